Background: an optimization exercise with open tools, aiming at small area. Do not read the settings as production practice.
RTL that was checked went through simulation tests only; none was proved equivalent to the original.
The runs stand in the order in which they began. Some may have run side by side, so a run need not build on the results above it, and the first need not be the original design.
Not every run is shown, and edits may drop behaviour that the tests do not exercise.
Only the layout flow was run in runs 1 and 17; the RTL was not checked for function there.
Power and IR drop assume default switching activity.

<file path="flow/design.v">
package cnn_dim_pkg;
    localparam int CONV_DIM    = 8;
    localparam int NUM_LANES   = 4;
    localparam int POOL_DIM    = CONV_DIM / 2;
    localparam int POOL_WORDS  = POOL_DIM * POOL_DIM;
    localparam int NUM_CLASSES = 10;
    localparam int ACC_W  = 18;
    localparam int DATA_W = 16;
    localparam int PIX_W   = $clog2(CONV_DIM);
    localparam int POOL_AW = $clog2(POOL_WORDS);
    localparam int CLASS_W = $clog2(NUM_CLASSES);
    localparam int LANE_W  = $clog2(NUM_LANES);
    localparam int LANE_ACC_W  = NUM_LANES * ACC_W;
    localparam int LANE_DATA_W = NUM_LANES * DATA_W;
    localparam int BEAT_W = 1 + LANE_ACC_W;
    localparam int FMAP_WR_W = 1 + POOL_AW + LANE_DATA_W;
endpackage
package cnn_ctrl_pkg;
    localparam logic [1:0] CONV_PROCESS = 2'd0;
    localparam logic [1:0] FC_PROCESS   = 2'd1;
    localparam logic [1:0] CLASSIFY     = 2'd2;
    localparam int BIAS_AW = 4;
    localparam logic [BIAS_AW-1:0] BIAS_CONV_ADDR = 4'd0;
    localparam logic [BIAS_AW-1:0] BIAS_FC_BASE = 4'd1;
endpackage
`timescale 1ns/100ps
module rcv_sequencer
(
    input  logic                                clk,
    input  logic                                rst,
    input  logic                                mac_valid_i,
    output logic [cnn_ctrl_pkg::BIAS_AW-1:0]    bias_addr_o,
    output logic [1:0]                          bias_lane_o,
    output logic                                fc_o,
    output logic                                op_conv_o,
    output logic                                op_x_odd_o,
    output logic                                op_y_odd_o,
    output logic                                op_fc_o,
    output logic                                op_first_o,
    output logic [cnn_dim_pkg::CLASS_W-1:0]     op_class_o,
    output logic                                wr_en_o,
    output logic [cnn_dim_pkg::POOL_AW-1:0]     wr_addr_o,
    output logic                                digit_valid_o,
    output logic                                conv_phase_o
);
    logic [5:0] cnt;
    logic       fc;
    logic       cls;
    logic       conv;
    logic       fc_last;
    logic       op_conv;
    logic       op_fc;
    logic [2:0] dly;
    assign cls     = op_fc & ~fc;
    assign conv    = ~fc & ~cls;
    assign fc_last = fc & cnt[3] & cnt[0];
    always_ff @(posedge clk or posedge rst)
    begin
        if (rst)
        begin
            cnt     <= '0;
            fc      <= 1'b0;
            op_conv <= 1'b0;
            op_fc   <= 1'b0;
            dly     <= '0;
        end
        else
        begin
            if (mac_valid_i & ~cls)
            begin
                cnt <= fc_last ? 6'd0 : cnt + 6'd1;
            end
            if (mac_valid_i & conv & (&cnt))
            begin
                fc <= 1'b1;
            end
            else if (mac_valid_i & fc_last)
            begin
                fc <= 1'b0;
            end
            op_conv <= mac_valid_i & conv;
            op_fc   <= mac_valid_i & fc;
            dly     <= {~dly[0] & (dly[2] | cls), dly[2:1]};
        end
    end
    assign op_conv_o  = op_conv;
    assign op_x_odd_o = ~cnt[0];
    assign op_y_odd_o = cnt[3] ^ ~(cnt[2] | cnt[1] | cnt[0]);
    assign op_fc_o    = op_fc;
    assign op_first_o = fc & (cnt[3:0] == 4'd1);
    assign op_class_o = cls ? 4'd9 : cnt[3:0] - 4'd1;
    assign wr_en_o   = op_conv & op_x_odd_o & op_y_odd_o;
    assign wr_addr_o = {cnt[5] ^ ~(cnt[4] | cnt[3]), cnt[4] ^ ~cnt[3], cnt[2] ^ ~cnt[1], ~cnt[1]};
    assign digit_valid_o = dly[0] & ~dly[1];
    assign conv_phase_o  = conv;
    assign fc_o          = fc;
    assign bias_addr_o = {2'b00, fc & (cnt[3] | cnt[2]), fc & ~cnt[2]};
    assign bias_lane_o = cnt[1:0] & {2{fc}};
endmodule
`timescale 1ns/100ps
module bias_relu_pool
#(
    parameter bit FC_LANE = 1'b0
)
(
    input  logic                              clk,
    input  logic [cnn_dim_pkg::DATA_W-1:0]    acc_i,
    input  logic [cnn_dim_pkg::DATA_W-1:0]    bias_i,
    input  logic                              fc_i,
    input  logic                              op_conv_i,
    input  logic                              op_x_odd_i,
    input  logic                              op_y_odd_i,
    input  logic                              best_load_i,
    output logic [cnn_dim_pkg::DATA_W-1:0]    score_o,
    output logic [cnn_dim_pkg::DATA_W-1:0]    best_o,
    output logic [cnn_dim_pkg::DATA_W-1:0]    wr_data_o
);
    localparam int DW = cnn_dim_pkg::DATA_W;
    logic [DW-1:0] s;
    logic          s_co;
    logic [DW-1:0] pix;
    logic [DW-1:0] pix_q;
    logic [DW:0]   addend;
    logic [DW:0]   sum;
    logic          sum_co;
    logic [DW:0]   e0;
    logic [DW-1:0] e1;
    logic [DW-1:0] e2;
    logic [DW-1:0] e3;
    rca #(.W(DW)) u_bias_add (.a(acc_i), .b(bias_i), .s(s), .co(s_co));
    generate
        if (FC_LANE)
        begin : g_fc
            assign pix = {fc_i & s[DW-1], s[DW-2:0] & {(DW-1){fc_i | ~s[DW-1]}}};
        end
        else
        begin : g_conv
            assign pix = {1'b0, s[DW-2:0] & {(DW-1){~s[DW-1]}}};
        end
    endgenerate
    always_ff @(posedge clk)
    begin
        pix_q <= pix;
    end
    assign addend = (op_conv_i & (op_x_odd_i | op_y_odd_i)) ? e0 : '0;
    rca #(.W(DW+1)) u_win_add (.a(addend), .b((DW+1)'(pix_q)), .s(sum), .co(sum_co));
    always_ff @(posedge clk)
    begin
        if (op_conv_i)
        begin
            e0 <= op_x_odd_i ? {1'b0, e1} : sum;
        end
        if (op_conv_i & op_x_odd_i)
        begin
            e1 <= e2;
            e2 <= e3;
        end
        if ((op_conv_i & op_x_odd_i) | best_load_i)
        begin
            e3 <= sum[DW-1:0];
        end
    end
    assign score_o   = pix_q;
    assign best_o    = e3;
    assign wr_data_o = {1'b0, sum[DW:2]};
endmodule
module rca
#(
    parameter int W = 16
)
(
    input  logic [W-1:0] a,
    input  logic [W-1:0] b,
    output logic [W-1:0] s,
    output logic         co
);
    logic [W:0] c;
    assign c[0] = 1'b0;
    genvar i;
    generate
        for (i = 0; i < W; i++)
        begin : g_bit
            assign s[i]   = a[i] ^ b[i] ^ c[i];
            assign c[i+1] = (a[i] & b[i]) | (c[i] & (a[i] ^ b[i]));
        end
    endgenerate
    assign co = c[W];
endmodule
`timescale 1ns/100ps
module score_argmax
(
    input  logic                                clk,
    input  logic                                op_fc_i,
    input  logic                                op_first_i,
    input  logic [cnn_dim_pkg::CLASS_W-1:0]     op_class_i,
    input  logic [cnn_dim_pkg::DATA_W-1:0]      score_i,
    input  logic [cnn_dim_pkg::DATA_W-1:0]      best_i,
    output logic                                load_o,
    output logic [cnn_dim_pkg::CLASS_W-1:0]     digit_o
);
    assign load_o = op_fc_i & (op_first_i | ($signed(score_i) >= $signed(best_i)));
    always_ff @(posedge clk)
    begin
        if (load_o)
        begin
            digit_o <= op_class_i;
        end
    end
endmodule
`timescale 1ns/100ps
module cnn_receiver
(
    input  logic                                   clk,
    input  logic                                   rst,
    input  logic [cnn_dim_pkg::BEAT_W-1:0]         mac_i,
    input  logic [cnn_dim_pkg::LANE_DATA_W-1:0]    bias_q_i,
    output logic [cnn_ctrl_pkg::BIAS_AW-1:0]       bias_addr_o,
    output logic [cnn_dim_pkg::FMAP_WR_W-1:0]      fmap_wr_o,
    output logic                                   conv_phase_o,
    output logic [cnn_dim_pkg::CLASS_W-1:0]        digit_o,
    output logic                                   digit_valid_o
);
    localparam int DW = cnn_dim_pkg::DATA_W;
    localparam int AW = cnn_dim_pkg::ACC_W;
    logic                                mac_valid;
    logic [1:0]                          bias_lane;
    logic                                fc;
    logic                                op_conv;
    logic                                op_x_odd;
    logic                                op_y_odd;
    logic                                op_fc;
    logic                                op_first;
    logic [cnn_dim_pkg::CLASS_W-1:0]     op_class;
    logic                                wr_en;
    logic [cnn_dim_pkg::POOL_AW-1:0]     wr_addr;
    logic [cnn_dim_pkg::LANE_DATA_W-1:0] wr_data;
    logic [DW-1:0]                       bias0;
    logic [DW-1:0]                       score;
    logic [DW-1:0]                       best;
    logic                                best_load;
    assign mac_valid = mac_i[cnn_dim_pkg::BEAT_W-1];
    rcv_sequencer u_seq
    (
        .clk           (clk),
        .rst           (rst),
        .mac_valid_i   (mac_valid),
        .bias_addr_o   (bias_addr_o),
        .bias_lane_o   (bias_lane),
        .fc_o          (fc),
        .op_conv_o     (op_conv),
        .op_x_odd_o    (op_x_odd),
        .op_y_odd_o    (op_y_odd),
        .op_fc_o       (op_fc),
        .op_first_o    (op_first),
        .op_class_o    (op_class),
        .wr_en_o       (wr_en),
        .wr_addr_o     (wr_addr),
        .digit_valid_o (digit_valid_o),
        .conv_phase_o  (conv_phase_o)
    );
    assign bias0 = bias_q_i[bias_lane*DW +: DW];
    genvar k;
    generate
        for (k = 0; k < cnn_dim_pkg::NUM_LANES; k++)
        begin : g_lane
            logic [DW-1:0] sc;
            logic [DW-1:0] b;
            if (k == 0)
            begin : g_l0
                bias_relu_pool #(.FC_LANE(1'b1)) u_lane
                (
                    .clk         (clk),
                    .acc_i       (mac_i[k*AW +: DW]),
                    .bias_i      (bias0),
                    .fc_i        (fc),
                    .op_conv_i   (op_conv),
                    .op_x_odd_i  (op_x_odd),
                    .op_y_odd_i  (op_y_odd),
                    .best_load_i (best_load),
                    .score_o     (score),
                    .best_o      (best),
                    .wr_data_o   (wr_data[k*DW +: DW])
                );
            end
            else
            begin : g_ln
                bias_relu_pool #(.FC_LANE(1'b0)) u_lane
                (
                    .clk         (clk),
                    .acc_i       (mac_i[k*AW +: DW]),
                    .bias_i      (bias_q_i[k*DW +: DW]),
                    .fc_i        (1'b0),
                    .op_conv_i   (op_conv),
                    .op_x_odd_i  (op_x_odd),
                    .op_y_odd_i  (op_y_odd),
                    .best_load_i (1'b0),
                    .score_o     (sc),
                    .best_o      (b),
                    .wr_data_o   (wr_data[k*DW +: DW])
                );
            end
        end
    endgenerate
    score_argmax u_argmax
    (
        .clk        (clk),
        .op_fc_i    (op_fc),
        .op_first_i (op_first),
        .op_class_i (op_class),
        .score_i    (score),
        .best_i     (best),
        .load_o     (best_load),
        .digit_o    (digit_o)
    );
    assign fmap_wr_o = {wr_en, wr_addr, wr_data};
endmodule
</file>
<file path="flow/run.sh">
#!/bin/bash
# synth_recipe.tcl (not shown) runs the flow's synth.tcl, then flattens the netlist and writes it again
# the make line also repeats each setting of config.mk as NAME=value (left out here)
make -C /OpenROAD-flow-scripts/flow DESIGN_CONFIG=/design/flow/config.mk WORK_HOME=/design/flow/orfs CLKGATE_MAP_FILE= SYNTH_SCRIPT=/design/flow/synth_recipe.tcl finish
</file>
<file path="flow/config.mk">
export PLATFORM = sky130hd
export DESIGN_NAME = cnn_receiver
export DESIGN_NICKNAME = cnn_receiver
export VERILOG_FILES = /design/flow/design.v
export SDC_FILE = /design/flow/constraint.sdc
export NUM_CORES = 4
export LEC_CHECK = 0
export CAP_MARGIN = 20
export CORE_MARGIN = 2
export CORE_UTILIZATION = 40
export SLEW_MARGIN = 20
</file>
<file path="flow/constraint.sdc">
create_clock -name core_clock -period 10.0 [get_ports {clk}]
set_input_delay 2.0000 -clock core_clock [delete_from_list [all_inputs] [get_ports {clk}]]
set_output_delay 2.0000 -clock core_clock [all_outputs]
set_load 0.01 [all_outputs]
</file>
==> results of run 1 <==
final cells by class:
type | count | area (um2)
fillers | 3302 | 19300
flip-flops and latches | 337 | 9460
multi-input cells | 532 | 5260
repair buffers | 224 | 2230
clock buffers | 51 | 1090
well taps | 518 | 648
inverters | 163 | 612
clock inverters | 18 | 219
diodes | 2 | 5.00
per-layer routing:
layer / vias up / global-route usage, % / wire, um
met3: 67 / 2.76 / 1290
met2: 212 / 27.5 / 16400
met1: 4332 / 25.2 / 16600
li1: 3988 / - / -
met5: - / 0 / 0
met4: 0 / 8.52 / 1590
worst paths after layout:
| kind | from | endpoint | slack, ns | depth (start not counted) |
|---|---|---|---|---|
| min in group asynchronous | rst | u_seq.dly[0] | 1.79 | 2 |
| max | u_seq.op_conv | fmap_wr_o[61] | 0.30 | 24 |
| min | u_seq.dly[2] | u_seq.dly[1] | 0.38 | 0 |
| max reg2reg | u_seq.cnt[0] | g_lane[0].g_l0.u_lane.pix_q[0] | 1.40 | 29 |
| min reg2reg | u_seq.dly[2] | u_seq.dly[1] | 0.38 | 0 |
| max in group asynchronous | rst | u_seq.op_conv | 7.84 | 2 |
sequential cells by signal, summed over array words and instances, names as in the netlist:
name,flops
g_lane.g_ln.u_lane.e0,51
g_lane.g_ln.u_lane.e1,48
g_lane.g_ln.u_lane.e2,48
g_lane.g_ln.u_lane.e3,48
g_lane.g_ln.u_lane.pix_q,45
g_lane.g_l0.u_lane.e0,17
g_lane.g_l0.u_lane.e1,16
g_lane.g_l0.u_lane.e2,16
g_lane.g_l0.u_lane.e3,16
g_lane.g_l0.u_lane.pix_q,16
u_seq.cnt,6
u_argmax.digit_o,4
u_seq.dly,3
u_seq.fc,1
u_seq.op_conv,1
u_seq.op_fc,1
repair_timing:
item	4_1_cts	5_1_grt
resized for setup	34	19
cloned	0	0
setup endpoints to repair	12	11
hold buffers	0	0
pin swaps	4	3
power groups by stage:
stage	clock network, mW	logic [mW]	registers [mW]
after CTS	1.49	2.12	2.32
final	1.44	2.08	2.31
after detailed placement	0	2.08	2.33
after global routing	1.54	2.31	2.36
after global placement	0	2.05	2.32
after floorplan	0	1.38	2.32
Yosys cell counts (2+ instances only):
| cell | n | area (um2) |
|---|---|---|
| a211oi_1 | 14 | 105 |
| a21oi_1 | 16 | 80.1 |
| a31oi_1 | 15 | 93.8 |
| and2_1 | 62 | 388 |
| and3_1 | 3 | 18.8 |
| buf_2 | 17 | 85.1 |
| buf_4 | 68 | 510 |
| clkbuf_1 | 15 | 56.3 |
| dfrtp_1 | 12 | 300 |
| dfxtp_1 | 61 | 1220 |
| edfxtp_1 | 264 | 7930 |
| fa_1 | 113 | 2260 |
| ha_1 | 35 | 438 |
| inv_1 | 163 | 612 |
| mux2_2 | 58 | 653 |
| nand2_1 | 55 | 206 |
| nand3_1 | 4 | 20.0 |
| nand4_1 | 5 | 31.3 |
| nor2_1 | 85 | 319 |
| nor2b_1 | 18 | 113 |
| o211ai_1 | 2 | 15.0 |
| o21a_1 | 2 | 15.0 |
| o21ai_0 | 4 | 20.0 |
| xnor2_1 | 16 | 140 |
| xor2_1 | 4 | 35.0 |
logic make-up (layout without fill, tap and decap cells):
| family | after synthesis | count (layout) | share of synthesized area (%) |
|---|---|---|---|
| multiplexers | 59 | 59 | 4.20 |
| flip-flops | 337 | 337 | 59.8 |
| other | 1 | 8 | 0.0237 |
| adder cells (fa/ha/maj) | 148 | 148 | 17.1 |
| AND/OR/NAND/NOR | 238 | 238 | 7.29 |
| AO/OA/AOI/OAI | 61 | 61 | 2.52 |
| XOR/XNOR | 20 | 20 | 1.11 |
| buffers and inverters | 263 | 456 | 8.00 |
per-stage QoR:
stage	total power, mW	setup TNS, ns	std cells	setup WS, ns
finish	5.84	0	1845	0.299
global route	6.21	-0.00616	1845	-0.00616
CTS	5.92	0	1843	0.00628
detailed placement	4.41	-0.110	1774	-0.108
global placement	4.38	-0.103	1773	-0.103
floorplan	3.69	0	1132	0.108
placed cells by master, fill, tap and decap left out, types with 3 or more instances in the layout:
| cell | count |
|---|---|
| inv_1 | 163 |
| and2_1 | 62 |
| o21ai_0 | 4 |
| nand3_1 | 4 |
| conb_1 | 6 |
| nand2_1 | 55 |
| and3_1 | 3 |
| xnor2_2 | 3 |
| a31oi_1 | 14 |
| ha_1 | 33 |
| xor2_1 | 4 |
| clkdlybuf4s50_1 | 192 |
| clkdlybuf4s15_2 | 3 |
| nor2_1 | 85 |
| edfxtp_1 | 264 |
| dlymetal6s2s_1 | 4 |
| a21oi_1 | 16 |
| mux2_2 | 58 |
| nor2b_1 | 17 |
| clkbuf_16 | 42 |
| bufinv_16 | 5 |
| a211oi_1 | 14 |
| clkbuf_1 | 8 |
| clkinv_2 | 7 |
| xnor2_1 | 13 |
| clkinv_1 | 3 |
| fa_1 | 83 |
| dlygate4sd2_1 | 3 |
| nand4_1 | 5 |
| fa_2 | 30 |
| buf_4 | 18 |
| clkinvlp_4 | 3 |
| dfrtp_1 | 10 |
| dfxtp_1 | 61 |
worst register-to-register path: cells and delay by family, from the launching register on:
| family | cells | cell delay (ns) |
|---|---|---|
| adder cells (fa/ha/maj) | 15 | 5.19 |
| buffers and inverters | 7 | 1.84 |
| flip-flops | 1 | 0.42 |
| AO/OA/AOI/OAI | 2 | 0.37 |
| AND/OR/NAND/NOR | 3 | 0.34 |
| XOR/XNOR | 2 | 0.33 |
==> impl_metrics.json, run 1 <==
{
  "cp-start-kind": "flip-flop",
  "postSynthAreaPerCell_um2": 14.0,
  "crit_slowest_cell": "dfrtp_4",
  "yosys_warnings": 4,
  "syn_inst": 1127,
  "drive_gt1_share_pct": 13.7,
  "postCtsSetupBuffers": 0,
  "numCtsBuffers": 38,
  "clk_pin_slew_ns": 0.06,
  "synthesis.area_um2": 15800,
  "critPathKind": "flip-flop to output pin",
  "utilization_pct": 50.3,
  "path_buf_inv": 6,
  "cap_violations": 0,
  "min_path_type": "flip-flop to flip-flop",
  "first_iter_violations": 422,
  "synth-edff-count": 264,
  "drtPass1Iterations": 4,
  "grt_pass1_vias": 9293,
  "p_int_mw": 4.03,
  "cts_buffer_depth": 3,
  "die_h_um": 203,
  "coreArea_um2": 38800,
  "nNetsFinal": 1583,
  "routed_wl_mm": 35.9,
  "fmax_mhz": 103,
  "power_frac_seq_pct": 39.6,
  "cp_max_fo": 8,
  "finalInstanceArea_um2": 19500,
  "postRouteAntennaNets": 0,
  "synth_cell_types": 41,
  "p_leak_nw": 7.72,
  "status": "complete, no violations",
  "die-area_um2": 41100,
  "rows": 72,
  "synthToLayoutAreaGrowth_pct": 23.5,
  "ys_async_sr_fraction_pct": 3.56,
  "portBuffers": 203,
  "arrival_ns": 7.70,
  "grt_max_degree": 179,
  "hold_viol_final": 0,
  "drc": 0,
  "synth_ff_type": "edfxtp_1",
  "tightest_slew_ns": 1.08,
  "critical-path-top-delay-family": "adder cells",
  "skew_ns": 0.0122,
  "grtUsageTotal_pct": 17.9,
  "ios": 218,
  "synth_seq_area_share_pct": 59.8,
  "power_frac_comb_pct": 35.7,
  "end_kind": "output pin",
  "required_ns": 8.00,
  "clockPowerShare_pct": 24.7,
  "start_util_pct": 40.7,
  "powerDensity_nw_per_um2": 299,
  "p_sw_share_pct": 30.9,
  "root_buffer": "clkbuf_16",
  "worst_ir_drop_vdd_mv": 0.242,
  "numClockSinks": 337,
  "path_cells": "a21boi_4 > buf_4 > and2_1 > ha_1 > inv_1 > fa_2 > fa_1 > inv_1 > fa_2 > fa_2 > fa_1 > fa_1 > fa_1 > fa_2 > fa_2 > fa_2 > fa_1 > fa_1 > inv_1 > fa_1 > inv_1 > fa_1 > ha_1 > dlygate4sd2_1",
  "setup_viol": 0,
  "cts_tree": "done",
  "insertion_delay_ns": 0.53,
  "wl_per_cell_um": 19.5,
  "die_w_um": 203,
  "antenna_found_initial": 2,
  "fin_crit_ns": 9.70,
  "grt.overflow.total": 0,
  "slowest_delay_ns": 0.47,
  "dpl.hpwl_mm": 25.4,
  "cp_common_cell": "fa_1",
  "cts_max_level": 2,
  "synth-seq-cells": 337,
  "num_vias": 8599,
  "placedInstanceArea_um2": 18100,
  "grt_pass1_wl_mm": 55.2,
  "post-route-period-util_pct": 97.0,
  "p_switching_mw": 1.81,
  "hold_ws_ns": 0.380,
  "slew_violations": 0,
  "slew_headroom_pct": 28.2,
  "gp_congestion": 0.860,
  "vias_per_cell": 4.66
}
==> inputs of run 2 (changes only) <==
--- a/flow/design.v
+++ b/flow/design.v
@@ -119,7 +119,7 @@
     logic [DW-1:0] s;
     logic          s_co;
     logic [DW-1:0] pix;
-    logic [DW-1:0] pix_q;
+    logic [DW-1:0] s_q;
     logic [DW:0]   addend;
     logic [DW:0]   sum;
     logic          sum_co;
@@ -128,22 +128,22 @@
     logic [DW-1:0] e2;
     logic [DW-1:0] e3;
     rca #(.W(DW)) u_bias_add (.a(acc_i), .b(bias_i), .s(s), .co(s_co));
+    always_ff @(posedge clk)
+    begin
+        s_q <= s;
+    end
     generate
         if (FC_LANE)
         begin : g_fc
-            assign pix = {fc_i & s[DW-1], s[DW-2:0] & {(DW-1){fc_i | ~s[DW-1]}}};
+            assign pix = {~op_conv_i & s_q[DW-1], s_q[DW-2:0] & {(DW-1){~op_conv_i | ~s_q[DW-1]}}};
         end
         else
         begin : g_conv
-            assign pix = {1'b0, s[DW-2:0] & {(DW-1){~s[DW-1]}}};
+            assign pix = {1'b0, s_q[DW-2:0] & {(DW-1){~s_q[DW-1]}}};
         end
     endgenerate
-    always_ff @(posedge clk)
-    begin
-        pix_q <= pix;
-    end
     assign addend = (op_conv_i & (op_x_odd_i | op_y_odd_i)) ? e0 : '0;
-    rca #(.W(DW+1)) u_win_add (.a(addend), .b((DW+1)'(pix_q)), .s(sum), .co(sum_co));
+    rca #(.W(DW+1)) u_win_add (.a(addend), .b((DW+1)'(pix)), .s(sum), .co(sum_co));
     always_ff @(posedge clk)
     begin
         if (op_conv_i)
@@ -160,7 +160,7 @@
             e3 <= sum[DW-1:0];
         end
     end
-    assign score_o   = pix_q;
+    assign score_o   = s_q;
     assign best_o    = e3;
     assign wr_data_o = {1'b0, sum[DW:2]};
 endmodule
==> run 2 against run 1 <==
Against the previous run:
- still clean on timing, DRC and antenna
- critical path depth is 2 lower
- non-clock buffer count shrank 1
- power rose by 3.0%
- highest routed layer is now met5
==> impl_metrics.json, run 2 <==
{
  "largest_reg_flops": 51,
  "insertion_delay_ns": 0.53,
  "fin_crit_ns": 9.73,
  "slew_violations": 0,
  "vias_per_cell": 4.66,
  "nNetsFinal": 1504,
  "hold_buffers": 0,
  "hold_ws_ns": 0.384,
  "hold_depth": 0,
  "r2r-start": "u_seq.cnt[0]",
  "rr_worst_depth": 23,
  "grt_pass1_vias": 8962,
  "portBuffers": 203,
  "critPathKind": "flip-flop to output pin",
  "arrival_ns": 7.73,
  "grt_max_degree": 72,
  "postSynthAreaPerCell_um2": 15.0,
  "cp_max_fo": 21,
  "num_vias": 8234,
  "numClockSinks": 340,
  "yosys_warnings": 4,
  "ios": 218,
  "start_util_pct": 40.6,
  "r2r-end": "g_lane[0].g_l0.u_lane.s_q[15]",
  "post-synth-top-count-cell": "edfxtp_1",
  "coreArea_um2": 38600,
  "powerDensity_nw_per_um2": 312,
  "syn_inst": 1047,
  "drive_gt1_share_pct": 14.3,
  "hold_viol_final": 0,
  "postCtsSetupBuffers": 0,
  "clk_pin_slew_ns": 0.06,
  "cp-start-kind": "flip-flop",
  "wl_per_cell_um": 20.1,
  "yosys-top-cells-count": "edfxtp_1 (264), fa_1 (113), inv_1 (85), and2_1 (75), mux2_2 (68)",
  "yosysTopAreaCell": "edfxtp_1",
  "dpl.hpwl_mm": 25.5,
  "status": "complete, no violations",
  "drc": 0,
  "p_leak_nw": 7.40,
  "regMostFlops": "g_lane.g_ln.u_lane.e0",
  "cts_buffer_depth": 3,
  "synth_cell_types": 44,
  "slew_headroom_pct": 37.6,
  "die_h_um": 202,
  "r2r_setup_slack_ns": 1.94,
  "gp_congestion": 0.794,
  "synth_seq_area_share_pct": 60.6,
  "yosysTopAreaCellShare_pct": 50.5,
  "tns_ns": 0,
  "die_w_um": 202,
  "final_cells": 1766,
  "synth-seq-cells": 340,
  "grt.overflow.total": 0,
  "antenna_found_initial": 2,
  "cts_tree": "done",
  "required_ns": 8.00,
  "root_buffer": "clkbuf_16",
  "drtPass1Iterations": 5,
  "worst_ir_drop_vdd_mv": 0.159,
  "cts_max_level": 2,
  "min_from": "u_seq.dly[2]",
  "numCtsBuffers": 39,
  "rsz0062_at_grt": "no",
  "synth_area_leaders": "edfxtp_1 (51%), fa_1 (14%), dfxtp_1 (8.2%)",
  "end_kind": "output pin",
  "routed_wl_mm": 35.5,
  "post-route-period-util_pct": 97.3,
  "ys_async_sr_fraction_pct": 3.53,
  "mostFrequentLayoutCell": "edfxtp_1",
  "setup_viol": 0,
  "synth-edff-count": 264,
  "skew_ns": 0.0141,
  "die-area_um2": 40800,
  "placed_cells": 1695,
  "min_path_type": "flip-flop to flip-flop",
  "tightest_slew_ns": 0.936,
  "postRouteAntennaNets": 0,
  "n_antenna_cell": 0,
  "grtUsageTotal_pct": 18.1,
  "grt_pass1_wl_mm": 55.1,
  "cap_violations": 0,
  "fmax_mhz": 103,
  "utilization_pct": 49.8,
  "first_iter_violations": 405,
  "rows": 72,
  "min_to": "u_seq.dly[1]",
  "synth_ff_type": "edfxtp_1",
  "synthesis.area_um2": 15700,
  "layout_common_cells": "edfxtp_1 (264), clkdlybuf4s50_1 (192), fa_1 (95)",
  "synthToLayoutAreaGrowth_pct": 22.8
}
-- run 2: cell count changes after synthesis, sizes merged, moves of 11 or more --
cell,change
inv,-78
and2,+14
o21ai,+14
nor2b,+27
nor2,-64
nand3,+11
a211oi,-12
a31oi,-13
-- run 2: worst max-delay path by stage --
stage               cells after the start     startpoint       endpoint  slack, ns
finish                                 22  u_seq.op_conv  fmap_wr_o[12]       0.27
global route                           23  u_seq.op_conv  fmap_wr_o[29]      0.005
CTS                                    23  u_seq.op_conv  fmap_wr_o[46]      0.004
detailed placement                     22  u_seq.op_conv  fmap_wr_o[62]      -0.08
global placement                       22  u_seq.op_conv  fmap_wr_o[62]      -0.07
floorplan                              24  u_seq.op_conv  fmap_wr_o[62]      0.009
-- run 2: per-layer routing --
layer	wire length, um	up-vias	GRT usage, %
met5	13	-	0
met4	969	2	5.72
met3	1550	50	2.87
met2	16500	202	28.1
met1	16500	4163	26.2
li1	-	3817	-
-- run 2: layout make-up --
cell class,instances,area (um2)
Timing Repair Buffer,223,2160
Tap cell,518,648
Clock inverter,12,111
Sequential cell,340,9520
Inverter,85,319
Multi-Input combinational cell,529,5340
Clock buffer,59,1150
Fill cell,3360,19400
-- run 2: what timing repair did --
| action | 4_1_cts | 5_1_grt |
|---|---|---|
| hold endpoints to repair | 0 | 0 |
| pin swaps | 2 | 0 |
| resized for setup | 25 | 27 |
| endpoints found under the setup margin | 11 | 11 |
-- run 2: logic make-up after synthesis --
logic type      synth area share (%)
buf+inv                         6.11
mux                             4.88
fa+ha+maj                       17.1
simple gates                    7.99
other cells                   0.0239
xor+xnor                        1.06
flops                           60.6
compound gates                  2.17
-- run 2: where the power goes --
| group | total, mW | leakage (nW) | internal [mW] | switching [mW] |
|---|---|---|---|---|
| combinational | 2.26 | 3.59 | 1.05 | 1.21 |
| clock | 1.40 | 0.619 | 0.848 | 0.555 |
| sequential | 2.36 | 3.19 | 2.21 | 0.149 |
| total | 6.02 | 7.40 | 4.10 | 1.91 |
-- run 2: critical path: stages (launching register included) --
cell             delay, ns
dfrtp_4               0.46
a21boi_4              0.16
buf_4                 0.21
buf_8                 0.18
and2_1                0.17
ha_1                  0.20
inv_1                 0.07
fa_1                  0.18
fa_1                  0.20
fa_1                  0.18
inv_1                 0.05
fa_1                  0.40
fa_2                  0.38
fa_1                  0.39
fa_1                  0.41
fa_1                  0.40
fa_1                  0.39
fa_1                  0.38
fa_1                  0.39
fa_1                  0.39
fa_1                  0.39
fa_1                  0.62
clkdlybuf4s50_1       0.59
-- run 2: per-stage QoR --
| stage | setup slack (ns) | power, mW | area, um2 |
|---|---|---|---|
| after floorplan | 0.00879 | 3.83 | 15700 |
| after global placement | -0.0653 | 4.62 | 17900 |
| after detailed placement | -0.0765 | 4.66 | 17900 |
| after CTS | 0.00352 | 6.10 | 19200 |
| after global routing | 0.00521 | 6.40 | 19300 |
| final | 0.269 | 6.02 | 19300 |
==> inputs of run 3 (changes only) <==
--- a/flow/config.mk
+++ b/flow/config.mk
@@ -8,4 +8,5 @@
 export CAP_MARGIN = 20
 export CORE_MARGIN = 2
 export CORE_UTILIZATION = 40
+export CTS_BUF_LIST = sky130_fd_sc_hd__clkbuf_4
 export SLEW_MARGIN = 20
==> run 3 against run 2 <==
Against the previous run:
- sequential cell count stayed put
- register-to-register slack about the same
- fmax up 0.31%
- synthesized area unchanged
- combinational power hardly changed
- first-iteration DRC count increased by 16%
- critical path type unchanged
- largest cell class unchanged
- largest power group unchanged
- highest routed layer unchanged
==> impl_metrics.json, run 3 <==
{
  "status": "complete, no violations",
  "critPathKind": "flip-flop to output pin",
  "grt_pass1_vias": 9425,
  "arrival_ns": 7.70,
  "die_w_um": 202,
  "start_util_pct": 40.6,
  "postRouteAntennaNets": 0,
  "grt.overflow.total": 0,
  "p_sw_share_pct": 32.8,
  "power_frac_comb_pct": 38.7,
  "yosys-top-cells-count": "edfxtp_1 (264), fa_1 (113), inv_1 (85), and2_1 (75), mux2_2 (68)",
  "num_vias": 8592,
  "insertion_delay_ns": 0.75,
  "portBuffers": 203,
  "min_path_type": "flip-flop to flip-flop",
  "clockPowerShare_pct": 21.3,
  "synthesis.area_um2": 15700,
  "synth-edff-count": 264,
  "cts_max_level": 3,
  "power_frac_seq_pct": 40.0,
  "rows": 72,
  "synth_area_leaders": "edfxtp_1 (51%), fa_1 (14%), dfxtp_1 (8.2%)",
  "first_iter_violations": 470,
  "hold_viol_final": 0,
  "powerDensity_nw_per_um2": 306,
  "grt_pass1_wl_mm": 56.0,
  "cp-start-kind": "flip-flop",
  "fmax_mhz": 103,
  "mostFrequentLayoutCell": "edfxtp_1",
  "nNetsFinal": 1555,
  "cp_max_fo": 21,
  "p_leak_nw": 7.47,
  "cts_tree": "done",
  "grtUsageTotal_pct": 18.5,
  "grt_max_degree": 72,
  "end_kind": "output pin",
  "ios": 218,
  "yosysTopAreaCellShare_pct": 50.5,
  "numCtsBuffers": 90,
  "cts_buffer_depth": 3,
  "root_buffer": "clkbuf_4",
  "drtPass1Iterations": 5,
  "synth_seq_area_share_pct": 60.6,
  "drive_gt1_share_pct": 21.9,
  "worst_ir_drop_vdd_mv": 0.161,
  "ys_async_sr_fraction_pct": 3.53,
  "vias_per_cell": 4.61,
  "yosys_warnings": 4,
  "synthToLayoutAreaGrowth_pct": 22.7,
  "layout_common_cells": "edfxtp_1 (264), clkdlybuf4s50_1 (191), clkbuf_4 (146)",
  "numClockSinks": 340,
  "p_switching_mw": 1.93,
  "die_h_um": 202,
  "gp_congestion": 0.794,
  "largest_reg_flops": 51,
  "required_ns": 8.00,
  "tightest_slew_ns": 0.921,
  "skew_ns": 0.0401,
  "dpl.hpwl_mm": 25.5,
  "drc": 0,
  "routed_wl_mm": 36.1,
  "wl_per_cell_um": 19.3,
  "p_int_mw": 3.95,
  "setup_viol": 0,
  "slew_violations": 0,
  "cap_violations": 0,
  "synth_cell_types": 44,
  "synth_ff_type": "edfxtp_1",
  "postSynthAreaPerCell_um2": 15.0,
  "fin_crit_ns": 9.70,
  "utilization_pct": 49.8,
  "die-area_um2": 40800,
  "yosysTopAreaCell": "edfxtp_1",
  "regMostFlops": "g_lane.g_ln.u_lane.e0",
  "slew_headroom_pct": 38.6,
  "syn_inst": 1047,
  "finalPower_mw": 5.88,
  "synth-seq-cells": 340,
  "post-route-period-util_pct": 97.0,
  "postCtsSetupBuffers": 0,
  "coreArea_um2": 38600,
  "post-synth-top-count-cell": "edfxtp_1",
  "clk_pin_slew_ns": 0.06,
  "antenna_found_initial": 5
}
## run 3: cell counts after synthesis
No cell type changed its count.
## run 3: layout make-up
type,count,area (um2)
diodes,3,7.51
clock buffers,146,1100
clock inverters,20,105
fillers,3416,19400
inverters,85,319
multi-input cells,529,5380
flip-flops and latches,340,9520
well taps,518,648
repair buffers,223,2170
## run 3: through the flow
| stage | area [um2] | setup WS [ns] | hold slack, ns | instances | setup TNS [ns] |
|---|---|---|---|---|---|
| floorplan | 15700 | 0.00879 | 0.354 | 1052 | 0 |
| global placement | 17900 | -0.0653 | 0.366 | 1695 | -0.0653 |
| detailed placement | 17900 | -0.0765 | 0.369 | 1695 | -0.0765 |
| CTS | 19200 | 0.00324 | 0.366 | 1861 | 0 |
| global route | 19200 | -0.0177 | 0.398 | 1864 | -0.0193 |
| finish | 19200 | 0.299 | 0.373 | 1864 | 0 |
## run 3: final timing paths
check                         startpoint                             to  slack [ns]  cells after the start
max                        u_seq.op_conv                  fmap_wr_o[13]        0.30                     23
min                         u_seq.dly[2]                   u_seq.dly[1]        0.37                      0
max reg2reg                 u_seq.cnt[0]  g_lane[0].g_l0.u_lane.s_q[15]        1.94                     23
min reg2reg                 u_seq.dly[2]                   u_seq.dly[1]        0.37                      0
max in group asynchronous            rst                   u_seq.cnt[0]        8.01                      2
min in group asynchronous            rst                    u_seq.op_fc        1.61                      2
## run 3: repair_timing
action | in CTS | in global routing
gates resized for setup | 52 | 25
endpoints found under the setup margin | 14 | 12
pin swaps | 4 | 5
hold buffers | 0 | 0
## run 3: cells by family (layout without fill, tap and decap cells)
logic type | count (synthesis) | count (layout) | synth area share (%)
compound gates | 56 | 56 | 2.17
flops | 340 | 340 | 60.6
fa+ha+maj | 147 | 147 | 17.1
xor+xnor | 19 | 19 | 1.06
buf+inv | 183 | 474 | 6.11
simple gates | 233 | 233 | 7.99
other cells | 1 | 9 | 0.0239
mux | 68 | 68 | 4.88
## run 3: critical path, stage by stage (launching register included)
cell             delay (ns)
dfrtp_4                0.47
a21boi_4               0.17
buf_6                  0.17
buf_8                  0.17
and2_1                 0.17
ha_1                   0.20
inv_1                  0.06
fa_1                   0.19
fa_2                   0.21
fa_1                   0.17
inv_1                  0.05
fa_2                   0.35
fa_2                   0.39
fa_1                   0.39
fa_2                   0.36
fa_1                   0.40
fa_2                   0.36
fa_1                   0.38
fa_1                   0.39
fa_1                   0.40
fa_2                   0.35
fa_2                   0.35
fa_2                   0.57
clkdlybuf4s15_2        0.23
## run 3: metal layers
metal	share of wire (%)	GRT usage, %
met1	46	25.6
met5	0.075	0
met3	5.0	4.55
met2	46	27.8
met4	3.2	7.64
## run 3: power groups by stage
stage               combinational (mW)  sequential (mW)  clock, mW
floorplan                         1.49             2.35          0
finish                            2.28             2.35       1.25
global placement                  2.26             2.37          0
CTS                               2.32             2.36       1.30
global route                      2.52             2.41       1.37
detailed placement                2.28             2.38          0
==> inputs of run 4 (changes only) <==
--- a/flow/design.v
+++ b/flow/design.v
@@ -50,6 +50,7 @@
     logic       fc_last;
     logic       op_conv;
     logic       op_fc;
+    logic [1:0] lane;
     logic [2:0] dly;
     assign cls     = op_fc & ~fc;
     assign conv    = ~fc & ~cls;
@@ -63,6 +64,7 @@
             op_conv <= 1'b0;
             op_fc   <= 1'b0;
             dly     <= '0;
+            lane    <= '0;
         end
         else
         begin
@@ -70,6 +72,10 @@
             begin
                 cnt <= fc_last ? 6'd0 : cnt + 6'd1;
             end
+            if (mac_valid_i & fc)
+            begin
+                lane <= fc_last ? 2'd0 : lane + 2'd1;
+            end
             if (mac_valid_i & conv & (&cnt))
             begin
                 fc <= 1'b1;
@@ -95,7 +101,7 @@
     assign conv_phase_o  = conv;
     assign fc_o          = fc;
     assign bias_addr_o = {2'b00, fc & (cnt[3] | cnt[2]), fc & ~cnt[2]};
-    assign bias_lane_o = cnt[1:0] & {2{fc}};
+    assign bias_lane_o = lane;
 endmodule
 `timescale 1ns/100ps
 module bias_relu_pool
@@ -198,7 +204,20 @@
     output logic                                load_o,
     output logic [cnn_dim_pkg::CLASS_W-1:0]     digit_o
 );
-    assign load_o = op_fc_i & (op_first_i | ($signed(score_i) >= $signed(best_i)));
+    logic [cnn_dim_pkg::DATA_W:0]   ge_c;
+    logic [cnn_dim_pkg::DATA_W-1:0] ge_a;
+    logic [cnn_dim_pkg::DATA_W-1:0] ge_b;
+    assign ge_a    = {~score_i[cnn_dim_pkg::DATA_W-1], score_i[cnn_dim_pkg::DATA_W-2:0]};
+    assign ge_b    = {best_i[cnn_dim_pkg::DATA_W-1], ~best_i[cnn_dim_pkg::DATA_W-2:0]};
+    assign ge_c[0] = 1'b1;
+    genvar i;
+    generate
+        for (i = 0; i < cnn_dim_pkg::DATA_W; i++)
+        begin : g_ge
+            assign ge_c[i+1] = (ge_a[i] & ge_b[i]) | (ge_c[i] & (ge_a[i] | ge_b[i]));
+        end
+    endgenerate
+    assign load_o = op_fc_i & (op_first_i | ge_c[cnn_dim_pkg::DATA_W]);
     always_ff @(posedge clk)
     begin
         if (load_o)
--- a/flow/config.mk
+++ b/flow/config.mk
@@ -8,5 +8,6 @@
 export CAP_MARGIN = 20
 export CORE_MARGIN = 2
 export CORE_UTILIZATION = 40
-export CTS_BUF_LIST = sky130_fd_sc_hd__clkbuf_4
+export CTS_CLUSTER_DIAMETER = 100
+export CTS_CLUSTER_SIZE = 30
 export SLEW_MARGIN = 20
==> run 4 against run 3 <==
Against the previous run:
- still clean
- register-to-register slack improved by 0.49 ns
- first-iteration DRC count increased by 25%
- design area shrank 5.4%
- power is 9.9% lower
- clock-buffer cell count is 121 lower
- sequential cell count increased by 2
- wire length decreased by 8.1%
- clock power down 37%
- fmax down 0.43%
- critical path depth down 3
- critical path type unchanged
- highest routed layer unchanged
==> impl_metrics.json, run 4 <==
{
  "die_w_um": 201,
  "rsz0062_at_grt": "no",
  "crit_slowest_cell": "fa_1",
  "p_leak_nw": 6.69,
  "hold_viol_final": 0,
  "yosysTopAreaCell": "edfxtp_1",
  "die-area_um2": 40200,
  "path_buf_inv": 3,
  "finalPower_mw": 5.30,
  "fin_crit_ns": 9.74,
  "synth_seq_area_share_pct": 61.9,
  "wl_per_cell_um": 20.5,
  "clk_pin_slew_ns": 0.12,
  "gp_congestion": 0.769,
  "yosys-top-cells-count": "edfxtp_1 (264), fa_1 (113), and2_1 (73), buf_4 (73), dfxtp_1 (64)",
  "path_cells": "a21boi_4 > and2_1 > ha_1 > inv_1 > fa_1 > fa_1 > inv_1 > fa_1 > fa_1 > fa_1 > fa_1 > fa_1 > fa_1 > fa_1 > fa_1 > fa_1 > fa_1 > fa_1 > fa_1 > clkdlybuf4s50_1",
  "end_kind": "output pin",
  "cap_violations": 0,
  "dpl.hpwl_mm": 24.6,
  "portBuffers": 203,
  "tns_ns": 0,
  "status": "complete, no violations",
  "grt_pass1_wl_mm": 50.5,
  "num_vias": 7630,
  "n_antenna_cell": 0,
  "critPathKind": "flip-flop to output pin",
  "cts_tree": "done",
  "cts_max_level": 1,
  "post-route-period-util_pct": 97.4,
  "grt_pass1_vias": 8248,
  "antenna_found_initial": 1,
  "regMostFlops": "g_lane.g_ln.u_lane.e0",
  "yosysTopAreaCellShare_pct": 51.3,
  "synth_cell_types": 48,
  "syn_inst": 946,
  "skew_ns": 0.0411,
  "vias_per_cell": 4.72,
  "slew_headroom_pct": 37.6,
  "coreArea_um2": 37800,
  "grt_max_degree": 72,
  "tightest_slew_ns": 0.936,
  "ys_async_sr_fraction_pct": 4.09,
  "worst_ir_drop_vdd_mv": 0.204,
  "postSynthAreaPerCell_um2": 16.3,
  "synthToLayoutAreaGrowth_pct": 17.8,
  "hold_buffers": 0,
  "synth_area_leaders": "edfxtp_1 (51%), fa_1 (15%), dfxtp_1 (8.3%)",
  "cp_common_cell": "fa_1",
  "routed_wl_mm": 33.1,
  "drtPass1Iterations": 5,
  "synth-seq-cells": 342,
  "postRouteAntennaNets": 0,
  "critical-path-top-delay-family": "adder cells",
  "layout_common_cells": "edfxtp_1 (264), clkdlybuf4s50_1 (196), fa_1 (111)",
  "synth_ff_type": "edfxtp_1",
  "synthesis.area_um2": 15400,
  "powerDensity_nw_per_um2": 291,
  "cts_buffer_depth": 3,
  "ios": 218,
  "numCtsBuffers": 16,
  "cp_max_fo": 14,
  "drive_gt1_share_pct": 11.8,
  "mostFrequentLayoutCell": "edfxtp_1",
  "min_path_type": "flip-flop to flip-flop",
  "slew_violations": 0,
  "grt.overflow.total": 0,
  "required_ns": 8.00,
  "largest_reg_flops": 51,
  "arrival_ns": 7.74,
  "grtUsageTotal_pct": 16.6,
  "drc": 0,
  "root_buffer": "clkbuf_16",
  "first_iter_violations": 586,
  "numClockSinks": 342,
  "rows": 71,
  "fmax_mhz": 103,
  "nNetsFinal": 1366,
  "r2r_setup_slack_ns": 2.43,
  "yosys_warnings": 4,
  "start_util_pct": 40.8,
  "post-synth-top-count-cell": "edfxtp_1",
  "die_h_um": 201,
  "synth-edff-count": 264,
  "insertion_delay_ns": 0.52,
  "setup_viol": 0,
  "slowest_delay_ns": 0.58,
  "cp-start-kind": "flip-flop"
}
[run 4: cell count changes after synthesis, sizes merged, moves of 3 or more]
cell    before  now
a21oi       20   16
buf         80   88
clkbuf      18    6
ha          34   18
inv         85   52
mux2        68   57
mux4         0   16
nand2       58   21
nand2b       7   11
nand3       15    3
nor2b       45   52
o211ai       4    1
o21ai       19    4
[run 4: final cells by class]
type | instances | area, um2
clock inverter | 3 | 57.6
multi-input combinational | 462 | 5110
sequential | 342 | 9570
inverter | 53 | 199
timing repair buffer | 221 | 2170
fill | 3331 | 19600
tap | 511 | 639
clock buffer | 25 | 455
[run 4: routing by layer]
metal	track usage (%)	vias up	share of wire (%)
met5	0	-	0.048
met4	2.28	2	0.97
met3	2.76	22	4.9
met2	28.2	176	50
met1	23.1	3965	44
li1	-	3465	-
[run 4: cells by family after synthesis]
| group | count (synthesis) | synth area share (%) |
|---|---|---|
| flops | 342 | 61.9 |
| compound gates | 33 | 1.44 |
| mux | 73 | 6.49 |
| buf+inv | 147 | 5.47 |
| simple gates | 196 | 7.27 |
| other cells | 1 | 0.0243 |
| xor+xnor | 21 | 1.19 |
| fa+ha+maj | 133 | 16.2 |
[run 4: path summary, 6_finish.rpt]
check                                    from                             to  cells past startpoint
worst max-delay path            u_seq.op_conv                  fmap_wr_o[28]                     20
worst min-delay path             u_seq.dly[2]                   u_seq.dly[1]                      0
worst max register to register  u_seq.lane[0]  g_lane[0].g_l0.u_lane.s_q[15]                     19
worst min register to register   u_seq.dly[2]                   u_seq.dly[1]                      0
max in group asynchronous                 rst                  u_seq.op_conv                      2
min in group asynchronous                 rst                   u_seq.cnt[5]                      2
[run 4: per-stage QoR]
step | instances | utilization [%] | setup WS (ns) | hold slack, ns | area, um2
2_1_floorplan | 951 | - | 0.128 | 0.354 | 15500
3_3_place_gp | 1589 | 46.6 | 0.454 | 0.364 | 17700
3_5_place_dp | 1589 | 46.6 | 0.437 | 0.363 | 17700
4_1_cts | 1617 | 48.0 | 0.0107 | 0.391 | 18200
5_1_grt | 1617 | 48.1 | 0.0227 | 0.399 | 18200
6_report | 1617 | 48.1 | 0.257 | 0.387 | 18200
[run 4: what timing repair did]
item | 4_1_cts | 5_1_grt
setup buffers | 0 | 0
cloned | 0 | 0
resized for setup | 7 | 9
setup endpoints to repair | 6 | 6
[run 4: power by group]
group          switching [mW]  internal [mW]  total [mW]
registers               0.162           2.18        2.35
logic                    1.15           1.02        2.17
clock network           0.450          0.332       0.782
total                    1.76           3.54        5.30
[run 4: worst register-to-register path, stage by stage (launching register included)]
cell and delay (ns):
dfrtp_1 0.35, buf_4 0.37, mux4_2 0.58, ha_1 0.21
fa_1 0.37, fa_1 0.39, fa_1 0.43, fa_1 0.40
fa_1 0.41, fa_1 0.40, fa_1 0.42, fa_1 0.40
fa_1 0.40, fa_1 0.42, fa_1 0.40, fa_1 0.42
fa_1 0.40, fa_1 0.39, xnor2_1 0.21, xnor2_1 0.13
==> inputs of run 5 (changes only) <==
--- a/flow/config.mk
+++ b/flow/config.mk
@@ -9,5 +9,5 @@
 export CORE_MARGIN = 2
 export CORE_UTILIZATION = 40
 export CTS_CLUSTER_DIAMETER = 100
-export CTS_CLUSTER_SIZE = 30
+export CTS_CLUSTER_SIZE = 25
 export SLEW_MARGIN = 20
==> run 5 against run 4 <==
Against the previous run:
- utilization about the same
- clock-buffer cell count is 3 higher
- power up 0.34%
- cell count is essentially flat
- clock power is 2% higher
- register-to-register slack barely moved
- design area is essentially flat
- worst setup slack better by 0.0011 ns
- synthesized cell count did not move
- wire length is essentially flat
- critical path type unchanged
==> impl_metrics.json, run 5 <==
{
  "synth_area_leaders": "edfxtp_1 (51%), fa_1 (15%), dfxtp_1 (8.3%)",
  "hold_viol_final": 0,
  "nNetsFinal": 1367,
  "drive_gt1_share_pct": 11.6,
  "ys_async_sr_fraction_pct": 4.09,
  "placedInstanceArea_um2": 17700,
  "die-area_um2": 40200,
  "vias_per_cell": 4.70,
  "numClockSinks": 342,
  "grt.overflow.total": 0,
  "fmax_mhz": 103,
  "powerDensity_nw_per_um2": 292,
  "cts_max_level": 1,
  "routed_wl_mm": 33.2,
  "finalPower_mw": 5.32,
  "postSynthAreaPerCell_um2": 16.3,
  "cp_common_cell": "fa_1",
  "layout_common_cells": "edfxtp_1 (264), clkdlybuf4s50_1 (196), fa_1 (111)",
  "rsz0062_at_grt": "no",
  "yosysTopAreaCellShare_pct": 51.3,
  "cts_buffer_depth": 3,
  "synth_cell_types": 48,
  "synth_ff_type": "edfxtp_1",
  "coreArea_um2": 37800,
  "synthToLayoutAreaGrowth_pct": 17.8,
  "final_cells": 1618,
  "grtUsageTotal_pct": 16.6,
  "end_kind": "output pin",
  "mostFrequentLayoutCell": "edfxtp_1",
  "p_leak_nw": 6.69,
  "slowest_delay_ns": 0.50,
  "arrival_ns": 7.74,
  "status": "complete, no violations",
  "fin_crit_ns": 9.74,
  "insertion_delay_ns": 0.51,
  "hold_buffers": 0,
  "cp_max_fo": 14,
  "tns_ns": 0,
  "grt_max_degree": 72,
  "grt_pass1_wl_mm": 50.5,
  "ios": 218,
  "postRouteAntennaNets": 0,
  "drc": 0,
  "utilization_pct": 48.1,
  "worst_ir_drop_vdd_mv": 0.145,
  "yosysTopAreaCell": "edfxtp_1",
  "die_h_um": 201,
  "synth_seq_area_share_pct": 61.9,
  "grt_pass1_vias": 8246,
  "setup_viol": 0,
  "largest_reg_flops": 51,
  "tightest_slew_ns": 0.931,
  "dpl.hpwl_mm": 24.6,
  "yosys-top-cells-count": "edfxtp_1 (264), fa_1 (113), and2_1 (73), buf_4 (73), dfxtp_1 (64)",
  "syn_inst": 946,
  "skew_ns": 0.0133,
  "rows": 71,
  "required_ns": 8.00,
  "regMostFlops": "g_lane.g_ln.u_lane.e0",
  "first_iter_violations": 497,
  "cap_violations": 0,
  "portBuffers": 203,
  "post-synth-top-count-cell": "edfxtp_1",
  "antenna_found_initial": 1,
  "critPathKind": "flip-flop to output pin",
  "root_buffer": "clkbuf_16",
  "post-route-period-util_pct": 97.4,
  "cp-start-kind": "flip-flop",
  "cts_tree": "done",
  "clk_pin_slew_ns": 0.10,
  "drtPass1Iterations": 5,
  "path_cells": "a21boi_4 > and2_1 > ha_1 > inv_1 > fa_1 > fa_1 > inv_1 > fa_1 > fa_1 > fa_1 > fa_1 > fa_1 > fa_1 > fa_1 > fa_1 > fa_1 > fa_1 > fa_1 > fa_1 > ha_1 > xnor2_1 > clkdlybuf4s15_1",
  "wl_per_cell_um": 20.5,
  "num_vias": 7610,
  "start_util_pct": 40.8,
  "gp_congestion": 0.769,
  "placed_cells": 1589,
  "slew_violations": 0,
  "min_path_type": "flip-flop to flip-flop",
  "synthesis.area_um2": 15400,
  "synth-edff-count": 264,
  "die_w_um": 201,
  "finalInstanceArea_um2": 18200,
  "n_antenna_cell": 0,
  "crit_slowest_cell": "dfrtp_4",
  "slew_headroom_pct": 37.9,
  "synth-seq-cells": 342,
  "numCtsBuffers": 17,
  "yosys_warnings": 4
}
[run 5: cell count changes in the layout (fill, tap and decap cells not counted), sizes merged]
cell,previous run,this run
bufinv,0,1
clkbuf,26,28
clkinv,3,1
inv,53,52
dlygate4sd2,2,3
[run 5: what timing repair did]
action | CTS | global route
endpoints found under the setup margin | 5 | 6
gates resized for setup | 6 | 7
pin swaps | 0 | 0
setup buffers | 0 | 0
[run 5: final cells by class]
| type | count | area (um2) |
|---|---|---|
| tap | 511 | 639 |
| inverter | 53 | 199 |
| clock inverter | 1 | 30.0 |
| multi-input combinational | 462 | 5110 |
| clock buffer | 28 | 488 |
| sequential | 342 | 9570 |
| fill | 3327 | 19600 |
| timing repair buffer | 221 | 2170 |
[run 5: final timing paths]
kind                       cells past startpoint           from  slack (ns)                             to
max                                           22  u_seq.op_conv        0.26                  fmap_wr_o[30]
max in group asynchronous                      2            rst        7.75                  u_seq.op_conv
min reg2reg                                    0   u_seq.dly[2]        0.38                   u_seq.dly[1]
max reg2reg                                   19  u_seq.lane[0]        2.43  g_lane[0].g_l0.u_lane.s_q[15]
min in group asynchronous                      2            rst        1.84                  u_seq.lane[0]
min                                            0   u_seq.dly[2]        0.38                   u_seq.dly[1]
[run 5: per-layer routing]
| layer | vias up | track usage, % | part of all wire (%) |
|---|---|---|---|
| li1 | 3473 | - | - |
| met1 | 3936 | 22.9 | 44 |
| met2 | 176 | 28.2 | 50 |
| met3 | 23 | 3.18 | 5.3 |
| met4 | 2 | 2.30 | 1.0 |
| met5 | - | 0 | 0.048 |
[run 5: metrics by stage]
| step | setup WS (ns) | hold WS [ns] |
|---|---|---|
| finish | 0.259 | 0.383 |
| global route | 0.0131 | 0.394 |
| CTS | 0.00422 | 0.385 |
| detailed placement | 0.437 | 0.363 |
| global placement | 0.454 | 0.364 |
| floorplan | 0.128 | 0.354 |
[run 5: worst max-delay path: cells and delay by family (launching register included)]
kind | cells | cell delay, ns
compound gates | 1 | 0.20
xor+xnor | 1 | 0.19
fa+ha+maj | 16 | 5.69
buf+inv | 3 | 0.43
flops | 1 | 0.50
simple gates | 1 | 0.20
[run 5: kinds of logic after synthesis]
group	Yosys count	share of synthesized area [%]
and+or+nand+nor	196	7.27
AOI/OAI and AO/OA	33	1.44
other	1	0.0243
buffers and inverters	147	5.47
DFF	342	61.9
xor gates and xnor gates	21	1.19
muxes	73	6.49
adders and majority gates	133	16.2
[run 5: power by group]
group	internal (mW)	switching (mW)
registers	2.18	0.163
logic	1.02	1.15
clock network	0.365	0.431
==> inputs of run 6 (changes only) <==
--- a/flow/config.mk
+++ b/flow/config.mk
@@ -8,6 +8,6 @@
 export CAP_MARGIN = 20
 export CORE_MARGIN = 2
 export CORE_UTILIZATION = 40
-export CTS_CLUSTER_DIAMETER = 100
-export CTS_CLUSTER_SIZE = 25
+export CTS_CLUSTER_DIAMETER = 50
+export CTS_CLUSTER_SIZE = 35
 export SLEW_MARGIN = 20
==> run 6 against run 5 <==
Against the previous run:
- worst setup slack worse by 0.026 ns
- largest cell class unchanged
- highest routed layer unchanged
- die area stayed put
- worst hold slack worse by 0.011 ns
==> impl_metrics.json, run 6 <==
{
  "r2r-end": "g_lane[0].g_l0.u_lane.s_q[15]",
  "vias_per_cell": 4.71,
  "postRouteAntennaNets": 0,
  "synth_seq_area_share_pct": 61.9,
  "die_h_um": 201,
  "slew_violations": 0,
  "tightest_slew_ns": 0.933,
  "cts_tree": "done",
  "rows": 71,
  "largest_reg_flops": 51,
  "yosys_warnings": 4,
  "path_cells": "a21boi_4 > and2_1 > ha_1 > inv_1 > fa_1 > fa_1 > inv_1 > fa_1 > fa_1 > fa_1 > fa_1 > fa_1 > fa_1 > fa_1 > fa_1 > fa_1 > fa_1 > fa_1 > fa_1 > ha_1 > xnor2_1 > dlygate4sd2_1",
  "ys_async_sr_fraction_pct": 4.09,
  "cp_common_cell": "fa_1",
  "cp_max_fo": 14,
  "grt_pass1_wl_mm": 51.5,
  "yosysTopAreaCellShare_pct": 51.3,
  "cp-start-kind": "flip-flop",
  "layout_common_cells": "edfxtp_1 (264), clkdlybuf4s50_1 (196), fa_1 (111)",
  "critical-path-top-delay-family": "adder cells",
  "die_w_um": 201,
  "skew_ns": 0.0180,
  "slowest_delay_ns": 0.48,
  "powerDensity_nw_per_um2": 314,
  "clk_pin_slew_ns": 0.06,
  "syn_inst": 946,
  "crit_slowest_cell": "dfrtp_4",
  "cts_max_level": 2,
  "grt.overflow.total": 0,
  "wl_per_cell_um": 20.2,
  "finalInstanceArea_um2": 19000,
  "cap_violations": 0,
  "setup_viol": 0,
  "min_from": "u_seq.dly[2]",
  "fin_crit_ns": 9.77,
  "r2r_setup_slack_ns": 2.46,
  "coreArea_um2": 37800,
  "p_leak_nw": 7.11,
  "path_buf_inv": 3,
  "dpl.hpwl_mm": 24.6,
  "postCtsSetupBuffers": 0,
  "first_iter_violations": 517,
  "min_to": "u_seq.dly[1]",
  "mostFrequentLayoutCell": "edfxtp_1",
  "synth-seq-cells": 342,
  "synthesis.area_um2": 15400,
  "rsz0062_at_grt": "no",
  "nNetsFinal": 1388,
  "placedInstanceArea_um2": 17700,
  "hold_buffers": 0,
  "num_vias": 7821,
  "tns_ns": 0,
  "arrival_ns": 7.77,
  "end_kind": "output pin",
  "root_buffer": "clkbuf_16",
  "numCtsBuffers": 38,
  "ios": 218,
  "n_antenna_cell": 0,
  "placed_cells": 1589,
  "post-route-period-util_pct": 97.7,
  "cts_buffer_depth": 3,
  "post-synth-top-count-cell": "edfxtp_1",
  "portBuffers": 203,
  "insertion_delay_ns": 0.53,
  "worst_ir_drop_vdd_mv": 0.127,
  "regMostFlops": "g_lane.g_ln.u_lane.e0",
  "critPathKind": "flip-flop to output pin",
  "status": "complete, no violations",
  "synthToLayoutAreaGrowth_pct": 23.3,
  "drtPass1Iterations": 5,
  "synth-edff-count": 264,
  "hold_viol_final": 0,
  "drive_gt1_share_pct": 15.3,
  "utilization_pct": 50.3,
  "yosysTopAreaCell": "edfxtp_1",
  "required_ns": 8.00,
  "synth_ff_type": "edfxtp_1",
  "antenna_found_initial": 2,
  "yosys-top-cells-count": "edfxtp_1 (264), fa_1 (113), and2_1 (73), buf_4 (73), dfxtp_1 (64)",
  "hold_depth": 0,
  "fmax_mhz": 102,
  "r2r-start": "u_seq.lane[0]",
  "drc": 0,
  "grtUsageTotal_pct": 17.0,
  "postSynthAreaPerCell_um2": 16.3,
  "final_cells": 1659,
  "numClockSinks": 342,
  "die-area_um2": 40200,
  "synth_cell_types": 48,
  "slew_headroom_pct": 37.8,
  "grt_pass1_vias": 8475,
  "routed_wl_mm": 33.6,
  "gp_congestion": 0.769,
  "start_util_pct": 40.8,
  "grt_max_degree": 72,
  "min_path_type": "flip-flop to flip-flop",
  "synth_area_leaders": "edfxtp_1 (51%), fa_1 (15%), dfxtp_1 (8.3%)",
  "rr_worst_depth": 19
}
run 6: changes by cell type in the layout (fill, tap and decap cells not counted), sizes merged:
cell and delta:
clkinvlp +2, clkbuf +18, bufinv -1, clkdlybuf4s15 -1
clkinv +10, inv +12, dlygate4sd2 +1
run 6: timing repair:
item / in CTS / in global routing
setup endpoints to repair: 5 / 4
resized for setup: 6 / 6
pin swaps: 0 / 0
cloned: 0 / 0
run 6: cell type report:
class,instances,area (um2)
inverters,53,199
multi-input cells,462,5110
flip-flops and latches,342,9570
clock inverters,24,285
repair buffers,221,2170
well taps,511,639
fillers,3274,18800
clock buffers,46,1080
run 6: how the worst max path moves through the flow:
stage,depth (start not counted),start,slack [ns],endpoint
2_1_floorplan,22,u_seq.op_conv,0.13,fmap_wr_o[14]
3_3_place_gp,22,u_seq.op_conv,0.45,fmap_wr_o[30]
3_5_place_dp,22,u_seq.op_conv,0.44,fmap_wr_o[30]
4_1_cts,21,u_seq.op_conv,0.02,fmap_wr_o[13]
5_1_grt,22,u_seq.op_conv,0.008,fmap_wr_o[30]
6_report,22,u_seq.op_conv,0.23,fmap_wr_o[30]
run 6: stage by stage:
| step | worst slack, ns | total power [mW] | hold WS [ns] |
|---|---|---|---|
| after floorplan | 0.128 | 3.79 | 0.354 |
| after global placement | 0.454 | 4.55 | 0.364 |
| after detailed placement | 0.437 | 4.59 | 0.363 |
| after CTS | 0.0166 | 6.08 | 0.376 |
| after global routing | 0.00779 | 6.34 | 0.378 |
| final | 0.233 | 5.98 | 0.372 |
run 6: cells by family (layout without fill, tap and decap cells):
family	Yosys count	in the layout	synth area share (%)
compound gates	33	33	1.44
xor+xnor	21	21	1.19
fa+ha+maj	133	133	16.2
buf+inv	147	344	5.47
flops	342	342	61.9
mux	73	73	6.49
other cells	1	6	0.0243
simple gates	196	196	7.27
run 6: metal layers:
layer,up-vias,share of wire [%],global-route usage [%]
li1,3554,-,-
met2,192,50,28.3
met5,-,0.039,0
met3,42,5.6,3.69
met1,4031,43,23.1
met4,2,1.3,3.23
run 6: power by group:
group          switching, mW  total [mW]  internal (mW)
combinational           1.15        2.17           1.02
sequential             0.162        2.35           2.19
clock                  0.646        1.46          0.816
total                   1.96        5.98           4.02
==> inputs of run 7 (changes only) <==
--- a/flow/config.mk
+++ b/flow/config.mk
@@ -9,5 +9,5 @@
 export CORE_MARGIN = 2
 export CORE_UTILIZATION = 40
 export CTS_CLUSTER_DIAMETER = 50
-export CTS_CLUSTER_SIZE = 35
+export CTS_CLUSTER_SIZE = 30
 export SLEW_MARGIN = 20
==> run 7 against run 6 <==
Against the previous run:
- clock skew did not move
- first-iteration DRC count did not move
- non-clock buffer count did not move
- combinational power barely moved
- critical path depth did not move
- clock-buffer cell count did not move
- critical endpoint unchanged
- largest cell class unchanged
- largest power group unchanged
==> impl_metrics.json, run 7 <==
{
  "min_path_type": "flip-flop to flip-flop",
  "synthesis.area_um2": 15400,
  "p_sw_share_pct": 32.7,
  "post-route-period-util_pct": 97.7,
  "slew_headroom_pct": 37.8,
  "worst_ir_drop_vdd_mv": 0.127,
  "first_iter_violations": 517,
  "hold_viol_final": 0,
  "rr_worst_depth": 19,
  "cp-start-kind": "flip-flop",
  "coreArea_um2": 37800,
  "min_from": "u_seq.dly[2]",
  "hold_depth": 0,
  "hold_buffers": 0,
  "start_util_pct": 40.8,
  "synth_seq_area_share_pct": 61.9,
  "fin_crit_ns": 9.77,
  "die_w_um": 201,
  "ctsResizeCount": 6,
  "numClockSinks": 342,
  "skew_ns": 0.0180,
  "ios": 218,
  "clk_pin_slew_ns": 0.06,
  "fill_cells": 3274,
  "critPathKind": "flip-flop to output pin",
  "layout_common_cells": "edfxtp_1 (264), clkdlybuf4s50_1 (196), fa_1 (111)",
  "postRouteAntennaNets": 0,
  "cts_max_level": 2,
  "grtUsageTotal_pct": 17.0,
  "insertion_delay_ns": 0.53,
  "synth_cell_types": 48,
  "synth-seq-cells": 342,
  "cts_tree": "done",
  "synthToLayoutAreaGrowth_pct": 23.3,
  "gp_congestion": 0.769,
  "yosysTopAreaCell": "edfxtp_1",
  "drtPass1Iterations": 5,
  "cp_max_fo": 14,
  "die-area_um2": 40200,
  "regMostFlops": "g_lane.g_ln.u_lane.e0",
  "mostFrequentLayoutCell": "edfxtp_1",
  "die_h_um": 201,
  "required_ns": 8.00,
  "grt.overflow.total": 0,
  "critical-path-top-delay-family": "adder cells",
  "tightest_slew_ns": 0.933,
  "nNetsFinal": 1388,
  "powerDensity_nw_per_um2": 314,
  "p_int_mw": 4.02,
  "p_switching_mw": 1.96,
  "synth_area_leaders": "edfxtp_1 (51%), fa_1 (15%), dfxtp_1 (8.3%)",
  "postCtsSetupBuffers": 0,
  "finalPower_mw": 5.98,
  "status": "complete, no violations",
  "grt_pass1_wl_mm": 51.5,
  "r2r-start": "u_seq.lane[0]",
  "drc": 0,
  "critPathLaunch": "u_seq.op_conv",
  "synth-edff-count": 264,
  "cp_common_cell": "fa_1",
  "yosysTopAreaCellShare_pct": 51.3,
  "path_buf_inv": 3,
  "vias_per_cell": 4.71,
  "dpl.hpwl_mm": 24.6,
  "tns_ns": 0,
  "routed_wl_mm": 33.6,
  "ys_async_sr_fraction_pct": 4.09,
  "p_leak_nw": 7.11,
  "synth_ff_type": "edfxtp_1",
  "antenna_found_initial": 2,
  "numCtsBuffers": 38,
  "drive_gt1_share_pct": 15.3,
  "cap_violations": 0,
  "setup_viol": 0,
  "slowest_delay_ns": 0.48,
  "path_cells": "a21boi_4 > and2_1 > ha_1 > inv_1 > fa_1 > fa_1 > inv_1 > fa_1 > fa_1 > fa_1 > fa_1 > fa_1 > fa_1 > fa_1 > fa_1 > fa_1 > fa_1 > fa_1 > fa_1 > ha_1 > xnor2_1 > dlygate4sd2_1",
  "yosys_warnings": 4,
  "yosys-top-cells-count": "edfxtp_1 (264), fa_1 (113), and2_1 (73), buf_4 (73), dfxtp_1 (64)",
  "grt_pass1_vias": 8475,
  "num_vias": 7821,
  "portBuffers": 203,
  "rows": 71,
  "post-synth-top-count-cell": "edfxtp_1",
  "grt_max_degree": 72,
  "crit_slowest_cell": "dfrtp_4",
  "power_frac_comb_pct": 36.3,
  "root_buffer": "clkbuf_16",
  "n_antenna_cell": 0,
  "end_kind": "output pin",
  "rsz0062_at_grt": "no",
  "arrival_ns": 7.77,
  "clockPowerShare_pct": 24.5,
  "slew_violations": 0,
  "syn_inst": 946,
  "wl_per_cell_um": 20.2,
  "largest_reg_flops": 51,
  "cts_buffer_depth": 3,
  "worst-path-stages": 22,
  "fmax_mhz": 102,
  "power_frac_seq_pct": 39.3,
  "postSynthAreaPerCell_um2": 16.3
}
==> run 7: per-stage QoR <==
stage                     utilization [%]  hold WS (ns)  instances  setup slack (ns)  area (um2)
final                                50.3         0.372       1659             0.233       19000
after global routing                 50.3         0.378       1659           0.00779       19000
after CTS                            50.3         0.376       1659            0.0166       19000
after detailed placement             46.6         0.363       1589             0.437       17700
after global placement               46.6         0.364       1589             0.454       17700
after floorplan                         -         0.354        951             0.128       15500
==> run 7: path summary, 6_finish.rpt <==
kind	end	slack (ns)
setup reg to reg	g_lane[0].g_l0.u_lane.s_q[15]	2.46
min in group asynchronous	u_seq.lane[1]	1.83
hold / removal	u_seq.dly[1]	0.37
max in group asynchronous	u_seq.op_conv	7.76
hold reg to reg	u_seq.dly[1]	0.37
setup / recovery	fmap_wr_o[30]	0.23
==> run 7: power groups by stage <==
| stage | clock network (mW) | registers [mW] | logic, mW |
|---|---|---|---|
| 2_1_floorplan | 0 | 2.36 | 1.43 |
| 3_3_place_gp | 0 | 2.37 | 2.18 |
| 3_5_place_dp | 0 | 2.38 | 2.21 |
| 4_1_cts | 1.50 | 2.36 | 2.22 |
| 5_1_grt | 1.56 | 2.40 | 2.39 |
| 6_report | 1.46 | 2.35 | 2.17 |
==> run 7: logic make-up after synthesis <==
kind of cell	after synthesis	share of synthesized area (%)
adder cells (fa/ha/maj)	133	16.2
XOR/XNOR	21	1.19
other	1	0.0243
AO/OA/AOI/OAI	33	1.44
AND/OR/NAND/NOR	196	7.27
multiplexers	73	6.49
buffers and inverters	147	5.47
flip-flops	342	61.9
==> run 7: final cells by class <==
type / instances / area [um2] / area share, %
inverter: 53 / 199 / 1.04
multi-input combinational: 462 / 5110 / 26.8
tap: 511 / 639 / 3.36
sequential: 342 / 9570 / 50.2
clock inverter: 24 / 285 / 1.50
timing repair buffer: 221 / 2170 / 11.4
clock buffer: 46 / 1080 / 5.65
==> run 7: metal layers <==
metal,track usage [%],share of wire [%]
met1,23.1,43
met2,28.3,50
met3,3.69,5.6
met4,3.23,1.3
met5,0,0.039
==> inputs of run 8 (changes only) <==
--- a/flow/design.v
+++ b/flow/design.v
@@ -31,13 +31,13 @@
     input  logic                                mac_valid_i,
     output logic [cnn_ctrl_pkg::BIAS_AW-1:0]    bias_addr_o,
     output logic [1:0]                          bias_lane_o,
+    output logic                                conv_beat_o,
+    output logic                                fc_beat_o,
+    output logic                                x_odd_o,
+    output logic                                y_odd_o,
+    output logic                                fc_first_o,
+    output logic [cnn_dim_pkg::CLASS_W-1:0]     class_o,
     output logic                                fc_o,
-    output logic                                op_conv_o,
-    output logic                                op_x_odd_o,
-    output logic                                op_y_odd_o,
-    output logic                                op_fc_o,
-    output logic                                op_first_o,
-    output logic [cnn_dim_pkg::CLASS_W-1:0]     op_class_o,
     output logic                                wr_en_o,
     output logic [cnn_dim_pkg::POOL_AW-1:0]     wr_addr_o,
     output logic                                digit_valid_o,
@@ -48,11 +48,8 @@
     logic       cls;
     logic       conv;
     logic       fc_last;
-    logic       op_conv;
-    logic       op_fc;
     logic [1:0] lane;
     logic [2:0] dly;
-    assign cls     = op_fc & ~fc;
     assign conv    = ~fc & ~cls;
     assign fc_last = fc & cnt[3] & cnt[0];
     always_ff @(posedge clk or posedge rst)
@@ -61,8 +58,8 @@
         begin
             cnt     <= '0;
             fc      <= 1'b0;
-            op_conv <= 1'b0;
-            op_fc   <= 1'b0;
+            cls     <= 1'b0;
+            wr_en_o <= 1'b0;
             dly     <= '0;
             lane    <= '0;
         end
@@ -84,18 +81,17 @@
             begin
                 fc <= 1'b0;
             end
-            op_conv <= mac_valid_i & conv;
-            op_fc   <= mac_valid_i & fc;
+            cls     <= mac_valid_i & fc_last;
+            wr_en_o <= mac_valid_i & conv & cnt[3] & cnt[0];
             dly     <= {~dly[0] & (dly[2] | cls), dly[2:1]};
         end
     end
-    assign op_conv_o  = op_conv;
-    assign op_x_odd_o = ~cnt[0];
-    assign op_y_odd_o = cnt[3] ^ ~(cnt[2] | cnt[1] | cnt[0]);
-    assign op_fc_o    = op_fc;
-    assign op_first_o = fc & (cnt[3:0] == 4'd1);
-    assign op_class_o = cls ? 4'd9 : cnt[3:0] - 4'd1;
-    assign wr_en_o   = op_conv & op_x_odd_o & op_y_odd_o;
+    assign conv_beat_o = mac_valid_i & conv;
+    assign fc_beat_o   = mac_valid_i & fc;
+    assign x_odd_o     = cnt[0];
+    assign y_odd_o     = cnt[3];
+    assign fc_first_o  = ~(|cnt[3:0]);
+    assign class_o     = cnt[3:0];
     assign wr_addr_o = {cnt[5] ^ ~(cnt[4] | cnt[3]), cnt[4] ^ ~cnt[3], cnt[2] ^ ~cnt[1], ~cnt[1]};
     assign digit_valid_o = dly[0] & ~dly[1];
     assign conv_phase_o  = conv;
@@ -113,9 +109,9 @@
     input  logic [cnn_dim_pkg::DATA_W-1:0]    acc_i,
     input  logic [cnn_dim_pkg::DATA_W-1:0]    bias_i,
     input  logic                              fc_i,
-    input  logic                              op_conv_i,
-    input  logic                              op_x_odd_i,
-    input  logic                              op_y_odd_i,
+    input  logic                              conv_beat_i,
+    input  logic                              x_odd_i,
+    input  logic                              y_odd_i,
     input  logic                              best_load_i,
     output logic [cnn_dim_pkg::DATA_W-1:0]    score_o,
     output logic [cnn_dim_pkg::DATA_W-1:0]    best_o,
@@ -125,7 +121,7 @@
     logic [DW-1:0] s;
     logic          s_co;
     logic [DW-1:0] pix;
-    logic [DW-1:0] s_q;
+    logic          neg;
     logic [DW:0]   addend;
     logic [DW:0]   sum;
     logic          sum_co;
@@ -134,41 +130,38 @@
     logic [DW-1:0] e2;
     logic [DW-1:0] e3;
     rca #(.W(DW)) u_bias_add (.a(acc_i), .b(bias_i), .s(s), .co(s_co));
-    always_ff @(posedge clk)
-    begin
-        s_q <= s;
-    end
     generate
         if (FC_LANE)
         begin : g_fc
-            assign pix = {~op_conv_i & s_q[DW-1], s_q[DW-2:0] & {(DW-1){~op_conv_i | ~s_q[DW-1]}}};
+            assign pix = {fc_i & s[DW-1], s[DW-2:0]};
+            assign neg = ~fc_i & s[DW-1];
         end
         else
         begin : g_conv
-            assign pix = {1'b0, s_q[DW-2:0] & {(DW-1){~s_q[DW-1]}}};
+            assign pix = {1'b0, s[DW-2:0]};
+            assign neg = s[DW-1];
         end
     endgenerate
-    assign addend = (op_conv_i & (op_x_odd_i | op_y_odd_i)) ? e0 : '0;
-    rca #(.W(DW+1)) u_win_add (.a(addend), .b((DW+1)'(pix)), .s(sum), .co(sum_co));
+    assign addend = (~fc_i & x_odd_i) ? e0
+                  : (~fc_i & y_odd_i) ? {1'b0, e1}
+                  : '0;
+    rca #(.W(DW+1)) u_win_add (.a((DW+1)'(pix)), .b(addend), .s(sum), .co(sum_co));
     always_ff @(posedge clk)
     begin
-        if (op_conv_i)
+        if (conv_beat_i | best_load_i)
         begin
-            e0 <= op_x_odd_i ? {1'b0, e1} : sum;
+            e0 <= neg ? addend : sum;
         end
-        if (op_conv_i & op_x_odd_i)
+        if (conv_beat_i & ~x_odd_i)
         begin
             e1 <= e2;
             e2 <= e3;
-        end
-        if ((op_conv_i & op_x_odd_i) | best_load_i)
-        begin
-            e3 <= sum[DW-1:0];
+            e3 <= e0[DW-1:0];
         end
     end
-    assign score_o   = s_q;
-    assign best_o    = e3;
-    assign wr_data_o = {1'b0, sum[DW:2]};
+    assign score_o   = s;
+    assign best_o    = e0[DW-1:0];
+    assign wr_data_o = {1'b0, e0[DW:2]};
 endmodule
 module rca
 #(
@@ -196,9 +189,9 @@
 module score_argmax
 (
     input  logic                                clk,
-    input  logic                                op_fc_i,
-    input  logic                                op_first_i,
-    input  logic [cnn_dim_pkg::CLASS_W-1:0]     op_class_i,
+    input  logic                                fc_beat_i,
+    input  logic                                fc_first_i,
+    input  logic [cnn_dim_pkg::CLASS_W-1:0]     class_i,
     input  logic [cnn_dim_pkg::DATA_W-1:0]      score_i,
     input  logic [cnn_dim_pkg::DATA_W-1:0]      best_i,
     output logic                                load_o,
@@ -217,12 +210,12 @@
             assign ge_c[i+1] = (ge_a[i] & ge_b[i]) | (ge_c[i] & (ge_a[i] | ge_b[i]));
         end
     endgenerate
-    assign load_o = op_fc_i & (op_first_i | ge_c[cnn_dim_pkg::DATA_W]);
+    assign load_o = fc_beat_i & (fc_first_i | ge_c[cnn_dim_pkg::DATA_W]);
     always_ff @(posedge clk)
     begin
         if (load_o)
         begin
-            digit_o <= op_class_i;
+            digit_o <= class_i;
         end
     end
 endmodule
@@ -243,13 +236,13 @@
     localparam int AW = cnn_dim_pkg::ACC_W;
     logic                                mac_valid;
     logic [1:0]                          bias_lane;
+    logic                                conv_beat;
+    logic                                fc_beat;
+    logic                                x_odd;
+    logic                                y_odd;
+    logic                                fc_first;
+    logic [cnn_dim_pkg::CLASS_W-1:0]     class_idx;
     logic                                fc;
-    logic                                op_conv;
-    logic                                op_x_odd;
-    logic                                op_y_odd;
-    logic                                op_fc;
-    logic                                op_first;
-    logic [cnn_dim_pkg::CLASS_W-1:0]     op_class;
     logic                                wr_en;
     logic [cnn_dim_pkg::POOL_AW-1:0]     wr_addr;
     logic [cnn_dim_pkg::LANE_DATA_W-1:0] wr_data;
@@ -265,13 +258,13 @@
         .mac_valid_i   (mac_valid),
         .bias_addr_o   (bias_addr_o),
         .bias_lane_o   (bias_lane),
+        .conv_beat_o   (conv_beat),
+        .fc_beat_o     (fc_beat),
+        .x_odd_o       (x_odd),
+        .y_odd_o       (y_odd),
+        .fc_first_o    (fc_first),
+        .class_o       (class_idx),
         .fc_o          (fc),
-        .op_conv_o     (op_conv),
-        .op_x_odd_o    (op_x_odd),
-        .op_y_odd_o    (op_y_odd),
-        .op_fc_o       (op_fc),
-        .op_first_o    (op_first),
-        .op_class_o    (op_class),
         .wr_en_o       (wr_en),
         .wr_addr_o     (wr_addr),
         .digit_valid_o (digit_valid_o),
@@ -292,9 +285,9 @@
                     .acc_i       (mac_i[k*AW +: DW]),
                     .bias_i      (bias0),
                     .fc_i        (fc),
-                    .op_conv_i   (op_conv),
-                    .op_x_odd_i  (op_x_odd),
-                    .op_y_odd_i  (op_y_odd),
+                    .conv_beat_i (conv_beat),
+                    .x_odd_i     (x_odd),
+                    .y_odd_i     (y_odd),
                     .best_load_i (best_load),
                     .score_o     (score),
                     .best_o      (best),
@@ -309,9 +302,9 @@
                     .acc_i       (mac_i[k*AW +: DW]),
                     .bias_i      (bias_q_i[k*DW +: DW]),
                     .fc_i        (1'b0),
-                    .op_conv_i   (op_conv),
-                    .op_x_odd_i  (op_x_odd),
-                    .op_y_odd_i  (op_y_odd),
+                    .conv_beat_i (conv_beat),
+                    .x_odd_i     (x_odd),
+                    .y_odd_i     (y_odd),
                     .best_load_i (1'b0),
                     .score_o     (sc),
                     .best_o      (b),
@@ -323,9 +316,9 @@
     score_argmax u_argmax
     (
         .clk        (clk),
-        .op_fc_i    (op_fc),
-        .op_first_i (op_first),
-        .op_class_i (op_class),
+        .fc_beat_i  (fc_beat),
+        .fc_first_i (fc_first),
+        .class_i    (class_idx),
         .score_i    (score),
         .best_i     (best),
         .load_o     (best_load),
==> flow/flow/run.sh (new file) <==
#!/bin/bash
# Standard layout, with the port buffers made from the smallest buffer cell, no dummy clock
# loads and power recovery (downsizing of gates off the critical paths) after global routing
export BUFFER_PORTS_ARGS="-buffer_cell sky130_fd_sc_hd__buf_1"
export CTS_ARGS="-sink_clustering_enable -repair_clock_nets -sink_clustering_size 30 -sink_clustering_max_diameter 100 -dont_use_dummy_load"
export RECOVER_POWER=100
bash standard.sh > standard.log 2>&1
==> flow/standard.sh (new file) <==
#!/bin/bash
# synth_recipe.tcl (not shown) runs the flow's synth.tcl, then flattens the netlist and writes it again
# the make line also repeats each setting of config.mk as NAME=value (left out here)
make -C /OpenROAD-flow-scripts/flow DESIGN_CONFIG=/design/flow/config.mk WORK_HOME=/design/flow/orfs CLKGATE_MAP_FILE= SYNTH_SCRIPT=/design/flow/synth_recipe.tcl "${@:-finish}"
--- a/flow/config.mk
+++ b/flow/config.mk
@@ -8,6 +8,6 @@
 export CAP_MARGIN = 20
 export CORE_MARGIN = 2
 export CORE_UTILIZATION = 40
-export CTS_CLUSTER_DIAMETER = 50
+export CTS_CLUSTER_DIAMETER = 100
 export CTS_CLUSTER_SIZE = 30
 export SLEW_MARGIN = 20
removed: flow/run.sh
==> run 8 against run 7 <==
Against the previous run:
- the layout now fails its checks (capacitance limit, slew limit)
- largest power group is now combinational cells
- utilization decreased by 6.3 points
- cell count down 14%
- clock-buffer cell count is 33 lower
- first-iteration DRC count is 27% higher
- sequential power is 8% lower
- synthesized cell count is 14% lower
- clock skew up 0.023 ns
- highest routed layer is now met4
- critical path depth rose by 2
- via count fell by 7.7%
==> impl_metrics.json, run 8 <==
{
  "status": "finished with violations",
  "violatedChecks": "capacitance limit, slew limit",
  "synthToLayoutAreaGrowth_pct": 9.03,
  "grt_max_degree": 74,
  "seqCellArea_um2": 8280,
  "rsz0062_at_grt": "no",
  "end_kind": "flip-flop",
  "synth-seq-cells": 278,
  "synth_seq_area_share_pct": 59.6,
  "r2r-start": "u_seq.lane[0]",
  "hold_buffers": 0,
  "critPathKind": "input pin to flip-flop",
  "synthSimpleGateAreaFrac_pct": 2.01,
  "multi_input_area_um2": 4790,
  "synth-edff-count": 264,
  "yosysTopAreaCellShare_pct": 57.1,
  "tightest_slew_ns": 3.58,
  "cts_buffer_depth": 3,
  "ios": 218,
  "arrival_ns": 9.88,
  "postSynthAreaPerCell_um2": 17.1,
  "vias_per_cell": 5.07,
  "routed_wl_mm": 30.6,
  "synthAdderAreaFrac_pct": 18.1,
  "layout_common_cells": "edfxtp_1 (264), buf_1 (200), fa_1 (113)",
  "min_path_type": "flip-flop to flip-flop",
  "skew_ns": 0.0413,
  "synthesis.area_um2": 13900,
  "cts_max_level": 1,
  "antenna_found_initial": 0,
  "postRouteAntennaNets": 0,
  "drtPass1Iterations": 5,
  "cts_tree": "done",
  "grt.overflow.total": 0,
  "synth_compound_area_share_pct": 5.05,
  "drive_gt1_share_pct": 10.1,
  "numCtsBuffers": 13,
  "slew_violations": 224,
  "insertion_delay_ns": 0.49,
  "cap_violations": 4,
  "rows": 68,
  "grtUsageTotal_pct": 17.4,
  "num_vias": 7215,
  "cp-start-kind": "input pin",
  "largest_reg_flops": 51,
  "p_leak_nw": 5.34,
  "synth_xor_area_share_pct": 1.21,
  "dpl.hpwl_mm": 22.6,
  "hold_viol_final": 0,
  "post-route-period-util_pct": 97.2,
  "die-area_um2": 36200,
  "grt_pass1_vias": 7403,
  "fmax_mhz": 103,
  "min_from": "g_lane[0].g_l0.u_lane.e2[5]",
  "required_ns": 10.16,
  "synth_cell_types": 42,
  "numClockSinks": 278,
  "grt_pass1_wl_mm": 46.4,
  "yosysTopAreaCell": "edfxtp_1",
  "powerDensity_nw_per_um2": 333,
  "slew_headroom_pct": -139,
  "worst_ir_drop_vdd_mv": 0.189,
  "hold_ws_ns": 0.390,
  "die_h_um": 190,
  "placed_cells": 1409,
  "drc": 0,
  "post-synth-top-count-cell": "edfxtp_1",
  "n_antenna_cell": 0,
  "synth_ff_type": "edfxtp_1",
  "ys_async_sr_fraction_pct": 5.04,
  "portBuffers": 203,
  "critPathLaunch": "bias_q_i[16]",
  "final_cells": 1422,
  "synth_area_leaders": "edfxtp_1 (57%), fa_1 (16%), mux2_2 (3.9%)",
  "fill_cells": 3126,
  "first_iter_violations": 656,
  "synthMuxAreaShare_pct": 8.03,
  "fin_crit_ns": 9.72,
  "wl_per_cell_um": 21.5,
  "coreArea_um2": 34400,
  "die_w_um": 190,
  "mostFrequentLayoutCell": "edfxtp_1",
  "nNetsFinal": 1237,
  "setup_viol": 0,
  "root_buffer": "clkbuf_16",
  "start_util_pct": 40.4,
  "syn_inst": 810,
  "yosys-top-cells-count": "edfxtp_1 (264), fa_1 (113), buf_4 (63), inv_1 (63), a22o_1 (53)",
  "clk_pin_slew_ns": 0.11,
  "yosys_warnings": 4,
  "gp_congestion": 0.781,
  "cp_max_fo": 7,
  "synth_comb_area_leader": "adder cells",
  "regMostFlops": "g_lane.g_ln.u_lane.e0"
}
run 8: cell types whose count changed after synthesis, sizes merged, moves of 7 or more:
cell and change:
nand2b -7, clkbuf +7, xnor2 -10, dfxtp -64, buf -13, a21oi -12
inv +11, and2 -73, nor2b -49, a22o +53, a22oi +11, mux2i +9
run 8: area by class of cell:
class                      instances  share of cell area, %
inverter                          63                   1.56
sequential                       278                   54.7
timing repair buffer             227                   6.19
multi-input combinational        386                   31.7
tap                              455                   3.76
clock buffer                      13                   2.15
run 8: critical path, cell delays in order:
cell       delay, ns
clkbuf_1        0.19
mux4_1          0.57
ha_1            0.21
fa_1            0.38
fa_1            0.39
fa_1            0.46
fa_1            0.42
fa_1            0.41
fa_1            0.39
fa_1            0.39
fa_1            0.39
fa_1            0.39
fa_1            0.42
fa_1            0.39
fa_1            0.39
fa_1            0.37
inv_1           0.08
fa_1            0.48
maj3_1          0.38
a21oi_2         0.17
nand3_1         0.10
o2bb2ai_1       0.16
nand3_1         0.14
buf_4           0.19
run 8: metal layers:
metal	vias to the layer above	GRT usage, %	part of all wire [%]
li1	3184	-	-
met1	3757	25.9	45
met2	249	27.3	47
met3	25	2.58	6.2
met4	0	3.73	1.9
met5	-	0	0
run 8: path summary, 6_finish.rpt:
| check | end | slack [ns] | cells after the start |
|---|---|---|---|
| min | g_lane[0].g_l0.u_lane.e1[5] | 0.39 | 0 |
| min in group asynchronous | u_seq.cls | 1.54 | 2 |
| max | g_lane[0].g_l0.u_lane.e0[5] | 0.28 | 24 |
| max in group asynchronous | u_seq.cnt[5] | 8.09 | 2 |
| max reg2reg | g_lane[0].g_l0.u_lane.e0[5] | 1.51 | 23 |
| min reg2reg | g_lane[0].g_l0.u_lane.e1[5] | 0.39 | 0 |
run 8: where the power goes:
part / internal [mW] / switching [mW] / leakage [nW]
Sequential: 1.93 / 0.243 / 2.65
Clock: 0.236 / 0.344 / 0.160
Combinational: 1.01 / 1.28 / 2.53
run 8: cell families (layout without fill, tap and decap cells):
group | count (synthesis) | count (layout)
multiplexers | 80 | 80
XOR/XNOR | 17 | 17
buffers and inverters | 151 | 303
other | 1 | 6
flip-flops | 278 | 278
AO/OA/AOI/OAI | 88 | 88
AND/OR/NAND/NOR | 61 | 61
adder cells (fa/ha/maj) | 134 | 134
run 8: metrics by stage:
stage / setup TNS, ns / cell area [um2] / power, mW / worst slack (ns) / util (%)
final: 0 / 15100 / 5.03 / 0.281 / 44.0
after CTS: 0 / 15200 / 5.19 / 0.171 / 44.3
after floorplan: 0 / 13900 / 3.94 / 0.159 / -
after detailed placement: -6.89 / 14900 / 4.59 / -0.341 / 43.4
after global routing: 0 / 15100 / 5.45 / 0.00234 / 44.0
after global placement: -5.22 / 14900 / 4.50 / -0.272 / 43.4
run 8: timing repair:
item,in CTS,in global routing
gates resized for setup,0,1
setup buffers,0,0
setup endpoints to repair,0,17
==> inputs of run 9 (changes only) <==
==> flow/flow/run.sh (replaced) <==
#!/bin/bash
# Standard layout, with the port buffers made from the smallest buffer cell and no dummy clock loads
export BUFFER_PORTS_ARGS="-buffer_cell sky130_fd_sc_hd__buf_1"
export CTS_ARGS="-sink_clustering_enable -repair_clock_nets -sink_clustering_size 30 -sink_clustering_max_diameter 100 -dont_use_dummy_load"
bash standard.sh > standard.log 2>&1
--- a/flow/config.mk
+++ b/flow/config.mk
@@ -7,7 +7,7 @@
 export LEC_CHECK = 0
 export CAP_MARGIN = 20
 export CORE_MARGIN = 2
-export CORE_UTILIZATION = 40
+export CORE_UTILIZATION = 70
 export CTS_CLUSTER_DIAMETER = 100
 export CTS_CLUSTER_SIZE = 30
 export SLEW_MARGIN = 20
==> run 9 against run 8 <==
Against the previous run:
- the run now finishes clean
- worst setup slack better by 0.069 ns
- highest routed layer is now met5
- fmax up 0.71%
- register-to-register slack worse by 0.30 ns
- first-iteration DRC count down 8.7%
- die area shrank 42%
==> impl_metrics.json, run 9 <==
{
  "largest_reg_flops": 51,
  "drc": 0,
  "regMostFlops": "g_lane.g_ln.u_lane.e0",
  "gp_congestion": 0.902,
  "drive_gt1_share_pct": 11.1,
  "synth_comb_area_leader": "adder cells",
  "first_iter_violations": 599,
  "post-synth-top-count-cell": "edfxtp_1",
  "synthSimpleGateAreaFrac_pct": 2.01,
  "cp_common_cell": "fa_1",
  "hold_depth": 0,
  "path_cells": "buf_1 > mux4_1 > ha_1 > fa_1 > fa_1 > fa_1 > fa_1 > fa_1 > fa_1 > fa_1 > fa_1 > fa_1 > fa_1 > fa_1 > fa_1 > fa_1 > inv_1 > fa_1 > fa_1 > inv_1 > fa_1 > mux2_4",
  "yosysTopAreaCell": "edfxtp_1",
  "p_sw_share_pct": 36.5,
  "fin_crit_ns": 9.65,
  "crit_slowest_cell": "mux4_1",
  "synth-edff-count": 264,
  "fmax_mhz": 104,
  "synthAdderAreaFrac_pct": 18.1,
  "die_h_um": 145,
  "critical-path-top-delay-family": "adder cells",
  "vias_per_cell": 5.99,
  "postRouteAntennaNets": 0,
  "numClockSinks": 278,
  "numCtsBuffers": 13,
  "n_antenna_cell": 0,
  "min_from": "g_lane[2].g_ln.u_lane.e2[8]",
  "insertion_delay_ns": 0.49,
  "skew_ns": 0.0594,
  "tightest_slew_ns": 0.936,
  "ys_async_sr_fraction_pct": 5.04,
  "synth_area_leaders": "edfxtp_1 (57%), fa_1 (16%), mux2_2 (3.9%)",
  "routed_wl_mm": 28.9,
  "drtPass1Iterations": 5,
  "slew_violations": 0,
  "dpl.hpwl_mm": 21.3,
  "hold_ws_ns": 0.365,
  "grt_max_degree": 90,
  "start_util_pct": 71.3,
  "clockPowerShare_pct": 11.1,
  "required_ns": 10.25,
  "antenna_found_initial": 2,
  "synthMuxAreaShare_pct": 8.03,
  "yosys_warnings": 4,
  "p_int_mw": 3.22,
  "synthesis.area_um2": 13900,
  "die_w_um": 145,
  "arrival_ns": 9.90,
  "synth-seq-cells": 278,
  "post-route-period-util_pct": 96.5,
  "yosysTopAreaCellShare_pct": 57.1,
  "portBuffers": 203,
  "hold_viol_final": 0,
  "slew_headroom_pct": 37.6,
  "coreArea_um2": 19500,
  "cap_violations": 0,
  "slowest_delay_ns": 0.60,
  "layout_common_cells": "edfxtp_1 (264), buf_1 (203), fa_1 (113)",
  "synth_seq_area_share_pct": 59.6,
  "grtUsageTotal_pct": 28.4,
  "clk_pin_slew_ns": 0.11,
  "cts_max_level": 1,
  "ctsResizeCount": 0,
  "mostFrequentLayoutCell": "edfxtp_1",
  "path_buf_inv": 3,
  "cts_tree": "done",
  "worst_ir_drop_vdd_mv": 0.181,
  "nNetsFinal": 1231,
  "hold_buffers": 0,
  "min_path_type": "flip-flop to flip-flop",
  "cp_max_fo": 3,
  "syn_inst": 810,
  "r2r_setup_slack_ns": 1.21,
  "rsz0062_at_grt": "no",
  "synth_ff_type": "edfxtp_1",
  "finalPower_mw": 5.07,
  "grt.overflow.total": 0,
  "synth_xor_area_share_pct": 1.21,
  "cts_buffer_depth": 3,
  "die-area_um2": 21000,
  "grt_pass1_vias": 7684,
  "ios": 218,
  "wl_per_cell_um": 23.5,
  "postSynthAreaPerCell_um2": 17.1,
  "min_to": "g_lane[2].g_ln.u_lane.e1[8]",
  "tns_ns": 0,
  "critPathKind": "input pin to flip-flop",
  "yosys-top-cells-count": "edfxtp_1 (264), fa_1 (113), buf_4 (63), inv_1 (63), a22o_1 (53)",
  "setup_viol": 0,
  "postCtsSetupBuffers": 0,
  "p_switching_mw": 1.85,
  "power_frac_comb_pct": 46.5,
  "r2r-start": "u_seq.lane[0]",
  "p_leak_nw": 5.38,
  "powerDensity_nw_per_um2": 339,
  "rr_worst_depth": 22,
  "grt_pass1_wl_mm": 43.4,
  "rows": 51,
  "synthToLayoutAreaGrowth_pct": 7.67,
  "power_frac_seq_pct": 42.4,
  "root_buffer": "clkbuf_16",
  "seqCellArea_um2": 8280,
  "fill_cells": 1196,
  "cp-start-kind": "input pin",
  "end_kind": "flip-flop",
  "synth_cell_types": 42,
  "synth_compound_area_share_pct": 5.05,
  "r2r-end": "g_lane[0].g_l0.u_lane.e0[15]",
  "num_vias": 7344,
  "status": "complete, no violations",
  "multi_input_area_um2": 4830
}
[run 9: power groups by stage]
stage | sequential (mW) | clock (mW) | combinational, mW
final | 2.15 | 0.564 | 2.36
after global routing | 2.19 | 0.606 | 2.64
after CTS | 2.15 | 0.573 | 2.38
after detailed placement | 2.17 | 0 | 2.35
after global placement | 2.15 | 0 | 2.20
after floorplan | 2.10 | 0 | 1.84
[run 9: final cells by class]
class / instances / area share [%]
flip-flops and latches: 278 / 55.4
inverters: 63 / 1.58
repair buffers: 221 / 6.36
well taps: 265 / 2.22
multi-input cells: 386 / 32.3
clock buffers: 13 / 2.18
[run 9: kinds of logic (layout without fill, tap and decap cells)]
family,count (synthesis),count (layout)
flip-flops,278,278
AO/OA/AOI/OAI,88,88
adder cells (fa/ha/maj),134,134
XOR/XNOR,17,17
other,1,6
buffers and inverters,151,297
multiplexers,80,80
AND/OR/NAND/NOR,61,61
[run 9: how the worst max path moves through the flow]
stage,from,end,slack (ns),cells after the start
after global placement,mac_i[54],g_lane[3].g_ln.u_lane.e0[15],-0.11,23
after floorplan,mac_i[18],g_lane[1].g_ln.u_lane.e0[10],0.16,21
after global routing,bias_q_i[48],g_lane[3].g_ln.u_lane.e0[15],0.07,23
after detailed placement,bias_q_i[48],g_lane[3].g_ln.u_lane.e0[15],-0.19,23
final,bias_q_i[16],g_lane[0].g_l0.u_lane.e0[15],0.35,22
after CTS,bias_q_i[48],g_lane[3].g_ln.u_lane.e0[15],0.31,23
[run 9: worst reg2reg max path, cell delays in order (launching register included)]
cell and delay, ns:
dfrtp_1 0.37, buf_4 0.35, mux4_1 0.68, ha_1 0.23
fa_1 0.39, fa_1 0.40, fa_1 0.40, fa_1 0.41
fa_1 0.39, fa_1 0.41, fa_1 0.40, fa_1 0.39
fa_1 0.39, fa_1 0.39, fa_1 0.38, fa_1 0.39
fa_1 0.36, inv_1 0.09, fa_1 0.48, fa_1 0.44
inv_1 0.10, fa_1 0.43, mux2_4 0.28
[run 9: stage by stage]
stage | instances | cell area (um2) | util, % | setup WS, ns
6_report | 1226 | 15000 | 76.8 | 0.350
5_1_grt | 1226 | 15000 | 76.8 | 0.0727
4_1_cts | 1226 | 14900 | 76.8 | 0.314
3_5_place_dp | 1213 | 14600 | 75.1 | -0.189
3_3_place_gp | 1213 | 14600 | 75.1 | -0.110
2_1_floorplan | 815 | 13900 | - | 0.159
[run 9: metal layers]
layer	GRT usage (%)	vias up	wire, um
met5	0	-	22
met4	8.28	4	877
met2	45.9	365	14200
met3	6.84	52	2550
met1	39.4	3752	11200
li1	-	3171	-
==> inputs of run 10 (changes only) <==
--- a/flow/config.mk
+++ b/flow/config.mk
@@ -7,7 +7,7 @@
 export LEC_CHECK = 0
 export CAP_MARGIN = 20
 export CORE_MARGIN = 2
-export CORE_UTILIZATION = 70
+export CORE_UTILIZATION = 55
 export CTS_CLUSTER_DIAMETER = 100
 export CTS_CLUSTER_SIZE = 30
 export SLEW_MARGIN = 20
==> run 10 against run 9 <==
Against the previous run:
- clock power up 6.2%
- synthesized area stayed put
- register-to-register slack improved by 0.09 ns
- highest routed layer is now met4
- cell count rose by 5.9%
- largest power group unchanged
- still clean
- critical path type unchanged
- global-route usage fell by 5.3 points
- sequential power barely moved
- worst hold slack got worse by 0.012 ns
==> impl_metrics.json, run 10 <==
{
  "powerDensity_nw_per_um2": 336,
  "status": "complete, no violations",
  "hold_depth": 0,
  "cp_max_fo": 2,
  "synthToLayoutAreaGrowth_pct": 8.80,
  "wl_per_cell_um": 22.9,
  "die_h_um": 163,
  "postCtsSetupBuffers": 0,
  "largest_reg_flops": 51,
  "synthesis.area_um2": 13900,
  "ys_async_sr_fraction_pct": 5.04,
  "finalInstanceArea_um2": 15100,
  "synth_seq_area_share_pct": 59.6,
  "gp_congestion": 0.865,
  "synth-seq-cells": 278,
  "yosys_warnings": 4,
  "dpl.hpwl_mm": 21.5,
  "drtPass1Iterations": 5,
  "top_layer": "met4",
  "routed_wl_mm": 29.7,
  "met1Wirelength_mm": 12.6,
  "cts_max_level": 1,
  "drive_gt1_share_pct": 11.6,
  "hold_viol_final": 0,
  "slew_headroom_pct": 32.7,
  "synth_area_leaders": "edfxtp_1 (57%), fa_1 (16%), mux2_2 (3.9%)",
  "die_w_um": 163,
  "grt_max_degree": 89,
  "fin_crit_ns": 9.71,
  "fill_cells": 1980,
  "synth_ff_type": "edfxtp_1",
  "portBuffers": 203,
  "vias_per_cell": 5.57,
  "start_util_pct": 55.6,
  "root_buffer": "clkbuf_16",
  "synth_cell_types": 42,
  "cts_buffer_depth": 3,
  "seqCellArea_um2": 8280,
  "dr_wl_met2_mm": 14.6,
  "yosysTopAreaCellShare_pct": 57.1,
  "multi_input_area_um2": 4830,
  "final_cells": 1298,
  "insertion_delay_ns": 0.51,
  "setup_viol": 0,
  "skew_ns": 0.0603,
  "numCtsBuffers": 14,
  "numClockSinks": 278,
  "synth-edff-count": 264,
  "tns_ns": 0,
  "tightest_slew_ns": 1.01,
  "layout_common_cells": "edfxtp_1 (264), buf_1 (203), fa_1 (113)",
  "postSynthAreaPerCell_um2": 17.1,
  "nNetsFinal": 1236,
  "critPathKind": "input pin to flip-flop",
  "ctsResizeCount": 0,
  "syn_inst": 810,
  "cp-start-kind": "input pin",
  "num_vias": 7226,
  "placed_cells": 1280,
  "rsz0062_at_grt": "no",
  "drc": 0,
  "clk_pin_slew_ns": 0.11,
  "placedInstanceArea_um2": 14700,
  "yosysTopAreaCell": "edfxtp_1",
  "grt.overflow.total": 0,
  "cap_violations": 0,
  "cts_tree": "done",
  "min_path_type": "flip-flop to flip-flop",
  "regMostFlops": "g_lane.g_ln.u_lane.e0",
  "mostFrequentLayoutCell": "edfxtp_1",
  "worst_ir_drop_vdd_mv": 0.169,
  "postLayoutSetupSlackWorst_ns": 0.292,
  "grtUsageTotal_pct": 23.1,
  "required_ns": 10.27,
  "met3_length_mm": 1.98,
  "yosys-top-cells-count": "edfxtp_1 (264), fa_1 (113), buf_4 (63), inv_1 (63), a22o_1 (53)",
  "hold_ws_ns": 0.353,
  "slew_violations": 0,
  "post-route-period-util_pct": 97.1,
  "antenna_found_initial": 1,
  "p_leak_nw": 5.41,
  "post-synth-top-count-cell": "edfxtp_1",
  "coreArea_um2": 25000,
  "ios": 218,
  "grt_pass1_wl_mm": 45.1,
  "rows": 58,
  "arrival_ns": 9.98,
  "postRouteAntennaNets": 0,
  "rr_worst_depth": 23,
  "fmax_mhz": 103,
  "end_kind": "flip-flop",
  "hold_buffers": 0,
  "first_iter_violations": 660,
  "place_ws_ns": -0.333,
  "die-area_um2": 26500,
  "grt_pass1_vias": 7570
}
[run 10: per-stage QoR]
stage	total power [mW]	util [%]
floorplan	3.94	-
global placement	4.39	58.9
detailed placement	4.51	58.9
CTS	5.13	60.3
global route	5.48	60.5
finish	5.08	60.5
[run 10: logic make-up (layout without fill, tap and decap cells)]
| logic type | count (synthesis) | count (layout) | share of synthesized area [%] |
|---|---|---|---|
| buffers and inverters | 151 | 302 | 5.97 |
| adder cells (fa/ha/maj) | 134 | 134 | 18.1 |
| multiplexers | 80 | 80 | 8.03 |
| XOR/XNOR | 17 | 17 | 1.21 |
| AND/OR/NAND/NOR | 61 | 61 | 2.01 |
| other | 1 | 8 | 0.0270 |
| AO/OA/AOI/OAI | 88 | 88 | 5.05 |
| flip-flops | 278 | 278 | 59.6 |
[run 10: path summary, 6_finish.rpt]
| kind | slack [ns] | start | end |
|---|---|---|---|
| max reg2reg | 1.30 | u_seq.lane[0] | g_lane[0].g_l0.u_lane.e0[3] |
| max in group asynchronous | 8.07 | rst | u_seq.cnt[0] |
| max | 0.29 | bias_q_i[48] | g_lane[3].g_ln.u_lane.e0[15] |
| min reg2reg | 0.35 | g_lane[2].g_ln.u_lane.e3[9] | g_lane[2].g_ln.u_lane.e2[9] |
| min in group asynchronous | 1.53 | rst | u_seq.lane[0] |
| min | 0.35 | g_lane[2].g_ln.u_lane.e3[9] | g_lane[2].g_ln.u_lane.e2[9] |
[run 10: power by group]
group	switching [mW]	internal, mW
logic	1.25	1.07
clock network	0.345	0.253
registers	0.252	1.91
total	1.84	3.23
[run 10: routing by layer]
layer  global-route usage (%)  vias to the layer above
met5                        0                        -
li1                         -                     3194
met2                     37.5                      228
met3                     4.69                       30
met4                     4.47                        0
met1                     33.3                     3774
[run 10: final cells by class]
cell class / count / share of cell area [%]
Sequential cell: 278 / 54.8
Multi-Input combinational cell: 386 / 32.0
Timing Repair Buffer: 225 / 6.60
Tap cell: 330 / 2.73
Clock buffer: 14 / 2.32
Inverter: 63 / 1.57
Antenna cell: 2 / 0.0331
[run 10: critical path: stages]
cell    delay (ns)
buf_1         0.13
ha_1          0.23
fa_1          0.47
fa_1          0.46
fa_1          0.46
fa_1          0.48
fa_1          0.49
fa_1          0.48
fa_1          0.47
fa_1          0.46
fa_1          0.46
fa_1          0.48
fa_1          0.47
fa_1          0.47
inv_1         0.10
fa_1          0.17
inv_1         0.06
fa_1          0.53
inv_1         0.05
fa_1          0.42
inv_1         0.13
ha_1          0.24
mux2_2        0.26
==> inputs of run 11 (changes only) <==
--- a/flow/config.mk
+++ b/flow/config.mk
@@ -7,7 +7,7 @@
 export LEC_CHECK = 0
 export CAP_MARGIN = 20
 export CORE_MARGIN = 2
-export CORE_UTILIZATION = 55
+export CORE_UTILIZATION = 40
 export CTS_CLUSTER_DIAMETER = 100
 export CTS_CLUSTER_SIZE = 30
 export SLEW_MARGIN = 20
==> run 11 against run 10 <==
Against the previous run:
- still clean on timing, DRC and antenna
- power increased by 0.62%
- worst setup slack got worse by 0.023 ns
- cell count increased by 9.6%
- worst hold slack improved by 0.039 ns
- wire length increased by 2.8%
- clock-buffer cell count decreased by 1
- utilization decreased by 16 points
- critical endpoint is now g_lane[0].g_l0.u_lane.e0[5]
- highest routed layer unchanged
==> impl_metrics.json, run 11 <==
{
  "status": "complete, no violations",
  "cap_violations": 0,
  "critPathKind": "input pin to flip-flop",
  "yosysTopAreaCellShare_pct": 57.1,
  "met3_length_mm": 1.81,
  "min_path_type": "flip-flop to flip-flop",
  "synth_seq_area_share_pct": 59.6,
  "synth-seq-cells": 278,
  "required_ns": 10.16,
  "drc": 0,
  "rsz0062_at_grt": "no",
  "hold_depth": 0,
  "cts_buffer_depth": 3,
  "grt_max_degree": 74,
  "setup_viol": 0,
  "synth_cell_types": 42,
  "die_h_um": 190,
  "grt_pass1_wl_mm": 46.4,
  "postSynthAreaPerCell_um2": 17.1,
  "r2r_setup_slack_ns": 1.49,
  "postRouteAntennaNets": 0,
  "post-synth-top-count-cell": "edfxtp_1",
  "drtPass1Iterations": 5,
  "largest_reg_flops": 51,
  "tightest_slew_ns": 0.958,
  "grtUsageTotal_pct": 17.4,
  "post-route-period-util_pct": 97.3,
  "hold_viol_final": 0,
  "min_to": "g_lane[0].g_l0.u_lane.e1[5]",
  "wl_per_cell_um": 21.5,
  "cp_max_fo": 7,
  "routed_wl_mm": 30.6,
  "dpl.hpwl_mm": 22.6,
  "place_ws_ns": -0.341,
  "min_from": "g_lane[0].g_l0.u_lane.e2[5]",
  "cp-start-kind": "input pin",
  "p_leak_nw": 5.41,
  "n_antenna_cell": 0,
  "vias_per_cell": 5.03,
  "path_cells": "buf_1 > mux4_1 > ha_1 > fa_1 > fa_1 > fa_1 > fa_1 > fa_1 > fa_1 > fa_1 > fa_1 > fa_1 > fa_1 > fa_1 > fa_1 > fa_1 > inv_1 > fa_1 > maj3_1 > a21oi_2 > nand3_1 > o2bb2ai_1 > nand3_1 > buf_4",
  "crit_slowest_cell": "mux4_1",
  "slew_headroom_pct": 36.1,
  "synth_area_leaders": "edfxtp_1 (57%), fa_1 (16%), mux2_2 (3.9%)",
  "utilization_pct": 44.3,
  "synthToLayoutAreaGrowth_pct": 9.76,
  "slowest_delay_ns": 0.57,
  "ys_async_sr_fraction_pct": 5.04,
  "skew_ns": 0.0404,
  "cts_max_level": 1,
  "layout_common_cells": "edfxtp_1 (264), buf_1 (203), fa_1 (113)",
  "regMostFlops": "g_lane.g_ln.u_lane.e0",
  "yosysTopAreaCell": "edfxtp_1",
  "powerDensity_nw_per_um2": 335,
  "coreArea_um2": 34400,
  "num_vias": 7153,
  "root_buffer": "clkbuf_16",
  "numCtsBuffers": 13,
  "synth_ff_type": "edfxtp_1",
  "gp_congestion": 0.781,
  "drive_gt1_share_pct": 11.9,
  "grt.overflow.total": 0,
  "worst_ir_drop_vdd_mv": 0.188,
  "fmax_mhz": 103,
  "cp_common_cell": "fa_1",
  "die-area_um2": 36200,
  "cts_tree": "done",
  "postLayoutSetupSlackWorst_ns": 0.270,
  "met1Wirelength_mm": 13.8,
  "rr_worst_depth": 23,
  "postCtsSetupBuffers": 0,
  "first_iter_violations": 614,
  "r2r-end": "g_lane[0].g_l0.u_lane.e0[5]",
  "antenna_found_initial": 0,
  "grt_pass1_vias": 7403,
  "ios": 218,
  "mostFrequentLayoutCell": "edfxtp_1",
  "clk_pin_slew_ns": 0.11,
  "rows": 68,
  "insertion_delay_ns": 0.49,
  "fin_crit_ns": 9.73,
  "top_layer": "met4",
  "end_kind": "flip-flop",
  "portBuffers": 203,
  "arrival_ns": 9.89,
  "yosys-top-cells-count": "edfxtp_1 (264), fa_1 (113), buf_4 (63), inv_1 (63), a22o_1 (53)",
  "synth-edff-count": 264,
  "slew_violations": 0,
  "dr_wl_met2_mm": 14.4,
  "start_util_pct": 40.4,
  "nNetsFinal": 1237,
  "r2r-start": "u_seq.lane[0]",
  "die_w_um": 190,
  "syn_inst": 810,
  "yosys_warnings": 4,
  "numClockSinks": 278,
  "synthesis.area_um2": 13900
}
## run 11: changes by cell type in the layout (fill, tap and decap cells not counted), sizes merged
cell and delta:
diode -2, clkbuf -1, buf +2
## run 11: timing repair
action,CTS,global route
resized for setup,0,1
setup endpoints to repair,0,17
hold buffers,0,0
endpoints found under the hold margin,0,0
## run 11: cells by family after synthesis
group | share of synthesized area, %
AND/OR/NAND/NOR | 2.01
other | 0.0270
buffers and inverters | 5.97
XOR/XNOR | 1.21
AO/OA/AOI/OAI | 5.05
adder cells (fa/ha/maj) | 18.1
flip-flops | 59.6
multiplexers | 8.03
## run 11: worst max-delay path, delay by kind of cell
| kind | cells | cell delay [ns] |
|---|---|---|
| muxes | 1 | 0.57 |
| and+or+nand+nor | 2 | 0.24 |
| adders and majority gates | 16 | 6.27 |
| buffers and inverters | 3 | 0.46 |
| AOI/OAI and AO/OA | 2 | 0.33 |
## run 11: worst max path at each step
| stage | start | end | depth (start not counted) |
|---|---|---|---|
| finish | bias_q_i[16] | g_lane[0].g_l0.u_lane.e0[5] | 24 |
| global route | bias_q_i[16] | g_lane[0].g_l0.u_lane.e0[5] | 24 |
| CTS | bias_q_i[16] | g_lane[0].g_l0.u_lane.e0[4] | 24 |
| detailed placement | bias_q_i[16] | g_lane[0].g_l0.u_lane.e0[10] | 24 |
| global placement | bias_q_i[16] | g_lane[0].g_l0.u_lane.e0[12] | 24 |
| floorplan | mac_i[18] | g_lane[1].g_ln.u_lane.e0[10] | 21 |
## run 11: final cells by class
cell class	count	area, um2
fill	3116	19100
sequential	278	8280
multi-input combinational	386	4840
timing repair buffer	227	992
tap	455	569
clock buffer	13	325
inverter	63	236
## run 11: routing by layer
metal / GRT usage (%) / up-vias
met1: 25.9 / 3718
met2: 27.3 / 225
li1: - / 3185
met5: 0 / -
met4: 3.73 / 0
met3: 2.58 / 25
## run 11: power by group
part / internal [mW] / leakage (nW) / switching [mW]
Clock: 0.236 / 0.160 / 0.343
Combinational: 1.09 / 2.60 / 1.28
Sequential: 1.91 / 2.65 / 0.244
## run 11: per-stage QoR
step	power (mW)	std cells	hold WS [ns]	instance area [um2]	setup TNS, ns
after floorplan	3.94	815	0.354	13900	0
after global placement	4.50	1409	0.364	14900	-5.22
after detailed placement	4.59	1409	0.370	14900	-6.89
after CTS	5.19	1422	0.387	15200	0
after global routing	5.53	1422	0.408	15200	0
final	5.11	1422	0.392	15200	0
==> inputs of run 12 (changes only) <==
--- a/flow/design.v
+++ b/flow/design.v
@@ -142,16 +142,34 @@
             assign neg = s[DW-1];
         end
     endgenerate
-    assign addend = (~fc_i & x_odd_i) ? e0
-                  : (~fc_i & y_odd_i) ? {1'b0, e1}
-                  : '0;
     rca #(.W(DW+1)) u_win_add (.a((DW+1)'(pix)), .b(addend), .s(sum), .co(sum_co));
+    generate
+        if (FC_LANE)
+        begin : g_fc_e0
+            assign addend = (~fc_i & x_odd_i) ? e0
+                          : (~fc_i & y_odd_i) ? {1'b0, e1}
+                          : '0;
+            always_ff @(posedge clk)
+            begin
+                if (conv_beat_i | best_load_i)
+                begin
+                    e0 <= neg ? addend : sum;
+                end
+            end
+        end
+        else
+        begin : g_conv_e0
+            assign addend = (x_odd_i | ~conv_beat_i) ? e0
+                          : y_odd_i ? {1'b0, e1}
+                          : '0;
+            always_ff @(posedge clk)
+            begin
+                e0 <= (neg | ~conv_beat_i) ? addend : sum;
+            end
+        end
+    endgenerate
     always_ff @(posedge clk)
     begin
-        if (conv_beat_i | best_load_i)
-        begin
-            e0 <= neg ? addend : sum;
-        end
         if (conv_beat_i & ~x_odd_i)
         begin
             e1 <= e2;
==> run 12 against run 11 <==
Against the previous run:
- critical path depth down 2
- synthesized area down 3.5%
- via count fell by 2.5%
- clock power is 1% higher
- fmax increased by 1.1%
- non-clock buffer count rose by 5
- cell count about the same
- utilization is essentially flat
- worst setup slack better by 0.11 ns
- critical endpoint is now g_lane[0].g_l0.u_lane.e0[15]
- largest cell class unchanged
==> impl_metrics.json, run 12 <==
{
  "status": "complete, no violations",
  "power_frac_seq_pct": 41.0,
  "routed_wl_mm": 29.8,
  "gp_congestion": 0.795,
  "ios": 218,
  "numClockSinks": 278,
  "synth_ff_type": "edfxtp_1",
  "final_cells": 1423,
  "syn_inst": 810,
  "power_frac_comb_pct": 46.7,
  "path_cells": "buf_1 > mux4_1 > ha_1 > fa_1 > fa_1 > fa_1 > fa_1 > fa_1 > fa_1 > fa_1 > fa_1 > fa_1 > fa_1 > fa_1 > fa_1 > fa_1 > inv_1 > fa_1 > fa_1 > inv_1 > fa_1 > mux2_4",
  "drtPass1Iterations": 4,
  "utilization_pct": 44.4,
  "largest_reg_flops": 51,
  "post-route-period-util_pct": 96.2,
  "cp_common_cell": "fa_1",
  "synth-seq-cells": 278,
  "slew_headroom_pct": 35.4,
  "grt.overflow.total": 0,
  "finalInstanceArea_um2": 14800,
  "synth_area_leaders": "edfxtp_1 (48%), fa_1 (17%), dfxtp_1 (7.6%)",
  "postLayoutSetupSlackWorst_ns": 0.379,
  "synth-edff-count": 213,
  "regMostFlops": "g_lane.g_ln.u_lane.e0",
  "num_vias": 6971,
  "ctsResizeCount": 0,
  "rsz0062_at_grt": "no",
  "arrival_ns": 9.86,
  "drc": 0,
  "hold_ws_ns": 0.373,
  "p_int_mw": 3.03,
  "skew_ns": 0.0328,
  "clockPowerShare_pct": 12.3,
  "min_from": "u_seq.dly[1]",
  "postRouteAntennaNets": 0,
  "grt_pass1_wl_mm": 44.7,
  "p_sw_share_pct": 36.4,
  "slowest_delay_ns": 0.60,
  "cap_violations": 0,
  "finalPower_mw": 4.76,
  "coreArea_um2": 33300,
  "cts_max_level": 1,
  "antenna_found_initial": 4,
  "portBuffers": 203,
  "fin_crit_ns": 9.62,
  "n_antenna_cell": 0,
  "yosysTopAreaCellShare_pct": 47.7,
  "powerDensity_nw_per_um2": 322,
  "post-synth-top-count-cell": "edfxtp_1",
  "hold_buffers": 0,
  "placed_cells": 1410,
  "wl_per_cell_um": 21.0,
  "yosysTopAreaCell": "edfxtp_1",
  "cp_max_fo": 3,
  "die_h_um": 187,
  "cts_buffer_depth": 3,
  "postSynthAreaPerCell_um2": 16.5,
  "hold_viol_final": 0,
  "slew_violations": 0,
  "setup_viol": 0,
  "p_leak_nw": 5.39,
  "r2r-start": "u_seq.lane[0]",
  "critPathLaunch": "bias_q_i[16]",
  "layout_common_cells": "edfxtp_1 (213), buf_1 (203), fa_1 (113)",
  "die-area_um2": 35000,
  "synthToLayoutAreaGrowth_pct": 10.2,
  "synth_cell_types": 46,
  "crit_slowest_cell": "mux4_1",
  "synth_seq_area_share_pct": 57.9,
  "critPathKind": "input pin to flip-flop",
  "required_ns": 10.24,
  "p_switching_mw": 1.73,
  "die_w_um": 187,
  "worst_ir_drop_vdd_mv": 0.162,
  "yosys_warnings": 4,
  "grt_pass1_vias": 7196,
  "place_ws_ns": -0.174,
  "tns_ns": 0,
  "dpl.hpwl_mm": 22.4,
  "start_util_pct": 40.3,
  "nNetsFinal": 1245,
  "grtUsageTotal_pct": 17.2,
  "postCtsSetupBuffers": 0,
  "drive_gt1_share_pct": 11.8,
  "rr_worst_depth": 21,
  "rows": 67,
  "min_path_type": "flip-flop to flip-flop",
  "insertion_delay_ns": 0.50,
  "first_iter_violations": 430,
  "hold_depth": 0,
  "cp-start-kind": "input pin",
  "fmax_mhz": 104,
  "tightest_slew_ns": 0.968,
  "r2r_setup_slack_ns": 1.54,
  "mostFrequentLayoutCell": "edfxtp_1",
  "cts_tree": "done",
  "end_kind": "flip-flop",
  "synthesis.area_um2": 13400,
  "ys_async_sr_fraction_pct": 5.04,
  "yosys-top-cells-count": "edfxtp_1 (213), fa_1 (113), buf_4 (63), inv_1 (61), a22o_1 (52)",
  "grt_max_degree": 107,
  "clk_pin_slew_ns": 0.12,
  "vias_per_cell": 4.90,
  "numCtsBuffers": 13,
  "placedInstanceArea_um2": 14400,
  "root_buffer": "clkbuf_16"
}
run 12: cell types whose count changed in the layout (fill, tap and decap cells not counted), sizes merged, moves of 4 or more:
cell    change
buf         +5
dfxtp      +51
edfxtp     -51
nand2b      +4
run 12: final cells by class:
cell class / count / area (um2)
Timing Repair Buffer: 232 / 1030
Sequential cell: 278 / 7770
Inverter: 62 / 238
Tap cell: 448 / 561
Fill cell: 2992 / 18500
Clock buffer: 13 / 325
Multi-Input combinational cell: 390 / 4850
run 12: cells by family after synthesis:
group	Yosys count	synth area share, %
simple gates	63	2.24
mux	80	8.26
flops	278	57.9
buf+inv	147	6.09
fa+ha+maj	134	18.7
xor+xnor	17	1.25
other cells	1	0.0280
compound gates	90	5.45
run 12: layer usage:
layer	share of wire [%]	vias up	GRT usage [%]
met2	47	185	27.7
met3	4.7	48	3.15
met5	0.18	-	0
met4	3.5	8	5.65
met1	44	3568	23.8
li1	-	3162	-
run 12: worst max-delay path, delay by kind of cell:
kind	cells	cell delay, ns
adders and majority gates	17	6.65
muxes	2	0.87
buffers and inverters	3	0.31
run 12: path summary, 6_finish.rpt:
check | end
worst min register to register | u_seq.dly[0]
min in group asynchronous | u_seq.dly[0]
worst min-delay path | u_seq.dly[0]
max in group asynchronous | u_seq.cnt[1]
worst max register to register | g_lane[0].g_l0.u_lane.e0[15]
worst max-delay path | g_lane[0].g_l0.u_lane.e0[15]
run 12: power groups by stage:
stage	registers (mW)	clock network, mW	logic [mW]
final	1.95	0.585	2.22
after global routing	2.00	0.642	2.50
after CTS	1.96	0.607	2.27
after detailed placement	1.98	0	2.26
after global placement	1.97	0	2.18
after floorplan	1.93	0	1.70
==> inputs of run 13 (changes only) <==
==> flow/flow/run.sh (replaced) <==
#!/bin/bash
# Standard layout, with the port buffers made from the smallest buffer cell and no dummy clock loads
export BUFFER_PORTS_ARGS="-buffer_cell sky130_fd_sc_hd__buf_1"
export CTS_ARGS="-sink_clustering_enable -repair_clock_nets -sink_clustering_size 14 -sink_clustering_max_diameter 100 -dont_use_dummy_load -buf_list sky130_fd_sc_hd__clkbuf_8 -root_buf sky130_fd_sc_hd__clkbuf_16"
bash standard.sh > standard.log 2>&1
==> run 13 against run 12 <==
Against the previous run:
- still clean on timing, DRC and antenna
- synthesized area did not move
- worst setup slack got worse by 0.011 ns
- combinational power barely moved
- wire length rose by 1.2%
- sequential cell count did not move
- register-to-register slack barely moved
- power rose by 0.34%
- sequential share of layout area fell by 0.089 points
- critical path type unchanged
- highest routed layer unchanged
==> impl_metrics.json, run 13 <==
{
  "grt_pass1_wl_mm": 45.1,
  "portBuffers": 203,
  "gp_congestion": 0.795,
  "synthesis.area_um2": 13400,
  "n_antenna_cell": 0,
  "synth_seq_area_share_pct": 57.9,
  "root_buffer": "clkbuf_16",
  "vias_per_cell": 4.93,
  "skew_ns": 0.0337,
  "post-route-period-util_pct": 96.3,
  "status": "complete, no violations",
  "cp_common_cell": "fa_1",
  "numClockSinks": 278,
  "yosys-top-cells-count": "edfxtp_1 (213), fa_1 (113), buf_4 (63), inv_1 (61), a22o_1 (52)",
  "grtUsageMet1_pct": 23.8,
  "wl_per_cell_um": 21.1,
  "cts_buffer_depth": 3,
  "coreArea_um2": 33300,
  "p_leak_nw": 5.41,
  "die_w_um": 187,
  "finalInstanceArea_um2": 14800,
  "crit_slowest_cell": "mux4_1",
  "mostFrequentLayoutCell": "edfxtp_1",
  "powerDensity_nw_per_um2": 323,
  "slowest_delay_ns": 0.60,
  "grt_util_met3_pct": 3.30,
  "grt-busiest-layer": "met2",
  "min_path_type": "flip-flop to flip-flop",
  "grt_pass1_vias": 7274,
  "synth_ff_type": "edfxtp_1",
  "cts_max_level": 1,
  "hold_viol_final": 0,
  "post-synth-top-count-cell": "edfxtp_1",
  "start_util_pct": 40.3,
  "min_from": "u_seq.dly[1]",
  "hold_buffers": 0,
  "die_h_um": 187,
  "regMostFlops": "g_lane.g_ln.u_lane.e0",
  "hold_ws_ns": 0.360,
  "critPathKind": "input pin to flip-flop",
  "grt.overflow.total": 0,
  "setup_viol": 0,
  "yosysTopAreaCellShare_pct": 47.7,
  "met2_usage_pct": 27.9,
  "final_cells": 1433,
  "drive_gt1_share_pct": 12.7,
  "rsz0062_at_grt": "no",
  "arrival_ns": 9.88,
  "place_ws_ns": -0.174,
  "r2r-start": "u_seq.lane[0]",
  "critPathLaunch": "bias_q_i[16]",
  "cp-start-kind": "input pin",
  "finalPower_mw": 4.78,
  "die-area_um2": 35000,
  "numCtsBuffers": 23,
  "yosys_warnings": 4,
  "dpl.hpwl_mm": 22.4,
  "cp_max_fo": 3,
  "cap_violations": 0,
  "postRouteAntennaNets": 0,
  "fill_cells": 3001,
  "drc": 0,
  "ctsResizeCount": 0,
  "layout_common_cells": "edfxtp_1 (213), buf_1 (203), fa_1 (113)",
  "tns_ns": 0,
  "insertion_delay_ns": 0.51,
  "num_vias": 7059,
  "path_cells": "buf_1 > mux4_1 > ha_1 > fa_1 > fa_1 > fa_1 > fa_1 > fa_1 > fa_1 > fa_1 > fa_1 > fa_1 > fa_1 > fa_1 > fa_1 > fa_1 > inv_1 > fa_1 > fa_1 > inv_1 > fa_1 > mux2_4",
  "grt_max_degree": 107,
  "fin_crit_ns": 9.63,
  "grtUsageTotal_pct": 17.4,
  "postLayoutSetupSlackWorst_ns": 0.367,
  "synth-seq-cells": 278,
  "placed_cells": 1410,
  "drtPass1Iterations": 6,
  "largest_reg_flops": 51,
  "nNetsFinal": 1255,
  "ys_async_sr_fraction_pct": 5.04,
  "yosysTopAreaCell": "edfxtp_1",
  "first_iter_violations": 446,
  "postCtsSetupBuffers": 0,
  "clk_pin_slew_ns": 0.10,
  "routed_wl_mm": 30.2,
  "tightest_slew_ns": 1.00,
  "synthToLayoutAreaGrowth_pct": 10.4,
  "cts_tree": "done",
  "synth_area_leaders": "edfxtp_1 (48%), fa_1 (17%), dfxtp_1 (7.6%)",
  "rows": 67,
  "postSynthAreaPerCell_um2": 16.5,
  "utilization_pct": 44.5,
  "ios": 218,
  "fmax_mhz": 104,
  "antenna_found_initial": 4,
  "synth-edff-count": 213,
  "slew_headroom_pct": 33.2,
  "slew_violations": 0,
  "end_kind": "flip-flop",
  "synth_cell_types": 46,
  "required_ns": 10.25,
  "syn_inst": 810,
  "placedInstanceArea_um2": 14400,
  "worst_ir_drop_vdd_mv": 0.122
}
[run 13: changes by cell type in the layout (fill, tap and decap cells not counted), sizes merged]
cell / previous run / this run
clkbuf: 13 / 23
[run 13: critical path: cells and delay by family]
kind / cells / cell delay [ns]
adders and majority gates: 17 / 6.67
muxes: 2 / 0.87
buffers and inverters: 3 / 0.32
[run 13: routing by layer]
| metal | share of wire (%) | vias to the layer above | wire (um) |
|---|---|---|---|
| li1 | - | 3176 | - |
| met1 | 44 | 3628 | 13300 |
| met2 | 47 | 190 | 14300 |
| met3 | 4.7 | 57 | 1420 |
| met4 | 3.8 | 8 | 1160 |
| met5 | 0.18 | - | 55 |
[run 13: cell families after synthesis]
group	count (synthesis)	synth area share [%]
AOI/OAI and AO/OA	90	5.45
xor gates and xnor gates	17	1.25
adders and majority gates	134	18.7
buffers and inverters	147	6.09
DFF	278	57.9
muxes	80	8.26
other	1	0.0280
and+or+nand+nor	63	2.24
[run 13: area by class of cell]
class,count,area [um2],area share [%]
Sequential cell,278,7770,52.5
Multi-Input combinational cell,390,4850,32.8
Timing Repair Buffer,232,1030,6.98
Tap cell,448,561,3.79
Clock buffer,23,350,2.37
Inverter,62,238,1.61
[run 13: final timing paths]
| check | cells past startpoint | endpoint | slack (ns) |
|---|---|---|---|
| max in group asynchronous | 2 | u_seq.cnt[3] | 8.13 |
| worst min-delay path | 0 | u_seq.dly[0] | 0.36 |
| worst max register to register | 21 | g_lane[0].g_l0.u_lane.e0[15] | 1.54 |
| worst max-delay path | 22 | g_lane[0].g_l0.u_lane.e0[15] | 0.37 |
| worst min register to register | 0 | u_seq.dly[0] | 0.36 |
| min in group asynchronous | 2 | u_seq.dly[0] | 1.48 |
[run 13: where the power goes]
part	internal (mW)	leakage, nW	switching [mW]
Clock	0.235	0.181	0.366
Sequential	1.75	2.58	0.207
Combinational	1.05	2.64	1.18
==> inputs of run 14 (changes only) <==
==> flow/flow/run.sh (replaced) <==
#!/bin/bash
# Standard layout, with the port buffers made from the smallest buffer cell and no dummy clock loads
export BUFFER_PORTS_ARGS="-buffer_cell sky130_fd_sc_hd__buf_1"
export CTS_ARGS="-sink_clustering_enable -repair_clock_nets -sink_clustering_size 17 -sink_clustering_max_diameter 100 -dont_use_dummy_load -buf_list sky130_fd_sc_hd__clkbuf_8 -root_buf sky130_fd_sc_hd__clkbuf_16"
bash standard.sh > standard.log 2>&1
==> run 14 against run 13 <==
Against the previous run:
- clock power decreased by 5.7%
- register-to-register slack got worse by 0.02 ns
- sequential power about the same
- critical path type unchanged
- largest power group unchanged
==> impl_metrics.json, run 14 <==
{
  "status": "complete, no violations",
  "cap_violations": 0,
  "first_iter_violations": 404,
  "dr_wl_met2_mm": 14.4,
  "grt_max_degree": 107,
  "synth-seq-cells": 278,
  "synthesis.area_um2": 13400,
  "synth-edff-count": 213,
  "arrival_ns": 9.88,
  "n_antenna_cell": 0,
  "placed_cells": 1410,
  "hold_ws_ns": 0.383,
  "r2r-end": "g_lane[0].g_l0.u_lane.e0[15]",
  "insertion_delay_ns": 0.50,
  "synth_seq_area_share_pct": 57.9,
  "num_vias": 7023,
  "slew_headroom_pct": 35.3,
  "grt_pass1_wl_mm": 45.0,
  "placedInstanceArea_um2": 14400,
  "top_layer": "met5",
  "vias_per_cell": 4.91,
  "setup_viol": 0,
  "antenna_found_initial": 3,
  "postLayoutSetupSlackWorst_ns": 0.377,
  "powerDensity_nw_per_um2": 322,
  "synth_area_leaders": "edfxtp_1 (48%), fa_1 (17%), dfxtp_1 (7.6%)",
  "ctsResizeCount": 0,
  "p_int_mw": 3.00,
  "die-area_um2": 35000,
  "yosys-top-cells-count": "edfxtp_1 (213), fa_1 (113), buf_4 (63), inv_1 (61), a22o_1 (52)",
  "wl_per_cell_um": 21.0,
  "die_h_um": 187,
  "hold_viol_final": 0,
  "met1Wirelength_mm": 13.2,
  "utilization_pct": 44.3,
  "nNetsFinal": 1252,
  "drive_gt1_share_pct": 12.4,
  "fin_crit_ns": 9.62,
  "routed_wl_mm": 30.1,
  "syn_inst": 810,
  "numCtsBuffers": 20,
  "finalInstanceArea_um2": 14800,
  "cp_common_cell": "fa_1",
  "ys_async_sr_fraction_pct": 5.04,
  "synth_cell_types": 46,
  "postSynthAreaPerCell_um2": 16.5,
  "p_switching_mw": 1.75,
  "die_w_um": 187,
  "start_util_pct": 40.3,
  "tns_ns": 0,
  "slowest_delay_ns": 0.60,
  "critPathKind": "input pin to flip-flop",
  "path_cells": "buf_1 > mux4_1 > ha_1 > fa_1 > fa_1 > fa_1 > fa_1 > fa_1 > fa_1 > fa_1 > fa_1 > fa_1 > fa_1 > fa_1 > fa_1 > fa_1 > inv_1 > fa_1 > fa_1 > inv_1 > fa_1 > mux2_4",
  "grt_pass1_vias": 7267,
  "final_cells": 1430,
  "coreArea_um2": 33300,
  "synth_ff_type": "edfxtp_1",
  "rsz0062_at_grt": "no",
  "portBuffers": 203,
  "crit_slowest_cell": "mux4_1",
  "yosys_warnings": 4,
  "place_ws_ns": -0.174,
  "cts_max_level": 1,
  "post-synth-top-count-cell": "edfxtp_1",
  "tightest_slew_ns": 0.971,
  "clockPowerShare_pct": 11.9,
  "mostFrequentLayoutCell": "edfxtp_1",
  "met3_length_mm": 1.46,
  "cp_max_fo": 3,
  "r2r_setup_slack_ns": 1.52,
  "drtPass1Iterations": 4,
  "power_frac_seq_pct": 41.2,
  "min_from": "u_seq.dly[1]",
  "power_frac_comb_pct": 46.9,
  "yosysTopAreaCell": "edfxtp_1",
  "skew_ns": 0.0409,
  "ios": 218,
  "min_to": "u_seq.dly[0]",
  "required_ns": 10.25,
  "regMostFlops": "g_lane.g_ln.u_lane.e0",
  "worst_ir_drop_vdd_mv": 0.119,
  "clk_pin_slew_ns": 0.11,
  "synthToLayoutAreaGrowth_pct": 10.1,
  "postCtsSetupBuffers": 0,
  "slew_violations": 0,
  "drc": 0,
  "fmax_mhz": 104,
  "hold_depth": 0,
  "root_buffer": "clkbuf_16",
  "p_leak_nw": 5.39,
  "r2r-start": "u_seq.lane[0]",
  "grt.overflow.total": 0,
  "end_kind": "flip-flop",
  "finalPower_mw": 4.75,
  "postRouteAntennaNets": 0,
  "min_path_type": "flip-flop to flip-flop",
  "yosysTopAreaCellShare_pct": 47.7,
  "cts_tree": "done",
  "hold_buffers": 0,
  "grtUsageTotal_pct": 17.4,
  "gp_congestion": 0.795,
  "layout_common_cells": "edfxtp_1 (213), buf_1 (203), fa_1 (113)",
  "rows": 67,
  "rr_worst_depth": 21,
  "p_sw_share_pct": 36.8,
  "cts_buffer_depth": 3,
  "post-route-period-util_pct": 96.2,
  "numClockSinks": 278,
  "dpl.hpwl_mm": 22.4,
  "cp-start-kind": "input pin",
  "largest_reg_flops": 51
}
run 14: cell counts after synthesis:
No cell type changed its count.
run 14: cells by family (layout without fill, tap and decap cells):
family	Yosys count	in the layout	share of synthesized area, %
AO/OA/AOI/OAI	90	90	5.45
XOR/XNOR	17	17	1.25
adder cells (fa/ha/maj)	134	134	18.7
buffers and inverters	147	314	6.09
flip-flops	278	278	57.9
multiplexers	80	80	8.26
other	1	6	0.0280
AND/OR/NAND/NOR	63	63	2.24
run 14: per-layer routing:
layer,track usage (%),vias up
li1,-,3171
met4,5.49,6
met5,0,-
met2,28.4,191
met3,3.00,55
met1,23.8,3600
run 14: worst max-delay path by stage:
stage | from | to | slack, ns | depth (start not counted)
finish | bias_q_i[16] | g_lane[0].g_l0.u_lane.e0[15] | 0.38 | 22
global route | bias_q_i[16] | g_lane[0].g_l0.u_lane.e0[15] | 0.16 | 22
CTS | bias_q_i[16] | g_lane[0].g_l0.u_lane.e0[15] | 0.36 | 22
detailed placement | bias_q_i[16] | g_lane[0].g_l0.u_lane.e0[15] | -0.17 | 22
global placement | bias_q_i[16] | g_lane[0].g_l0.u_lane.e0[15] | -0.14 | 22
floorplan | bias_q_i[16] | g_lane[0].g_l0.u_lane.e0[0] | 0.24 | 22
run 14: critical path: cells and delay by family:
kind | cells | cell delay (ns)
buffers and inverters | 3 | 0.32
adder cells (fa/ha/maj) | 17 | 6.66
multiplexers | 2 | 0.87
run 14: power by group through the flow:
stage	registers, mW	clock network (mW)	logic (mW)
after floorplan	1.93	0	1.70
after global placement	1.97	0	2.18
after detailed placement	1.98	0	2.26
after CTS	1.96	0.592	2.27
after global routing	2.00	0.626	2.49
final	1.95	0.566	2.23
run 14: layout make-up:
| cell class | instances | area, um2 |
|---|---|---|
| clock buffer | 20 | 309 |
| fill | 2993 | 18500 |
| inverter | 62 | 238 |
| multi-input combinational | 390 | 4850 |
| sequential | 278 | 7770 |
| tap | 448 | 561 |
| timing repair buffer | 232 | 1030 |
==> inputs of run 15 (changes only) <==
==> flow/flow/run.sh (replaced) <==
#!/bin/bash
# Standard layout, with the port buffers made from the smallest buffer cell and no dummy clock loads
export BUFFER_PORTS_ARGS="-buffer_cell sky130_fd_sc_hd__buf_1"
export CTS_ARGS="-sink_clustering_enable -repair_clock_nets -sink_clustering_size 30 -sink_clustering_max_diameter 100 -dont_use_dummy_load"
bash standard.sh > standard.log 2>&1
--- a/flow/config.mk
+++ b/flow/config.mk
@@ -5,9 +5,9 @@
 export SDC_FILE = /design/flow/constraint.sdc
 export NUM_CORES = 4
 export LEC_CHECK = 0
-export CAP_MARGIN = 20
+export CAP_MARGIN = 0
 export CORE_MARGIN = 2
 export CORE_UTILIZATION = 40
 export CTS_CLUSTER_DIAMETER = 100
 export CTS_CLUSTER_SIZE = 30
-export SLEW_MARGIN = 20
+export SLEW_MARGIN = 0
==> run 15 against run 14 <==
Against the previous run:
- synthesized cell count stayed put
- combinational power hardly changed
- design area hardly changed
- worst hold slack worse by 0.012 ns
- sequential cell count stayed put
- highest routed layer unchanged
- largest cell class unchanged
==> impl_metrics.json, run 15 <==
{
  "hold_buffers": 0,
  "postLayoutSetupSlackWorst_ns": 0.385,
  "synth-edff-count": 213,
  "slew_violations": 0,
  "routed_wl_mm": 29.9,
  "post-synth-top-count-cell": "edfxtp_1",
  "cap_violations": 0,
  "grtUsageTotal_pct": 17.2,
  "grt_pass1_wl_mm": 44.7,
  "synth-seq-cells": 278,
  "portBuffers": 203,
  "coreArea_um2": 33300,
  "critPathKind": "input pin to flip-flop",
  "cts_buffer_depth": 3,
  "place_ws_ns": -0.174,
  "vias_per_cell": 4.90,
  "skew_ns": 0.0322,
  "insertion_delay_ns": 0.50,
  "grt_max_degree": 107,
  "rr_worst_depth": 21,
  "ctsResizeCount": 0,
  "synthToLayoutAreaGrowth_pct": 10.2,
  "arrival_ns": 9.86,
  "mostFrequentLayoutCell": "edfxtp_1",
  "min_path_type": "flip-flop to flip-flop",
  "hold_viol_final": 0,
  "grt_pass1_vias": 7196,
  "cp-start-kind": "input pin",
  "p_leak_nw": 5.39,
  "drc": 0,
  "rows": 67,
  "postCtsSetupBuffers": 0,
  "yosys_warnings": 4,
  "drtPass1Iterations": 4,
  "start_util_pct": 40.3,
  "yosys-top-cells-count": "edfxtp_1 (213), fa_1 (113), buf_4 (63), inv_1 (61), a22o_1 (52)",
  "slew_headroom_pct": 25.4,
  "syn_inst": 810,
  "tightest_slew_ns": 1.12,
  "ys_async_sr_fraction_pct": 5.04,
  "ios": 218,
  "numClockSinks": 278,
  "synth_seq_area_share_pct": 57.9,
  "root_buffer": "clkbuf_16",
  "post-route-period-util_pct": 96.1,
  "fin_crit_ns": 9.61,
  "yosysTopAreaCell": "edfxtp_1",
  "num_vias": 6975,
  "yosysTopAreaCellShare_pct": 47.7,
  "multi_input_area_um2": 4850,
  "antenna_found_initial": 4,
  "seqCellArea_um2": 7770,
  "dpl.hpwl_mm": 22.4,
  "postRouteAntennaNets": 0,
  "cp_common_cell": "fa_1",
  "synth_area_leaders": "edfxtp_1 (48%), fa_1 (17%), dfxtp_1 (7.6%)",
  "synth_ff_type": "edfxtp_1",
  "grt.overflow.total": 0,
  "cp_max_fo": 3,
  "n_antenna_cell": 0,
  "worst_ir_drop_vdd_mv": 0.162,
  "hold_ws_ns": 0.372,
  "powerDensity_nw_per_um2": 323,
  "largest_reg_flops": 51,
  "hold_depth": 0,
  "slowest_delay_ns": 0.60,
  "crit_slowest_cell": "mux4_1",
  "setup_viol": 0,
  "cts_tree": "done",
  "wl_per_cell_um": 21.0,
  "nNetsFinal": 1245,
  "rsz0062_at_grt": "no",
  "die-area_um2": 35000,
  "fmax_mhz": 104,
  "regMostFlops": "g_lane.g_ln.u_lane.e0",
  "status": "complete, no violations",
  "postSynthAreaPerCell_um2": 16.5,
  "die_w_um": 187,
  "first_iter_violations": 444,
  "synth_cell_types": 46,
  "finalPower_mw": 4.76,
  "fill_cells": 2992,
  "drive_gt1_share_pct": 11.8,
  "tns_ns": 0,
  "layout_common_cells": "edfxtp_1 (213), buf_1 (203), fa_1 (113)",
  "die_h_um": 187,
  "clk_pin_slew_ns": 0.12,
  "numCtsBuffers": 13,
  "utilization_pct": 44.4,
  "end_kind": "flip-flop",
  "synthesis.area_um2": 13400,
  "path_cells": "buf_1 > mux4_1 > ha_1 > fa_1 > fa_1 > fa_1 > fa_1 > fa_1 > fa_1 > fa_1 > fa_1 > fa_1 > fa_1 > fa_1 > fa_1 > fa_1 > inv_1 > fa_1 > fa_1 > inv_1 > fa_1 > mux2_4",
  "cts_max_level": 1,
  "gp_congestion": 0.795,
  "required_ns": 10.24
}
## run 15: cell counts after synthesis
No cell type changed its count.
## run 15: worst max-delay path, delay by kind of cell
kind | cells | cell delay [ns]
fa+ha+maj | 17 | 6.67
buf+inv | 3 | 0.31
mux | 2 | 0.87
## run 15: layer usage
metal  routed length, um  global-route usage (%)
met5                  54                       0
met4                1050                    5.65
met3                1460                    3.15
met2               14100                    27.7
met1               13200                    23.8
## run 15: worst paths after layout
kind	startpoint	endpoint	slack (ns)
min reg2reg	u_seq.dly[1]	u_seq.dly[0]	0.37
max in group asynchronous	rst	u_seq.cnt[1]	8.12
min in group asynchronous	rst	u_seq.dly[0]	1.50
max	bias_q_i[16]	g_lane[0].g_l0.u_lane.e0[15]	0.39
min	u_seq.dly[1]	u_seq.dly[0]	0.37
max reg2reg	u_seq.lane[0]	g_lane[0].g_l0.u_lane.e0[15]	1.54
## run 15: metrics by stage
step,cells,cell area [um2]
4_1_cts,1423,14800
3_5_place_dp,1410,14400
2_1_floorplan,815,13400
6_report,1423,14800
5_1_grt,1423,14800
3_3_place_gp,1410,14400
## run 15: logic make-up after synthesis
group	Yosys count	synth area share [%]
flip-flops	278	57.9
buffers and inverters	147	6.09
other	1	0.0280
multiplexers	80	8.26
adder cells (fa/ha/maj)	134	18.7
AO/OA/AOI/OAI	90	5.45
XOR/XNOR	17	1.25
AND/OR/NAND/NOR	63	2.24
## run 15: cell type report
class / instances / share of cell area (%)
repair buffers: 232 / 6.97
flip-flops and latches: 278 / 52.6
multi-input cells: 390 / 32.8
inverters: 62 / 1.61
well taps: 448 / 3.80
clock buffers: 13 / 2.20
## run 15: power by group
part	internal [mW]	leakage [nW]	switching, mW	total [mW]
registers	1.75	2.58	0.206	1.96
clock network	0.237	0.160	0.349	0.585
logic	1.04	2.64	1.18	2.22
==> inputs of run 16 (changes only) <==
--- a/flow/design.v
+++ b/flow/design.v
@@ -35,8 +35,9 @@
     output logic                                fc_beat_o,
     output logic                                x_odd_o,
     output logic                                y_odd_o,
-    output logic                                fc_first_o,
-    output logic [cnn_dim_pkg::CLASS_W-1:0]     class_o,
+    output logic                                op_fc_o,
+    output logic                                op_first_o,
+    output logic [cnn_dim_pkg::CLASS_W-1:0]     op_class_o,
     output logic                                fc_o,
     output logic                                wr_en_o,
     output logic [cnn_dim_pkg::POOL_AW-1:0]     wr_addr_o,
@@ -49,6 +50,7 @@
     logic       conv;
     logic       fc_last;
     logic [1:0] lane;
+    logic       op_fc;
     logic [2:0] dly;
     assign conv    = ~fc & ~cls;
     assign fc_last = fc & cnt[3] & cnt[0];
@@ -62,6 +64,7 @@
             wr_en_o <= 1'b0;
             dly     <= '0;
             lane    <= '0;
+            op_fc   <= 1'b0;
         end
         else
         begin
@@ -82,6 +85,7 @@
                 fc <= 1'b0;
             end
             cls     <= mac_valid_i & fc_last;
+            op_fc   <= mac_valid_i & fc;
             wr_en_o <= mac_valid_i & conv & cnt[3] & cnt[0];
             dly     <= {~dly[0] & (dly[2] | cls), dly[2:1]};
         end
@@ -90,8 +94,9 @@
     assign fc_beat_o   = mac_valid_i & fc;
     assign x_odd_o     = cnt[0];
     assign y_odd_o     = cnt[3];
-    assign fc_first_o  = ~(|cnt[3:0]);
-    assign class_o     = cnt[3:0];
+    assign op_fc_o     = op_fc;
+    assign op_first_o  = fc & (cnt[3:0] == 4'd1);
+    assign op_class_o  = cls ? 4'd9 : cnt[3:0] - 4'd1;
     assign wr_addr_o = {cnt[5] ^ ~(cnt[4] | cnt[3]), cnt[4] ^ ~cnt[3], cnt[2] ^ ~cnt[1], ~cnt[1]};
     assign digit_valid_o = dly[0] & ~dly[1];
     assign conv_phase_o  = conv;
@@ -110,6 +115,7 @@
     input  logic [cnn_dim_pkg::DATA_W-1:0]    bias_i,
     input  logic                              fc_i,
     input  logic                              conv_beat_i,
+    input  logic                              fc_beat_i,
     input  logic                              x_odd_i,
     input  logic                              y_odd_i,
     input  logic                              best_load_i,
@@ -122,6 +128,7 @@
     logic          s_co;
     logic [DW-1:0] pix;
     logic          neg;
+    logic          keep;
     logic [DW:0]   addend;
     logic [DW:0]   sum;
     logic          sum_co;
@@ -142,43 +149,29 @@
             assign neg = s[DW-1];
         end
     endgenerate
+    assign keep   = ~(conv_beat_i | fc_beat_i);
+    assign addend = ((~fc_i & x_odd_i) | keep) ? e0
+                  : (~fc_i & y_odd_i) ? {1'b0, e1}
+                  : '0;
     rca #(.W(DW+1)) u_win_add (.a((DW+1)'(pix)), .b(addend), .s(sum), .co(sum_co));
-    generate
-        if (FC_LANE)
-        begin : g_fc_e0
-            assign addend = (~fc_i & x_odd_i) ? e0
-                          : (~fc_i & y_odd_i) ? {1'b0, e1}
-                          : '0;
-            always_ff @(posedge clk)
-            begin
-                if (conv_beat_i | best_load_i)
-                begin
-                    e0 <= neg ? addend : sum;
-                end
-            end
-        end
-        else
-        begin : g_conv_e0
-            assign addend = (x_odd_i | ~conv_beat_i) ? e0
-                          : y_odd_i ? {1'b0, e1}
-                          : '0;
-            always_ff @(posedge clk)
-            begin
-                e0 <= (neg | ~conv_beat_i) ? addend : sum;
-            end
-        end
-    endgenerate
+    always_ff @(posedge clk)
+    begin
+        e0 <= (neg | keep) ? addend : sum;
+    end
     always_ff @(posedge clk)
     begin
         if (conv_beat_i & ~x_odd_i)
         begin
             e1 <= e2;
             e2 <= e3;
+        end
+        if ((conv_beat_i & ~x_odd_i) | best_load_i)
+        begin
             e3 <= e0[DW-1:0];
         end
     end
-    assign score_o   = s;
-    assign best_o    = e0[DW-1:0];
+    assign score_o   = e0[DW-1:0];
+    assign best_o    = e3;
     assign wr_data_o = {1'b0, e0[DW:2]};
 endmodule
 module rca
@@ -207,9 +200,9 @@
 module score_argmax
 (
     input  logic                                clk,
-    input  logic                                fc_beat_i,
-    input  logic                                fc_first_i,
-    input  logic [cnn_dim_pkg::CLASS_W-1:0]     class_i,
+    input  logic                                op_fc_i,
+    input  logic                                op_first_i,
+    input  logic [cnn_dim_pkg::CLASS_W-1:0]     op_class_i,
     input  logic [cnn_dim_pkg::DATA_W-1:0]      score_i,
     input  logic [cnn_dim_pkg::DATA_W-1:0]      best_i,
     output logic                                load_o,
@@ -228,12 +221,12 @@
             assign ge_c[i+1] = (ge_a[i] & ge_b[i]) | (ge_c[i] & (ge_a[i] | ge_b[i]));
         end
     endgenerate
-    assign load_o = fc_beat_i & (fc_first_i | ge_c[cnn_dim_pkg::DATA_W]);
+    assign load_o = op_fc_i & (op_first_i | ge_c[cnn_dim_pkg::DATA_W]);
     always_ff @(posedge clk)
     begin
         if (load_o)
         begin
-            digit_o <= class_i;
+            digit_o <= op_class_i;
         end
     end
 endmodule
@@ -258,8 +251,9 @@
     logic                                fc_beat;
     logic                                x_odd;
     logic                                y_odd;
-    logic                                fc_first;
-    logic [cnn_dim_pkg::CLASS_W-1:0]     class_idx;
+    logic                                op_fc;
+    logic                                op_first;
+    logic [cnn_dim_pkg::CLASS_W-1:0]     op_class;
     logic                                fc;
     logic                                wr_en;
     logic [cnn_dim_pkg::POOL_AW-1:0]     wr_addr;
@@ -280,8 +274,9 @@
         .fc_beat_o     (fc_beat),
         .x_odd_o       (x_odd),
         .y_odd_o       (y_odd),
-        .fc_first_o    (fc_first),
-        .class_o       (class_idx),
+        .op_fc_o       (op_fc),
+        .op_first_o    (op_first),
+        .op_class_o    (op_class),
         .fc_o          (fc),
         .wr_en_o       (wr_en),
         .wr_addr_o     (wr_addr),
@@ -304,6 +299,7 @@
                     .bias_i      (bias0),
                     .fc_i        (fc),
                     .conv_beat_i (conv_beat),
+                    .fc_beat_i   (fc_beat),
                     .x_odd_i     (x_odd),
                     .y_odd_i     (y_odd),
                     .best_load_i (best_load),
@@ -321,6 +317,7 @@
                     .bias_i      (bias_q_i[k*DW +: DW]),
                     .fc_i        (1'b0),
                     .conv_beat_i (conv_beat),
+                    .fc_beat_i   (1'b0),
                     .x_odd_i     (x_odd),
                     .y_odd_i     (y_odd),
                     .best_load_i (1'b0),
@@ -334,9 +331,9 @@
     score_argmax u_argmax
     (
         .clk        (clk),
-        .fc_beat_i  (fc_beat),
-        .fc_first_i (fc_first),
-        .class_i    (class_idx),
+        .op_fc_i    (op_fc),
+        .op_first_i (op_first),
+        .op_class_i (op_class),
         .score_i    (score),
         .best_i     (best),
         .load_o     (best_load),
--- a/flow/config.mk
+++ b/flow/config.mk
@@ -5,9 +5,9 @@
 export SDC_FILE = /design/flow/constraint.sdc
 export NUM_CORES = 4
 export LEC_CHECK = 0
-export CAP_MARGIN = 0
+export CAP_MARGIN = 20
 export CORE_MARGIN = 2
 export CORE_UTILIZATION = 40
 export CTS_CLUSTER_DIAMETER = 100
 export CTS_CLUSTER_SIZE = 30
-export SLEW_MARGIN = 0
+export SLEW_MARGIN = 20
==> run 16 against run 15 <==
Against the previous run:
- still clean
- synthesized area is 1.3% higher
- utilization is 0.27 points lower
- worst setup slack better by 0.087 ns
- power is 5.0% lower
- global-route usage is 0.60 points lower
- critical path type unchanged
- largest power group is now registers
- highest routed layer is now met4
==> impl_metrics.json, run 16 <==
{
  "n_antenna_cell": 0,
  "utilization_pct": 44.1,
  "synth_ff_type": "edfxtp_1",
  "yosysTopAreaCell": "edfxtp_1",
  "fin_crit_ns": 9.53,
  "die_w_um": 188,
  "postCtsSetupBuffers": 0,
  "synth_area_leaders": "edfxtp_1 (43%), fa_1 (17%), dfxtp_1 (10%)",
  "synth-edff-count": 196,
  "tightest_slew_ns": 0.905,
  "grt.overflow.total": 0,
  "ys_async_sr_fraction_pct": 5.38,
  "largest_reg_flops": 51,
  "dpl.hpwl_mm": 21.5,
  "end_kind": "flip-flop",
  "antenna_found_initial": 0,
  "cts_max_level": 1,
  "powerDensity_nw_per_um2": 307,
  "grtUsageTotal_pct": 16.6,
  "root_buffer": "clkbuf_16",
  "finalPower_mw": 4.52,
  "finalInstanceArea_um2": 14800,
  "ctsResizeCount": 0,
  "routed_wl_mm": 28.6,
  "postRouteAntennaNets": 0,
  "rsz0062_at_grt": "no",
  "critPathKind": "input pin to flip-flop",
  "arrival_ns": 9.90,
  "die-area_um2": 35500,
  "min_path_type": "flip-flop to flip-flop",
  "hold_buffers": 0,
  "insertion_delay_ns": 0.49,
  "vias_per_cell": 4.89,
  "yosys_warnings": 4,
  "setup_viol": 0,
  "syn_inst": 879,
  "post-route-period-util_pct": 95.3,
  "p_leak_nw": 5.49,
  "coreArea_um2": 33400,
  "status": "complete, no violations",
  "first_iter_violations": 381,
  "placedInstanceArea_um2": 14400,
  "numCtsBuffers": 13,
  "cap_violations": 0,
  "regMostFlops": "g_lane.g_ln.u_lane.e0",
  "post-synth-top-count-cell": "edfxtp_1",
  "synth_seq_area_share_pct": 56.1,
  "cts_tree": "done",
  "yosysTopAreaCellShare_pct": 43.3,
  "yosys-top-cells-count": "edfxtp_1 (196), fa_1 (113), inv_1 (70), dfxtp_1 (68), buf_4 (67)",
  "rr_worst_depth": 22,
  "hold_ws_ns": 0.387,
  "fill_cells": 3070,
  "slew_headroom_pct": 39.0,
  "mostFrequentLayoutCell": "buf_1",
  "grt_pass1_vias": 7623,
  "skew_ns": 0.0202,
  "wl_per_cell_um": 19.5,
  "slew_violations": 0,
  "cp_max_fo": 1,
  "cp-start-kind": "input pin",
  "drc": 0,
  "tns_ns": 0,
  "placed_cells": 1453,
  "postLayoutSetupSlackWorst_ns": 0.472,
  "synth-seq-cells": 279,
  "worst_ir_drop_vdd_mv": 0.133,
  "synth_cell_types": 54,
  "portBuffers": 203,
  "r2r_setup_slack_ns": 1.59,
  "place_ws_ns": -0.176,
  "cts_buffer_depth": 3,
  "die_h_um": 188,
  "ios": 218,
  "clk_pin_slew_ns": 0.09,
  "final_cells": 1466,
  "grt_pass1_wl_mm": 44.9,
  "rows": 67,
  "drive_gt1_share_pct": 9.43,
  "layout_common_cells": "buf_1 (203), edfxtp_1 (196), fa_1 (113)",
  "hold_depth": 0,
  "required_ns": 10.37,
  "num_vias": 7166,
  "synthesis.area_um2": 13600,
  "start_util_pct": 40.6,
  "postSynthAreaPerCell_um2": 15.5,
  "hold_viol_final": 0,
  "nNetsFinal": 1291,
  "drtPass1Iterations": 5,
  "synthToLayoutAreaGrowth_pct": 8.59,
  "numClockSinks": 279,
  "fmax_mhz": 105,
  "grt_max_degree": 118,
  "gp_congestion": 0.789
}
## run 16: layout make-up
class | count | area [um2] | share of cell area, %
Clock buffer | 13 | 325 | 2.21
Inverter | 70 | 270 | 1.83
Multi-Input combinational cell | 439 | 5060 | 34.3
Sequential cell | 279 | 7620 | 51.7
Tap cell | 448 | 561 | 3.80
Timing Repair Buffer | 217 | 917 | 6.22
## run 16: routing by layer
layer,global-route usage (%),vias to the layer above,wire [um]
met4,2.79,0,424
met5,0,-,0
li1,-,3299,-
met2,27.1,185,13500
met3,2.57,21,1260
met1,24.0,3661,13500
## run 16: where the power goes
group	total, mW	switching, mW	leakage, nW	internal, mW
registers	2.01	0.242	2.60	1.77
clock network	0.575	0.338	0.160	0.236
logic	1.94	1.08	2.72	0.865
## run 16: critical path, stage by stage
cell and delay [ns]:
buf_1 0.07, ha_1 0.21, fa_1 0.46, fa_1 0.46, fa_1 0.46, fa_1 0.46, fa_1 0.54, fa_1 0.48
fa_1 0.47, fa_1 0.48, fa_1 0.46, fa_1 0.46, fa_1 0.47, fa_1 0.46, inv_1 0.10, fa_1 0.18
inv_1 0.08, fa_1 0.59, inv_1 0.08, fa_1 0.41, inv_1 0.06, ha_1 0.21, mux2_2 0.25
## run 16: final timing paths
kind,startpoint,end
max in group asynchronous,rst,u_seq.op_fc
max reg2reg,u_seq.lane[0],g_lane[0].g_l0.u_lane.e0[15]
min reg2reg,u_seq.dly[2],u_seq.dly[1]
min in group asynchronous,rst,u_seq.dly[0]
max,mac_i[36],g_lane[2].g_ln.u_lane.e0[15]
min,u_seq.dly[2],u_seq.dly[1]
## run 16: kinds of logic after synthesis
logic type	Yosys count	synth area share, %
buf+inv	166	6.88
flops	279	56.1
fa+ha+maj	133	18.5
other cells	1	0.0276
mux	80	8.14
xor+xnor	19	1.28
simple gates	111	4.03
compound gates	90	5.06
==> inputs of run 17 (changes only) <==
--- a/flow/design.v
+++ b/flow/design.v
@@ -52,6 +52,7 @@
     logic [1:0] lane;
     logic       op_fc;
     logic [2:0] dly;
+    assign cls     = op_fc & ~fc;
     assign conv    = ~fc & ~cls;
     assign fc_last = fc & cnt[3] & cnt[0];
     always_ff @(posedge clk or posedge rst)
@@ -60,7 +61,6 @@
         begin
             cnt     <= '0;
             fc      <= 1'b0;
-            cls     <= 1'b0;
             wr_en_o <= 1'b0;
             dly     <= '0;
             lane    <= '0;
@@ -84,7 +84,6 @@
             begin
                 fc <= 1'b0;
             end
-            cls     <= mac_valid_i & fc_last;
             op_fc   <= mac_valid_i & fc;
             wr_en_o <= mac_valid_i & conv & cnt[3] & cnt[0];
             dly     <= {~dly[0] & (dly[2] | cls), dly[2:1]};
==> run 17 against run 16 <==
Against the previous run:
- still clean
- die area grew 0.86%
- via count grew 6.8%
- register-to-register slack gained 0.16 ns
- wire length grew 7.6%
- non-clock buffer count grew 8
==> impl_metrics.json, run 17 <==
{
  "die-area_um2": 35800,
  "insertion_delay_ns": 0.49,
  "mostFrequentLayoutCell": "buf_1",
  "gp_congestion": 0.820,
  "post-route-period-util_pct": 95.4,
  "regMostFlops": "g_lane.g_ln.u_lane.e0",
  "rr_worst_depth": 21,
  "min_path_type": "flip-flop to flip-flop",
  "min_to": "u_seq.dly[0]",
  "start_util_pct": 40.8,
  "syn_inst": 976,
  "yosys_warnings": 4,
  "yosys-top-cells-count": "edfxtp_1 (196), nand2_1 (127), fa_1 (113), inv_1 (70), dfxtp_1 (68)",
  "arrival_ns": 9.93,
  "end_kind": "flip-flop",
  "routed_wl_mm": 30.8,
  "hold_buffers": 0,
  "hold_depth": 0,
  "ios": 218,
  "synthToLayoutAreaGrowth_pct": 8.95,
  "tns_ns": 0,
  "synth-edff-count": 196,
  "cp-start-kind": "input pin",
  "setup_viol": 0,
  "wl_per_cell_um": 19.6,
  "hold_viol_final": 0,
  "synth_seq_area_share_pct": 55.4,
  "first_iter_violations": 466,
  "p_leak_nw": 5.67,
  "utilization_pct": 44.4,
  "critPathKind": "input pin to flip-flop",
  "slew_headroom_pct": 45.1,
  "vias_per_cell": 4.88,
  "min_from": "u_seq.dly[1]",
  "nNetsFinal": 1392,
  "synth-seq-cells": 278,
  "skew_ns": 0.0252,
  "drc": 0,
  "numClockSinks": 278,
  "drtPass1Iterations": 6,
  "required_ns": 10.38,
  "ys_async_sr_fraction_pct": 5.04,
  "numCtsBuffers": 13,
  "status": "complete, no violations",
  "r2r-start": "u_seq.lane[0]",
  "tightest_slew_ns": 0.824,
  "r2r_setup_slack_ns": 1.75,
  "dpl.hpwl_mm": 24.1,
  "cts_tree": "done",
  "post-synth-top-count-cell": "edfxtp_1",
  "cts_buffer_depth": 3,
  "grt_pass1_wl_mm": 46.6,
  "powerDensity_nw_per_um2": 295,
  "fmax_mhz": 105,
  "synth_ff_type": "edfxtp_1",
  "clk_pin_slew_ns": 0.12,
  "portBuffers": 203,
  "postRouteAntennaNets": 0,
  "largest_reg_flops": 51,
  "hold_ws_ns": 0.396,
  "fin_crit_ns": 9.54,
  "root_buffer": "clkbuf_16",
  "cts_max_level": 1,
  "worst_ir_drop_vdd_mv": 0.123,
  "synth_area_leaders": "edfxtp_1 (43%), fa_1 (17%), dfxtp_1 (9.9%)",
  "slew_violations": 0,
  "yosysTopAreaCellShare_pct": 42.9,
  "grt_pass1_vias": 7978,
  "rsz0062_at_grt": "no",
  "grtUsageTotal_pct": 17.5,
  "r2r-end": "g_lane[0].g_l0.u_lane.e0[15]",
  "drive_gt1_share_pct": 9.92,
  "layout_common_cells": "buf_1 (203), edfxtp_1 (196), nand2_1 (126)",
  "grt.overflow.total": 0,
  "die_w_um": 189,
  "num_vias": 7654,
  "grt_max_degree": 70,
  "coreArea_um2": 33600,
  "cap_violations": 0,
  "cp_max_fo": 2,
  "rows": 67,
  "ctsResizeCount": 0,
  "postCtsSetupBuffers": 0,
  "synth_cell_types": 54,
  "yosysTopAreaCell": "edfxtp_1",
  "antenna_found_initial": 3,
  "synthesis.area_um2": 13700,
  "postSynthAreaPerCell_um2": 14.0,
  "die_h_um": 189,
  "finalPower_mw": 4.40
}
-- run 17: changes by cell type after synthesis, sizes merged, moves of 5 or more --
cell,before,now
a22oi,9,0
clkbuf,9,22
a21oi,10,20
nand3,18,44
nand2,40,127
a22o,39,0
nor2,18,23
and3,5,11
o21ai,9,22
buf,87,78
-- run 17: worst max path at each step --
stage	from	endpoint
floorplan	mac_i[18]	g_lane[1].g_ln.u_lane.e0[10]
detailed placement	mac_i[54]	g_lane[3].g_ln.u_lane.e0[15]
global route	mac_i[54]	g_lane[3].g_ln.u_lane.e0[15]
CTS	mac_i[54]	g_lane[3].g_ln.u_lane.e0[15]
global placement	bias_q_i[16]	g_lane[1].g_ln.u_lane.e0[15]
finish	bias_q_i[16]	g_lane[1].g_ln.u_lane.e0[15]
-- run 17: kinds of logic after synthesis --
kind of cell	synth area share, %
AO/OA/AOI/OAI	2.96
XOR/XNOR	1.09
adder cells (fa/ha/maj)	18.3
buffers and inverters	6.77
flip-flops	55.4
multiplexers	7.93
other	0.0274
AND/OR/NAND/NOR	7.48
-- run 17: power breakdown --
| part | switching [mW] | internal, mW |
|---|---|---|
| clock | 0.341 | 0.236 |
| combinational | 1.09 | 0.810 |
| sequential | 0.227 | 1.70 |
-- run 17: worst max-delay path, cell delays in order --
cell and delay [ns]:
buf_1 0.14, ha_1 0.23, fa_1 0.45, fa_1 0.47, fa_1 0.49, fa_1 0.48, fa_1 0.48, fa_1 0.46
fa_1 0.46, fa_1 0.48, fa_1 0.51, fa_1 0.52, fa_1 0.48, fa_1 0.43, inv_1 0.09, fa_1 0.16
inv_1 0.05, fa_1 0.53, inv_1 0.05, fa_1 0.41, inv_1 0.06, ha_1 0.21, mux2_2 0.26
-- run 17: cell type report --
type | count | area [um2]
Antenna cell | 1 | 2.50
Clock buffer | 13 | 325
Fill cell | 3094 | 18700
Inverter | 71 | 274
Multi-Input combinational cell | 532 | 5200
Sequential cell | 278 | 7600
Tap cell | 448 | 561
Timing Repair Buffer | 225 | 965
-- run 17: through the flow --
step                setup WS (ns)  instances  instance area, um2
floorplan                   0.341        981               13700
global placement           -0.118       1554               14600
detailed placement         -0.152       1554               14600
CTS                         0.339       1567               14900
global route                0.182       1567               14900
finish                      0.455       1568               14900
-- run 17: routing by layer --
layer | global-route usage [%] | share of wire, % | vias to the layer above
li1 | - | - | 3538
met1 | 23.8 | 44 | 3865
met2 | 28.6 | 47 | 199
met3 | 3.78 | 6.1 | 48
met4 | 4.75 | 2.6 | 4
met5 | 0 | 0.097 | -

[re-timing with driven ports]
No port has a modelled driver above. Below, the same layouts with a new extraction and two added sets of constraints. Step 1 assumes that a clkbuf_16 drives the clock port and a buf_2 every other input. Step 2 adds t to the input delays and takes it off the output delays; t is the mean of the earliest and latest rising clock arrival at the registers after step 1. Input paths then give back, and output paths get back, about the clock's delay inside the block. Three values: ideal, step 1, step 2; two values: the first two.
| run | t (ns) | setup WS [ns] | worst hold slack (ns) | latest minus earliest clock arrival (ns) | worst data-port slew with drivers (ns) |
|---|---|---|---|---|---|
| run 1 | 0.570 | 0.299 / 0.250 / 0.278 | 0.380 / 0.380 / 0.380 | 0.012 / 0.012 | 0.11 |
| run 2 | 0.571 | 0.269 / 0.217 / 0.545 | 0.384 / 0.384 / 0.384 | 0.015 / 0.014 | 0.11 |
| run 3 | 0.780 | 0.299 / 0.251 / 0.528 | 0.373 / 0.373 / 0.373 | 0.042 / 0.042 | 0.10 |
| run 4 | 0.548 | 0.257 / 0.208 / 0.756 | 0.387 / 0.387 / 0.387 | 0.041 / 0.042 | 0.09 |
| run 5 | 0.550 | 0.259 / 0.208 / 0.758 | 0.383 / 0.383 / 0.383 | 0.014 / 0.015 | 0.09 |
| run 6 | 0.561 | 0.233 / 0.186 / 0.747 | 0.372 / 0.372 / 0.372 | 0.024 / 0.025 | 0.09 |
| run 7 | 0.561 | 0.233 / 0.186 / 0.747 | 0.372 / 0.372 / 0.372 | 0.024 / 0.025 | 0.09 |
| run 8 | 0.522 | 0.281 / 0.311 / -0.211 | 0.390 / 0.390 / 0.390 | 0.042 / 0.041 | 0.05 |
| run 9 | 0.506 | 0.350 / 0.345 / -0.161 | 0.365 / 0.365 / 0.365 | 0.059 / 0.060 | 0.07 |
| run 10 | 0.528 | 0.292 / 0.319 / -0.209 | 0.353 / 0.353 / 0.353 | 0.061 / 0.060 | 0.07 |
| run 11 | 0.520 | 0.270 / 0.299 / -0.222 | 0.392 / 0.392 / 0.392 | 0.040 / 0.041 | 0.05 |
| run 12 | 0.536 | 0.379 / 0.411 / -0.125 | 0.373 / 0.373 / 0.373 | 0.035 / 0.034 | 0.10 |
| run 13 | 0.545 | 0.367 / 0.400 / -0.145 | 0.360 / 0.360 / 0.360 | 0.034 / 0.034 | 0.09 |
| run 14 | 0.536 | 0.377 / 0.409 / -0.126 | 0.383 / 0.383 / 0.383 | 0.041 / 0.041 | 0.09 |
| run 15 | 0.537 | 0.385 / 0.417 / -0.120 | 0.372 / 0.372 / 0.372 | 0.034 / 0.034 | 0.10 |
| run 16 | 0.524 | 0.472 / 0.500 / -0.024 | 0.387 / 0.387 / 0.387 | 0.023 / 0.023 | 0.05 |
| run 17 | 0.525 | 0.455 / 0.476 / -0.049 | 0.396 / 0.396 / 0.396 | 0.028 / 0.028 | 0.09 |
For run 13, which loses most, drivers alone change the setup slack by +0.033 ns; drivers and shift together by -0.512 ns.
